Context: an optimization exercise on an open-source flow, tuned for small area. The choices shown serve that exercise and are no tape-out recipe.
At most, simulation tests tie the RTL to the original design; equivalence was not proved.
The runs stand in the order in which they began. Some may have run side by side, so a run need not build on the results above it, and the first need not be the original design.
Not every run is shown, and edits may drop behaviour that the tests do not exercise.
The RTL of run 3 was laid out without a check of its function.
Power is estimated from default activity; no workload was simulated.

### config.mk
export PLATFORM = sky130hd
export DESIGN_NAME = cpu_pmp
export DESIGN_NICKNAME = cpu_pmp
export VERILOG_FILES = /design/flow/design.v
export SDC_FILE = /design/flow/constraint.sdc
export NUM_CORES = 4
export LEC_CHECK = 0
export CAP_MARGIN = 20
export CORE_MARGIN = 2
export CORE_UTILIZATION = 30
export SLEW_MARGIN = 20
### constraint.sdc
create_clock -name core_clock -period 11.0 [get_ports {clk_i}]
set_input_delay 2.2000 -clock core_clock [delete_from_list [all_inputs] [get_ports {clk_i}]]
set_output_delay 2.2000 -clock core_clock [all_outputs]
set_load 0.01 [all_outputs]
### design.v
package cpu_pmp_pkg;
    localparam logic [11:0] CSR_PMPCFG0  = 12'h3A0;
    localparam logic [11:0] CSR_PMPADDR0 = 12'h3B0;
    localparam int PMP_MAX_ENTRIES = 16;
    localparam logic [1:0] PMPCFG_A_OFF   = 2'd0;
    localparam logic [1:0] PMPCFG_A_TOR   = 2'd1;
    localparam logic [1:0] PMPCFG_A_NA4   = 2'd2;
    localparam logic [1:0] PMPCFG_A_NAPOT = 2'd3;
    localparam int CFG_L  = 7;
    localparam int CFG_A  = 3;
    localparam int CFG_X  = 2;
    localparam int CFG_W  = 1;
    localparam int CFG_R  = 0;
    function automatic logic [31:0] pmp_napot_mask(input logic [31:0] addr);
        pmp_napot_mask = ~(addr ^ (addr + 32'd1));
    endfunction
endpackage
module cpu_pmp_match #(
    parameter int ENTRIES = 16
) (
    input  logic [ENTRIES-1:0][7:0]  cfg,
    input  logic [ENTRIES-1:0][31:0] pmpaddr,
    input  logic [31:0]              addr,
    input  logic                     mmode,
    output logic [2:0]               rwx,
    output logic                     hit
);
    logic [31:0]        word;
    logic [ENTRIES-1:0] match;
    logic               unused_addr_bits;
    assign word             = {2'b00, addr[31:2]};
    assign unused_addr_bits = ^addr[1:0];
    for (genvar i = 0; i < ENTRIES; i++) begin : g_entry
        logic [31:0] lo;
        logic [1:0]  a;
        logic        tor_m;
        logic        na4_m;
        logic        napot_m;
        logic        unused_rsv;
        if (i == 0) begin : g_first
            assign lo = '0;
        end else begin : g_rest
            assign lo = pmpaddr[i-1];
        end
        assign a          = cfg[i][cpu_pmp_pkg::CFG_A +: 2];
        assign tor_m      = (word >= lo) && (word < pmpaddr[i]);
        assign na4_m      = (word == pmpaddr[i]);
        assign napot_m    = ((word ^ pmpaddr[i]) & cpu_pmp_pkg::pmp_napot_mask(pmpaddr[i])) == '0;
        assign unused_rsv = ^cfg[i][6:5];
        assign match[i] = ((a == cpu_pmp_pkg::PMPCFG_A_TOR)   && tor_m) ||
                          ((a == cpu_pmp_pkg::PMPCFG_A_NA4)   && na4_m) ||
                          ((a == cpu_pmp_pkg::PMPCFG_A_NAPOT) && napot_m);
    end
    always_comb begin
        hit = 1'b0;
        rwx = mmode ? 3'b111 : 3'b000;
        for (int i = ENTRIES - 1; i >= 0; i--) begin
            if (match[i]) begin
                hit = 1'b1;
                rwx = (cfg[i][cpu_pmp_pkg::CFG_L] || !mmode) ? cfg[i][2:0] : 3'b111;
            end
        end
    end
endmodule
module cpu_pmp #(
    parameter int                      ENTRIES      = 16,
    parameter int                      LOOKUP_PORTS = 2,
    parameter int                      LOOKUP_REG   = 0,
    parameter logic [ENTRIES*8-1:0]    RESET_CFG    = '0,
    parameter logic [ENTRIES*32-1:0]   RESET_ADDR   = '0
) (
    input  logic                          clk_i,
    input  logic                          rst_i,
    input  logic [11:0]                   read_addr_i,
    input  logic                          read_enable_i,
    output logic [31:0]                   read_data_o,
    input  logic [11:0]                   write_addr_i,
    input  logic [31:0]                   write_data_i,
    input  logic                          write_enable_i,
    input  logic [LOOKUP_PORTS*32-1:0]    lookup_addr_i,
    input  logic [LOOKUP_PORTS-1:0]       lookup_mmode_i,
    output logic [LOOKUP_PORTS*3-1:0]     lookup_rwx_o,
    output logic [LOOKUP_PORTS-1:0]       lookup_hit_o
);
    logic [ENTRIES-1:0][7:0]  cfg_q;
    logic [ENTRIES-1:0][31:0] addr_q;
    logic [11:0]        rd_cfg_off;
    logic [11:0]        rd_addr_off;
    logic [11:0]        wr_cfg_off;
    logic [11:0]        wr_addr_off;
    logic               rd_cfg_hit;
    logic               rd_addr_hit;
    logic               wr_cfg_hit;
    logic               wr_addr_hit;
    logic [31:0]        rd_data;
    logic [ENTRIES-1:0] tor_lock;
    function automatic logic [7:0] cfg_legalize(input logic [7:0] b);
        cfg_legalize = {b[7], 2'b00, b[4:2], b[1] & b[0], b[0]};
    endfunction
    assign rd_cfg_off  = read_addr_i  - cpu_pmp_pkg::CSR_PMPCFG0;
    assign rd_addr_off = read_addr_i  - cpu_pmp_pkg::CSR_PMPADDR0;
    assign wr_cfg_off  = write_addr_i - cpu_pmp_pkg::CSR_PMPCFG0;
    assign wr_addr_off = write_addr_i - cpu_pmp_pkg::CSR_PMPADDR0;
    assign rd_cfg_hit  = rd_cfg_off  < 12'(ENTRIES / 4);
    assign rd_addr_hit = rd_addr_off < 12'(ENTRIES);
    assign wr_cfg_hit  = wr_cfg_off  < 12'(ENTRIES / 4);
    assign wr_addr_hit = wr_addr_off < 12'(ENTRIES);
    always_comb begin
        rd_data = '0;
        for (int i = 0; i < ENTRIES; i++) begin
            if (rd_cfg_hit && rd_cfg_off == 12'(i / 4))
                rd_data[8*(i%4) +: 8] = cfg_q[i];
            if (rd_addr_hit && rd_addr_off == 12'(i))
                rd_data = addr_q[i];
        end
    end
    always_comb begin
        tor_lock = '0;
        for (int i = 0; i < ENTRIES - 1; i++)
            tor_lock[i] = cfg_q[i+1][cpu_pmp_pkg::CFG_L] && (cfg_q[i+1][cpu_pmp_pkg::CFG_A +: 2] == cpu_pmp_pkg::PMPCFG_A_TOR);
    end
    always_ff @(posedge clk_i or posedge rst_i) begin
        if (rst_i) begin
            for (int i = 0; i < ENTRIES; i++) begin
                cfg_q[i]  <= RESET_CFG[8*i +: 8];
                addr_q[i] <= RESET_ADDR[32*i +: 32];
            end
            read_data_o <= '0;
        end else begin
            read_data_o <= read_enable_i ? rd_data : '0;
            if (write_enable_i) begin
                for (int i = 0; i < ENTRIES; i++) begin
                    if (wr_cfg_hit && wr_cfg_off == 12'(i / 4) && !cfg_q[i][cpu_pmp_pkg::CFG_L])
                        cfg_q[i] <= cfg_legalize(write_data_i[8*(i%4) +: 8]);
                    if (wr_addr_hit && wr_addr_off == 12'(i) &&
                        !cfg_q[i][cpu_pmp_pkg::CFG_L] && !tor_lock[i])
                        addr_q[i] <= write_data_i;
                end
            end
        end
    end
    for (genvar p = 0; p < LOOKUP_PORTS; p++) begin : g_port
        logic [2:0] rwx_p0;
        logic       hit_p0;
        cpu_pmp_match #(
            .ENTRIES (ENTRIES)
        ) u_match (
            .cfg     (cfg_q),
            .pmpaddr (addr_q),
            .addr    (lookup_addr_i[32*p +: 32]),
            .mmode   (lookup_mmode_i[p]),
            .rwx     (rwx_p0),
            .hit     (hit_p0)
        );
        if (LOOKUP_REG != 0) begin : g_reg
            logic [2:0] rwx_p1;
            logic       hit_p1;
            always_ff @(posedge clk_i or posedge rst_i) begin
                if (rst_i) begin
                    rwx_p1 <= 3'b000;
                    hit_p1 <= 1'b0;
                end else begin
                    rwx_p1 <= rwx_p0;
                    hit_p1 <= hit_p0;
                end
            end
            assign lookup_rwx_o[3*p +: 3] = rwx_p1;
            assign lookup_hit_o[p] = hit_p1;
        end else begin : g_comb
            assign lookup_rwx_o[3*p +: 3] = rwx_p0;
            assign lookup_hit_o[p] = hit_p0;
        end
    end
endmodule
### run.sh
#!/bin/bash
# synth_recipe.tcl (not shown) runs the flow's synth.tcl, then flattens the netlist and writes it again
# the make line also repeats each setting of config.mk as NAME=value (left out here)
make -C /OpenROAD-flow-scripts/flow DESIGN_CONFIG=/design/flow/config.mk WORK_HOME=/design/flow/orfs CLKGATE_MAP_FILE= SYNTH_SCRIPT=/design/flow/synth_recipe.tcl finish
==> metrics.md, run 1 <==
| Metric | Value |
|---|---|
| Status | complete, no violations |
| Setup TNS | 0 ps |
| Core ar. | 215000 µm² |
| Drt pass-1 iters | 9 |
| Post-synth EDFFs | 0 |
| Overflow after GRT | 0 |
| RSZ-0062 raised after global routing | false |
| GPL Wtd Cong | 1.07 |
| Drc violations | 0 |
| H-tree depth | 3 |
| PortBufs | 161 |
| Multiplexer area fraction after synthesis | 0.0440 |
| Final net count | 9377 |
| Synthesized area per cell | 8.05 µm² |
| Max cap viols | 0 |
| CP Capture Type | output port |
| Max-slew violations | 0 |
| Post-synth top area cell | dfrtp_1 |
| Vias in the first global route | 70600 |
| First-pass GRT wire length | 637000 µm |
| FFs w/ async S/R, synth | 1.00 |
| Post-CTS sizing | 0 |
| Top cell type's share of synthesized area | 0.247 |
| Final period utilization | 0.932 |
| Post-DRT Antenna Nets | 0 |
| Gr usage total | 0.425 |
| Die Ht | 469 µm |
| Final Hold Vio Count | 0 |
| Wire length per cell | 42.9 µm |
| IO Pins | 166 |
| Count leader, synth | ha_1 |
| Sequential area share after synthesis | 0.247 |
| Adder-cell share of the synthesized area | 0.190 |
| Clock sinks | 640 |
| CTS Root Buffer Type | clkbuf_16 |
| CP Class | input pin to output port |
| Ratio of cells with drive above 1 in the final layout | 0.0963 |
| Post-CTS setup buffer count | 0 |
| Post-synthesis xor/xnor area fraction | 0.000812 |
| P per Cell Area | approximately 95 nW/µm² |
| Top cells by area, synth | dfrtp_1 (25%), ha_1 (19%), o21ai_0 (5.5%) |
| Syn_nets | 9152 |
| Via Count | approximately 77000 |
| Simple-gate share of the synthesized area | 0.210 |
| Max Clk Rate | 97.5 MHz |
| Synth Register Bits | 640 |
| Post-synthesis compound-gate area fraction | 0.258 |
| Final setup fails | 0 |
| Clk slew on worst S/H paths | 50 ps |
| Routed vias/inst | 6.87 |
| Leakage | 33.6 nW |
| Min Tclk post-route | a little over 10000 ps |
| Largest net degree at the start of global routing | 133 |
| Netlist cell types | 97 |
| Area of placed instances | 70900 µm² |
| Crit start category | input pin |
| Design Area, Final | 74200 µm² |
| Tot Pwr | 7.05 mW |
| Die ar. | 220000 µm² |
| Arrival time worst endpoint | 8060 ps |
| CTS tree | built |
| Commonest cells in the netlist | ha_1 (982), nand2_1 (833), o21ai_0 (714) |
| Total of warnings raised by yosys | 2 |
| Max FO, Critical Path | 9 |
| Bufs on Longest Clock Path | 3 |
| Die Span X | 469 µm |
| Post-synth top flop | dfrtp_1 |
| Actual slew at the worst max-slew pin | 1370 ps |
| Worst relative slew slack | 0.0802 |
| Clk Latency, worst-skew pair | 820 ps |
| Post-DP HPWL | 364000 µm |
| Peak supply drop | 0.123 mV |
| Hold buffer count at CTS | 0 |
| Initial antenna violation count | 75 |
| Critical path required time | 8800 ps |
| 1st-iter DRT viols | 12800 |
| Synthesis-to-layout area growth | 14.6% |
| CTS buffer count | 92 |
| HP Class | flip-flop to flip-flop |
| Largest family of logic cells by synthesized area | compound AO/OA/AOI/OAI gates |
| Cells after Synth | ~8000 |
| Rows | between 150 and 200 |
| Utilization after layout | 0.346 |
| Drt total wl | 482000 µm |
| Setup Skew | just under 50 ps |
| Initial Util | 0.302 |
| Post-Syn Area | 64700 µm² |
## layout make-up
cell class              count  area [µm²]
flip-flops and latches    640       16000
clock buffers             119        2510
clock inverters            47         588
well taps                2838        3550
fillers                 22700      140000
diodes                     66         165
repair buffers            421        3510
inverters                 581        2180
multi-input cells        6533       45600
## cell usage in the layout, fill, tap and decap left out, types with 245 or more instances in the layout
cell     netlist  layout
inv_1        580     577
a21oi_1      620     620
nor2_1       454     451
buf_4          2     253
nand4_1      274     274
nand3_1      245     245
o21ai_0      714     714
ha_1         982     982
dfrtp_1      640     640
nand2_1      833     833
## worst paths after layout
kind	slack [ps]	cells past startpoint	to	startpoint
max	740	16	lookup_rwx_o[4]	lookup_addr_i[51]
min	530	1	addr_q[404]$_DFFE_PP0P_	addr_q[404]$_DFFE_PP0P_
max reg2reg	6630	7	read_data_o[19]$_DFF_PP0_	addr_q[19]$_DFFE_PP0P_
min reg2reg	530	1	addr_q[404]$_DFFE_PP0P_	addr_q[404]$_DFFE_PP0P_
max in group asynchronous	7090	5	addr_q[482]$_DFFE_PP0P_	rst_i
min in group asynchronous	1970	3	addr_q[241]$_DFFE_PP0P_	rst_i
## per-stage QoR
step / setup WS, ps / instances / hold slack, ps
finish: 744 / 11200 / 526
global route: 737 / 11200 / 549
CTS: 1040 / 11200 / 533
detailed placement: 1060 / 11000 / 520
global placement: 1020 / 11000 / 515
floorplan: 57.3 / 8044 / 494
## kinds of logic (layout without fill, tap and decap cells)
logic type	count (synthesis)	after routing
simple gates	2695	2695
compound gates	2614	2614
fa+ha+maj	982	982
buf+inv	871	1168
flops	640	640
mux	236	236
xor+xnor	6	6
other cells	0	66
## sequential cells by signal (all words and copies together), names as in the netlist
name and flops:
addr_q 512, cfg_q 96, read_data_o 32
## power by group
part	total, mW	leakage [nW]	internal (mW)	switching, mW
Sequential	2.38	6.79	2.36	0.0184
Combinational	1.38	25.3	0.345	1.04
Clock	3.28	1.52	1.89	1.40
## worst max-delay path, stage by stage
cell and delay [ps]:
buf_2 890, buf_4 430, ha_1 310, a211oi_1 240, o21ai_0 140, o211ai_1 130, a31oi_1 120, a211oi_1 1030
a21oi_1 210, or3_1 580, and3_1 250, o2111ai_1 280, a211oi_1 130, nor4_2 270, buf_4 240, clkdlybuf4s50_1 550
## metal layers
metal	part of all wire	up-vias	GRT usage	wire length, µm
met5	0.00019	-	0	91
met4	0.081	12	0.304	39100
met3	0.12	1237	0.123	56700
met2	0.40	5751	0.594	194000
met1	0.40	38700	0.555	192000
li1	-	31600	-	-
==> run 2: changes to the inputs <==
==> design.v (replaced) <==
package cpu_pmp_pkg;
    localparam logic [11:0] CSR_PMPCFG0  = 12'h3A0;
    localparam logic [11:0] CSR_PMPADDR0 = 12'h3B0;
    localparam int PMP_MAX_ENTRIES = 16;
    localparam logic [1:0] PMPCFG_A_OFF   = 2'd0;
    localparam logic [1:0] PMPCFG_A_TOR   = 2'd1;
    localparam logic [1:0] PMPCFG_A_NA4   = 2'd2;
    localparam logic [1:0] PMPCFG_A_NAPOT = 2'd3;
    localparam int CFG_L  = 7;
    localparam int CFG_A  = 3;
    localparam int CFG_X  = 2;
    localparam int CFG_W  = 1;
    localparam int CFG_R  = 0;
endpackage
module cpu_pmp_match #(
    parameter int ENTRIES = 16
) (
    input  logic [ENTRIES-1:0][31:0] pmpaddr,   
    input  logic [ENTRIES-1:0]       valid,     
    input  logic [ENTRIES-1:0][31:0] dc,        
    input  logic [ENTRIES-1:0]       tor,       
    input  logic [ENTRIES-1:0]       nx,        
    input  logic [ENTRIES-1:0]       napot,     
    input  logic [ENTRIES-1:0][2:0]  perm,      
    input  logic [ENTRIES-1:0]       lock,
    input  logic [31:0]              addr,
    input  logic                     mmode,
    output logic [2:0]               rwx,
    output logic                     hit
);
    logic [29:0]        w;
    logic [ENTRIES-1:0] lt;
    logic [ENTRIES-1:0] match;
    logic               wz;
    logic               unused_addr_bits;
    assign w                = addr[31:2];
    assign unused_addr_bits = ^addr[1:0];
    assign wz               = ~|w[29:1];
    for (genvar i = 0; i < ENTRIES; i++) begin : g_entry
        logic [30:0] c;
        logic [29:0] ok;
        logic        eq_raw;
        logic        eq;
        assign c[0] = 1'b0;
        for (genvar j = 0; j < 30; j++) begin : g_bit
            assign c[j+1] = pmpaddr[i][j] ? (~w[j] | c[j]) : (~w[j] & c[j]);
            assign ok[j]  = (w[j] ~^ pmpaddr[i][j]) | dc[i][j];
        end
        assign lt[i] = valid[i] & (c[30] | pmpaddr[i][31] | pmpaddr[i][30]);
        assign eq_raw = (&ok) & (~pmpaddr[i][31] | dc[i][31]) & (~pmpaddr[i][30] | dc[i][30]);
        assign eq     = valid[i] ? eq_raw : (wz & (~w[0] | napot[i]));
        if (i == 0) begin : g_first
            assign match[i] = (tor[i] & lt[i]) | (nx[i] & eq);
        end else begin : g_rest
            assign match[i] = (tor[i] & lt[i] & ~lt[i-1]) | (nx[i] & eq);
        end
    end
    always_comb begin
        hit = 1'b0;
        rwx = mmode ? 3'b111 : 3'b000;
        for (int i = ENTRIES - 1; i >= 0; i--) begin
            if (match[i]) begin
                hit = 1'b1;
                rwx = (lock[i] || !mmode) ? perm[i] : 3'b111;
            end
        end
    end
endmodule
module cpu_pmp #(
    parameter int                      ENTRIES      = 16,
    parameter int                      LOOKUP_PORTS = 2
) (
    input  logic                          clk_i,
    input  logic                          rst_i,
    input  logic [11:0]                   read_addr_i,
    input  logic                          read_enable_i,
    output logic [31:0]                   read_data_o,
    input  logic [11:0]                   write_addr_i,
    input  logic [31:0]                   write_data_i,
    input  logic                          write_enable_i,
    input  logic [LOOKUP_PORTS*32-1:0]    lookup_addr_i,
    input  logic [LOOKUP_PORTS-1:0]       lookup_mmode_i,
    output logic [LOOKUP_PORTS*3-1:0]     lookup_rwx_o,
    output logic [LOOKUP_PORTS-1:0]       lookup_hit_o
);
    logic [ENTRIES-1:0][5:0]  cfg_q;
    logic [ENTRIES-1:0][31:0] addr_q;
    logic [ENTRIES-1:0]       addr_v;
    logic [ENTRIES-1:0]       lock;
    logic [ENTRIES-1:0][1:0]  mode;
    logic [ENTRIES-1:0][2:0]  perm;
    logic [ENTRIES-1:0][7:0]  cfg_byte;
    logic [ENTRIES-1:0]       tor;
    logic [ENTRIES-1:0]       nx;
    logic [ENTRIES-1:0]       napot;
    logic [ENTRIES-1:0][31:0] dc;
    logic                     rd_cfg_hit;
    logic                     rd_addr_hit;
    logic                     wr_cfg_hit;
    logic                     wr_addr_hit;
    logic [31:0]              rd_data;
    logic [ENTRIES-1:0]       addr_we;
    logic [ENTRIES-1:0]       cfg_we;
    assign rd_cfg_hit  = read_addr_i[11:2]  == cpu_pmp_pkg::CSR_PMPCFG0[11:2];
    assign rd_addr_hit = read_addr_i[11:4]  == cpu_pmp_pkg::CSR_PMPADDR0[11:4];
    assign wr_cfg_hit  = write_addr_i[11:2] == cpu_pmp_pkg::CSR_PMPCFG0[11:2];
    assign wr_addr_hit = write_addr_i[11:4] == cpu_pmp_pkg::CSR_PMPADDR0[11:4];
    for (genvar i = 0; i < ENTRIES; i++) begin : g_dec
        assign lock[i]  = cfg_q[i][5];
        assign mode[i]  = cfg_q[i][4:3];
        assign perm[i]  = cfg_q[i][2:0];
        assign cfg_byte[i] = {cfg_q[i][5], 2'b00, cfg_q[i][4:0]};
        assign tor[i]   = mode[i] == cpu_pmp_pkg::PMPCFG_A_TOR;
        assign nx[i]    = mode[i][1];
        assign napot[i] = mode[i] == cpu_pmp_pkg::PMPCFG_A_NAPOT;
        assign dc[i][0] = napot[i];
        for (genvar j = 1; j < 32; j++) begin : g_dc
            assign dc[i][j] = dc[i][j-1] & addr_q[i][j-1];
        end
        if (i < ENTRIES - 1) begin : g_tl
            assign addr_we[i] = write_enable_i && wr_addr_hit && write_addr_i[3:0] == 4'(i) &&
                                !lock[i] && !(lock[i+1] && tor[i+1]);
        end else begin : g_tl_last
            assign addr_we[i] = write_enable_i && wr_addr_hit && write_addr_i[3:0] == 4'(i) &&
                                !lock[i];
        end
        assign cfg_we[i] = write_enable_i && wr_cfg_hit && write_addr_i[1:0] == 2'(i / 4) &&
                           !lock[i];
    end
    always_comb begin
        rd_data = '0;
        for (int i = 0; i < ENTRIES; i++) begin
            if (rd_cfg_hit && read_addr_i[1:0] == 2'(i / 4))
                rd_data[8*(i%4) +: 8] = cfg_byte[i];
            if (rd_addr_hit && read_addr_i[3:0] == 4'(i) && addr_v[i])
                rd_data = addr_q[i];
        end
    end
    always_ff @(posedge clk_i or posedge rst_i) begin
        if (rst_i) begin
            cfg_q       <= '0;
            addr_v      <= '0;
            read_data_o <= '0;
        end else begin
            read_data_o <= read_enable_i ? rd_data : '0;
            for (int i = 0; i < ENTRIES; i++) begin
                if (cfg_we[i]) begin
                    cfg_q[i] <= {write_data_i[8*(i%4) + 7], write_data_i[8*(i%4) + 2 +: 3],
                                 write_data_i[8*(i%4) + 1] & write_data_i[8*(i%4)],
                                 write_data_i[8*(i%4)]};
                end
                if (addr_we[i])
                    addr_v[i] <= 1'b1;
            end
        end
    end
    always_ff @(posedge clk_i) begin
        for (int i = 0; i < ENTRIES; i++) begin
            if (addr_we[i])
                addr_q[i] <= write_data_i;
        end
    end
    for (genvar p = 0; p < LOOKUP_PORTS; p++) begin : g_port
        cpu_pmp_match #(
            .ENTRIES (ENTRIES)
        ) u_match (
            .pmpaddr (addr_q),
            .valid   (addr_v),
            .dc      (dc),
            .tor     (tor),
            .nx      (nx),
            .napot   (napot),
            .perm    (perm),
            .lock    (lock),
            .addr    (lookup_addr_i[32*p +: 32]),
            .mmode   (lookup_mmode_i[p]),
            .rwx     (lookup_rwx_o[3*p +: 3]),
            .hit     (lookup_hit_o[p])
        );
    end
endmodule
--- a/config.mk
+++ b/config.mk
@@ -7,5 +7,6 @@
 export LEC_CHECK = 0
+export ABC_AREA = 1
 export CAP_MARGIN = 20
 export CORE_MARGIN = 2
-export CORE_UTILIZATION = 30
+export CORE_UTILIZATION = 40
 export SLEW_MARGIN = 20
==> run 2 against run 1 <==
Compared with the run above:
- largest power group unchanged
- worst setup slack got worse by 290 ps
- die area decreased by 30%
- area after synthesis decreased by 6.4%
==> metrics.md, run 2 <==
| Metric | Value |
|---|---|
| Setup Skew | 27.9 ps (-21.2 ps) |
| PortBufs | 161 (unchanged) |
| Pre-CTS worst setup slack | 623 ps (-437 ps) |
| Final period utilization | 0.958 (+0.0259) |
| Post-synthesis xor/xnor area fraction | 0.0237 (+0.0229) |
| Status | complete, no violations |
| IO Pins | 166 (unchanged) |
| Final net count | 9860 (+5.2%) |
| Area of placed instances | 65500 µm² (-7.7%) |
| Sequential area share after synthesis | 0.313 (+0.0659) |
| Largest family of logic cells by synthesized area | simple AND/OR/NAND/NOR gates |
| Drt total wl | 316000 µm (-34%) |
| Wire length per cell | 26.8 µm (-38%) |
| Post-DRT Antenna Nets | 0 (unchanged) |
| Total of warnings raised by yosys | 2 (unchanged) |
| Post-DP HPWL | 254000 µm (-30%) |
| Slowest stage delay, CP | 630 ps (-400 ps) |
| Clk Latency, worst-skew pair | 730 ps (-90 ps) |
| Netlist cell types | 79 (-19%) |
| Met2 Wirelength | 142000 µm (-27%) |
| Rows | 142 (-16%) |
| Simple-gate share of the synthesized area | 0.349 (+0.140) |
| Actual slew at the worst max-slew pin | 1170 ps (-195 ps) |
| Drc violations | 0 (unchanged) |
| Core ar. | 150000 µm² (-30%) |
| Synth Register Bits | 656 (+2.5%) |
| Synthesis-to-layout area growth | 13.4% |
| Die Span X | 393 µm (-16%) |
| Minimum hold slack | 506 ps (-20.6 ps) |
| Die Ht | 393 µm (-16%) |
| Top cell type's share of synthesized area | 0.254 (+0.00644) |
| Post-synthesis compound-gate area fraction | 0.185 (-0.0728) |
| RSZ-0062 raised after global routing | false |
| FFs w/ async S/R, synth | 0.220 (-0.780) |
| Met3 WL | 28300 µm (-50%) |
| Commonest cells after routing, fill and taps aside | nand2_1 (3368), inv_1 (1531), nor2_1 (698), o21ai_0 (636), edfxtp_1 (512) |
| First-pass GRT wire length | 441000 µm (-31%) |
| Reg2Reg Setup Slack | 5730 ps (-900 ps) |
| Final setup fails | 0 (unchanged) |
| Vias in the first global route | 65000 (-7.9%) |
| Die ar. | 155000 µm² (-30%) |
| Ratio of cells with drive above 1 in the final layout | 0.0848 (-0.0115) |
| Worst relative slew slack | 0.218 (+0.138) |
| Adder-cell share of the synthesized area | 0.00744 (-0.182) |
| GPL Wtd Cong | 1.03 (-4.4%) |
| Final Hold Vio Count | 0 (unchanged) |
| P per Cell Area | 99.1 nW/µm² (+4.3%) |
| CTS Root Buffer Type | clkbuf_16 |
| Wl on met1 | 122000 µm (-37%) |
| Max Clk Rate | 94.9 MHz (-2.7%) |
| Leakage | 33.3 nW (-0.86%) |
| Synthesized area per cell | 6.36 µm² (-21%) |
| Largest net degree at the start of global routing | 83 (-38%) |
| Crit path max-delay cell type | edfxtp_1 |
| Biggest register | addr_q |
| Clock sinks | 656 (+2.5%) |
| Max FO, Critical Path | 7 (-2) |
| 1st-iter DRT viols | 7509 (-41%) |
| Multiplexer area fraction after synthesis | 0 (-0.0440) |
| Commonest cells in the netlist | nand2_1 (3368), inv_1 (1532), nor2_1 (712) |
| Via Count | 67900 (-12%) |
| HP Class | flip-flop to flip-flop |
| Critical path required time | 8800 ps (about the same) |
| Final setup margin | 459 ps (-285 ps) |
| Hold buffer count at CTS | 0 (unchanged) |
| Post-synth top flop | edfxtp_1 |
| Max cap viols | 0 (unchanged) |
| CP Capture Type | output port |
| Clk slew on worst S/H paths | 60 ps (about the same) |
| CTS buffer count | 90 (-2.2%) |
| Gr usage total | 0.399 (-0.0261) |
| Layout fillers | 15700 (-31%) |
| Syn_nets | 9679 (+5.8%) |
| Count leader, synth | nand2_1 |
| H-tree depth | 3 (unchanged) |
| Post-Syn Area | 60600 µm² (-6.4%) |
| Largest regs | addr_q x512, cfg_q x96, read_data_o x32 |
| Overflow after GRT | 0 (unchanged) |
| CTS tree | built |
| Drt pass-1 iters | 6 (-3) |
| Bufs on Longest Clock Path | 3 (unchanged) |
| Design Area, Final | 68700 µm² (-7.4%) |
| CP Class | flip-flop to output port |
| Initial Util | 0.403 (+0.102) |
| Arrival time worst endpoint | 8340 ps (+280 ps) |
| Top cells by area, synth | edfxtp_1 (25%), nand2_1 (21%), inv_1 (9.5%) |
| Cells after Synth | 9517 (+18%) |
| Post-synth top area cell | edfxtp_1 |
| Max-slew violations | 0 (unchanged) |
| Initial antenna violation count | 6 (-92%) |
| Min Tclk post-route | 10540 ps (+285 ps) |
| Uppermost layer routed | met5 |
| Setup TNS | 0 ps (unchanged) |
| Routed vias/inst | 5.76 (-16%) |
| Commonest non-fill, non-tap cell in the layout | nand2_1 |
| Post-synth EDFFs | 512 (+512) |
| Peak supply drop | 0.109 mV (-12%) |
| Most used cell, CP | nand2_1 |
| Max FFs per register | 512 (unchanged) |
| Crit start category | flip-flop |
[run 2: cell count changes in the layout (fill, tap and decap cells not counted), moves of 250 or more]
cell	change
nand2_1	+2535
a21oi_1	-250
dfrtp_1	-496
ha_1	-946
edfxtp_1	+512
inv_1	+954
[run 2: timing repair]
action | 4_1_cts | 5_1_grt
gates resized for setup | 0 | 2
setup endpoints to repair | 0 | 4
setup buffers | 0 | 0
[run 2: metal layers]
layer | GRT usage | vias up
li1 | - | 31500
met4 | 0.262 | 6
met2 | 0.641 | 3550
met1 | 0.499 | 32100
met3 | 0.0573 | 785
met5 | 0 | -
[run 2: cell type report]
class | instances | area, µm² | area share
Antenna cell | 2 | 5.00 | 0.0000729
Clock buffer | 120 | 2530 | 0.0368
Clock inverter | 49 | 528 | 0.00769
Inverter | 1600 | 6010 | 0.0875
Multi-Input combinational cell | 6937 | 34500 | 0.502
Sequential cell | 656 | 19000 | 0.276
Tap cell | 2016 | 2520 | 0.0367
Timing Repair Buffer | 413 | 3620 | 0.0528
[run 2: path summary, 6_finish.rpt]
check	start	cells after the start	to
setup / recovery	addr_q[480]$_DFFE_PP_	43	lookup_rwx_o[3]
hold / removal	cfg_q[42]$_DFFE_PP0P_	2	cfg_q[42]$_DFFE_PP0P_
setup reg to reg	addr_v[0]$_DFFE_PP0P_	17	read_data_o[19]$_DFF_PP0_
hold reg to reg	cfg_q[42]$_DFFE_PP0P_	2	cfg_q[42]$_DFFE_PP0P_
max in group asynchronous	rst_i	3	cfg_q[46]$_DFFE_PP0P_
min in group asynchronous	rst_i	2	read_data_o[15]$_DFF_PP0_
[run 2: stage by stage]
stage	cells	utilization	power, mW
5_1_grt	11800	0.457	6.96
6_report	11800	0.457	6.81
4_1_cts	11800	0.456	6.80
2_1_floorplan	9517	-	3.22
3_5_place_dp	11600	0.436	3.67
3_3_place_gp	11600	0.436	3.66
[run 2: cells by family after synthesis]
| logic type | Yosys count |
|---|---|
| and+or+nand+nor | 4928 |
| buffers and inverters | 1924 |
| AOI/OAI and AO/OA | 1809 |
| DFF | 656 |
| xor gates and xnor gates | 164 |
| adders and majority gates | 36 |
[run 2: report_power, final]
group / internal, mW / total (mW) / switching [mW] / leakage (nW)
Sequential: 2.68 / 2.68 / 0.0000591 / 6.46
Combinational: 0.271 / 0.975 / 0.705 / 25.3
Clock: 1.83 / 3.16 / 1.33 / 1.50
[run 2: worst max-delay path: cells and delay by family, from the launching register on]
family / cells / cell delay [ps]
AOI/OAI and AO/OA: 1 / 320
and+or+nand+nor: 39 / 5780
DFF: 1 / 630
buffers and inverters: 3 / 880
==> run 3: changes to the inputs <==
--- a/design.v
+++ b/design.v
@@ -39,11 +39,27 @@
     for (genvar i = 0; i < ENTRIES; i++) begin : g_entry
-        logic [30:0] c;
+        logic [29:0] e;
         logic [29:0] ok;
+        logic [5:0]  blt;
+        logic [5:0]  beq;
+        logic [6:0]  bc;
         logic        eq_raw;
         logic        eq;
-        assign c[0] = 1'b0;
         for (genvar j = 0; j < 30; j++) begin : g_bit
-            assign c[j+1] = pmpaddr[i][j] ? (~w[j] | c[j]) : (~w[j] & c[j]);
-            assign ok[j]  = (w[j] ~^ pmpaddr[i][j]) | dc[i][j];
-        end
+            assign e[j]  = w[j] ~^ pmpaddr[i][j];
+            assign ok[j] = e[j] | dc[i][j];
+        end
+        for (genvar b = 0; b < 6; b++) begin : g_blk
+            logic [5:0] c;
+            assign c[0] = 1'b0;
+            for (genvar k = 0; k < 5; k++) begin : g_k
+                assign c[k+1] = pmpaddr[i][5*b+k] ? (~w[5*b+k] | c[k]) : (~w[5*b+k] & c[k]);
+            end
+            assign blt[b] = c[5];
+            assign beq[b] = &e[5*b +: 5];
+        end
+        assign bc[0] = 1'b0;
+        for (genvar b = 0; b < 6; b++) begin : g_comb
+            assign bc[b+1] = blt[b] | (beq[b] & bc[b]);
+        end
+        wire [30:0] c = {bc[6], 30'b0};
         assign lt[i] = valid[i] & (c[30] | pmpaddr[i][31] | pmpaddr[i][30]);
@@ -57,12 +73,15 @@
     end
-    always_comb begin
-        hit = 1'b0;
-        rwx = mmode ? 3'b111 : 3'b000;
-        for (int i = ENTRIES - 1; i >= 0; i--) begin
-            if (match[i]) begin
-                hit = 1'b1;
-                rwx = (lock[i] || !mmode) ? perm[i] : 3'b111;
-            end
-        end
-    end
+    logic [2*ENTRIES-2:0]      th;
+    logic [2*ENTRIES-2:0][3:0] tv;
+    for (genvar i = 0; i < ENTRIES; i++) begin : g_leaf
+        assign th[ENTRIES-1+i] = match[i];
+        assign tv[ENTRIES-1+i] = {lock[i], perm[i]};
+    end
+    for (genvar n = ENTRIES - 2; n >= 0; n--) begin : g_node
+        assign th[n] = th[2*n+1] | th[2*n+2];
+        assign tv[n] = th[2*n+1] ? tv[2*n+1] : tv[2*n+2];
+    end
+    assign hit = th[0];
+    assign rwx = mmode ? ((th[0] & tv[0][3]) ? tv[0][2:0] : 3'b111)
+                       : (th[0] ? tv[0][2:0] : 3'b000);
 endmodule
==> flow/run.sh (new file) <==
#!/bin/bash
# Own layout flow: the standard flow (standard.sh), with these changes:
#  - synthesis: ABC's mapping script is flow/abc_map.script (delay-targeted
#    mapping with area recovery) instead of ORFS's minimum-delay mapping;
#    everything else in synthesis, register mapping included, is the standard flow's.
#  - port buffers are buf_2 cells (ORFS picks clkdlybuf4s50_1).
#  - clock tree synthesis inserts no dummy loads and uses small clock buffers.
# Each tool's output is in own_flow.log and ORFS's logs under orfs/logs.
set -euo pipefail
W=$(pwd)
{
  echo 'proc abc {args} {'
  echo '  set i [lsearch -exact $args -script]'
  echo "  if {\$i >= 0} { set args [lreplace \$args \$i [expr {\$i + 1}] -script $W/flow/abc_map.script] }"
  echo '  yosys abc {*}$args'
  echo '}'
  cat synth_recipe.tcl
} > own_synth.tcl
sed "s#SYNTH_SCRIPT=[^ ]*synth_recipe.tcl#SYNTH_SCRIPT=$W/own_synth.tcl#" standard.sh > own_standard.sh
grep -q "SYNTH_SCRIPT=$W/own_synth.tcl" own_standard.sh
export BUFFER_PORTS_ARGS="-buffer_cell sky130_fd_sc_hd__buf_2"
export CTS_ARGS="-sink_clustering_enable -repair_clock_nets -dont_use_dummy_load -buf_list {sky130_fd_sc_hd__clkbuf_4 sky130_fd_sc_hd__clkbuf_8}"
bash own_standard.sh > own_flow.log 2>&1
==> flow/abc_map.script (new file) <==
strash
dch
map -D 3000
topo
stime -c
==> standard.sh (new file) <==
#!/bin/bash
# synth_recipe.tcl (not shown) runs the flow's synth.tcl, then flattens the netlist and writes it again
# the make line also repeats each setting of config.mk as NAME=value (left out here)
make -C /OpenROAD-flow-scripts/flow DESIGN_CONFIG=/design/flow/config.mk WORK_HOME=/design/flow/orfs CLKGATE_MAP_FILE= SYNTH_SCRIPT=/design/flow/synth_recipe.tcl "${@:-finish}"
--- a/config.mk
+++ b/config.mk
@@ -7,6 +7,6 @@
 export LEC_CHECK = 0
-export ABC_AREA = 1
-export CAP_MARGIN = 20
+export CAP_MARGIN = 10
 export CORE_MARGIN = 2
-export CORE_UTILIZATION = 40
-export SLEW_MARGIN = 20
+export CORE_UTILIZATION = 50
+export GPL_TIMING_DRIVEN = 0
+export SLEW_MARGIN = 10
removed: run.sh
==> run 3 against run 2 <==
Compared with the run above:
- largest power group is now registers
- worst setup slack worse by 720 ps
- routed wire length decreased by 4.5%
- non-clock buffer count down 183
- largest cell class unchanged
- critical endpoint is now lookup_rwx_o[1]
- via count grew 0.72%
- critical path type is now input pin to output port
- now fails the layout checks on negative setup slack
- global-route usage is 10 points higher
- sequential share of layout area grew 2.6 points
==> metrics.md, run 3 <==
| Metric | Value |
|---|---|
| Commonest non-fill, non-tap cell in the layout | nor2_1 |
| Reg2Reg Setup Slack | 3950 ps (-1780 ps) |
| Fail Reasons | negative setup slack |
| Min Tclk post-route | 11260 ps (+719 ps) |
| Count leader, synth | nor2_1 |
| Hold Startpoint | cfg_q[86]$_DFFE_PP0P_ |
| Via Count | 68400 (+0.72%) |
| Max FO, Critical Path | 17 (+10) |
| Post-synthesis compound-gate area fraction | 0.244 (+0.0595) |
| Overflow after GRT | 0 (unchanged) |
| Reg-to-Reg Start | addr_v[1]$_DFFE_PP0P_ |
| Max FFs per register | 512 (unchanged) |
| Max Clk Rate | 88.8 MHz (-6.4%) |
| Clk Latency, worst-skew pair | 870 ps (+140 ps) |
| Top cells by area, synth | edfxtp_1 (27%), nor2_1 (14%), clkinv_1 (6.5%) |
| Placed insts | 9749 (-16%) |
| Routed vias/inst | 6.90 (+20%) |
| CP Class | input pin to output port |
| CTS tree | built |
| Post-synthesis xor/xnor area fraction | 0.0281 (+0.00442) |
| Syn_nets | 8347 (-14%) |
| Initial antenna violation count | 12 (+6) |
| Biggest register | addr_q |
| Worst hold path cell count | 2 (unchanged) |
| 1st-iter DRT viols | 10500 (+40%) |
| P per Cell Area | 91.8 nW/µm² (-7.4%) |
| Seq pwr share | 0.465 (+0.072) |
| Wire length per cell | 30.5 µm (+14%) |
| Post-synth top flop | edfxtp_1 |
| Final Hold Vio Count | 0 (unchanged) |
| Leakage | 21.8 nW (-35%) |
| Netlist cell types | 53 (-33%) |
| Final setup margin | -260 ps (-719 ps) |
| Bufs on Longest Clock Path | 3 (unchanged) |
| Post-DP HPWL | 223000 µm (-12%) |
| Drc violations | 0 (unchanged) |
| Post-synth EDFFs | 512 (unchanged) |
| Max-slew violations | 0 (unchanged) |
| First-pass GRT wire length | 421000 µm (-4.5%) |
| Rows | 123 (-13%) |
| Adder-cell share of the synthesized area | 0.0426 (+0.0352) |
| Multiplexer area fraction after synthesis | 0.00220 (+0.00220) |
| Critical R2R Capture | read_data_o[21]$_DFF_PP0_ |
| Actual slew at the worst max-slew pin | 1430 ps (+262 ps) |
| Arrival time worst endpoint | 9060 ps (+720 ps) |
| CTS buffer count | 135 (+50%) |
| Comb power frac | 0.154 (+0.011) |
| Non-Filler Instances | 9909 (-16%) |
| Clock share of power | 0.381 (-0.083) |
| Post-synth top area cell | edfxtp_1 |
| CTS Root Buffer Type | clkbuf_8 |
| Crit start category | input pin |
| Crit path max-delay cell type | nor4_1 |
| Post-Syn Area | 56400 µm² (-7.0%) |
| Peak supply drop | 0.0994 mV (-8.6%) |
| Critical path required time | 8800 ps (about the same) |
| Largest family of logic cells by synthesized area | simple AND/OR/NAND/NOR gates |
| Post-DRT Antenna Nets | 0 (unchanged) |
| Slowest stage delay, CP | 930 ps (+300 ps) |
| Core ar. | 112000 µm² (-25%) |
| Final net count | 8712 (-12%) |
| Die Span X | 340 µm (-14%) |
| CP Capture Type | output port |
| Max cap viols | 0 (unchanged) |
| Die Ht | 340 µm (-14%) |
| IO Pins | 166 (unchanged) |
| Worst relative slew slack | 0.0395 (-0.179) |
| Area of placed instances | 60100 µm² (-8.2%) |
| Largest regs | addr_q x512, cfg_q x96, read_data_o x32 |
| Worst R2R Path Depth | 15 (-2) |
| Clk slew on worst S/H paths | 40 ps (-20 ps) |
| Design Area, Final | 62800 µm² (-8.6%) |
| Ratio of cells with drive above 1 in the final layout | 0.0672 (-0.0176) |
| Setup Skew | 61.7 ps (+33.9 ps) |
| H-tree depth | 4 (+1) |
| Synth Register Bits | 656 (unchanged) |
| Net load switching power | 1.80 mW (-11%) |
| Initial Util | 0.502 (+0.0988) |
| Hold buffer count at CTS | 0 (unchanged) |
| Drt pass-1 iters | 8 (+2) |
| Die ar. | 115000 µm² (-25%) |
| Status | finished with violations |
| HP Class | flip-flop to flip-flop |
| GPL Wtd Cong | 1.11 (+8.5%) |
| Simple-gate share of the synthesized area | 0.281 (-0.0689) |
| Pint | 3.96 mW (-17%) |
| Top cell type's share of synthesized area | 0.273 (+0.0190) |
| Cells after Synth | 8029 (-16%) |
| Largest net degree at the start of global routing | 74 (-11%) |
| Synthesis-to-layout area growth | 11.4% |
| Commonest cells in the netlist | nor2_1 (2077), clkinv_1 (977), nand2_1 (964) |
| Clock sinks | 656 (unchanged) |
| FFs w/ async S/R, synth | 0.220 (unchanged) |
| PortBufs | 161 (unchanged) |
| Final period utilization | 1.02 (+0.0654) |
| Drt total wl | 302000 µm (-4.5%) |
| Switching Share | 0.313 (+0.0142) |
| Total of warnings raised by yosys | 1 (-1) |
| Sequential area share after synthesis | 0.337 (+0.0235) |
| CP Cell Sequence | buf_2 > clkinv_2 > buf_12 > ha_1 > nor2_1 > o21ai_0 > o311ai_0 > nor4_1 > nand3_1 > nor4_1 > o211ai_1 > nor4_1 > o211ai_1 > a21oi_1 > a41oi_1 > o21ai_1 > nor3_2 > o211ai_1 > nand4_1 > nand3_1 > nand3_1 > buf_2 |
| Sink of the worst hold path | cfg_q[86]$_DFFE_PP0P_ |
| Final setup fails | 6 (+6) |
| Commonest cells after routing, fill and taps aside | nor2_1 (2041), nand2_1 (963), clkinv_1 (942), o21ai_0 (644), a21oi_1 (573) |
| Gr usage total | 0.504 (+0.105) |
| Vias in the first global route | 63500 (-2.4%) |
| Synthesized area per cell | 7.02 µm² (+10%) |
run 3: cell count changes after synthesis, moves of 78 or more:
cell	delta
nand2_2	-99
ha_1	+156
a211oi_1	+93
inv_1	-1532
nor4_1	+84
a21oi_1	+203
nor2_4	-78
o2111ai_1	+110
nand2_1	-2404
clkinv_1	+929
nor3_1	+205
o22ai_1	-126
clkbuf_1	-268
nor2_1	+1365
run 3: how the worst max path moves through the flow:
stage | startpoint | to | slack, ps | depth (start not counted)
after global placement | write_addr_i[7] | addr_v[13]$_DFFE_PP0P_ | -3390 | 8
after CTS | lookup_addr_i[34] | lookup_rwx_o[3] | 10 | 24
after detailed placement | lookup_addr_i[40] | lookup_rwx_o[3] | -1520 | 22
after floorplan | write_addr_i[5] | addr_v[12]$_DFFE_PP0P_ | 2210 | 6
after global routing | cfg_q[88]$_DFFE_PP0P_ | lookup_rwx_o[3] | -20 | 30
final | lookup_addr_i[2] | lookup_rwx_o[1] | -260 | 22
run 3: cell type report:
class | instances | area [µm²]
Antenna cell | 17 | 42.5
Timing Repair Buffer | 228 | 1760
Sequential cell | 656 | 19000
Clock buffer | 135 | 1860
Tap cell | 1500 | 1880
Inverter | 977 | 3770
Multi-Input combinational cell | 6394 | 34500
Fill cell | 10800 | 49400
Buffer | 2 | 15.0
run 3: layer usage:
layer / track usage / part of all wire / vias to the layer above / wire, µm
li1: - / - / 29800 / -
met1: 0.604 / 0.34 / 31500 / 102000
met2: 0.743 / 0.41 / 5570 / 125000
met3: 0.134 / 0.14 / 1478 / 42300
met4: 0.445 / 0.11 / 2 / 32700
met5: 0.00980 / 0.00055 / - / 166
run 3: logic make-up after synthesis:
family | after synthesis
AO/OA/AOI/OAI | 2181
buffers and inverters | 979
AND/OR/NAND/NOR | 3829
XOR/XNOR | 181
flip-flops | 656
multiplexers | 11
adder cells (fa/ha/maj) | 192
run 3: repair_timing:
action                                  4_1_cts  5_1_grt
setup buffers                                 0        6
pin swaps                                     0        4
resized for setup                            63      104
endpoints found under the setup margin        8        8
run 3: stage by stage:
| step | setup WS, ps | total power, mW | TNS [ps] | hold slack (ps) | util |
|---|---|---|---|---|---|
| after floorplan | 2210 | 3.12 | 0 | 504 | - |
| after detailed placement | -1520 | 3.54 | -8650 | 560 | 0.536 |
| after global routing | -18.9 | 5.85 | -24.9 | 581 | 0.559 |
| after CTS | 9.61 | 5.67 | 0 | 568 | 0.554 |
| final | -260 | 5.76 | -919 | 571 | 0.559 |
| after global placement | -3390 | 3.53 | -196470 | 550 | 0.526 |
run 3: worst max-delay path, delay by kind of cell:
kind            cells  cell delay, ps
buf+inv             4            1030
simple gates        9            3480
fa+ha+maj           1             300
compound gates      8            2040
run 3: power by group through the flow:
stage | sequential [mW] | clock, mW | combinational (mW)
after floorplan | 2.73 | 0 | 0.394
after global placement | 2.73 | 0 | 0.799
after detailed placement | 2.73 | 0 | 0.815
after CTS | 2.68 | 2.16 | 0.821
after global routing | 2.68 | 2.26 | 0.913
final | 2.68 | 2.20 | 0.886
==> run 4: changes to the inputs <==
--- a/design.v
+++ b/design.v
@@ -39,27 +39,11 @@
     for (genvar i = 0; i < ENTRIES; i++) begin : g_entry
-        logic [29:0] e;
+        logic [30:0] c;
         logic [29:0] ok;
-        logic [5:0]  blt;
-        logic [5:0]  beq;
-        logic [6:0]  bc;
         logic        eq_raw;
         logic        eq;
+        assign c[0] = 1'b0;
         for (genvar j = 0; j < 30; j++) begin : g_bit
-            assign e[j]  = w[j] ~^ pmpaddr[i][j];
-            assign ok[j] = e[j] | dc[i][j];
+            assign c[j+1] = pmpaddr[i][j] ? (~w[j] | c[j]) : (~w[j] & c[j]);
+            assign ok[j]  = (w[j] ~^ pmpaddr[i][j]) | dc[i][j];
         end
-        for (genvar b = 0; b < 6; b++) begin : g_blk
-            logic [5:0] c;
-            assign c[0] = 1'b0;
-            for (genvar k = 0; k < 5; k++) begin : g_k
-                assign c[k+1] = pmpaddr[i][5*b+k] ? (~w[5*b+k] | c[k]) : (~w[5*b+k] & c[k]);
-            end
-            assign blt[b] = c[5];
-            assign beq[b] = &e[5*b +: 5];
-        end
-        assign bc[0] = 1'b0;
-        for (genvar b = 0; b < 6; b++) begin : g_comb
-            assign bc[b+1] = blt[b] | (beq[b] & bc[b]);
-        end
-        wire [30:0] c = {bc[6], 30'b0};
         assign lt[i] = valid[i] & (c[30] | pmpaddr[i][31] | pmpaddr[i][30]);
@@ -73,15 +57,12 @@
     end
-    logic [2*ENTRIES-2:0]      th;
-    logic [2*ENTRIES-2:0][3:0] tv;
-    for (genvar i = 0; i < ENTRIES; i++) begin : g_leaf
-        assign th[ENTRIES-1+i] = match[i];
-        assign tv[ENTRIES-1+i] = {lock[i], perm[i]};
+    always_comb begin
+        hit = 1'b0;
+        rwx = mmode ? 3'b111 : 3'b000;
+        for (int i = ENTRIES - 1; i >= 0; i--) begin
+            if (match[i]) begin
+                hit = 1'b1;
+                rwx = (lock[i] || !mmode) ? perm[i] : 3'b111;
+            end
+        end
     end
-    for (genvar n = ENTRIES - 2; n >= 0; n--) begin : g_node
-        assign th[n] = th[2*n+1] | th[2*n+2];
-        assign tv[n] = th[2*n+1] ? tv[2*n+1] : tv[2*n+2];
-    end
-    assign hit = th[0];
-    assign rwx = mmode ? ((th[0] & tv[0][3]) ? tv[0][2:0] : 3'b111)
-                       : (th[0] ? tv[0][2:0] : 3'b000);
 endmodule
@@ -120,2 +101,4 @@
     logic [31:0]              rd_data;
+    logic [ENTRIES-1:0]       rd_addr_sel;
+    logic [ENTRIES/4-1:0]     rd_cfg_sel;
     logic [ENTRIES-1:0]       addr_we;
@@ -148,2 +131,8 @@
     end
+    for (genvar i = 0; i < ENTRIES; i++) begin : g_rsel
+        assign rd_addr_sel[i] = read_enable_i && rd_addr_hit && read_addr_i[3:0] == 4'(i) && addr_v[i];
+    end
+    for (genvar k = 0; k < ENTRIES / 4; k++) begin : g_csel
+        assign rd_cfg_sel[k] = read_enable_i && rd_cfg_hit && read_addr_i[1:0] == 2'(k);
+    end
     always_comb begin
@@ -151,6 +140,4 @@
         for (int i = 0; i < ENTRIES; i++) begin
-            if (rd_cfg_hit && read_addr_i[1:0] == 2'(i / 4))
-                rd_data[8*(i%4) +: 8] = cfg_byte[i];
-            if (rd_addr_hit && read_addr_i[3:0] == 4'(i) && addr_v[i])
-                rd_data = addr_q[i];
+            rd_data = rd_data | ({32{rd_addr_sel[i]}} & addr_q[i]);
+            rd_data[8*(i%4) +: 8] = rd_data[8*(i%4) +: 8] | ({8{rd_cfg_sel[i/4]}} & cfg_byte[i]);
         end
@@ -163,3 +150,3 @@
         end else begin
-            read_data_o <= read_enable_i ? rd_data : '0;
+            read_data_o <= rd_data;
             for (int i = 0; i < ENTRIES; i++) begin
--- a/flow/run.sh
+++ b/flow/run.sh
@@ -5,4 +5,5 @@
 #    everything else in synthesis, register mapping included, is the standard flow's.
-#  - port buffers are buf_2 cells (ORFS picks clkdlybuf4s50_1).
-#  - clock tree synthesis inserts no dummy loads and uses small clock buffers.
+#  - port buffers are buf_4 cells (ORFS picks clkdlybuf4s50_1).
+#  - clock tree synthesis inserts no dummy loads and uses clkbuf_4/clkbuf_8
+#    buffers.
 # Each tool's output is in own_flow.log and ORFS's logs under orfs/logs.
@@ -20,3 +21,3 @@
 grep -q "SYNTH_SCRIPT=$W/own_synth.tcl" own_standard.sh
-export BUFFER_PORTS_ARGS="-buffer_cell sky130_fd_sc_hd__buf_2"
+export BUFFER_PORTS_ARGS="-buffer_cell sky130_fd_sc_hd__buf_4"
 export CTS_ARGS="-sink_clustering_enable -repair_clock_nets -dont_use_dummy_load -buf_list {sky130_fd_sc_hd__clkbuf_4 sky130_fd_sc_hd__clkbuf_8}"
==> flow/abc_map.script (replaced) <==
strash
dch
map -D 3500
topo
stime -c
--- a/config.mk
+++ b/config.mk
@@ -7,6 +7,7 @@
 export LEC_CHECK = 0
-export CAP_MARGIN = 10
+export CAP_MARGIN = 20
 export CORE_MARGIN = 2
-export CORE_UTILIZATION = 50
+export CORE_UTILIZATION = 35
 export GPL_TIMING_DRIVEN = 0
-export SLEW_MARGIN = 10
+export SETUP_SLACK_MARGIN = 0.3
+export SLEW_MARGIN = 20
==> run 4 against run 3 <==
Compared with the run above:
- the layout still fails its checks (negative setup slack)
- maximum frequency grew 2.1%
- count of clock-buffer cells in the layout grew 5
- largest cell class unchanged
- non-clock buffer count grew 178
- routed wire length grew 30%
- critical endpoint is now lookup_rwx_o[0]
- first-iteration DRC count grew 4.7%
- combinational power grew 6.3%
- sequential power is essentially flat
- clock skew grew 2.9 ps
- highest routed layer unchanged
- synthesized cell count shrank 3.1%
- final area grew 2.9%
==> metrics.md, run 4 <==
| Metric | Value |
|---|---|
| Ratio of cells with drive above 1 in the final layout | 0.138 (+0.0705) |
| Die ar. | 154000 µm² (+33%) |
| Clock sinks | 656 (unchanged) |
| CTS tree | built |
| Post-synth top area cell | edfxtp_1 |
| Core ar. | 150000 µm² (+34%) |
| Clk slew on worst S/H paths | 50 ps (about the same) |
| Busiest layer in global routing | met2 |
| Top cell type's share of synthesized area | 0.291 (+0.0183) |
| CTS Root Buffer Type | clkbuf_8 |
| Reg2Reg Setup Slack | 6660 ps (+2710 ps) |
| Area of placed instances | 58800 µm² (-2.3%) |
| Status | finished with violations |
| Commonest cells in the netlist | nand2_1 (1943), nor2_1 (1348), clkinv_1 (943) |
| Vias in the first global route | 60900 (-4.0%) |
| Final period utilization | 1.00 (-0.0214) |
| Die Ht | 392 µm (+16%) |
| Routed vias/inst | 6.61 (-4.2%) |
| CP Class | input pin to output port |
| IO Pins | 166 (unchanged) |
| CTS buffer count | 140 (+3.7%) |
| Max-slew violations | 0 (unchanged) |
| Post-synthesis xor/xnor area fraction | 0.0134 (-0.0147) |
| Post-synthesis compound-gate area fraction | 0.272 (+0.0272) |
| P per Cell Area | 92.2 nW/µm² (+0.47%) |
| FFs w/ async S/R, synth | 0.220 (unchanged) |
| Adder-cell share of the synthesized area | 0.00853 (-0.0341) |
| Hold buffer count at CTS | 0 (unchanged) |
| Crit path max-delay cell type | o31ai_4 |
| Top cells by area, synth | edfxtp_1 (29%), nand2_1 (14%), nor2_1 (9.6%) |
| Crit start category | input pin |
| Synth Register Bits | 656 (unchanged) |
| Post-DP HPWL | 300000 µm (+34%) |
| Count leader, synth | nand2_1 |
| Minimum hold slack | 491 ps (-79.7 ps) |
| Design Area, Final | 64600 µm² (+2.9%) |
| Max cap viols | 0 (unchanged) |
| Synthesis-to-layout area growth | 22.3% |
| Largest family of logic cells by synthesized area | simple AND/OR/NAND/NOR gates |
| Simple-gate share of the synthesized area | 0.280 (-0.000799) |
| Synthesized area per cell | 6.79 µm² (-3.2%) |
| Initial antenna violation count | 35 (+23) |
| Gr usage total | 0.493 (-0.0109) |
| WP buf/inv | 5 (+1) |
| Critical path required time | 8800 ps (about the same) |
| Max FO, Critical Path | 14 (-3) |
| Actual slew at the worst max-slew pin | 1280 ps (-155 ps) |
| HP Class | flip-flop to flip-flop |
| Leakage | 23.8 nW (+9.2%) |
| GRT met3 Usage | 0.220 (+0.0860) |
| Multiplexer area fraction after synthesis | 0 (-0.00220) |
| Final setup fails | 1 (-5) |
| Tot Pwr | 5.96 mW (+3.4%) |
| Worst relative slew slack | 0.148 (+0.109) |
| Final setup margin | -24.8 ps (+236 ps) |
| Placed insts | 10100 (+3.5%) |
| Most used cell, CP | buf_4 |
| Max Clk Rate | 90.7 MHz (+2.1%) |
| Cell family with most CP delay | compound AO/OA/AOI/OAI gates |
| Die Span X | 392 µm (+16%) |
| Peak supply drop | 0.0942 mV (-5.2%) |
| PortBufs | 161 (unchanged) |
| Met2 Usage GRT | 0.674 (-0.0689) |
| Commonest cells after routing, fill and taps aside | nand2_1 (1900), nor2_1 (1224), clkinv_1 (891), o21ai_0 (573), a21oi_1 (554) |
| 1st-iter DRT viols | 11000 (+4.7%) |
| Overflow after GRT | 0 (unchanged) |
| Syn_nets | 7939 (-4.9%) |
| Total of warnings raised by yosys | 2 (+1) |
| Initial Util | 0.353 (-0.150) |
| Slowest stage delay, CP | 570 ps (-360 ps) |
| Max FFs per register | 512 (unchanged) |
| CP Capture Type | output port |
| Final Hold Vio Count | 0 (unchanged) |
| RSZ-0062 raised after global routing | true |
| Wire length per cell | 37.9 µm (+24%) |
| Largest net degree at the start of global routing | 55 (-26%) |
| Post-DRT Antenna Nets | 0 (unchanged) |
| Drt total wl | 393000 µm (+30%) |
| Post-synth top flop | edfxtp_1 |
| Post-synth EDFFs | 512 (unchanged) |
| GPL Wtd Cong | 1.07 (-3.5%) |
| Clk Latency, worst-skew pair | 920 ps (+50 ps) |
| Commonest non-fill, non-tap cell in the layout | nand2_1 |
| Setup Skew | 64.6 ps (+2.92 ps) |
| Sequential area share after synthesis | 0.359 (+0.0226) |
| Drt pass-1 iters | 9 (+1) |
| Via Count | 68600 (+0.27%) |
| Cells after Synth | 7777 (-3.1%) |
| Biggest register | addr_q |
| Non-Filler Instances | 10400 (+4.6%) |
| Post-Syn Area | 52800 µm² (-6.3%) |
| Min Tclk post-route | 11020 ps (-236 ps) |
| Bufs on Longest Clock Path | 3 (unchanged) |
| Arrival time worst endpoint | 8820 ps (-240 ps) |
| Largest regs | addr_q x512, cfg_q x96, read_data_o x32 |
| First-pass GRT wire length | 515000 µm (+22%) |
| Pre-CTS worst setup slack | -2230 ps (-706 ps) |
| GRT met1 Usage | 0.627 (+0.0222) |
| Drc violations | 0 (unchanged) |
| Netlist cell types | 50 (-5.7%) |
| Final net count | 8489 (-2.6%) |
| Rows | 142 (+15%) |
| H-tree depth | 4 (unchanged) |
| Fail Reasons | negative setup slack |
[run 4: cell families after synthesis]
kind of cell    count (synthesis)
compound gates               2333
xor+xnor                       81
fa+ha+maj                      36
buf+inv                       945
flops                         656
simple gates                 3726
[run 4: what timing repair did]
action	in CTS	in global routing
gates cloned	1	1
pin swaps	65	92
hold endpoints to repair	0	0
resized for setup	426	264
setup endpoints to repair	8	8
setup buffers	68	44
[run 4: area by class of cell]
type / instances / area, µm²
clock buffers: 140 / 1930
repair buffers: 406 / 3780
well taps: 2016 / 2520
inverters: 943 / 3720
fillers: 15800 / 85200
multi-input cells: 6176 / 33500
flip-flops and latches: 656 / 19000
plain buffers: 2 / 15.0
repair inverters: 2 / 20.0
diodes: 26 / 65.1
[run 4: where the power goes]
part | internal (mW) | total [mW] | switching [mW]
Combinational | 0.220 | 0.942 | 0.722
Clock | 1.11 | 2.34 | 1.22
Sequential | 2.68 | 2.68 | 0.0000601
Total | 4.01 | 5.96 | 1.94
[run 4: worst register-to-register path: stages, from the launching register on]
cell       delay, ps
dfrtp_1          460
clkinv_1         310
nor4_2           770
buf_4            330
buf_2            240
clkinv_2         590
o22ai_1          990
a2111oi_0        310
nand4_1          230
[run 4: metrics by stage]
step                 util  setup TNS (ps)
floorplan               -               0
global placement    0.377         -130570
detailed placement  0.392          -14630
CTS                 0.421               0
global route        0.431               0
finish              0.431           -24.8
[run 4: per-layer routing]
metal  routed length (µm)  up-vias
met5                  630        -
met4                29600       38
met3                60900     1214
met2               153000     5483
met1               149000    33000
li1                     -    28800
[run 4: final timing paths]
check | cells past startpoint | to | startpoint
setup / recovery | 27 | lookup_rwx_o[0] | lookup_addr_i[2]
hold / removal | 2 | cfg_q[3]$_DFFE_PP0P_ | cfg_q[3]$_DFFE_PP0P_
setup reg to reg | 8 | read_data_o[10]$_DFF_PP0_ | addr_v[12]$_DFFE_PP0P_
hold reg to reg | 2 | cfg_q[3]$_DFFE_PP0P_ | cfg_q[3]$_DFFE_PP0P_
max in group asynchronous | 4 | read_data_o[10]$_DFF_PP0_ | rst_i
min in group asynchronous | 2 | read_data_o[25]$_DFF_PP0_ | rst_i
==> run 5: changes to the inputs <==
==> flow/abc_map.script (replaced) <==
strash
dch
map -D 3500 -B 0.9
topo
stime -c
--- a/config.mk
+++ b/config.mk
@@ -11,3 +11,3 @@
 export GPL_TIMING_DRIVEN = 0
-export SETUP_SLACK_MARGIN = 0.3
+export SETUP_SLACK_MARGIN = 0.5
 export SLEW_MARGIN = 20
==> run 5 against run 4 <==
Compared with the run above:
- now clean on timing, DRC and antenna
- largest power group unchanged
- clock skew rose by 27 ps
- power rose by 1.9%
- count of clock-buffer cells in the layout increased by 6
- worst setup slack gained 480 ps
- core utilization shrank 1.5 points
- combinational power rose by 3.3%
- worst hold slack worse by 15 ps
- area after synthesis grew 7.0%
- via count up 3.7%
- die area is 6.9% higher
- final area up 3.4%
==> metrics.md, run 5 <==
| Metric | Value |
|---|---|
| Post-synth top flop | edfxtp_1 |
| Drc violations | 0 (unchanged) |
| Max FO, Critical Path | 17 (+3) |
| Slowest stage delay, CP | 330 ps (-240 ps) |
| Total of warnings raised by yosys | 2 (unchanged) |
| Min Tclk post-route | 10550 ps (-475 ps) |
| Final period utilization | 0.959 (-0.0432) |
| Clock share of power | 0.399 (+0.007) |
| Comb power frac | 0.160 (+0.002) |
| CTS buffer count | 146 (+4.3%) |
| Ratio of cells with drive above 1 in the final layout | 0.105 (-0.0322) |
| Largest regs | addr_q x512, cfg_q x96, read_data_o x32 |
| Commonest non-fill, non-tap cell in the layout | nand2_1 |
| Setup TNS | 0 ps (+24.8 ps) |
| Clk Latency, worst-skew pair | 970 ps (+50 ps) |
| Netlist cell types | 40 (-20%) |
| Actual slew at the worst max-slew pin | 1350 ps (+76.2 ps) |
| Core ar. | 160000 µm² (+7.1%) |
| Post-synth EDFFs | 512 (unchanged) |
| Tot Pwr | 6.07 mW (+1.9%) |
| Max-slew violations | 0 (unchanged) |
| Overflow after GRT | 0 (unchanged) |
| Final setup fails | 0 (-1) |
| Critical path required time | 8800 ps (about the same) |
| PortBufs | 161 (unchanged) |
| Peak supply drop | 0.127 mV (+35%) |
| Drt total wl | 397000 µm (+1.1%) |
| Placed insts | 11600 (+15%) |
| Biggest register | addr_q |
| Commonest cells after routing, fill and taps aside | nand2_1 (3514), clkinv_1 (1522), nor2_1 (760), o21ai_0 (522), edfxtp_1 (512) |
| Hold buffer count at CTS | 0 (unchanged) |
| Status | complete, no violations |
| Sequential area share after synthesis | 0.336 (-0.0236) |
| H-tree depth | 4 (unchanged) |
| Post-DRT Antenna Nets | 0 (unchanged) |
| Arrival time worst endpoint | 8350 ps (-470 ps) |
| Rows | 147 (+3.5%) |
| Post-DP HPWL | 306000 µm (+2.1%) |
| Post-Syn Area | 56500 µm² (+7.0%) |
| Max cap viols | 0 (unchanged) |
| CTS tree | built |
| Post-synth top area cell | edfxtp_1 |
| Drt pass-1 iters | 6 (-3) |
| Vias in the first global route | 62700 (+2.8%) |
| Top cells by area, synth | edfxtp_1 (27%), nand2_1 (24%), clkinv_1 (10%) |
| Initial antenna violation count | 29 (-17%) |
| CP Class | input pin to output port |
| Setup Skew | 91.8 ps (+27.1 ps) |
| Commonest cells in the netlist | nand2_1 (3552), clkinv_1 (1570), nor2_1 (882) |
| Initial Util | 0.352 (about the same) |
| Pint | 4.07 mW (+1.4%) |
| Max Clk Rate | 94.8 MHz (+4.5%) |
| Final Hold Vio Count | 0 (unchanged) |
| Switching Share | 0.330 (+0.00334) |
| Final net count | 9790 (+15%) |
| CTS Root Buffer Type | clkbuf_8 |
| Die ar. | 165000 µm² (+6.9%) |
| Largest net degree at the start of global routing | 65 (+18%) |
| Clock sinks | 656 (unchanged) |
| Area of placed instances | 62900 µm² (+7.1%) |
| RSZ-0062 raised after global routing | false |
| Via Count | 71100 (+3.7%) |
| P per Cell Area | 90.9 nW/µm² (-1.4%) |
| Routed vias/inst | 6.03 (-8.9%) |
| HP Class | flip-flop to flip-flop |
| Wire length per cell | 33.7 µm (-11%) |
| Bufs on Longest Clock Path | 3 (unchanged) |
| Worst relative slew slack | 0.0972 (-0.0509) |
| GPL Wtd Cong | 1.09 (+1.5%) |
| Synthesized area per cell | 6.23 µm² (-8.3%) |
| Max FFs per register | 512 (unchanged) |
| IO Pins | 166 (unchanged) |
| Die Span X | 406 µm (+3.4%) |
| Net load switching power | 2.00 mW (+3.0%) |
| Die Ht | 406 µm (+3.4%) |
| First-pass GRT wire length | 524000 µm (+1.8%) |
| Utilization after layout | 0.416 (-0.0147) |
| Cells after Synth | 9074 (+17%) |
| Crit start category | input pin |
| FFs w/ async S/R, synth | 0.220 (unchanged) |
| Crit path max-delay cell type | nor3b_1 |
| 1st-iter DRT viols | 11600 (+5.5%) |
| Gr usage total | 0.468 (-0.0242) |
| Leakage | 28.2 nW (+19%) |
| CP Capture Type | output port |
| Synth Register Bits | 656 (unchanged) |
| Most used cell, CP | nand2_1 |
| Clk slew on worst S/H paths | 50 ps (about the same) |
| Top cell type's share of synthesized area | 0.272 (-0.0191) |
| Synthesis-to-layout area growth | 18.2% |
| Syn_nets | 9236 (+16%) |
| Design Area, Final | 66800 µm² (+3.4%) |
| Count leader, synth | nand2_1 |
| Non-Filler Instances | 11800 (+14%) |
| Seq pwr share | 0.441 (-0.009) |
run 5: cell count changes after synthesis, sizes merged, moves of 49 or more:
cell	before	now
a21oi	610	298
a221oi	112	63
a22oi	81	25
a31oi	126	31
clkinv	943	1570
nand2	1943	3552
nand3	182	288
nor2	1348	882
o211ai	85	23
o21ai	629	544
o21bai	77	18
o22ai	279	376
xnor2	53	112
run 5: layout make-up:
cell class	instances	area [µm²]
Antenna cell	9	22.5
Multi-Input combinational cell	6846	33400
Inverter	1570	6000
Timing Repair Buffer	406	3650
Buffer	2	15.0
Sequential cell	656	19000
Clock buffer	146	2010
Fill cell	17400	93600
Tap cell	2160	2700
run 5: path summary, 6_finish.rpt:
check / start / end / slack [ps] / depth (start not counted)
max: lookup_addr_i[2] / lookup_hit_o[0] / 450 / 41
max reg2reg: addr_v[5]$_DFFE_PP0P_ / read_data_o[27]$_DFF_PP0_ / 6480 / 7
min: cfg_q[60]$_DFFE_PP0P_ / cfg_q[60]$_DFFE_PP0P_ / 480 / 2
max in group asynchronous: rst_i / cfg_q[40]$_DFFE_PP0P_ / 8910 / 3
min reg2reg: cfg_q[60]$_DFFE_PP0P_ / cfg_q[60]$_DFFE_PP0P_ / 480 / 2
min in group asynchronous: rst_i / read_data_o[28]$_DFF_PP0_ / 1290 / 2
run 5: repair_timing:
item,CTS,global route
endpoints found under the hold margin,0,0
resized for setup,151,190
cloned,0,0
setup endpoints to repair,8,8
setup buffers,40,36
pin swaps,33,33
run 5: cells by family (layout without fill, tap and decap cells):
group           Yosys count  after routing  synth area share
buf+inv                1572           2124             0.105
flops                   656            656             0.336
other cells               0              9                 0
xor+xnor                134            134            0.0208
simple gates           5099           5099             0.361
fa+ha+maj                36             36           0.00797
compound gates         1577           1577             0.170
run 5: metal layers:
layer / up-vias / track usage / part of all wire
met3: 967 / 0.171 / 0.14
li1: 31200 / - / -
met1: 33600 / 0.622 / 0.39
met4: 12 / 0.285 / 0.073
met5: - / 0 / 0.00064
met2: 5353 / 0.640 / 0.39
run 5: stage by stage:
step	worst slack (ps)	hold slack [ps]
2_1_floorplan	2180	450
3_3_place_gp	-6870	460
3_5_place_dp	-677	465
4_1_cts	504	478
5_1_grt	458	499
6_report	450	476
run 5: power by group through the flow:
stage | clock, mW | sequential [mW] | combinational [mW]
2_1_floorplan | 0 | 2.73 | 0.423
3_3_place_gp | 0 | 2.73 | 0.900
3_5_place_dp | 0 | 2.73 | 0.915
4_1_cts | 2.41 | 2.68 | 0.919
5_1_grt | 2.49 | 2.68 | 1.01
6_report | 2.42 | 2.68 | 0.973
run 5: critical path, delay by kind of cell:
family	cells	cell delay, ps
adders and majority gates	1	220
and+or+nand+nor	32	4280
AOI/OAI and AO/OA	3	540
buffers and inverters	5	1040
==> run 6: changes to the inputs <==
==> flow/abc_map.script (replaced) <==
strash
dch
map -D 3500
topo
stime -c
--- a/config.mk
+++ b/config.mk
@@ -11,3 +11,3 @@
 export GPL_TIMING_DRIVEN = 0
-export SETUP_SLACK_MARGIN = 0.5
+export SETUP_SLACK_MARGIN = 0.8
 export SLEW_MARGIN = 20
==> run 6 against run 5 <==
Compared with the run above:
- still clean on timing, DRC and antenna
- power decreased by 1.1%
- global-route usage increased by 2.9 points
- maximum frequency increased by 0.98%
- area after synthesis decreased by 6.6%
- final area decreased by 0.29%
- largest cell class unchanged
==> metrics.md, run 6 <==
| Metric | Value |
|---|---|
| Status | complete, no violations |
| Design Area, Final | 66600 µm² (-0.29%) |
| Biggest register | addr_q |
| Slowest stage delay, CP | 620 ps (+290 ps) |
| WP buf/inv | 5 (unchanged) |
| Post-synth top flop | edfxtp_1 |
| Clock sinks | 656 (unchanged) |
| Synth Register Bits | 656 (unchanged) |
| Actual slew at the worst max-slew pin | 1280 ps (-74.9 ps) |
| Netlist cell types | 50 (+25%) |
| Final Hold Vio Count | 0 (unchanged) |
| Area of placed instances | 58800 µm² (-6.6%) |
| Core ar. | 150000 µm² (-6.6%) |
| Max cap viols | 0 (unchanged) |
| Cells after Synth | 7777 (-14%) |
| CTS buffer count | 140 (-4.1%) |
| Clk slew on worst S/H paths | 60 ps (about the same) |
| Max FO, Critical Path | 22 (+5) |
| Top cells by area, synth | edfxtp_1 (29%), nand2_1 (14%), nor2_1 (9.6%) |
| Post-synth EDFFs | 512 (unchanged) |
| Wire length per cell | 38.1 µm (+13%) |
| Busiest layer in global routing | met2 |
| Met2 Usage GRT | 0.674 (+0.0336) |
| Drt total wl | 396000 µm (-0.15%) |
| Max-slew violations | 0 (unchanged) |
| Crit path max-delay cell type | clkinv_2 |
| Arrival time worst endpoint | 8250 ps (-100 ps) |
| Drt pass-1 iters | 7 (+1) |
| Rows | 142 (-3.4%) |
| Commonest non-fill, non-tap cell in the layout | nand2_1 |
| H-tree depth | 4 (unchanged) |
| Cell family with most CP delay | compound AO/OA/AOI/OAI gates |
| Final setup fails | 0 (unchanged) |
| Peak supply drop | 0.0962 mV (-24%) |
| Min Tclk post-route | 10450 ps (-102 ps) |
| Critical path required time | 8800 ps (about the same) |
| Top cell type's share of synthesized area | 0.291 (+0.0191) |
| Commonest cells in the netlist | nand2_1 (1943), nor2_1 (1348), clkinv_1 (943) |
| Overflow after GRT | 0 (unchanged) |
| Die Span X | 392 µm (-3.3%) |
| Drc violations | 0 (unchanged) |
| Crit start category | input pin |
| Post-DP HPWL | 300000 µm (-2.1%) |
| Total of warnings raised by yosys | 2 (unchanged) |
| P per Cell Area | 90.2 nW/µm² (-0.80%) |
| CP Capture Type | output port |
| Initial antenna violation count | 31 (+6.9%) |
| Vias in the first global route | 61800 (-1.4%) |
| First-pass GRT wire length | 520000 µm (-0.80%) |
| Sequential area share after synthesis | 0.359 (+0.0236) |
| IO Pins | 166 (unchanged) |
| Die ar. | 154000 µm² (-6.5%) |
| Bufs on Longest Clock Path | 3 (unchanged) |
| Max FFs per register | 512 (unchanged) |
| Setup Skew | 64.0 ps (-27.8 ps) |
| Syn_nets | 7939 (-14%) |
| Initial Util | 0.353 (about the same) |
| PortBufs | 161 (unchanged) |
| Max Clk Rate | 95.7 MHz (+0.98%) |
| CTS Root Buffer Type | clkbuf_8 |
| Routed vias/inst | 6.65 (+10%) |
| Ratio of cells with drive above 1 in the final layout | 0.167 (+0.0616) |
| Tot Pwr | 6.01 mW (-1.1%) |
| Post-DRT Antenna Nets | 0 (unchanged) |
| Worst relative slew slack | 0.145 (+0.0477) |
| CP Class | input pin to output port |
| Largest regs | addr_q x512, cfg_q x96, read_data_o x32 |
| Synthesized area per cell | 6.79 µm² (+9.0%) |
| Post-Syn Area | 52800 µm² (-6.6%) |
| Largest net degree at the start of global routing | 55 (-15%) |
| Count leader, synth | nand2_1 |
| Via Count | 69200 (-2.6%) |
| RSZ-0062 raised after global routing | true |
| Die Ht | 392 µm (-3.3%) |
| Commonest cells after routing, fill and taps aside | nand2_1 (1876), nor2_1 (1188), clkinv_1 (886), o21ai_0 (547), a21oi_1 (526) |
| Reg2Reg Setup Slack | 6610 ps (+130 ps) |
| Post-synth top area cell | edfxtp_1 |
| HP Class | flip-flop to flip-flop |
| Final net count | 8545 (-13%) |
| GRT met1 Usage | 0.632 (+0.0105) |
| Leakage | 24.5 nW (-13%) |
| 1st-iter DRT viols | 10800 (-6.7%) |
| Clk Latency, worst-skew pair | 940 ps (-30 ps) |
| Setup TNS | 0 ps (unchanged) |
| GPL Wtd Cong | 1.07 (-1.5%) |
| FFs w/ async S/R, synth | 0.220 (unchanged) |
| Synthesis-to-layout area growth | 26.1% |
| Gr usage total | 0.497 (+0.0290) |
| Final period utilization | 0.950 (-0.00927) |
| GRT met3 Usage | 0.221 (+0.0501) |
| CTS tree | built |
-- run 6: metal layers --
layer / share of wire / wire (µm)
met1: 0.38 / 149000
met2: 0.38 / 152000
met3: 0.16 / 62700
met4: 0.081 / 32000
met5: 0.00070 / 278
-- run 6: worst paths after layout --
check	from	end	depth (start not counted)
max	lookup_addr_i[43]	lookup_rwx_o[3]	28
min	cfg_q[8]$_DFFE_PP0P_	cfg_q[8]$_DFFE_PP0P_	2
max reg2reg	addr_v[6]$_DFFE_PP0P_	read_data_o[8]$_DFF_PP0_	6
min reg2reg	cfg_q[8]$_DFFE_PP0P_	cfg_q[8]$_DFFE_PP0P_	2
max in group asynchronous	rst_i	read_data_o[10]$_DFF_PP0_	4
min in group asynchronous	rst_i	read_data_o[25]$_DFF_PP0_	2
-- run 6: worst reg2reg max path, delay by kind of cell, from the launching register on --
kind,cells,cell delay [ps]
flip-flops,1,450
AND/OR/NAND/NOR,3,1290
AO/OA/AOI/OAI,1,1160
buffers and inverters,2,1240
-- run 6: logic make-up (layout without fill, tap and decap cells) --
family          after synthesis  in the layout  synth area share
flops                       656            656             0.359
buf+inv                     945           1549            0.0673
simple gates               3726           3726             0.280
xor+xnor                     81             81            0.0134
compound gates             2333           2333             0.272
fa+ha+maj                    36             36           0.00853
other cells                   0             19                 0
-- run 6: repair_timing --
item | CTS | global route
hold endpoints to repair | 0 | 0
setup buffers | 109 | 55
cloned | 4 | 2
hold buffers | 0 | 0
endpoints found under the setup margin | 8 | 8
pin swaps | 188 | 189
resized for setup | 732 | 299
-- run 6: report_power, final --
group,leakage (nW),total (mW),internal [mW],switching [mW]
registers,6.41,2.68,2.68,0.0000608
clock network,1.01,2.34,1.11,1.23
logic,17.1,0.986,0.240,0.746
-- run 6: area by class of cell --
| type | count | area, µm² |
|---|---|---|
| timing repair buffer | 458 | 4300 |
| multi-input combinational | 6176 | 34800 |
| clock buffer | 140 | 1930 |
| buffer | 2 | 15.0 |
| sequential | 656 | 19000 |
| antenna | 19 | 47.5 |
| fill | 15600 | 83200 |
| tap | 2016 | 2520 |
| inverter | 943 | 3820 |
| timing repair inverter | 6 | 101 |
-- run 6: metrics by stage --
stage,hold WS [ps],worst slack (ps),std cells,utilization
finish,497,552,10400,0.445
global route,524,640,10400,0.444
CTS,495,729,10300,0.433
detailed placement,480,-2230,10100,0.392
global placement,473,-4520,9954,0.377
floorplan,461,2670,7777,-
==> run 7: changes to the inputs <==
--- a/design.v
+++ b/design.v
@@ -39,12 +39,27 @@
     for (genvar i = 0; i < ENTRIES; i++) begin : g_entry
-        logic [30:0] c;
+        logic [29:0] e;
         logic [29:0] ok;
+        logic [5:0]  blt;
+        logic [5:0]  beq;
+        logic [6:0]  bc;
         logic        eq_raw;
         logic        eq;
-        assign c[0] = 1'b0;
         for (genvar j = 0; j < 30; j++) begin : g_bit
-            assign c[j+1] = pmpaddr[i][j] ? (~w[j] | c[j]) : (~w[j] & c[j]);
-            assign ok[j]  = (w[j] ~^ pmpaddr[i][j]) | dc[i][j];
-        end
-        assign lt[i] = valid[i] & (c[30] | pmpaddr[i][31] | pmpaddr[i][30]);
+            assign e[j]  = w[j] ~^ pmpaddr[i][j];
+            assign ok[j] = e[j] | dc[i][j];
+        end
+        for (genvar b = 0; b < 6; b++) begin : g_blk
+            logic [5:0] c;
+            assign c[0] = 1'b0;
+            for (genvar k = 0; k < 5; k++) begin : g_k
+                assign c[k+1] = pmpaddr[i][5*b+k] ? (~w[5*b+k] | c[k]) : (~w[5*b+k] & c[k]);
+            end
+            assign blt[b] = c[5];
+            assign beq[b] = &e[5*b +: 5];
+        end
+        assign bc[0] = 1'b0;
+        for (genvar b = 0; b < 6; b++) begin : g_comb
+            assign bc[b+1] = blt[b] | (beq[b] & bc[b]);
+        end
+        assign lt[i] = valid[i] & (bc[6] | pmpaddr[i][31] | pmpaddr[i][30]);
         assign eq_raw = (&ok) & (~pmpaddr[i][31] | dc[i][31]) & (~pmpaddr[i][30] | dc[i][30]);
==> flow/abc_map.script (replaced) <==
strash
dch
map -D 3500 -B 0.9
topo
stime -c
--- a/config.mk
+++ b/config.mk
@@ -11,3 +11,3 @@
 export GPL_TIMING_DRIVEN = 0
-export SETUP_SLACK_MARGIN = 0.8
+export SETUP_SLACK_MARGIN = 0.5
 export SLEW_MARGIN = 20
==> run 7 against run 6 <==
Compared with the run above:
- flip-flop and latch count unchanged
- worst setup slack worse by 96 ps
- power shrank 1.3%
- combinational power is 3.1% lower
- highest routed layer unchanged
- register-to-register slack improved by 580 ps
- sequential share of layout area increased by 0.90 points
- sequential power is essentially flat
- core utilization fell by 3.9 points
- clock skew is 12 ps higher
- maximum frequency shrank 0.92%
- die area is 6.1% higher
- via count down 0.84%
==> metrics.md, run 7 <==
| Metric | Value |
|---|---|
| Status | complete, no violations |
| Die Span X | 404 µm (+3.0%) |
| CTS Root Buffer Type | clkbuf_8 |
| Largest net degree at the start of global routing | 69 (+25%) |
| Tot Pwr | 5.93 mW (-1.3%) |
| CTS buffer count | 139 (-0.71%) |
| Commonest cells after routing, fill and taps aside | nand2_1 (1960), nor2_1 (1405), clkinv_1 (1089), edfxtp_1 (512), o21ai_0 (470) |
| Via Count | 68700 (-0.84%) |
| CTS tree | built |
| Initial Util | 0.353 (+0.000715) |
| Cells after Synth | 8264 (+6.3%) |
| Max cap viols | 0 (unchanged) |
| Initial antenna violation count | 32 (+3.2%) |
| Max FO, Critical Path | 21 (-4.5%) |
| CP Capture Type | output port |
| CP Class | input pin to output port |
| Clk slew on worst S/H paths | 50 ps (about the same) |
| 1st-iter DRT viols | 11000 (+1.6%) |
| Overflow after GRT | 0 (unchanged) |
| Largest regs | addr_q x512, cfg_q x96, read_data_o x32 |
| Final setup fails | 0 (unchanged) |
| Final Hold Vio Count | 0 (unchanged) |
| GPL Wtd Cong | 1.10 (+2.3%) |
| Ratio of cells with drive above 1 in the final layout | 0.0824 (-0.0847) |
| H-tree depth | 4 (unchanged) |
| Bufs on Longest Clock Path | 3 (unchanged) |
| Top cell type's share of synthesized area | 0.274 (-0.0170) |
| Syn_nets | 8582 (+8.1%) |
| Actual slew at the worst max-slew pin | 1250 ps (-24.9 ps) |
| Reg2Reg Setup Slack | 7190 ps (+580 ps) |
| Clk Latency, worst-skew pair | 920 ps (-20 ps) |
| Clock sinks | 656 (unchanged) |
| Drc violations | 0 (unchanged) |
| Post-synth top area cell | edfxtp_1 |
| Commonest non-fill, non-tap cell in the layout | nand2_1 |
| Die ar. | 163000 µm² (+6.1%) |
| P per Cell Area | 91.9 nW/µm² (+1.9%) |
| Rows | 146 (+2.8%) |
| Synthesis-to-layout area growth | 14.9% |
| PortBufs | 161 (unchanged) |
| Drt pass-1 iters | 9 (+2) |
| Synth Register Bits | 656 (unchanged) |
| Post-DRT Antenna Nets | 0 (unchanged) |
| Total of warnings raised by yosys | 2 (unchanged) |
| Post-DP HPWL | 274000 µm (-8.8%) |
| Critical path required time | 8800 ps (about the same) |
| Final period utilization | 0.959 (+0.00877) |
| First-pass GRT wire length | 485000 µm (-6.7%) |
| Synthesized area per cell | 6.79 µm² (about the same) |
| Routed vias/inst | 6.37 (-4.2%) |
| Vias in the first global route | 61400 (-0.61%) |
| Netlist cell types | 54 (+8.0%) |
| Peak supply drop | 0.126 mV (+31%) |
| Sequential area share after synthesis | 0.338 (-0.0210) |
| HP Class | flip-flop to flip-flop |
| Count leader, synth | nand2_1 |
| Setup TNS | 0 ps (unchanged) |
| FFs w/ async S/R, synth | 0.220 (unchanged) |
| Minimum hold slack | 493 ps (-3.66 ps) |
| Setup Skew | 76.4 ps (+12.4 ps) |
| Leakage | 24.9 nW (+1.9%) |
| RSZ-0062 raised after global routing | true |
| Max-slew violations | 0 (unchanged) |
| Worst relative slew slack | 0.157 (+0.0120) |
| Max FFs per register | 512 (unchanged) |
| Post-Syn Area | 56100 µm² (+6.2%) |
| Commonest cells in the netlist | nand2_1 (1983), nor2_1 (1483), clkinv_1 (1128) |
| Drt total wl | 360000 µm (-9.2%) |
| Max Clk Rate | 94.8 MHz (-0.92%) |
| Post-synth EDFFs | 512 (unchanged) |
| Min Tclk post-route | 10540 ps (+96.5 ps) |
| Core ar. | 159000 µm² (+6.0%) |
| Post-synth top flop | edfxtp_1 |
| Arrival time worst endpoint | 8340 ps (+90 ps) |
| Crit start category | input pin |
| Final net count | 9011 (+5.5%) |
| Gr usage total | 0.426 (-0.0719) |
| Die Ht | 404 µm (+3.0%) |
| Top cells by area, synth | edfxtp_1 (27%), nand2_1 (13%), nor2_1 (9.9%) |
| Wire length per cell | 33.4 µm (-12%) |
| IO Pins | 166 (unchanged) |
| Biggest register | addr_q |
-- run 7: changes by cell type after synthesis, sizes merged, moves of 57 or more --
cell,delta
a21oi,-217
clkinv,+185
nand3,+162
ha,+156
o21ai,-144
nor2,+135
xor2,+123
nand4,+101
nor3,+92
nor4,+82
o21bai,-73
a31oi,-63
a221oi,-57
-- run 7: metrics by stage --
stage,setup WS (ps),util,cells,cell area (µm²)
floorplan,2380,-,8264,56100
global placement,-8050,0.377,10500,59900
detailed placement,-318,0.389,10600,61700
CTS,504,0.402,10700,63800
global route,399,0.406,10800,64400
finish,456,0.406,10800,64400
-- run 7: final timing paths --
| path | cells after the start | end | from |
|---|---|---|---|
| worst max register to register | 7 | read_data_o[10]$_DFF_PP0_ | addr_v[12]$_DFFE_PP0P_ |
| worst min register to register | 2 | cfg_q[68]$_DFFE_PP0P_ | cfg_q[68]$_DFFE_PP0P_ |
| max in group asynchronous | 3 | read_data_o[10]$_DFF_PP0_ | rst_i |
| min in group asynchronous | 2 | read_data_o[0]$_DFF_PP0_ | rst_i |
| worst min-delay path | 2 | cfg_q[68]$_DFFE_PP0P_ | cfg_q[68]$_DFFE_PP0P_ |
| worst max-delay path | 16 | lookup_hit_o[1] | lookup_addr_i[45] |
-- run 7: cell families (layout without fill, tap and decap cells) --
group / count (synthesis) / in the layout / share of synthesized area
xor gates and xnor gates: 182 / 182 / 0.0284
and+or+nand+nor: 4398 / 4398 / 0.327
buffers and inverters: 1130 / 1557 / 0.0758
DFF: 656 / 656 / 0.338
adders and majority gates: 193 / 193 / 0.0430
muxes: 2 / 2 / 0.000402
AOI/OAI and AO/OA: 1703 / 1703 / 0.187
other: 0 / 18 / 0
-- run 7: power breakdown --
part	switching (mW)	total [mW]	leakage, nW	internal, mW
registers	0.0000460	2.68	6.40	2.68
clock network	1.19	2.29	1.00	1.11
logic	0.726	0.955	17.5	0.229
-- run 7: timing repair --
action / in CTS / in global routing
hold buffers: 0 / 0
setup endpoints to repair: 8 / 8
pin swaps: 3 / 18
setup buffers: 5 / 13
resized for setup: 44 / 138
-- run 7: layer usage --
| metal | vias up | wire length (µm) | global-route usage |
|---|---|---|---|
| met5 | - | 157 | 0 |
| met4 | 18 | 27000 | 0.264 |
| met3 | 1037 | 48600 | 0.140 |
| met2 | 5049 | 144000 | 0.603 |
| met1 | 32800 | 140000 | 0.556 |
| li1 | 29800 | - | - |
-- run 7: area by class of cell --
cell class,instances,area (µm²)
well taps,2072,2590
repair buffers,288,2830
inverters,1128,4330
clock buffers,139,1910
diodes,18,45.0
multi-input cells,6478,33700
plain buffers,2,15.0
fillers,16700,94300
flip-flops and latches,656,19000
-- run 7: critical path, cell delays in order --
cell and delay, ps:
buf_4 400, clkinv_1 1040, nor2_1 450, nor3_1 110, a211oi_1 210, a211oi_1 70, a311oi_1 750, o21ai_0 620
a311oi_2 770, o221ai_1 390, nand4_1 190, nand2_1 200, nor4_1 350, nand4_1 210, buf_4 170, buf_4 130
==> run 8: changes to the inputs <==
--- a/flow/run.sh
+++ b/flow/run.sh
@@ -2,5 +2,5 @@
 # Own layout flow: the standard flow (standard.sh), with these changes:
-#  - synthesis: ABC's mapping script is flow/abc_map.script (delay-targeted
-#    mapping with area recovery) instead of ORFS's minimum-delay mapping;
-#    everything else in synthesis, register mapping included, is the standard flow's.
+#  - synthesis: ABC's mapping script is flow/abc_map.script (here a copy of
+#    ORFS's abc_area.script); everything else in synthesis, register mapping
+#    included, is the standard flow's.
 #  - port buffers are buf_4 cells (ORFS picks clkdlybuf4s50_1).
==> flow/abc_map.script (replaced) <==
strash
dch
map -B 0.9
topo
stime -c
buffer -c
upsize -c
dnsize -c
--- a/config.mk
+++ b/config.mk
@@ -9,5 +9,4 @@
 export CORE_MARGIN = 2
-export CORE_UTILIZATION = 35
-export GPL_TIMING_DRIVEN = 0
-export SETUP_SLACK_MARGIN = 0.5
+export CORE_UTILIZATION = 40
+export SETUP_SLACK_MARGIN = 0.2
 export SLEW_MARGIN = 20
==> run 8 against run 7 <==
Compared with the run above:
- core utilization increased by 3.9 points
- via count rose by 0.45%
- highest routed layer unchanged
- largest cell class unchanged
- sequential share of layout area fell by 0.21 points
- maximum frequency is 2.2% higher
- worst setup slack better by 230 ps
- still clean on timing, DRC and antenna
- critical endpoint is now lookup_rwx_o[3]
- routed wire length up 0.51%
- die area decreased by 8.3%
- register-to-register slack better by 140 ps
- flip-flop and latch count did not move
- power rose by 0.58%
- synthesized cell count grew 3.5%
- sequential power about the same
==> metrics.md, run 8 <==
| Metric | Value |
|---|---|
| Final setup fails | 0 (unchanged) |
| Adder-cell share of the synthesized area | 0.0411 (-0.00195) |
| Post-CTS sizing | 0 (-100%) |
| CP Class | input pin to output port |
| CTS Root Buffer Type | clkbuf_8 |
| Commonest cells in the netlist | nand2_1 (1881), nor2_1 (1318), inv_1 (1073) |
| Post-DRT Antenna Nets | 0 (unchanged) |
| Top cells by area, synth | edfxtp_1 (26%), nand2_1 (12%), nor2_1 (8.4%) |
| Drc violations | 0 (unchanged) |
| Post-synthesis xor/xnor area fraction | 0.0271 (-0.00129) |
| Max FO, Critical Path | 11 (-48%) |
| Clk slew on worst S/H paths | 60 ps (about the same) |
| Actual slew at the worst max-slew pin | 1310 ps (+60.3 ps) |
| Area of placed instances | 62900 µm² (+2.0%) |
| Post-synth top area cell | edfxtp_1 |
| Routed vias/inst | 6.46 (+1.4%) |
| Multiplexer area fraction after synthesis | 0.000383 (-0.0000182) |
| Status | complete, no violations |
| PortBufs | 161 (unchanged) |
| Netlist cell types | 83 (+54%) |
| Setup TNS | 0 ps (unchanged) |
| Initial antenna violation count | 23 (-28%) |
| Gr usage total | 0.464 (+0.0389) |
| Worst R2R Path Depth | 7 (unchanged) |
| GPL Wtd Cong | 1.10 (about the same) |
| Arrival time worst endpoint | 8120 ps (-220 ps) |
| Post-synthesis compound-gate area fraction | 0.181 (-0.00694) |
| Final Hold Vio Count | 0 (unchanged) |
| Biggest register | addr_q |
| Rows | 140 (-4.1%) |
| CP Capture Type | output port |
| 1st-iter DRT viols | 11400 (+3.5%) |
| Synth Register Bits | 656 (unchanged) |
| Slowest stage delay, CP | 560 ps (-480 ps) |
| Bufs on Longest Clock Path | 3 (unchanged) |
| Clock sinks | 656 (unchanged) |
| Initial Util | 0.403 (+0.0498) |
| Total of warnings raised by yosys | 2 (unchanged) |
| First-pass GRT wire length | 490000 µm (+1.0%) |
| Via Count | 69000 (+0.45%) |
| FFs w/ async S/R, synth | 0.220 (unchanged) |
| Post-synth EDFFs | 512 (unchanged) |
| Top cell type's share of synthesized area | 0.262 (-0.0124) |
| H-tree depth | 4 (unchanged) |
| Hold buffer count at CTS | 0 (unchanged) |
| Syn_nets | 8870 (+3.4%) |
| Post-DP HPWL | 276000 µm (+0.86%) |
| Overflow after GRT | 0 (unchanged) |
| CTS tree | built |
| Max Clk Rate | 96.9 MHz (+2.2%) |
| CTS buffer count | 142 (+2.2%) |
| Sequential area share after synthesis | 0.323 (-0.0153) |
| Die ar. | 150000 µm² (-8.3%) |
| Vias in the first global route | 63300 (+3.1%) |
| Reg-to-Reg Start | addr_v[4]$_DFFE_PP0P_ |
| Cells after Synth | 8552 (+3.5%) |
| Min Tclk post-route | 10320 ps (-226 ps) |
| Final net count | 9072 (+0.68%) |
| Max FFs per register | 512 (unchanged) |
| Drt pass-1 iters | 7 (-2) |
| Post-Syn Area | 58700 µm² (+4.7%) |
| Post-CTS setup buffer count | 0 (-5) |
| Post-synth top flop | edfxtp_1 |
| Max-slew violations | 0 (unchanged) |
| Simple-gate share of the synthesized area | 0.336 (+0.00947) |
| Worst relative slew slack | 0.116 (-0.0406) |
| Crit path max-delay cell type | inv_1 |
| Peak supply drop | 0.0961 mV (-24%) |
| Clk Latency, worst-skew pair | 910 ps (about the same) |
| Largest regs | addr_q x512, cfg_q x96, read_data_o x32 |
| Commonest non-fill, non-tap cell in the layout | nand2_1 |
| Layout fillers | 15300 (-8.8%) |
| Core ar. | 146000 µm² (-8.2%) |
| Commonest cells after routing, fill and taps aside | nand2_1 (1881), nor2_1 (1304), inv_1 (1070), edfxtp_1 (512), o21ai_0 (458) |
| Critical R2R Capture | read_data_o[19]$_DFF_PP0_ |
| Die Span X | 387 µm (-4.2%) |
| Worst hold path cell count | 2 (unchanged) |
| Largest net degree at the start of global routing | 62 (-10%) |
| Wire length per cell | 33.9 µm (+1.5%) |
| Final period utilization | 0.938 (-0.0205) |
| Drt total wl | 362000 µm (+0.51%) |
| Synthesized area per cell | 6.87 µm² (+1.2%) |
| Hold Startpoint | cfg_q[54]$_DFFE_PP0P_ |
| IO Pins | 166 (unchanged) |
| Reg2Reg Setup Slack | 7330 ps (+140 ps) |
| Critical path required time | 8800 ps (about the same) |
| Sink of the worst hold path | cfg_q[54]$_DFFE_PP0P_ |
| Max cap viols | 0 (unchanged) |
| HP Class | flip-flop to flip-flop |
| Design Area, Final | 64900 µm² (+0.70%) |
| Leakage | 28.6 nW (+15%) |
| Most used cell, CP | nand2_1 |
| Ratio of cells with drive above 1 in the final layout | 0.106 (+0.0239) |
| Die Ht | 387 µm (-4.2%) |
| Largest family of logic cells by synthesized area | simple AND/OR/NAND/NOR gates |
| Synthesis-to-layout area growth | 10.5% |
| Crit start category | input pin |
| RSZ-0062 raised after global routing | false |
| Setup Skew | 68.6 ps (-7.83 ps) |
| Count leader, synth | nand2_1 |
| P per Cell Area | 91.8 nW/µm² (-0.12%) |
[run 8: cell types whose count changed in the layout (fill, tap and decap cells not counted), sizes merged]
cell	before	now
clkbuf	140	142
clkinv	1109	31
diode	18	7
inv	13	1097
buf	289	348
clkinvlp	6	0
[run 8: worst max path at each step]
stage,end,startpoint,cells past startpoint
global placement,lookup_rwx_o[3],lookup_addr_i[34],43
finish,lookup_rwx_o[3],lookup_addr_i[34],43
CTS,lookup_rwx_o[3],lookup_addr_i[34],43
global route,lookup_rwx_o[3],lookup_addr_i[36],39
floorplan,addr_v[13]$_DFFE_PP0P_,write_addr_i[6],6
detailed placement,lookup_rwx_o[3],lookup_addr_i[34],43
[run 8: power breakdown]
group | internal (mW) | total, mW | leakage (nW) | switching (mW)
Clock | 1.13 | 2.32 | 1.02 | 1.19
Combinational | 0.239 | 0.960 | 21.2 | 0.721
Sequential | 2.68 | 2.68 | 6.40 | 0.0000466
[run 8: layout make-up]
type,instances,area (µm²),share of cell area
multi-input cells,6478,34700,0.534
flip-flops and latches,656,19000,0.292
inverters,1128,4240,0.0653
repair buffers,348,2650,0.0409
well taps,1917,2400,0.0370
clock buffers,142,1950,0.0301
diodes,7,17.5,0.000270
[run 8: logic make-up after synthesis]
group | after synthesis
simple gates | 4398
compound gates | 1703
buf+inv | 1418
flops | 656
fa+ha+maj | 193
xor+xnor | 182
mux | 2
[run 8: routing by layer]
metal	up-vias	share of wire	global-route usage
met3	1096	0.14	0.145
met4	10	0.078	0.301
met5	-	0.00018	0
met2	5238	0.40	0.654
met1	32900	0.39	0.611
li1	29700	-	-
[run 8: worst max-delay path: cells and delay by family]
family | cells | cell delay [ps]
simple gates | 38 | 4640
compound gates | 1 | 160
fa+ha+maj | 1 | 240
buf+inv | 3 | 850
[run 8: metrics by stage]
| stage | util | setup WS (ps) | power [mW] | hold slack [ps] | cells |
|---|---|---|---|---|---|
| 3_5_place_dp | 0.432 | 1060 | 3.63 | 473 | 10500 |
| 6_report | 0.445 | 681 | 5.96 | 483 | 10700 |
| 5_1_grt | 0.445 | 523 | 6.07 | 502 | 10700 |
| 2_1_floorplan | - | 2370 | 3.18 | 453 | 8552 |
| 4_1_cts | 0.445 | 1060 | 5.91 | 486 | 10700 |
| 3_3_place_gp | 0.431 | 1000 | 3.63 | 466 | 10500 |
==> run 9: changes to the inputs <==
--- a/flow/run.sh
+++ b/flow/run.sh
@@ -2,5 +2,5 @@
 # Own layout flow: the standard flow (standard.sh), with these changes:
-#  - synthesis: ABC's mapping script is flow/abc_map.script (here a copy of
-#    ORFS's abc_area.script); everything else in synthesis, register mapping
-#    included, is the standard flow's.
+#  - synthesis: ABC's mapping script is flow/abc_map.script (delay-targeted
+#    mapping with area recovery) instead of ORFS's minimum-delay mapping;
+#    everything else in synthesis, register mapping included, is the standard flow's.
 #  - port buffers are buf_4 cells (ORFS picks clkdlybuf4s50_1).
==> flow/abc_map.script (replaced) <==
strash
dch
map -D 3500 -B 0.9
topo
stime -c
==> run 9 against run 8 <==
Compared with the run above:
- register-to-register slack lost 50 ps
- clock skew grew 7.6 ps
- core utilization grew 1.2 points
- via count grew 0.54%
- clock power shrank 3%
- largest cell class unchanged
==> metrics.md, run 9 <==
| Metric | Value |
|---|---|
| Arrival time worst endpoint | 8270 ps (+150 ps) |
| P per Cell Area | 92.4 nW/µm² (+0.65%) |
| Multiplexer area fraction after synthesis | 0.000402 (+0.0000182) |
| Die Ht | 378 µm (-2.3%) |
| CP Capture Type | output port |
| Status | complete, no violations |
| Via Count | 69300 (+0.54%) |
| Final period utilization | 0.952 (+0.0135) |
| Cells after Synth | 8264 (-3.4%) |
| Clock sinks | 656 (unchanged) |
| CTS Root Buffer Type | clkbuf_8 |
| H-tree depth | 4 (unchanged) |
| Worst relative slew slack | 0.0794 (-0.0370) |
| Max FO, Critical Path | 8 (-3) |
| Synth Register Bits | 656 (unchanged) |
| Commonest cells after routing, fill and taps aside | nand2_1 (1975), nor2_1 (1437), clkinv_1 (1127), edfxtp_1 (512), o21ai_0 (481) |
| Design Area, Final | 63800 µm² (-1.7%) |
| Switching Share | 0.317 (-0.00378) |
| Sequential area share after synthesis | 0.338 (+0.0153) |
| Setup TNS | 0 ps (unchanged) |
| Top cells by area, synth | edfxtp_1 (27%), nand2_1 (13%), nor2_1 (9.9%) |
| Post-Syn Area | 56100 µm² (-4.5%) |
| Routed vias/inst | 6.50 (+0.61%) |
| Vias in the first global route | 62000 (-2.0%) |
| Peak supply drop | 0.0842 mV (-12%) |
| Crit path max-delay cell type | ha_1 |
| Clk Latency, worst-skew pair | 930 ps (+20 ps) |
| Post-DRT Antenna Nets | 0 (unchanged) |
| Final setup fails | 0 (unchanged) |
| GPL Wtd Cong | 1.12 (+2.3%) |
| Die Span X | 378 µm (-2.3%) |
| Hold buffer count at CTS | 0 (unchanged) |
| Wire length per cell | 32.8 µm (-3.1%) |
| Most used cell, CP | nand2_1 |
| Critical path depth | 42 (-2.3%) |
| Synthesis-to-layout area growth | 13.7% |
| Drc violations | 0 (unchanged) |
| Biggest register | addr_q |
| Overflow after GRT | 0 (unchanged) |
| Setup Skew | 76.2 ps (+7.63 ps) |
| Count leader, synth | nand2_1 |
| Drt pass-1 iters | 7 (unchanged) |
| Post-synthesis compound-gate area fraction | 0.187 (+0.00694) |
| FFs w/ async S/R, synth | 0.220 (unchanged) |
| CP Class | input pin to output port |
| Clk slew on worst S/H paths | 60 ps (about the same) |
| Storage element area | 19000 µm² (about the same) |
| Die ar. | 143000 µm² (-4.5%) |
| Cell family with most CP delay | simple AND/OR/NAND/NOR gates |
| Syn_nets | 8582 (-3.2%) |
| 1st-iter DRT viols | 11100 (-2.3%) |
| Area of placed instances | 61600 µm² (-2.1%) |
| Slowest stage delay, CP | 520 ps (-40 ps) |
| Min Tclk post-route | 10470 ps (+149 ps) |
| Minimum hold slack | 494 ps (+10.9 ps) |
| Leakage | 25.0 nW (-12%) |
| Actual slew at the worst max-slew pin | 1370 ps (+53.1 ps) |
| Post-synthesis xor/xnor area fraction | 0.0284 (+0.00129) |
| Commonest non-fill, non-tap cell in the layout | nand2_1 |
| Largest net degree at the start of global routing | 54 (-13%) |
| Drt total wl | 350000 µm (-3.2%) |
| First-pass GRT wire length | 473000 µm (-3.5%) |
| HP Class | flip-flop to flip-flop |
| IO Pins | 166 (unchanged) |
| Post-DP HPWL | 265000 µm (-4.1%) |
| Synthesized area per cell | 6.79 µm² (-1.2%) |
| Seq pwr share | 0.454 (+0.004) |
| Worst R2R Path Depth | 7 (unchanged) |
| Initial Util | 0.402 (-0.000609) |
| Adder-cell share of the synthesized area | 0.0430 (+0.00195) |
| Pint | 4.02 mW (-0.53%) |
| Final net count | 9102 (+0.33%) |
| Comb power frac | 0.163 (+0.002) |
| Post-synth top flop | edfxtp_1 |
| Initial antenna violation count | 27 (+17%) |
| Largest family of logic cells by synthesized area | simple AND/OR/NAND/NOR gates |
| Post-synth EDFFs | 512 (unchanged) |
| Total of warnings raised by yosys | 2 (unchanged) |
| Max-slew violations | 0 (unchanged) |
| Max FFs per register | 512 (unchanged) |
| Max cap viols | 0 (unchanged) |
| Final Hold Vio Count | 0 (unchanged) |
| Gr usage total | 0.476 (+0.0113) |
| Post-synth top area cell | edfxtp_1 |
| Multi-input logic area | 33400 µm² (-3.7%) |
| RSZ-0062 raised after global routing | false |
| Clock share of power | 0.383 (-0.006) |
| Layout fillers | 14600 (-4.6%) |
| Worst hold path cell count | 2 (unchanged) |
| Net load switching power | 1.87 mW (-2.2%) |
| Commonest cells in the netlist | nand2_1 (1983), nor2_1 (1483), clkinv_1 (1128) |
| Crit start category | input pin |
| Top cell type's share of synthesized area | 0.274 (+0.0124) |
| CTS buffer count | 139 (-2.1%) |
| Max Clk Rate | 95.5 MHz (-1.4%) |
| Rows | 137 (-2.1%) |
| Netlist cell types | 54 (-35%) |
| Ratio of cells with drive above 1 in the final layout | 0.0788 (-0.0275) |
| Simple-gate share of the synthesized area | 0.327 (-0.00947) |
| Bufs on Longest Clock Path | 3 (unchanged) |
| Largest regs | addr_q x512, cfg_q x96, read_data_o x32 |
| CTS tree | built |
| Core ar. | 139000 µm² (-4.4%) |
| PortBufs | 161 (unchanged) |
| Critical path required time | 8800 ps (about the same) |
| WP buf/inv | 4 (+1) |
## run 9: logic make-up (layout without fill, tap and decap cells)
| kind of cell | count (synthesis) | count (layout) |
|---|---|---|
| AOI/OAI and AO/OA | 1703 | 1703 |
| adders and majority gates | 193 | 193 |
| and+or+nand+nor | 4398 | 4398 |
| buffers and inverters | 1130 | 1648 |
| muxes | 2 | 2 |
| other | 0 | 10 |
| xor gates and xnor gates | 182 | 182 |
| DFF | 656 | 656 |
## run 9: layout make-up
class	instances	area share
tap	1876	0.0368
sequential	656	0.298
inverter	1128	0.0665
antenna	10	0.000392
timing repair buffer	381	0.0454
clock buffer	139	0.0300
multi-input combinational	6478	0.523
## run 9: worst paths after layout
path | startpoint | to | slack [ps]
setup / recovery | lookup_addr_i[2] | lookup_rwx_o[0] | 530
hold / removal | cfg_q[79]$_DFFE_PP0P_ | cfg_q[79]$_DFFE_PP0P_ | 490
hold reg to reg | cfg_q[79]$_DFFE_PP0P_ | cfg_q[79]$_DFFE_PP0P_ | 490
min in group asynchronous | rst_i | cfg_q[52]$_DFFE_PP0P_ | 1350
setup reg to reg | addr_v[5]$_DFFE_PP0P_ | read_data_o[12]$_DFF_PP0_ | 7280
max in group asynchronous | rst_i | read_data_o[22]$_DFF_PP0_ | 8290
## run 9: repair_timing
item,in CTS,in global routing
gates cloned,0,0
endpoints found under the hold margin,0,0
setup endpoints to repair,5,8
gates resized for setup,2,65
pin swaps,0,5
setup buffers,0,2
## run 9: routing by layer
| metal | GRT usage | wire [µm] |
|---|---|---|
| met1 | 0.595 | 128000 |
| met4 | 0.338 | 30900 |
| met5 | 0.00789 | 307 |
| met3 | 0.203 | 56600 |
| met2 | 0.649 | 135000 |
## run 9: power groups by stage
| stage | registers (mW) | clock network [mW] | logic, mW |
|---|---|---|---|
| 2_1_floorplan | 2.73 | 0 | 0.406 |
| 3_5_place_dp | 2.73 | 0 | 0.894 |
| 4_1_cts | 2.68 | 2.25 | 0.897 |
| 3_3_place_gp | 2.73 | 0 | 0.892 |
| 5_1_grt | 2.68 | 2.33 | 0.985 |
| 6_report | 2.68 | 2.26 | 0.960 |
## run 9: through the flow
stage	std cells	setup slack, ps	power (mW)	utilization
after floorplan	8264	2380	3.13	-
after global placement	10500	929	3.62	0.442
after detailed placement	10500	971	3.62	0.442
after CTS	10700	213	5.82	0.456
after global routing	10700	194	5.99	0.457
final	10700	533	5.89	0.458
## run 9: worst register-to-register path, cell delays in order (launching register included)
cell	delay [ps]
dfrtp_1	440
clkinv_1	240
nor3_2	80
buf_4	300
clkinv_1	430
o22ai_1	160
a2111oi_0	1120
nand4_1	590
==> run 10: changes to the inputs <==
==> flow/abc_map.script (replaced) <==
strash
dch
map -D 3500
topo
stime -c
--- a/config.mk
+++ b/config.mk
@@ -10,3 +10,3 @@
 export CORE_UTILIZATION = 40
-export SETUP_SLACK_MARGIN = 0.2
+export SETUP_SLACK_MARGIN = 0.3
 export SLEW_MARGIN = 20
==> run 10 against run 9 <==
Compared with the run above:
- now fails the layout checks on max-slew violations
- via count shrank 0.34%
- highest routed layer unchanged
- flip-flop and latch count is the same
- count of clock-buffer cells in the layout is the same
- critical path type unchanged
- die area shrank 2.7%
- clock skew shrank 14 ps
==> metrics.md, run 10 <==
| Metric | Value |
|---|---|
| Count leader, synth | nor2_1 |
| Cells after Synth | 7731 (-6.4%) |
| Setup Skew | 62.3 ps (-13.9 ps) |
| Arrival time worst endpoint | 8650 ps (+380 ps) |
| Post-synth EDFFs | 512 (unchanged) |
| Top cells by area, synth | edfxtp_1 (28%), nor2_1 (13%), nand2_1 (7.2%) |
| Syn_nets | 8049 (-6.2%) |
| Area of placed instances | 61000 µm² (-0.93%) |
| Clock sinks | 656 (unchanged) |
| Multiplexer area fraction after synthesis | 0 (-0.000402) |
| Post-synthesis xor/xnor area fraction | 0.0283 (-0.000170) |
| Slowest stage delay, CP | 790 ps (+270 ps) |
| Max Clk Rate | 92.2 MHz (-3.5%) |
| Vias in the first global route | 61000 (-1.7%) |
| Drt total wl | 364000 µm (+4.0%) |
| Overflow after GRT | 0 (unchanged) |
| Synthesized area per cell | 7.06 µm² (+4.0%) |
| Non-Filler Instances | 10200 (-4.4%) |
| GPL Wtd Cong | 1.14 (+1.9%) |
| Post-synth top flop | edfxtp_1 |
| CTS buffer count | 139 (unchanged) |
| Status | finished with violations |
| Via Count | 69100 (-0.34%) |
| Leakage | 23.1 nW (-7.8%) |
| Post-synthesis compound-gate area fraction | 0.239 (+0.0520) |
| Post-DP HPWL | 276000 µm (+4.2%) |
| Design Area, Final | 63800 µm² (about the same) |
| RSZ-0062 raised after global routing | false |
| Final setup fails | 0 (unchanged) |
| CP Class | input pin to output port |
| Total of warnings raised by yosys | 2 (unchanged) |
| Clk slew on worst S/H paths | 50 ps (about the same) |
| Placed insts | 10000 (-4.6%) |
| PortBufs | 161 (unchanged) |
| CP Cell Sequence | buf_4 > clkinv_1 > a21oi_1 > o211a_1 > nand4_1 > o21ai_0 > a221oi_1 > buf_2 > o221ai_1 > a21oi_1 > nor3_1 > nor3_1 > a21oi_1 > nor3_1 > a21oi_1 > nand2_1 > nor3_1 > nand3_1 > nor3_1 > nand4_1 > buf_4 |
| Comb power frac | 0.164 (about the same) |
| Pint | 4.03 mW (+0.19%) |
| Top cell type's share of synthesized area | 0.282 (+0.00765) |
| FFs w/ async S/R, synth | 0.220 (unchanged) |
| Bufs on Longest Clock Path | 3 (unchanged) |
| Largest net degree at the start of global routing | 86 (+59%) |
| Final Hold Vio Count | 0 (unchanged) |
| Core ar. | 135000 µm² (-2.8%) |
| CP Capture Type | output port |
| Max-slew violations | 2 (+2) |
| IO Pins | 166 (unchanged) |
| CTS tree | built |
| Net load switching power | 1.92 mW (+2.4%) |
| Post-DRT Antenna Nets | 0 (unchanged) |
| Largest regs | addr_q x512, cfg_q x96, read_data_o x32 |
| Tot Pwr | 5.95 mW (+0.89%) |
| Netlist cell types | 56 (+3.7%) |
| Clk Latency, worst-skew pair | 920 ps (about the same) |
| First-pass GRT wire length | 488000 µm (+3.1%) |
| Max FFs per register | 512 (unchanged) |
| Die Span X | 373 µm (-1.4%) |
| Max cap viols | 0 (unchanged) |
| Commonest cells in the netlist | nor2_1 (1921), nand2_1 (1042), clkinv_1 (926) |
| Seq pwr share | 0.450 (-0.004) |
| Post-synth top area cell | edfxtp_1 |
| Sequential area share after synthesis | 0.348 (+0.00944) |
| Minimum hold slack | 531 ps (+37.2 ps) |
| Wire length per cell | 35.7 µm (+8.8%) |
| Commonest cells after routing, fill and taps aside | nor2_1 (1846), nand2_1 (1032), clkinv_1 (913), o21ai_0 (598), buf_4 (538) |
| Peak supply drop | 0.0881 mV (+4.6%) |
| Initial antenna violation count | 26 (-3.7%) |
| Post-Syn Area | 54600 µm² (-2.7%) |
| Setup TNS | 0 ps (unchanged) |
| Fail Reasons | max-slew violations |
| Ratio of cells with drive above 1 in the final layout | 0.110 (+0.0311) |
| Min Tclk post-route | 10850 ps (+382 ps) |
| 1st-iter DRT viols | 12300 (+11%) |
| Worst relative slew slack | -0.0326 (-0.112) |
| Reg-to-Reg Start | addr_v[6]$_DFFE_PP0P_ |
| Drc violations | 0 (unchanged) |
| Layout fillers | 13800 (-5.1%) |
| Gr usage total | 0.501 (+0.0253) |
| Most used cell, CP | nor3_1 |
| Drt pass-1 iters | 9 (+2) |
| Synthesis-to-layout area growth | 17.0% |
| Rows | 135 (-1.5%) |
| Routed vias/inst | 6.77 (+4.2%) |
| Commonest non-fill, non-tap cell in the layout | nor2_1 |
| Setup crit start | lookup_addr_i[41] |
| HP Class | flip-flop to flip-flop |
| Die ar. | 139000 µm² (-2.7%) |
| Switching Share | 0.322 (+0.00473) |
| Die Ht | 373 µm (-1.4%) |
| Initial Util | 0.403 (about the same) |
| Simple-gate share of the synthesized area | 0.276 (-0.0501) |
| Max FO, Critical Path | 18 (+10) |
| Crit path max-delay cell type | a21oi_1 |
| Clock share of power | 0.386 (+0.003) |
| CTS Root Buffer Type | clkbuf_8 |
| Critical path required time | 8800 ps (about the same) |
| Actual slew at the worst max-slew pin | 1550 ps (+182 ps) |
| Final period utilization | 0.986 (+0.0348) |
| Adder-cell share of the synthesized area | 0.0440 (+0.00102) |
| Biggest register | addr_q |
| Largest family of logic cells by synthesized area | simple AND/OR/NAND/NOR gates |
| Hold buffer count at CTS | 0 (unchanged) |
| Crit start category | input pin |
| Synth Register Bits | 656 (unchanged) |
| H-tree depth | 4 (unchanged) |
| Hold Startpoint | addr_v[13]$_DFFE_PP0P_ |
| Final net count | 8729 (-4.1%) |
| P per Cell Area | 93.2 nW/µm² (+0.81%) |
run 10: timing repair:
item                                    4_1_cts  5_1_grt
pin swaps                                     2       19
setup buffers                                 2       16
resized for setup                            27      167
endpoints found under the setup margin        7        8
run 10: worst paths after layout:
| path | endpoint | depth (start not counted) | slack [ps] |
|---|---|---|---|
| max reg2reg | read_data_o[25]$_DFF_PP0_ | 7 | 6420 |
| max | lookup_hit_o[1] | 21 | 150 |
| max in group asynchronous | read_data_o[21]$_DFF_PP0_ | 3 | 7920 |
| min in group asynchronous | cfg_q[72]$_DFFE_PP0P_ | 2 | 1480 |
| min | addr_v[13]$_DFFE_PP0P_ | 1 | 530 |
| min reg2reg | addr_v[13]$_DFFE_PP0P_ | 1 | 530 |
run 10: area by class of cell:
cell class              instances  area, µm²  area share
multi-input cells            6147      33100       0.519
diodes                         11       27.5    0.000431
inverters                     926       3510      0.0550
repair buffers                541       4060      0.0636
well taps                    1781       2230      0.0349
clock buffers                 139       1910      0.0300
flip-flops and latches        656      19000       0.297
run 10: power by group through the flow:
stage          logic [mW]  clock network [mW]  registers, mW
2_1_floorplan       0.389                   0           2.73
3_3_place_gp        0.901                   0           2.73
3_5_place_dp        0.900                   0           2.73
4_1_cts             0.904                2.27           2.68
5_1_grt             0.992                2.36           2.68
6_report            0.975                2.29           2.68
run 10: metal layers:
layer  GRT usage  wire length, µm  vias up
met4       0.352            32100       32
met2       0.666           137000     5883
li1            -                -    29200
met1       0.644           136000    32700
met5           0              251        -
met3       0.216            59700     1257
run 10: stage by stage:
| step | setup slack, ps | utilization |
|---|---|---|
| 3_5_place_dp | 200 | 0.450 |
| 5_1_grt | 285 | 0.471 |
| 4_1_cts | 281 | 0.465 |
| 6_report | 150 | 0.471 |
| 2_1_floorplan | 2230 | - |
| 3_3_place_gp | -204 | 0.450 |
run 10: critical path, delay by kind of cell:
kind                   cells  cell delay, ps
AND/OR/NAND/NOR            9            1540
AO/OA/AOI/OAI              8            3630
buffers and inverters      4            1250
run 10: logic make-up after synthesis:
group	count (synthesis)
AO/OA/AOI/OAI	2105
buffers and inverters	928
adder cells (fa/ha/maj)	192
flip-flops	656
XOR/XNOR	176
AND/OR/NAND/NOR	3674
==> run 11: changes to the inputs <==
--- a/design.v
+++ b/design.v
@@ -41,5 +41,5 @@
         logic [29:0] ok;
-        logic [5:0]  blt;
-        logic [5:0]  beq;
-        logic [6:0]  bc;
+        logic [2:0]  blt;
+        logic [2:0]  beq;
+        logic [3:0]  bc;
         logic        eq_raw;
@@ -50,16 +50,16 @@
         end
-        for (genvar b = 0; b < 6; b++) begin : g_blk
-            logic [5:0] c;
+        for (genvar b = 0; b < 3; b++) begin : g_blk
+            logic [10:0] c;
             assign c[0] = 1'b0;
-            for (genvar k = 0; k < 5; k++) begin : g_k
-                assign c[k+1] = pmpaddr[i][5*b+k] ? (~w[5*b+k] | c[k]) : (~w[5*b+k] & c[k]);
+            for (genvar k = 0; k < 10; k++) begin : g_k
+                assign c[k+1] = pmpaddr[i][10*b+k] ? (~w[10*b+k] | c[k]) : (~w[10*b+k] & c[k]);
             end
-            assign blt[b] = c[5];
-            assign beq[b] = &e[5*b +: 5];
+            assign blt[b] = c[10];
+            assign beq[b] = &e[10*b +: 10];
         end
         assign bc[0] = 1'b0;
-        for (genvar b = 0; b < 6; b++) begin : g_comb
+        for (genvar b = 0; b < 3; b++) begin : g_comb
             assign bc[b+1] = blt[b] | (beq[b] & bc[b]);
         end
-        assign lt[i] = valid[i] & (bc[6] | pmpaddr[i][31] | pmpaddr[i][30]);
+        assign lt[i] = valid[i] & (bc[3] | pmpaddr[i][31] | pmpaddr[i][30]);
         assign eq_raw = (&ok) & (~pmpaddr[i][31] | dc[i][31]) & (~pmpaddr[i][30] | dc[i][30]);
==> flow/abc_map.script (replaced) <==
strash
dch
map -D 3500 -B 0.9
topo
stime -c
--- a/config.mk
+++ b/config.mk
@@ -9,4 +9,5 @@
 export CORE_MARGIN = 2
-export CORE_UTILIZATION = 40
-export SETUP_SLACK_MARGIN = 0.3
+export CORE_UTILIZATION = 35
+export GPL_TIMING_DRIVEN = 0
+export SETUP_SLACK_MARGIN = 0.5
 export SLEW_MARGIN = 20
==> run 11 against run 10 <==
Compared with the run above:
- the run now finishes clean
- area after synthesis up 1.9%
- maximum frequency rose by 3.1%
- routed wire length rose by 1.1%
- clock power up 2%
- power increased by 0.40%
- register-to-register slack better by 510 ps
- die area rose by 16%
- critical endpoint unchanged
- largest cell class unchanged
==> metrics.md, run 11 <==
| Metric | Value |
|---|---|
| Syn_nets | 8711 (+8.2%) |
| Max Clk Rate | 95.0 MHz (+3.1%) |
| Commonest cells in the netlist | nand2_1 (2153), nor2_1 (1669), clkinv_1 (1131) |
| CTS tree | built |
| Ratio of cells with drive above 1 in the final layout | 0.0790 (-0.0309) |
| Via Count | 69800 (+1.0%) |
| Clk Latency, worst-skew pair | 970 ps (+50 ps) |
| RSZ-0062 raised after global routing | false |
| Post-synth top flop | edfxtp_1 |
| Commonest non-fill, non-tap cell in the layout | nand2_1 |
| Max FO, Critical Path | 23 (+5) |
| FFs w/ async S/R, synth | 0.220 (unchanged) |
| Biggest register | addr_q |
| Hold buffer count at CTS | 0 (unchanged) |
| Top cell type's share of synthesized area | 0.277 (-0.00523) |
| Min Tclk post-route | 10530 ps (-324 ps) |
| HP Class | flip-flop to flip-flop |
| Non-Filler Instances | 11000 (+7.8%) |
| Sequential area share after synthesis | 0.341 (-0.00645) |
| Core ar. | 158000 µm² (+17%) |
| Synth Register Bits | 656 (unchanged) |
| H-tree depth | 4 (unchanged) |
| CP Class | input pin to output port |
| Die Span X | 403 µm (+7.8%) |
| Routed vias/inst | 6.35 (-6.3%) |
| Initial antenna violation count | 32 (+23%) |
| GPL Wtd Cong | 1.07 (-6.3%) |
| Gr usage total | 0.439 (-0.0624) |
| Clock sinks | 656 (unchanged) |
| Post-DP HPWL | 285000 µm (+3.4%) |
| Vias in the first global route | 64300 (+5.5%) |
| Final setup margin | 475 ps (+324 ps) |
| Leakage | 24.7 nW (+7.1%) |
| Initial Util | 0.352 (-0.0509) |
| P per Cell Area | 93.9 nW/µm² (+0.74%) |
| Pre-CTS worst setup slack | 262 ps (+62.6 ps) |
| Die Ht | 403 µm (+7.8%) |
| Post-DRT Antenna Nets | 0 (unchanged) |
| Crit start category | input pin |
| Overflow after GRT | 0 (unchanged) |
| Die ar. | 162000 µm² (+16%) |
| Final setup fails | 0 (unchanged) |
| Largest regs | addr_q x512, cfg_q x96, read_data_o x32 |
| Commonest cells after routing, fill and taps aside | nand2_1 (2138), nor2_1 (1617), clkinv_1 (1075), o21ai_0 (532), edfxtp_1 (512) |
| Cells after Synth | 8489 (+9.8%) |
| Max FFs per register | 512 (unchanged) |
| Actual slew at the worst max-slew pin | 1270 ps (-279 ps) |
| Drt pass-1 iters | 10 (+1) |
| Final period utilization | 0.957 (-0.0295) |
| Max-slew violations | 0 (-2) |
| 1st-iter DRT viols | 10700 (-13%) |
| IO Pins | 166 (unchanged) |
| PortBufs | 161 (unchanged) |
| Bufs on Longest Clock Path | 3 (unchanged) |
| Drt total wl | 368000 µm (+1.1%) |
| Drc violations | 0 (unchanged) |
| Post-synth top area cell | edfxtp_1 |
| Worst relative slew slack | 0.146 (+0.178) |
| Count leader, synth | nand2_1 |
| Max cap viols | 0 (unchanged) |
| Largest net degree at the start of global routing | 60 (-30%) |
| CTS buffer count | 141 (+1.4%) |
| Final Hold Vio Count | 0 (unchanged) |
| CTS Root Buffer Type | clkbuf_8 |
| Critical path required time | 8800 ps (about the same) |
| Netlist cell types | 54 (-3.6%) |
| Wire length per cell | 33.5 µm (-6.2%) |
| Clk slew on worst S/H paths | 50 ps (about the same) |
| Post-synth EDFFs | 512 (unchanged) |
| Arrival time worst endpoint | 8330 ps (-320 ps) |
| Rows | 146 (+8.1%) |
| Synthesized area per cell | 6.55 µm² (-7.2%) |
| Placed insts | 10800 (+7.8%) |
| Setup Skew | 69.0 ps (+6.69 ps) |
| Peak supply drop | 0.137 mV (+55%) |
| Status | complete, no violations |
| First-pass GRT wire length | 495000 µm (+1.6%) |
| Total of warnings raised by yosys | 2 (unchanged) |
| CP Capture Type | output port |
| Synthesis-to-layout area growth | 14.4% |
| Post-Syn Area | 55600 µm² (+1.9%) |
| Top cells by area, synth | edfxtp_1 (28%), nand2_1 (15%), nor2_1 (11%) |
| Final net count | 9139 (+4.7%) |
[run 11: changes by cell type after synthesis, sizes merged, moves of 53 or more]
cell     change
nand2     +1111
nor2       -252
nand3      +209
clkinv     +205
a21oi      -140
ha          -96
nand4       +71
o21ai       -67
nor3        -62
nand3b      +59
o22ai       -57
a2111oi     -55
a211oi      -53
xnor2       -53
[run 11: repair_timing]
item | 4_1_cts | 5_1_grt
resized for setup | 29 | 102
pin swaps | 0 | 14
setup buffers | 0 | 25
endpoints found under the setup margin | 8 | 8
[run 11: layer usage]
metal  GRT usage  up-vias  part of all wire  wire length, µm
li1            -    30300                 -                -
met1       0.563    33300              0.38           139000
met2       0.638     5024              0.41           151000
met3       0.105     1114              0.12            45400
met4       0.329       20             0.089            32700
met5           0        -           0.00039              143
[run 11: layout make-up]
class	instances	area (µm²)
Antenna cell	10	25.0
Buffer	2	15.0
Clock buffer	141	1940
Fill cell	16900	94400
Inverter	1131	4350
Multi-Input combinational cell	6700	33000
Sequential cell	656	19000
Tap cell	2072	2590
Timing Repair Buffer	285	2670
[run 11: critical path, cell delays in order]
cell	delay [ps]
buf_4	420
clkinvlp_4	700
nand2_1	260
o311ai_0	240
nand3_1	150
nand3_1	80
nand3_1	100
a31oi_1	200
o311ai_1	750
o21ai_0	560
a221o_2	560
nand4_1	130
nand2_1	210
nor4_1	870
nand3_1	190
nor2_1	130
nand3_1	170
buf_4	210
buf_4	130
[run 11: worst paths after layout]
kind / start / end / slack, ps / depth (start not counted)
max in group asynchronous: rst_i / read_data_o[15]$_DFF_PP0_ / 8630 / 4
min in group asynchronous: rst_i / cfg_q[1]$_DFFE_PP0P_ / 1220 / 2
setup / recovery: lookup_addr_i[37] / lookup_hit_o[1] / 470 / 19
hold reg to reg: cfg_q[30]$_DFFE_PP0P_ / cfg_q[30]$_DFFE_PP0P_ / 490 / 2
hold / removal: cfg_q[30]$_DFFE_PP0P_ / cfg_q[30]$_DFFE_PP0P_ / 490 / 2
setup reg to reg: addr_v[13]$_DFFE_PP0P_ / read_data_o[8]$_DFF_PP0_ / 6930 / 7
[run 11: per-stage QoR]
stage / util / hold WS [ps] / instance area, µm² / TNS [ps] / total power [mW]
after floorplan: - / 450 / 55600 / 0 / 3.13
after detailed placement: 0.386 / 470 / 60900 / 0 / 3.62
final: 0.403 / 486 / 63600 / 0 / 5.97
after global routing: 0.402 / 511 / 63600 / 0 / 6.09
after CTS: 0.398 / 483 / 63000 / 0 / 5.92
after global placement: 0.376 / 460 / 59400 / -424030 / 3.62
[run 11: cells by family (layout without fill, tap and decap cells)]
group / count (synthesis) / after routing / share of synthesized area
compound gates: 1653 / 1653 / 0.181
xor+xnor: 78 / 78 / 0.0123
fa+ha+maj: 99 / 99 / 0.0221
buf+inv: 1133 / 1559 / 0.0766
flops: 656 / 656 / 0.341
other cells: 0 / 10 / 0
simple gates: 4870 / 4870 / 0.366
[run 11: power by group]
| part | internal [mW] | switching [mW] | total, mW | leakage, nW |
|---|---|---|---|---|
| Sequential | 2.68 | 0.0000864 | 2.68 | 6.46 |
| Clock | 1.12 | 1.22 | 2.34 | 1.01 |
| Combinational | 0.219 | 0.736 | 0.954 | 17.3 |
==> run 12: changes to the inputs <==
--- a/config.mk
+++ b/config.mk
@@ -9,5 +9,4 @@
 export CORE_MARGIN = 2
-export CORE_UTILIZATION = 35
-export GPL_TIMING_DRIVEN = 0
-export SETUP_SLACK_MARGIN = 0.5
+export CORE_UTILIZATION = 40
+export SETUP_SLACK_MARGIN = 0.2
 export SLEW_MARGIN = 20
==> run 12 against run 11 <==
Compared with the run above:
- highest routed layer unchanged
- clock skew about the same
- flip-flop and latch count unchanged
- die area down 12%
- core utilization up 5.4 points
- final cell count down 2.0%
- synthesized cell count unchanged
- worst setup slack better by 89 ps
- register-to-register slack better by 270 ps
- still clean on timing, DRC and antenna
- clock power down 3%
- power down 1.1%
==> metrics.md, run 12 <==
| Metric | Value |
|---|---|
| Sink of the worst hold path | cfg_q[30]$_DFFE_PP0P_ |
| Bufs on Longest Clock Path | 3 (unchanged) |
| Max FFs per register | 512 (unchanged) |
| Synthesis-to-layout area growth | 12.9% |
| Post-CTS setup buffer count | 0 (unchanged) |
| Post-DP HPWL | 275000 µm (-3.5%) |
| Cells after Synth | 8489 (unchanged) |
| Critical R2R Capture | read_data_o[19]$_DFF_PP0_ |
| Final setup margin | 564 ps (+89.0 ps) |
| Worst hold path cell count | 2 (unchanged) |
| Drt total wl | 353000 µm (-4.0%) |
| Count leader, synth | nand2_1 |
| Worst R2R Path Depth | 8 (+1) |
| Largest family of logic cells by synthesized area | simple AND/OR/NAND/NOR gates |
| Final period utilization | 0.949 (-0.00809) |
| Die Ht | 377 µm (-6.4%) |
| Max-slew violations | 0 (unchanged) |
| CTS Root Buffer Type | clkbuf_8 |
| Max Clk Rate | 95.8 MHz (+0.85%) |
| Clk slew on worst S/H paths | 60 ps (about the same) |
| Min Tclk post-route | 10440 ps (-89.0 ps) |
| Crit path max-delay cell type | a2111oi_0 |
| GPL Wtd Cong | 1.15 (+7.4%) |
| Worst relative slew slack | 0.124 (-0.0220) |
| Drt pass-1 iters | 10 (unchanged) |
| Hold Startpoint | cfg_q[30]$_DFFE_PP0P_ |
| Simple-gate share of the synthesized area | 0.366 (unchanged) |
| CP Class | input pin to output port |
| Final setup fails | 0 (unchanged) |
| Synthesized area per cell | 6.55 µm² (unchanged) |
| Commonest non-fill, non-tap cell in the layout | nand2_1 |
| Arrival time worst endpoint | 8240 ps (-90 ps) |
| CP Capture Type | output port |
| Post-synth top area cell | edfxtp_1 |
| Reg-to-Reg Start | addr_v[9]$_DFFE_PP0P_ |
| CTS tree | built |
| Setup TNS | 0 ps (unchanged) |
| Non-Filler Instances | 10800 (-2.0%) |
| Critical path required time | 8800 ps (about the same) |
| IO Pins | 166 (unchanged) |
| PortBufs | 161 (unchanged) |
| Top cells by area, synth | edfxtp_1 (28%), nand2_1 (15%), nor2_1 (11%) |
| Utilization after layout | 0.456 (+0.0535) |
| Peak supply drop | 0.104 mV (-24%) |
| Post-synthesis xor/xnor area fraction | 0.0123 (unchanged) |
| Post-DRT Antenna Nets | 0 (unchanged) |
| Netlist cell types | 54 (unchanged) |
| WP buf/inv | 4 (unchanged) |
| Rows | 136 (-6.8%) |
| Die Span X | 377 µm (-6.4%) |
| Sequential area share after synthesis | 0.341 (unchanged) |
| Wire length per cell | 32.8 µm (-2.1%) |
| HP Class | flip-flop to flip-flop |
| Syn_nets | 8711 (unchanged) |
| Via Count | 70800 (+1.5%) |
| First-pass GRT wire length | 478000 µm (-3.6%) |
| Commonest cells after routing, fill and taps aside | nand2_1 (2150), nor2_1 (1646), clkinv_1 (1130), o21ai_0 (537), edfxtp_1 (512) |
| CTS buffer count | 139 (-1.4%) |
| Vias in the first global route | 64400 (+0.16%) |
| Pre-CTS worst setup slack | 954 ps (+691 ps) |
| Slowest stage delay, CP | 950 ps (+80 ps) |
| Minimum hold slack | 483 ps (-2.33 ps) |
| Synth Register Bits | 656 (unchanged) |
| RSZ-0062 raised after global routing | true |
| Core ar. | 138000 µm² (-13%) |
| Final Hold Vio Count | 0 (unchanged) |
| Layout fillers | 14500 (-14%) |
| Drc violations | 0 (unchanged) |
| Largest net degree at the start of global routing | 66 (+10%) |
| Initial antenna violation count | 35 (+9.4%) |
| Post-synthesis compound-gate area fraction | 0.181 (unchanged) |
| Post-synth EDFFs | 512 (unchanged) |
| Biggest register | addr_q |
| Final net count | 9193 (+0.59%) |
| Die ar. | 142000 µm² (-12%) |
| Gr usage total | 0.482 (+0.0428) |
| H-tree depth | 4 (unchanged) |
| Top cell type's share of synthesized area | 0.277 (unchanged) |
| Post-synth top flop | edfxtp_1 |
| Reg2Reg Setup Slack | 7200 ps (+270 ps) |
| Max FO, Critical Path | 8 (-65%) |
| Placed insts | 10600 (-1.8%) |
| Status | complete, no violations |
| Max cap viols | 0 (unchanged) |
| Total of warnings raised by yosys | 2 (unchanged) |
| Crit start category | input pin |
| Multiplexer area fraction after synthesis | 0 (unchanged) |
| Setup Skew | 69.4 ps (+0.407 ps) |
| Largest regs | addr_q x512, cfg_q x96, read_data_o x32 |
| FFs w/ async S/R, synth | 0.220 (unchanged) |
| Post-Syn Area | 55600 µm² (unchanged) |
| Hold buffer count at CTS | 0 (unchanged) |
| Adder-cell share of the synthesized area | 0.0221 (unchanged) |
| Cell family with most CP delay | compound AO/OA/AOI/OAI gates |
| Initial Util | 0.404 (+0.0520) |
| Actual slew at the worst max-slew pin | 1300 ps (+32.7 ps) |
| Overflow after GRT | 0 (unchanged) |
| Clk Latency, worst-skew pair | 910 ps (-60 ps) |
| 1st-iter DRT viols | 11700 (+8.8%) |
| Ratio of cells with drive above 1 in the final layout | 0.0705 (-0.00850) |
| Clock sinks | 656 (unchanged) |
| Most used cell, CP | nand2_1 |
| Leakage | 24.7 nW (-0.30%) |
| Routed vias/inst | 6.57 (+3.5%) |
| P per Cell Area | 94.0 nW/µm² (+0.14%) |
| Commonest cells in the netlist | nand2_1 (2153), nor2_1 (1669), clkinv_1 (1131) |
==> run 12: cell counts after synthesis <==
Identical to the previous run, type by type.
==> run 12: cell families (layout without fill, tap and decap cells) <==
logic type	count (synthesis)	count (layout)
xor gates and xnor gates	78	78
AOI/OAI and AO/OA	1653	1653
DFF	656	656
buffers and inverters	1133	1613
other	0	16
and+or+nand+nor	4870	4870
adders and majority gates	99	99
==> run 12: what timing repair did <==
item,CTS,global route
hold endpoints to repair,0,0
pin swaps,0,2
resized for setup,2,35
endpoints found under the setup margin,4,8
==> run 12: how the worst max path moves through the flow <==
stage	startpoint	to	slack [ps]	cells after the start
after global placement	lookup_addr_i[2]	lookup_rwx_o[2]	940	34
after detailed placement	cfg_q[3]$_DFFE_PP0P_	lookup_rwx_o[3]	950	41
after global routing	cfg_q[52]$_DFFE_PP0P_	lookup_rwx_o[3]	200	40
after floorplan	write_addr_i[9]	addr_v[12]$_DFFE_PP0P_	2210	5
after CTS	cfg_q[58]$_DFFE_PP0P_	lookup_rwx_o[1]	250	44
final	lookup_addr_i[2]	lookup_rwx_o[2]	560	34
==> run 12: power by group <==
group          internal [mW]  leakage [nW]  total [mW]  switching [mW]
combinational          0.230          17.2       0.954           0.724
sequential              2.68          6.47        2.68       0.0000726
clock                   1.10         0.999        2.27            1.17
==> run 12: layout make-up <==
| class | count | area, µm² | share of cell area |
|---|---|---|---|
| clock buffer | 139 | 1910 | 0.0305 |
| inverter | 1131 | 4250 | 0.0677 |
| antenna | 16 | 40.0 | 0.000638 |
| sequential | 656 | 19000 | 0.302 |
| tap | 1794 | 2240 | 0.0358 |
| timing repair buffer | 343 | 2620 | 0.0418 |
| multi-input combinational | 6700 | 32700 | 0.521 |
==> run 12: metal layers <==
layer	global-route usage	part of all wire
met2	0.676	0.39
met4	0.355	0.091
met5	0	0.00034
met3	0.149	0.15
met1	0.619	0.37
==> run 12: through the flow <==
stage	area, µm²	total power, mW
final	62800	5.90
after global placement	60600	3.62
after global routing	62800	6.00
after floorplan	55600	3.13
after detailed placement	60700	3.62
after CTS	62600	5.83
==> run 12: worst min-delay path, stage by stage, from the launching register on <==
cell	delay [ps]
dfrtp_1	340
a21oi_1	70
clkinv_1	40
==> run 13: changes to the inputs <==
--- a/config.mk
+++ b/config.mk
@@ -9,3 +9,3 @@
 export CORE_MARGIN = 2
-export CORE_UTILIZATION = 40
+export CORE_UTILIZATION = 45
 export SETUP_SLACK_MARGIN = 0.2
==> run 13 against run 12 <==
Compared with the run above:
- routed wire length shrank 0.15%
- highest routed layer unchanged
- final cell count shrank 1.8%
- worst setup slack lost 58 ps
- combinational power grew 2.8%
- worst hold slack lost 3.0 ps
- sequential share of layout area grew 0.14 points
- first-iteration DRC count grew 16%
- sequential power is essentially flat
- critical path depth grew 1
- non-clock buffer count shrank 18
- final area shrank 0.46%
==> metrics.md, run 13 <==
| Metric | Value |
|---|---|
| Status | complete, no violations |
| Synthesis-to-layout area growth | 12.4% |
| Area of placed instances | 60300 µm² (-0.63%) |
| Clk slew on worst S/H paths | 60 ps (about the same) |
| Max Clk Rate | 95.3 MHz (-0.55%) |
| Drc violations | 0 (unchanged) |
| Syn_nets | 8711 (unchanged) |
| Post-synth top flop | edfxtp_1 |
| Critical path depth | 35 (+2.9%) |
| Commonest cells in the netlist | nand2_1 (2153), nor2_1 (1669), clkinv_1 (1131) |
| Vias in the first global route | 65600 (+1.9%) |
| Min Tclk post-route | 10490 ps (+57.8 ps) |
| Peak supply drop | 0.139 mV (+33%) |
| Initial antenna violation count | 27 (-23%) |
| Drt pass-1 iters | 8 (-2) |
| Crit start category | input pin |
| Hold buffer count at CTS | 0 (unchanged) |
| PortBufs | 161 (unchanged) |
| Utilization after layout | 0.511 (+0.0553) |
| Post-synth top area cell | edfxtp_1 |
| Core ar. | 122000 µm² (-11%) |
| GPL Wtd Cong | 1.18 (+2.1%) |
| Design Area, Final | 62500 µm² (-0.46%) |
| Largest net degree at the start of global routing | 85 (+29%) |
| HP Class | flip-flop to flip-flop |
| Actual slew at the worst max-slew pin | 1310 ps (+12.1 ps) |
| Final period utilization | 0.954 (+0.00525) |
| CP Capture Type | output port |
| Max-slew violations | 0 (unchanged) |
| Rows | 128 (-5.9%) |
| Clk Latency, worst-skew pair | 930 ps (+20 ps) |
| Post-Syn Area | 55600 µm² (unchanged) |
| Minimum hold slack | 480 ps (-3.02 ps) |
| Largest regs | addr_q x512, cfg_q x96, read_data_o x32 |
| IO Pins | 166 (unchanged) |
| Wire length per cell | 33.3 µm (+1.7%) |
| Post-DRT Antenna Nets | 0 (unchanged) |
| Storage element area | 19000 µm² (about the same) |
| Crit path max-delay cell type | o41ai_1 |
| Max cap viols | 0 (unchanged) |
| Max FO, Critical Path | 14 (+6) |
| CP Class | input pin to output port |
| FFs w/ async S/R, synth | 0.220 (unchanged) |
| Ratio of cells with drive above 1 in the final layout | 0.0686 (-0.00183) |
| Post-synth EDFFs | 512 (unchanged) |
| Biggest register | addr_q |
| Overflow after GRT | 0 (unchanged) |
| Max FFs per register | 512 (unchanged) |
| Top cells by area, synth | edfxtp_1 (28%), nand2_1 (15%), nor2_1 (11%) |
| H-tree depth | 4 (unchanged) |
| Leakage | 24.5 nW (-0.42%) |
| Most used cell, CP | nand2_1 |
| Die Ht | 355 µm (-5.7%) |
| Arrival time worst endpoint | 8290 ps (+50 ps) |
| Setup TNS | 0 ps (unchanged) |
| Worst R2R Path Depth | 7 (-1) |
| Slowest stage delay, CP | 1120 ps (+170 ps) |
| Synthesized area per cell | 6.55 µm² (unchanged) |
| Commonest cells after routing, fill and taps aside | nand2_1 (2148), nor2_1 (1645), clkinv_1 (1129), o21ai_0 (538), edfxtp_1 (512) |
| Tot Pwr | 5.90 mW (about the same) |
| RSZ-0062 raised after global routing | false |
| Die Span X | 355 µm (-5.7%) |
| Clock sinks | 656 (unchanged) |
| Via Count | 72200 (+2.0%) |
| Final setup fails | 0 (unchanged) |
| WP buf/inv | 5 (+1) |
| Gr usage total | 0.539 (+0.0575) |
| Total of warnings raised by yosys | 2 (unchanged) |
| Commonest non-fill, non-tap cell in the layout | nand2_1 |
| P per Cell Area | 94.4 nW/µm² (+0.41%) |
| Layout fillers | 12500 (-14%) |
| Final Hold Vio Count | 0 (unchanged) |
| Synth Register Bits | 656 (unchanged) |
| Sequential area share after synthesis | 0.341 (unchanged) |
| Bufs on Longest Clock Path | 3 (unchanged) |
| Routed vias/inst | 6.82 (+3.8%) |
| Initial Util | 0.455 (+0.0511) |
| Top cell type's share of synthesized area | 0.277 (unchanged) |
| Multi-input logic area | 32800 µm² (+0.16%) |
| 1st-iter DRT viols | 13500 (+16%) |
| Final net count | 9170 (-0.25%) |
| CTS buffer count | 134 (-3.6%) |
| Cell family with most CP delay | compound AO/OA/AOI/OAI gates |
| CTS tree | built |
| First-pass GRT wire length | 477000 µm (-0.11%) |
| Post-DP HPWL | 263000 µm (-4.5%) |
| Die ar. | 126000 µm² (-11%) |
| Critical path required time | 8800 ps (about the same) |
| CTS Root Buffer Type | clkbuf_8 |
| Worst hold path cell count | 2 (unchanged) |
| Drt total wl | 353000 µm (-0.15%) |
| Setup Skew | 63.8 ps (-5.58 ps) |
| Netlist cell types | 54 (unchanged) |
| Worst relative slew slack | 0.113 (-0.0112) |
| Count leader, synth | nand2_1 |
| Cells after Synth | 8489 (unchanged) |
| Reg2Reg Setup Slack | 6860 ps (-340 ps) |
-- run 13: cell count changes in the layout (fill, tap and decap cells not counted), sizes merged --
cell	delta
diode	-1
clkbuf	-5
buf	-18
-- run 13: final timing paths --
path,from,to
setup / recovery,lookup_addr_i[2],lookup_rwx_o[1]
hold / removal,cfg_q[31]$_DFFE_PP0P_,cfg_q[31]$_DFFE_PP0P_
setup reg to reg,addr_v[11]$_DFFE_PP0P_,read_data_o[18]$_DFF_PP0_
hold reg to reg,cfg_q[31]$_DFFE_PP0P_,cfg_q[31]$_DFFE_PP0P_
max in group asynchronous,rst_i,addr_v[12]$_DFFE_PP0P_
min in group asynchronous,rst_i,cfg_q[3]$_DFFE_PP0P_
-- run 13: what timing repair did --
action | CTS | global route
resized for setup | 2 | 37
endpoints found under the setup margin | 4 | 8
setup buffers | 0 | 2
pin swaps | 0 | 0
-- run 13: final cells by class --
class / instances / share of cell area
clock buffer: 134 / 0.0295
sequential: 656 / 0.304
multi-input combinational: 6700 / 0.525
timing repair buffer: 325 / 0.0410
antenna: 15 / 0.000601
tap: 1625 / 0.0325
inverter: 1131 / 0.0680
-- run 13: power by group --
part | total [mW] | internal, mW | switching (mW)
clock | 2.24 | 1.07 | 1.17
combinational | 0.981 | 0.224 | 0.758
sequential | 2.68 | 2.68 | 0.0000739
total | 5.90 | 3.97 | 1.93
-- run 13: routing by layer --
layer  wire length (µm)  part of all wire  GRT usage
met3              61700              0.17      0.237
met5                 86           0.00024    0.00189
met2             134000              0.38      0.730
met4              37000              0.10      0.452
met1             120000              0.34      0.651
-- run 13: kinds of logic after synthesis --
kind of cell    after synthesis  synth area share
simple gates               4870             0.366
xor+xnor                     78            0.0123
fa+ha+maj                    99            0.0221
flops                       656             0.341
buf+inv                    1133            0.0766
compound gates             1653             0.181
-- run 13: through the flow --
stage | cells | setup WS [ps]
after global placement | 10400 | 1040
after detailed placement | 10400 | 1040
after CTS | 10600 | 363
after global routing | 10600 | 206
after floorplan | 8489 | 2210
final | 10600 | 506
-- run 13: worst reg2reg max path, stage by stage (launching register included) --
cell	delay, ps
dfrtp_1	420
clkinv_1	160
nor3_2	1020
buf_4	440
clkinv_1	820
o22ai_1	570
nor4_1	210
nand4_1	360

## re-timing with driven ports
How much do the figures lean on ideal ports? The routed layouts below were timed once more, with nothing changed but the port constraints.
Step 1 (the two cells are an assumption about what drives the block):
set clk [get_ports {clk_i}]
set_driving_cell -lib_cell sky130_fd_sc_hd__clkbuf_16 $clk
set_driving_cell -lib_cell sky130_fd_sc_hd__buf_2 [delete_from_list [all_inputs] $clk]
Step 2 times the ports against the registers' clock, not the clock port: input delays grow and output delays shrink by t, the midpoint of the rising clock arrivals with the driver on.
a / b / c = ideal / step 1 / step 2; a / b = the first two.
run | t, ns | setup slack, ns | cell pins on the clock port's net
run 1 | 0.883 | 0.744 / 0.716 / 0.716 | 1
run 2 | 0.795 | 0.459 / 0.375 / 0.455 | 1
run 3 | 0.923 | -0.260 / -0.284 / -0.284 | 1
run 4 | 0.986 | -0.025 / -0.066 / -0.066 | 1
run 5 | 1.021 | 0.450 / 0.423 / 0.423 | 1
run 6 | 0.980 | 0.552 / 0.493 / 0.493 | 1
run 7 | 0.981 | 0.456 / 0.432 / 0.432 | 1
run 8 | 0.955 | 0.681 / 0.653 / 0.653 | 1
run 9 | 0.980 | 0.533 / 0.451 / 0.505 | 1
run 10 | 0.962 | 0.150 / 0.127 / 0.127 | 1
run 11 | 1.018 | 0.475 / 0.447 / 0.447 | 1
run 12 | 0.964 | 0.564 / 0.479 / 0.536 | 1
run 13 | 0.987 | 0.506 / 0.471 / 0.471 | 1
For run 6, which loses most, drivers alone change the setup slack by -0.059 ns; drivers and shift together by -0.059 ns.
